Source: an optimization exercise on an open RTL-to-GDS flow (aim: small area). Production flows keep margins and buffers that such runs may drop.
At most, simulation tests tie the RTL to the original design; equivalence was not proved.
The runs stand in the order in which they began. Some may have run side by side, so a run need not build on the results above it, and the first need not be the original design.
Some runs may be left out. An edit can pass the tests and still lose a function that they never use.
The RTL of runs 3 to 7 was laid out without a check of its function. No driver is modelled on the clock port, so clocking that relies on it looks cheaper here than on a real chip.

--- flow/constraint.sdc ---
create_clock -name core_clock -period 5.0 [get_ports {clk}]
set_input_delay 1.0000 -clock core_clock [delete_from_list [all_inputs] [get_ports {clk}]]
set_output_delay 1.0000 -clock core_clock [all_outputs]
set_load 0.01 [all_outputs]
--- flow/run.sh ---
#!/bin/bash
# synth_recipe.tcl (not shown) runs the flow's synth.tcl, then flattens the netlist and writes it again
# the make line also repeats each setting of config.mk as NAME=value (left out here)
make -C /OpenROAD-flow-scripts/flow DESIGN_CONFIG=/design/flow/config.mk WORK_HOME=/design/flow/orfs CLKGATE_MAP_FILE= SYNTH_SCRIPT=/design/flow/synth_recipe.tcl finish
--- flow/config.mk ---
export PLATFORM = sky130hd
export DESIGN_NAME = dense_1_feeder
export DESIGN_NICKNAME = dense_1_feeder
export VERILOG_FILES = /design/flow/design.v
export SDC_FILE = /design/flow/constraint.sdc
export NUM_CORES = 4
export LEC_CHECK = 0
export CAP_MARGIN = 20
export CORE_MARGIN = 2
export CORE_UTILIZATION = 40
export SLEW_MARGIN = 20
--- flow/design.v ---
module dense_1_feeder #(
  parameter int IN_W            = 32,
  parameter int OUT_W           = 128,
  parameter int WORDS_PER_FRAME = 8,
  parameter int GAP             = 64,
  parameter int DEPTH           = 16
) (
  input  logic             clk,
  input  logic             rst,
  input  logic             vld_in,
  input  logic [IN_W-1:0]  data_in,
  output logic             rdy_out,
  output logic             vld_out,
  output logic [OUT_W-1:0] data_out,
  output logic             last_out,
  output logic             ovf
);
  localparam int PACK    = OUT_W / IN_W;
  localparam int PACK_W  = (PACK > 1) ? $clog2(PACK) : 1;
  localparam int FRAME_W = (WORDS_PER_FRAME > 1) ? $clog2(WORDS_PER_FRAME) : 1;
  localparam int GAP_W   = $clog2(GAP);
  localparam int PTR_W   = $clog2(DEPTH);
  localparam int CNT_W   = $clog2(DEPTH) + 1;
  logic [PACK_W-1:0]  pack_cnt;
  logic [OUT_W-1:0]   pack_word;
  logic [FRAME_W-1:0] frame_idx;
  logic [GAP_W-1:0]   gap_cnt;
  logic [PTR_W-1:0]   wr_ptr;
  logic [PTR_W-1:0]   rd_ptr;
  logic [CNT_W-1:0]   fifo_count;
  logic [OUT_W-1:0]   mem_word [DEPTH];
  logic               mem_last [DEPTH];
  logic               accept;
  logic               push;
  logic               pop;
  logic               word_last;
  logic [OUT_W-1:0]   packed_next;
  assign rdy_out = !rst && (fifo_count < CNT_W'(DEPTH));
  assign accept  = vld_in && rdy_out;
  assign push    = accept && (pack_cnt == PACK_W'(PACK - 1));
  assign pop     = (fifo_count != '0) && (gap_cnt == '0);
  assign packed_next = (pack_word << IN_W) | OUT_W'(data_in);
  assign word_last   = (frame_idx == FRAME_W'(WORDS_PER_FRAME - 1));
  always_ff @(posedge clk) begin
    if (push) begin
      mem_word[wr_ptr] <= packed_next;
      mem_last[wr_ptr] <= word_last;
    end
  end
  always_ff @(posedge clk) begin
    if (rst) begin
      pack_cnt   <= '0;
      pack_word  <= '0;
      frame_idx  <= '0;
      gap_cnt    <= '0;
      wr_ptr     <= '0;
      rd_ptr     <= '0;
      fifo_count <= '0;
      vld_out    <= 1'b0;
      data_out   <= '0;
      last_out   <= 1'b0;
      ovf        <= 1'b0;
    end else begin
      if (vld_in && !rdy_out) begin
        ovf <= 1'b1;
      end
      if (accept) begin
        pack_word <= packed_next;
        if (pack_cnt == PACK_W'(PACK - 1)) begin
          pack_cnt <= '0;
        end else begin
          pack_cnt <= pack_cnt + 1'b1;
        end
      end
      if (push) begin
        wr_ptr <= wr_ptr + 1'b1;
        if (word_last) begin
          frame_idx <= '0;
        end else begin
          frame_idx <= frame_idx + 1'b1;
        end
      end
      if (push && !pop) begin
        fifo_count <= fifo_count + 1'b1;
      end else if (pop && !push) begin
        fifo_count <= fifo_count - 1'b1;
      end
      if (pop) begin
        gap_cnt <= GAP_W'(GAP - 1);
      end else if (gap_cnt != '0) begin
        gap_cnt <= gap_cnt - 1'b1;
      end
      vld_out <= pop;
      if (pop) begin
        rd_ptr   <= rd_ptr + 1'b1;
        data_out <= mem_word[rd_ptr];
        last_out <= mem_last[rd_ptr];
      end else begin
        last_out <= 1'b0;
      end
    end
  end
endmodule
==> results of run 1 <==
stage by stage:
step	instance area (um2)	worst slack, ps
after floorplan	86800	-762
after global placement	92100	893
after detailed placement	92100	860
after CTS	99400	1070
after global routing	99500	1090
final	99500	1170
sequential cells by signal (all words and copies together), names as in the netlist:
signal,flops
rd_ptr,4
wr_ptr,4
last_out,1
ovf,1
data_out,128
pack_word,96
mem_last,16
gap_cnt,6
pack_cnt,2
fifo_count,5
frame_idx,3
vld_out,1
mem_word,2048
worst max path at each step:
stage / start / endpoint / slack [ps] / cells past startpoint
floorplan: rst / mem_last[10] / -760 / 7
global placement: rst / data_out[98] / 890 / 6
detailed placement: rst / data_out[98] / 860 / 6
CTS: rst / rdy_out / 1070 / 4
global route: rst / rdy_out / 1090 / 4
finish: rst / rdy_out / 1170 / 4
worst register-to-register path: stages, from the launching register on:
cell,delay (ps)
dfxtp_4,960
inv_1,230
nor2_4,910
buf_4,780
a221o_1,320
layout by cell type (no fill, tap or decap), types with 11 or more instances in the layout:
| master | instances |
|---|---|
| bufinv_16 | 12 |
| nand2_1 | 208 |
| nor2_1 | 17 |
| edfxtp_1 | 2064 |
| mux4_2 | 516 |
| o21ai_0 | 99 |
| buf_4 | 45 |
| clkinv_1 | 36 |
| clkdlybuf4s50_1 | 166 |
| a21oi_1 | 11 |
| buf_12 | 46 |
| clkbuf_16 | 228 |
| dfxtp_1 | 245 |
| clkbuf_8 | 29 |
| ha_1 | 14 |
| nor3_1 | 129 |
| clkinv_2 | 38 |
| mux2_2 | 129 |
| nor2_4 | 13 |
| clkbuf_1 | 68 |
| mux2i_1 | 132 |
| a221o_1 | 128 |
per-layer routing:
layer,track usage,share of wire,vias up
met2,0.309,0.49,1300
met5,0,0.000062,-
li1,-,-,17200
met4,0.0466,0.021,2
met1,0.261,0.42,22000
met3,0.0298,0.061,246
kinds of logic after synthesis:
family                     Yosys count  synth area share
DFF                               2315             0.773
muxes                              777             0.166
and+or+nand+nor                    391            0.0196
AOI/OAI and AO/OA                  253            0.0228
buffers and inverters              249            0.0148
adders and majority gates           15           0.00225
xor gates and xnor gates             9          0.000910
cell type report:
cell class / count / area [um2]
antenna: 6 / 15.0
clock buffer: 325 / 6360
clock inverter: 104 / 1020
fill: 17600 / 116000
inverter: 10 / 47.5
multi-input combinational: 1445 / 18500
sequential: 2315 / 67000
tap: 2838 / 3550
timing repair buffer: 258 / 2930
==> key figures, run 1 <==
Placement
  – Placed Cells: 6866
  – Post-detail-place hpwl: 110000 um
  – GP Congestion: 0.723
  – Buffers added on ports: 166

Routing
  – Post-Route WL: 208000 um
  – DR iter-0 viols: 4160
  – Drt drc: 0
  – DR pass1 iterations: 5
  – Post-route ant nets: 0
  – Via density: 5.58
  – Drt wl/cell: 28.5 um
  – Vias: 40800

Clock tree
  – CTS tree: done
  – # resized after CTS: 0
  – Clock buffer depth: 3
  – Clock Latency Late Sink: 880 ps
  – Post-CTS Setup Bufs: 0
  – Reg clk slew, reported paths: 50 ps
  – CTS Root Cell: clkbuf_16
  – # hold bufs at CTS: 0
  – Num CTS Buffers: 226
  – # clock sinks: 2315
  – Clock H-tree levels: 4

Global routing
  – Final global-route overflow total: 0
  – GRT Resource Usage Total: 0.187
  – First-pass GRT wire length: 301000 um
  – Largest net degree at the start of global routing: 131
  – Vias in the first global route: 42100
  – Initial antenna violation count: 6

Yosys
  – FF+latch count, synth: 2315
  – Yosys warnings: 1
  – Top cells by area, synth: edfxtp_1, mux4_2, dfxtp_1
  – Share of the synthesized area in the top cell type: 0.715
  – Cell taking the most area after synthesis: edfxtp_1
  – Post-synth EDFFs: 2064
  – Register area share after synthesis: 0.773
  – Cell variety after synth: 40
  – Commonest cells in the netlist: edfxtp_1, mux4_2, dfxtp_1
  – Syn nets: 4059
  – Syn Std Cell Area: 0.0866 mm2
  – Count leader, synth: edfxtp_1
  – FFs w/ async S/R, synth: 0
  – Top_reg_cell synth: edfxtp_1
  – Post-synthesis cell count: 4009
  – Syn_area_per_cell: 21.6 um2

STA
  – Fin. Hold Viols: 0
  – Hold Slack: 474 ps
  – Max-slew violation count: 0
  – Fmax: 261 MHz
  – Clock skew: 72.0 ps
  – Unrepaired setup endpoints after global routing: false
  – Crit path time final: 3830 ps
  – Setup tns final: 0 ps
  – Slew headroom: 0.239
  – Final setup violating endpoints: 0
  – Period utilization: 0.765
  – Worst-Margin Slew: 1140 ps

Floorplan
  – I/O pins: 167
  – Core area: 0.215 mm2
  – Full die area: 0.220 mm2
  – Initial core utilization: 0.403
  – Die Width: 469 um
  – Row cnt: 170
  – Die Span Y: 469 um

Setup path
  – Worst path top cell family by delay: buffers and inverters
  – R2r startpoint: rd_ptr[0]
  – Cells along the critical path: clkdlybuf4s50_1 -> buf_4 -> nor2_1 -> clkdlybuf4s50_1
  – Reg-to-reg endpoint: data_out[82]
  – Highest-delay cell along the critical path: clkdlybuf4s50_1
  – Crit. End Element: primary output
  – Most numerous cell on the critical path: clkdlybuf4s50_1
  – Reg-to-reg slack, setup: 1730 ps
  – Worst path bufs/invs: 3
  – Worst path required time: 4000 ps
  – Max incr delay on CP: 600 ps
  – CP Launch Type: primary input
  – FF-to-FF path depth: 4
  – Crit path kind: primary input to primary output
  – WP data arrival: 2830 ps
  – Crit Path Max Fanout: 24

Min path
  – Critical hold path startpoint: ovf
  – Hold WC Path Type: flip-flop to flip-flop
  – Hold Crit Endpoint: ovf
  – WHS Path Cells: 2

Cells and area
  – Final nets: 4306
  – Layout Utilization: 0.463
  – Synth-to-layout area growth: 14.8%
  – Fin cells: 7301
  – Share of layout cells above drive strength 1: 0.246

Job
  – Max Cap Violations: 0

Status
  – Status: no timing/DRC/antenna violations
Power of run 1 is not shown: the default activity estimate is doubtful for this run.
==> inputs of run 2 (changes only) <==
==> flow/design.v (replaced) <==
module dense_1_feeder #(
  parameter int IN_W            = 32,
  parameter int OUT_W           = 128,
  parameter int WORDS_PER_FRAME = 8,
  parameter int GAP             = 64,
  parameter int DEPTH           = 16
) (
  input  logic             clk,
  input  logic             rst,
  input  logic             vld_in,
  input  logic [IN_W-1:0]  data_in,
  output logic             rdy_out,
  output logic             vld_out,
  output logic [OUT_W-1:0] data_out,
  output logic             last_out,
  output logic             ovf
);
  localparam int PACK    = OUT_W / IN_W;
  localparam int PACK_W  = (PACK > 1) ? $clog2(PACK) : 1;
  localparam int FRAME_W = (WORDS_PER_FRAME > 1) ? $clog2(WORDS_PER_FRAME) : 1;
  localparam int GAP_W   = $clog2(GAP);
  localparam int PTR_W   = $clog2(DEPTH);
  localparam int CNT_W   = $clog2(DEPTH) + 1;
  localparam int RING_N  = 15;
  logic [PACK_W-1:0]        pack_cnt;
  logic [OUT_W-IN_W-1:0]    pack_word;
  logic [GAP_W-1:0]         gap_cnt;
  logic [PTR_W-1:0]         wr_ptr;
  logic [PTR_W-1:0]         rd_ptr;
  logic [CNT_W-1:0]         fifo_count;
  logic [OUT_W-1:0]         hd;
  logic                     hd_vld;
  logic [OUT_W-1:0]         wb;
  logic                     wb_vld;
  logic [RING_N-1:0][OUT_W-1:0] ring;
  logic [RING_N-1:0][PTR_W-1:0] ring_seq;
  logic [RING_N-1:0]            ring_vld;
  logic               accept;
  logic               push;
  logic               pop;
  logic [OUT_W-1:0]   packed_next;
  logic               to_hd;
  logic               rd_hit;
  logic [RING_N-1:0]  in_free;
  logic [RING_N-1:0]  wr_here;
  assign rdy_out = !rst && (fifo_count < CNT_W'(DEPTH));
  assign accept  = vld_in && rdy_out;
  assign push    = accept && (pack_cnt == PACK_W'(PACK - 1));
  assign pop     = (fifo_count != '0) && (gap_cnt == '0);
  assign packed_next = {pack_word, data_in};
  assign to_hd  = push && !hd_vld && (fifo_count == '0);
  assign rd_hit = !hd_vld && ring_vld[RING_N-1] && (ring_seq[RING_N-1] == rd_ptr);
  always_comb begin
    logic taken;
    taken = 1'b0;
    for (int p = 0; p < RING_N; p++) begin
      in_free[p] = !ring_vld[(p + RING_N - 1) % RING_N] || (p == 0 && rd_hit);
      wr_here[p] = 1'b0;
      if (p % 4 == 0 && wb_vld && in_free[p] && !taken) begin
        wr_here[p] = 1'b1;
        taken      = 1'b1;
      end
    end
  end
  always_ff @(posedge clk) begin
    for (int p = 0; p < RING_N; p++) begin
      if (wr_here[p]) begin
        ring[p]     <= wb;
        ring_seq[p] <= wr_ptr - 1'b1;
      end else begin
        ring[p]     <= ring[(p + RING_N - 1) % RING_N];
        ring_seq[p] <= ring_seq[(p + RING_N - 1) % RING_N];
      end
    end
  end
  always_ff @(posedge clk) begin
    if (rst) begin
      ring_vld <= '0;
    end else begin
      for (int p = 0; p < RING_N; p++) begin
        ring_vld[p] <= wr_here[p] ||
                       (ring_vld[(p + RING_N - 1) % RING_N] && !(p == 0 && rd_hit));
      end
    end
  end
  always_ff @(posedge clk) begin
    if (accept) pack_word <= packed_next[OUT_W-IN_W-1:0];
    if (push && !to_hd) wb <= packed_next;
    if (to_hd) begin
      hd <= packed_next;
    end else if (rd_hit) begin
      hd <= ring[RING_N-1];
    end
  end
  always_ff @(posedge clk) begin
    if (rst) begin
      pack_cnt   <= '0;
      gap_cnt    <= '0;
      wr_ptr     <= '0;
      rd_ptr     <= '0;
      fifo_count <= '0;
      hd_vld     <= 1'b0;
      wb_vld     <= 1'b0;
      vld_out    <= 1'b0;
      data_out   <= '0;
      last_out   <= 1'b0;
      ovf        <= 1'b0;
    end else begin
      if (vld_in && !rdy_out) begin
        ovf <= 1'b1;
      end
      if (accept) begin
        pack_cnt <= pack_cnt + 1'b1;
      end
      if (push) begin
        wr_ptr <= wr_ptr + 1'b1;
      end
      if (push && !pop) begin
        fifo_count <= fifo_count + 1'b1;
      end else if (pop && !push) begin
        fifo_count <= fifo_count - 1'b1;
      end
      if (pop) begin
        gap_cnt <= GAP_W'(GAP - 1);
      end else if (gap_cnt != '0) begin
        gap_cnt <= gap_cnt - 1'b1;
      end
      if (push && !to_hd) begin
        wb_vld <= 1'b1;
      end else if (|wr_here) begin
        wb_vld <= 1'b0;
      end
      if (to_hd || rd_hit) begin
        hd_vld <= 1'b1;
      end else if (pop) begin
        hd_vld <= 1'b0;
      end
      vld_out <= pop;
      if (pop) begin
        rd_ptr   <= rd_ptr + 1'b1;
        data_out <= hd;
        last_out <= (rd_ptr[FRAME_W-1:0] == FRAME_W'(WORDS_PER_FRAME - 1));
      end else begin
        last_out <= 1'b0;
      end
    end
  end
endmodule
==> run 2 against run 1 <==
Against the previous run: utilization grew 1.6 points; die area decreased by 25%; non-clock buffer count shrank 66; flip-flop and latch count rose by 186; critical path depth increased by 7; largest cell class unchanged; wire length down 43%; register-to-register slack worse by 180 ps; synthesized area shrank 25%; clock skew fell by 25 ps; cell count shrank 11%; critical path type is now flip-flop to flip-flop; count of clock-buffer cells in the layout rose by 2; final area shrank 23%.
==> key figures, run 2 <==
Floorplan
  – Row cnt: 147 (was 170)
  – Initial core utilization: 0.403 (about the same)
  – Die Width: 406 um (was 469 um)
  – Full die area: 0.165 mm2 (was 0.220 mm2)
  – Die Span Y: 406 um (was 469 um)
  – Core area: 0.161 mm2 (was 0.215 mm2)
  – I/O pins: 167 (unchanged)

Yosys
  – Register area share after synthesis: 0.829 (was 0.773)
  – FFs w/ async S/R, synth: 0 (unchanged)
  – Yosys warnings: 1 (unchanged)
  – Share of the synthesized area in the top cell type: 0.666 (was 0.715)
  – Post-synth EDFFs: 352 (was 2064)
  – Count leader, synth: dfxtp_1 (was edfxtp_1)
  – Syn_area_per_cell: 16.8 um2 (was 21.6 um2)
  – Cell taking the most area after synthesis: dfxtp_1 (was edfxtp_1)
  – Commonest cells in the netlist: dfxtp_1, mux2_2, edfxtp_1 (was edfxtp_1, mux4_2, dfxtp_1)
  – FF+latch count, synth: 2501 (was 2315)
  – Top_reg_cell synth: dfxtp_1 (was edfxtp_1)
  – Post-synthesis cell count: 3850 (was 4009)
  – Cell variety after synth: 43 (was 40)
  – Syn Std Cell Area: 0.0646 mm2 (was 0.0866 mm2)
  – Syn nets: 3897 (was 4059)
  – Top cells by area, synth: dfxtp_1, edfxtp_1, mux2_2 (was edfxtp_1, mux4_2, dfxtp_1)

Cells and area
  – Synth-to-layout area growth: 18.8% (was 14.8%)
  – Register with the most flip-flops: ring (was mem_word)
  – Fin cells: 6479 (was 7301)
  – Max FFs per register: 1920 (was 2048)
  – Highest-count cells in the layout ignoring fill and taps: dfxtp_1, mux2_2, edfxtp_1, clkbuf_16, clkdlybuf4s50_1 (was edfxtp_1, mux4_2, dfxtp_1, clkbuf_16, nand2_1)
  – Final nets: 4163 (was 4306)
  – Fill cells: 13600 (was 17600)
  – Most common library cell in the layout ignoring fill and taps: dfxtp_1 (was edfxtp_1)
  – Sequential cell area: 0.0536 mm2 (was 0.0670 mm2)
  – Share of layout cells above drive strength 1: 0.224 (was 0.246)
  – Multi-input gate area: 0.0108 mm2 (was 0.0185 mm2)

Setup path
  – Crit path kind: flip-flop to flip-flop (was primary input to primary output)
  – Crit. End Element: flip-flop (was primary output)
  – Crit Path Max Fanout: 51 (was 24)
  – CP Launch Type: flip-flop (was primary input)
  – Worst path required time: 5710 ps (was 4000 ps)
  – WP data arrival: 4160 ps (was 2830 ps)

Min path
  – Hold WC Path Type: flip-flop to flip-flop (unchanged)

Clock tree
  – CTS Root Cell: clkbuf_16 (unchanged)
  – CTS tree: done (unchanged)
  – Clock Latency Late Sink: 820 ps (was 880 ps)
  – Reg clk slew, reported paths: 70 ps (was 50 ps)
  – Clock H-tree levels: 4 (unchanged)
  – Post-CTS Setup Bufs: 0 (unchanged)
  – Clock buffer depth: 3 (unchanged)
  – # clock sinks: 2501 (was 2315)
  – # resized after CTS: 0 (unchanged)
  – # hold bufs at CTS: 0 (unchanged)
  – Num CTS Buffers: 223 (was 226)

STA
  – Unrepaired setup endpoints after global routing: false (unchanged)
  – Worst-Margin Slew: 1110 ps (was 1140 ps)
  – Fmax: 290 MHz (was 261 MHz)
  – Hold Slack: 304 ps (was 474 ps)
  – Crit path time final: 3450 ps (was 3830 ps)
  – Clock skew: 47.3 ps (was 72.0 ps)
  – Final setup violating endpoints: 0 (unchanged)
  – Fin worst setup slack: 1550 ps (was 1170 ps)
  – Slew headroom: 0.263 (was 0.239)
  – Setup tns final: 0 ps (unchanged)
  – Max-slew violation count: 0 (unchanged)
  – Fin. Hold Viols: 0 (unchanged)
  – Period utilization: 0.690 (was 0.765)

Global routing
  – Met3 Resource Use GR: 0.0272 (was 0.0298)
  – Final global-route overflow total: 0 (unchanged)
  – Grt met2 use: 0.208 (was 0.309)
  – GRT Resource Usage Total: 0.145 (was 0.187)
  – Largest net degree at the start of global routing: 100 (was 131)
  – Grt peak-use layer: met1 (was met2)
  – First-pass GRT wire length: 181000 um (was 301000 um)
  – Initial antenna violation count: 3 (was 6)
  – GR Util met1: 0.219 (was 0.261)
  – Vias in the first global route: 29300 (was 42100)

Placement
  – Post-detail-place hpwl: 65200 um (was 110000 um)
  – Placed Cells: 6051 (was 6866)
  – Buffers added on ports: 166 (unchanged)
  – GP Congestion: 0.729 (was 0.723)
  – DP Worst Slack: 885 ps (was 860 ps)

Routing
  – DR pass1 iterations: 5 (unchanged)
  – Drt drc: 0 (unchanged)
  – Vias: 28700 (was 40800)
  – DR iter-0 viols: 1581 (was 4160)
  – Via density: 4.43 (was 5.58)
  – Post-Route WL: 119000 um (was 208000 um)
  – Post-route ant nets: 0 (unchanged)
  – Drt wl/cell: 18.3 um (was 28.5 um)

Status
  – Status: no timing/DRC/antenna violations (unchanged)

Job
  – Max Cap Violations: 0 (unchanged)
[run 2: cell types whose count changed after synthesis, moves of 128 or more]
cell	before	now
nand3_1	3	132
dfxtp_1	251	2149
a21oi_1	11	143
mux4_2	516	0
nand2_1	210	11
edfxtp_1	2064	352
a221o_1	128	0
mux2_2	129	574
[run 2: logic make-up after synthesis]
family                   after synthesis  share of synthesized area
flip-flops                          2501                      0.829
multiplexers                         659                      0.115
AO/OA/AOI/OAI                        295                     0.0239
AND/OR/NAND/NOR                      203                     0.0159
buffers and inverters                165                     0.0118
XOR/XNOR                              15                    0.00203
adder cells (fa/ha/maj)               12                    0.00244
[run 2: metal layers]
layer,up-vias,wire (um)
li1,13800,-
met1,14200,62200
met2,518,49200
met3,169,4870
met4,0,2290
met5,-,0
[run 2: final cells by class]
type                            instances  area share
Tap cell                             2160      0.0352
Multi-Input combinational cell       1184       0.141
Sequential cell                      2501       0.698
Clock inverter                         99      0.0130
Timing Repair Buffer                  192      0.0266
Antenna cell                            2   0.0000652
Clock buffer                          327      0.0856
Inverter                               14    0.000684
[run 2: per-stage QoR]
step	util	area [um2]
global route	0.478	76800
floorplan	-	65300
detailed placement	0.431	69200
global placement	0.431	69200
finish	0.478	76800
CTS	0.478	76800
[run 2: critical path: stages, from the launching register on]
cell and delay [ps]:
dfxtp_1 350, nor4_1 550, nand2_4 410, nor2_1 250
inv_1 140, ha_1 220, inv_1 160, ha_1 300
a21o_1 200, a21oi_1 180, mux2i_1 220, mux2_2 350
[run 2: path summary, 6_finish.rpt]
path / from / endpoint / slack [ps] / cells past startpoint
hold reg to reg: ring[1776] / ring[1904] / 300 / 0
hold / removal: ring[1776] / ring[1904] / 300 / 0
setup / recovery: gap_cnt[2] / fifo_count[4] / 1550 / 11
setup reg to reg: gap_cnt[2] / fifo_count[4] / 1550 / 11
Power of run 2 is not shown: the default activity estimate is doubtful for this run.
==> inputs of run 3 (changes only) <==
==> flow/design.v (replaced) <==
module dense_1_feeder #(
  parameter int IN_W            = 32,
  parameter int OUT_W           = 128,
  parameter int WORDS_PER_FRAME = 8,
  parameter int GAP             = 64,
  parameter int DEPTH           = 16
) (
  input  logic             clk,
  input  logic             rst,
  input  logic             vld_in,
  input  logic [IN_W-1:0]  data_in,
  output logic             rdy_out,
  output logic             vld_out,
  output logic [OUT_W-1:0] data_out,
  output logic             last_out,
  output logic             ovf
);
  localparam int PACK    = OUT_W / IN_W;
  localparam int PACK_W  = (PACK > 1) ? $clog2(PACK) : 1;
  localparam int FRAME_W = (WORDS_PER_FRAME > 1) ? $clog2(WORDS_PER_FRAME) : 1;
  localparam int GAP_W   = $clog2(GAP);
  localparam int CNT_W   = $clog2(DEPTH) + 1;
  localparam int RING_N  = DEPTH - 1;
  localparam int POS_W   = $clog2(RING_N);
  localparam int OCC_W   = $clog2(RING_N + 1);
  localparam int TAP     = 4;
  logic [PACK_W-1:0]        pack_cnt;
  logic [GAP_W-1:0]         gap_cnt;
  logic [FRAME_W-1:0]       rd_idx;
  logic [CNT_W-1:0]         fifo_count;
  logic [RING_N-1:0][PACK-1:0][IN_W-1:0] ring;
  logic [POS_W-1:0]             r_pos;      
  logic [CNT_W-1:0]             n_slot;     
  logic [PACK-1:0][IN_W-1:0]    lb;
  logic [PACK-1:0]              lb_vld;
  logic [PACK-1:0][POS_W-1:0]   w_pos;      
  logic [PACK-1:0][OCC_W-1:0]   occ;        
  logic [PACK-1:0][IN_W-1:0]    hd;
  logic [PACK-1:0]              hd_fill;
  logic                         hd_vld;
  logic               accept;
  logic               push;
  logic               pop;
  logic               bypass;
  logic               at_tap;
  logic [PACK-1:0]    tap_fill;
  logic [PACK-1:0]    fill_now;
  logic               release_hd;
  logic [PACK-1:0]    drop;
  logic [PACK-1:0]    beat_here;
  logic [RING_N-1:0][PACK-1:0] wr_here;
  logic [PACK-1:0]    wr_lane;
  logic [POS_W-1:0]   last_dist;
  logic               keep_last;
  assign rdy_out = !rst && (fifo_count < CNT_W'(DEPTH));
  assign accept  = vld_in && rdy_out;
  assign push    = accept && (pack_cnt == PACK_W'(PACK - 1));
  assign pop     = (fifo_count != '0) && (gap_cnt == '0);
  assign hd_vld  = &hd_fill;
  always_comb begin
    for (int j = 0; j < PACK; j++) begin
      beat_here[j] = accept && (pack_cnt == PACK_W'(PACK - 1 - j));
    end
  end
  assign bypass = (fifo_count == '0);
  assign at_tap = !hd_vld && (r_pos == POS_W'(RING_N - 1));
  always_comb begin
    for (int j = 0; j < PACK; j++) begin
      tap_fill[j] = at_tap && (occ[j] != '0);
      fill_now[j] = tap_fill[j] || (bypass && beat_here[j]);
    end
  end
  assign release_hd = !rst && !hd_vld && (&(hd_fill | fill_now));
  always_comb begin
    for (int j = 0; j < PACK; j++) begin
      drop[j] = release_hd && (occ[j] == '0);
    end
  end
  always_comb begin
    for (int j = 0; j < PACK; j++) begin
      wr_lane[j] = 1'b0;
      for (int p = 0; p < RING_N; p++) begin
        wr_here[p][j] = (p % TAP == 0) && !rst && lb_vld[j] && !drop[j] &&
                        (occ[j] != OCC_W'(RING_N)) &&
                        (w_pos[j] == POS_W'((p + RING_N - 1) % RING_N));
        wr_lane[j] = wr_lane[j] | wr_here[p][j];
      end
    end
  end
  assign last_dist = (r_pos == POS_W'(RING_N - 1)) ? '0 : r_pos + 1'b1;
  assign keep_last = !rst && !(release_hd && r_pos == POS_W'(RING_N - 1)) &&
                     ({1'b0, last_dist} < n_slot);
  always_ff @(posedge clk) begin
    for (int j = 0; j < PACK; j++) begin
      ring[0][j] <= (ring[RING_N-1][j] & {IN_W{keep_last}}) | (lb[j] & {IN_W{wr_here[0][j]}});
      for (int p = 1; p < RING_N; p++) begin
        ring[p][j] <= ring[p-1][j] | (lb[j] & {IN_W{wr_here[p][j]}});
      end
    end
  end
  always_ff @(posedge clk) begin
    for (int j = 0; j < PACK; j++) begin
      if (beat_here[j]) lb[j] <= data_in;
      if (bypass && beat_here[j]) begin
        hd[j] <= data_in;
      end else if (tap_fill[j]) begin
        hd[j] <= ring[RING_N-1][j];
      end
    end
  end
  always_ff @(posedge clk) begin
    if (rst) begin
      pack_cnt   <= '0;
      gap_cnt    <= '0;
      rd_idx     <= '0;
      fifo_count <= '0;
      r_pos      <= '0;
      n_slot     <= '0;
      lb_vld     <= '0;
      w_pos      <= '0;
      occ        <= '0;
      hd_fill    <= '0;
      vld_out    <= 1'b0;
      data_out   <= '0;
      last_out   <= 1'b0;
      ovf        <= 1'b0;
    end else begin
      if (vld_in && !rdy_out) begin
        ovf <= 1'b1;
      end
      if (accept) begin
        pack_cnt <= pack_cnt + 1'b1;
      end
      if (push && !pop) begin
        fifo_count <= fifo_count + 1'b1;
      end else if (pop && !push) begin
        fifo_count <= fifo_count - 1'b1;
      end
      if (pop) begin
        gap_cnt <= GAP_W'(GAP - 1);
      end else if (gap_cnt != '0) begin
        gap_cnt <= gap_cnt - 1'b1;
      end
      if (beat_here[PACK-1] && !release_hd) begin
        n_slot <= n_slot + 1'b1;
      end else if (release_hd && !beat_here[PACK-1]) begin
        n_slot <= n_slot - 1'b1;
      end
      if (!release_hd) r_pos <= (r_pos == POS_W'(RING_N - 1)) ? '0 : r_pos + 1'b1;
      for (int j = 0; j < PACK; j++) begin
        if (beat_here[j] && !drop[j]) begin
          lb_vld[j] <= 1'b1;
        end else if (wr_lane[j] || drop[j]) begin
          lb_vld[j] <= 1'b0;
        end
        if (!(wr_lane[j] || drop[j])) begin
          w_pos[j] <= (w_pos[j] == POS_W'(RING_N - 1)) ? '0 : w_pos[j] + 1'b1;
        end
        if (wr_lane[j] && !(release_hd && !drop[j])) begin
          occ[j] <= occ[j] + 1'b1;
        end else if (!wr_lane[j] && release_hd && !drop[j]) begin
          occ[j] <= occ[j] - 1'b1;
        end
      end
      if (pop) begin
        hd_fill <= '0;
      end else begin
        hd_fill <= hd_fill | fill_now;
      end
      vld_out <= pop;
      if (pop) begin
        rd_idx   <= rd_idx + 1'b1;
        data_out <= hd;
        last_out <= (rd_idx == FRAME_W'(WORDS_PER_FRAME - 1));
      end else begin
        last_out <= 1'b0;
      end
    end
  end
endmodule
--- a/flow/config.mk
+++ b/flow/config.mk
@@ -8,4 +8,6 @@
 export CAP_MARGIN = 20
 export CORE_MARGIN = 2
-export CORE_UTILIZATION = 40
+export CORE_UTILIZATION = 60
+export CTS_BUF_LIST = sky130_fd_sc_hd__clkbuf_4
+export CTS_CLUSTER_SIZE = 20
 export SLEW_MARGIN = 20
==> run 3 against run 2 <==
Against the previous run: highest routed layer unchanged; critical path type is now primary input to primary output; largest cell class unchanged; critical path depth decreased by 6; flip-flop and latch count is 129 lower; cell count down 0.96%.
==> key figures, run 3 <==
Cells and area
  – Final nets: 4690 (was 4163)
  – Share of layout cells above drive strength 1: 0.249 (was 0.224)
  – Register with the most flip-flops: ring (unchanged)
  – Most common library cell in the layout ignoring fill and taps: dfxtp_1 (unchanged)
  – Design area: 0.0719 mm2 (was 0.0768 mm2)
  – Fin cells: 6417 (was 6479)
  – Synth-to-layout area growth: 17.8% (was 18.8%)
  – Max FFs per register: 1920 (unchanged)
  – Highest-count cells in the layout ignoring fill and taps: dfxtp_1, clkbuf_4, nand2_1, edfxtp_1, a21o_1 (was dfxtp_1, mux2_2, edfxtp_1, clkbuf_16, clkdlybuf4s50_1)

STA
  – Clock skew: 124 ps (was 47.3 ps)
  – Max-slew violation count: 0 (unchanged)
  – Slew headroom: 0.256 (was 0.263)
  – Worst-Margin Slew: 1110 ps (about the same)
  – Hold Slack: 269 ps (was 304 ps)
  – Crit path time final: 4010 ps (was 3450 ps)
  – Fin. Hold Viols: 0 (unchanged)
  – Setup tns final: 0 ps (unchanged)
  – Fmax: 250 MHz (was 290 MHz)
  – Final setup violating endpoints: 0 (unchanged)
  – Period utilization: 0.801 (was 0.690)
  – Unrepaired setup endpoints after global routing: false (unchanged)

Setup path
  – Crit path depth: 5 (was 11)
  – Highest-delay cell along the critical path: buf_4 (was nor4_1)
  – Max incr delay on CP: 740 ps (was 550 ps)
  – Crit path from: rst (was gap_cnt[2])
  – Worst path bufs/invs: 4 (was 2)
  – Cells along the critical path: dlygate4sd3_1 -> buf_6 -> buf_4 -> nor2_1 -> clkdlybuf4s50_1 (was nor4_1 -> nand2_4 -> nor2_1 -> inv_1 -> ha_1 -> inv_1 -> ha_1 -> a21o_1 -> a21oi_1 -> mux2i_1 -> mux2_2)
  – Worst path required time: 4000 ps (was 5710 ps)
  – WP data arrival: 3010 ps (was 4160 ps)
  – Reg-to-reg endpoint: occ[7] (was fifo_count[4])
  – R2r startpoint: fifo_count[0] (was gap_cnt[2])
  – Crit. End Element: primary output (was flip-flop)
  – FF-to-FF path depth: 11 (unchanged)
  – CP Launch Type: primary input (was flip-flop)
  – Reg-to-reg slack, setup: 1070 ps (was 1550 ps)
  – Crit path kind: primary input to primary output (was flip-flop to flip-flop)
  – End point of the critical path: rdy_out (was fifo_count[4])
  – Crit Path Max Fanout: 84 (was 51)
  – Worst path top cell family by delay: buffers and inverters (was simple AND/OR/NAND/NOR gates)

Clock tree
  – CTS Root Cell: clkbuf_4 (was clkbuf_16)
  – Num CTS Buffers: 571 (was 223)
  – Clock buffer depth: 4 (was 3)
  – Clock H-tree levels: 6 (was 4)
  – # clock sinks: 2372 (was 2501)
  – Reg clk slew, reported paths: 60 ps (was 70 ps)
  – Clock Latency Late Sink: 1220 ps (was 820 ps)
  – # resized after CTS: 0 (unchanged)
  – CTS tree: done (unchanged)

Global routing
  – First-pass GRT wire length: 202000 um (was 181000 um)
  – Vias in the first global route: 35400 (was 29300)
  – GRT Resource Usage Total: 0.255 (was 0.145)
  – Initial antenna violation count: 10 (was 3)
  – Largest net degree at the start of global routing: 85 (was 100)
  – Final global-route overflow total: 0 (unchanged)

Floorplan
  – Row cnt: 117 (was 147)
  – Full die area: 0.104 mm2 (was 0.165 mm2)
  – Initial core utilization: 0.603 (was 0.403)
  – I/O pins: 167 (unchanged)
  – Die Span Y: 323 um (was 406 um)
  – Core area: 0.101 mm2 (was 0.161 mm2)
  – Die Width: 323 um (was 406 um)

Placement
  – Placed Cells: 5417 (was 6051)
  – Dpl cell area: 0.0645 mm2 (was 0.0692 mm2)
  – Buffers added on ports: 166 (unchanged)
  – GP Congestion: 0.799 (was 0.729)
  – Post-detail-place hpwl: 73900 um (was 65200 um)

Job
  – Max Cap Violations: 0 (unchanged)

Yosys
  – Register area share after synthesis: 0.820 (was 0.829)
  – Share of the synthesized area in the top cell type: 0.694 (was 0.666)
  – Syn_area_per_cell: 15.3 um2 (was 16.8 um2)
  – FF+latch count, synth: 2372 (was 2501)
  – Count leader, synth: dfxtp_1 (unchanged)
  – Post-synthesis cell count: 3990 (was 3850)
  – Yosys warnings: 1 (unchanged)
  – Syn Std Cell Area: 0.0610 mm2 (was 0.0646 mm2)
  – Cell variety after synth: 63 (was 43)
  – FFs w/ async S/R, synth: 0 (unchanged)
  – Top cells by area, synth: dfxtp_1, edfxtp_1, mux2_2 (unchanged)
  – Cell taking the most area after synthesis: dfxtp_1 (unchanged)
  – Commonest cells in the netlist: dfxtp_1, nand2_1, edfxtp_1 (was dfxtp_1, mux2_2, edfxtp_1)
  – Syn nets: 4057 (was 3897)
  – Post-synth EDFFs: 256 (was 352)
  – Top_reg_cell synth: dfxtp_1 (unchanged)

Routing
  – Drt drc: 0 (unchanged)
  – Post-route ant nets: 0 (unchanged)
  – DR iter-0 viols: 1845 (was 1581)
  – Post-Route WL: 132000 um (was 119000 um)
  – Via density: 5.12 (was 4.43)
  – DR pass1 iterations: 5 (unchanged)
  – Drt wl/cell: 20.5 um (was 18.3 um)
  – Vias: 32900 (was 28700)

Status
  – Status: no timing/DRC/antenna violations (unchanged)

Min path
  – Hold WC Path Type: flip-flop to flip-flop (unchanged)
[run 3: cell families after synthesis]
group                      after synthesis  share of synthesized area
AOI/OAI and AO/OA                      740                     0.0916
xor gates and xnor gates                19                    0.00273
adders and majority gates               34                    0.00762
buffers and inverters                  189                     0.0127
DFF                                   2372                      0.820
muxes                                  157                     0.0286
and+or+nand+nor                        479                     0.0369
[run 3: how the worst min path moves through the flow]
stage                           from          to  slack, ps  cells past startpoint
after global routing      ring[1087]  ring[1215]        280                      0
final                      ring[797]   ring[925]        270                      0
after global placement    ring[1335]  ring[1463]        310                      0
after CTS                  ring[797]   ring[925]        270                      0
after detailed placement  ring[1342]  ring[1470]        310                      0
after floorplan            ring[872]  ring[1000]        310                      0
[run 3: what timing repair did]
| item | in CTS | in global routing |
|---|---|---|
| hold endpoints to repair | 2 | 0 |
| hold buffers | 1 | 0 |
| setup buffers | 0 | 0 |
[run 3: metrics by stage]
step	utilization	setup slack [ps]
2_1_floorplan	-	545
3_3_place_gp	0.636	567
3_5_place_dp	0.636	482
4_1_cts	0.709	948
5_1_grt	0.710	826
6_report	0.710	995
[run 3: routing by layer]
layer	GRT usage	routed length (um)	vias up
met5	0	0	-
met4	0.106	2980	0
met3	0.0549	6170	227
met2	0.404	61900	868
met1	0.343	60700	16300
li1	-	-	15500
[run 3: area by class of cell]
| class | count | area [um2] |
|---|---|---|
| flip-flops and latches | 2372 | 50000 |
| fillers | 7084 | 29400 |
| multi-input cells | 1429 | 10400 |
| clock buffers | 864 | 6490 |
| repair buffers | 229 | 2220 |
| well taps | 1368 | 1710 |
| clock inverters | 127 | 890 |
| inverters | 20 | 77.6 |
| diodes | 8 | 20.0 |
Power of run 3 is not shown: the default activity estimate is doubtful for this run.
==> inputs of run 4 (changes only) <==
--- a/flow/config.mk
+++ b/flow/config.mk
@@ -9,5 +9,5 @@
 export CORE_MARGIN = 2
 export CORE_UTILIZATION = 60
-export CTS_BUF_LIST = sky130_fd_sc_hd__clkbuf_4
-export CTS_CLUSTER_SIZE = 20
+export CTS_BUF_LIST = sky130_fd_sc_hd__clkbuf_8
+export CTS_CLUSTER_SIZE = 30
 export SLEW_MARGIN = 20
==> run 4 against run 3 <==
Against the previous run: die area is the same; maximum frequency grew 1.5%; cell count shrank 5.8%; register-to-register slack lost 20 ps; clock skew shrank 62 ps; synthesized area is the same; flip-flop and latch count is the same; setup slack gained 60 ps; critical endpoint is now occ[7].
==> key figures, run 4 <==
STA
  – Slew headroom: 0.243 (was 0.256)
  – Max-slew violation count: 0 (unchanged)
  – Final setup violating endpoints: 0 (unchanged)
  – Setup tns final: 0 ps (unchanged)
  – Period utilization: 0.789 (was 0.801)
  – Worst-Margin Slew: 1130 ps (was 1110 ps)
  – Clock skew: 61.8 ps (was 124 ps)
  – Unrepaired setup endpoints after global routing: false (unchanged)
  – Fmax: 253 MHz (was 250 MHz)
  – Fin. Hold Viols: 0 (unchanged)
  – Crit path time final: 3950 ps (was 4010 ps)

Routing
  – DR iter-0 viols: 1996 (was 1845)
  – Post-route ant nets: 0 (unchanged)
  – DR pass1 iterations: 7 (was 5)
  – Drt wl/cell: 21.4 um (was 20.5 um)
  – Post-Route WL: 129000 um (was 132000 um)
  – Drt drc: 0 (unchanged)
  – Via density: 5.20 (was 5.12)
  – Vias: 31400 (was 32900)

Clock tree
  – CTS Root Cell: clkbuf_8 (was clkbuf_4)
  – Clock buffer depth: 4 (unchanged)
  – # hold bufs at CTS: 0 (was 1)
  – CTS tree: done (unchanged)
  – # clock sinks: 2372 (unchanged)
  – Num CTS Buffers: 353 (was 571)
  – # resized after CTS: 0 (unchanged)
  – Clock H-tree levels: 5 (was 6)
  – Post-CTS Setup Bufs: 0 (unchanged)
  – Clock Latency Late Sink: 950 ps (was 1220 ps)
  – Reg clk slew, reported paths: 60 ps (about the same)

Yosys
  – Syn_area_per_cell: 15.3 um2 (unchanged)
  – Syn nets: 4057 (unchanged)
  – Commonest cells in the netlist: dfxtp_1, nand2_1, edfxtp_1 (unchanged)
  – Register area share after synthesis: 0.820 (unchanged)
  – FF+latch count, synth: 2372 (unchanged)
  – Share of the synthesized area in the top cell type: 0.694 (unchanged)
  – FFs w/ async S/R, synth: 0 (unchanged)
  – Post-synthesis cell count: 3990 (unchanged)
  – Top cells by area, synth: dfxtp_1, edfxtp_1, mux2_2 (unchanged)
  – Syn Std Cell Area: 0.0610 mm2 (unchanged)
  – Cell variety after synth: 63 (unchanged)
  – Yosys warnings: 1 (unchanged)
  – Cell taking the most area after synthesis: dfxtp_1 (unchanged)
  – Top_reg_cell synth: dfxtp_1 (unchanged)
  – Post-synth EDFFs: 256 (unchanged)
  – Count leader, synth: dfxtp_1 (unchanged)

Cells and area
  – Share of layout cells above drive strength 1: 0.180 (was 0.249)
  – Highest-count cells in the layout ignoring fill and taps: dfxtp_1, clkbuf_8, nand2_1, edfxtp_1, a21o_1 (was dfxtp_1, clkbuf_4, nand2_1, edfxtp_1, a21o_1)
  – Register with the most flip-flops: ring (unchanged)
  – Synth-to-layout area growth: 17.2% (was 17.8%)
  – Final nets: 4471 (was 4690)
  – Most common library cell in the layout ignoring fill and taps: dfxtp_1 (unchanged)
  – Max FFs per register: 1920 (unchanged)
  – Fill cells: 6980 (was 7084)

Global routing
  – First-pass GRT wire length: 197000 um (was 202000 um)
  – Vias in the first global route: 33200 (was 35400)
  – Largest net degree at the start of global routing: 85 (unchanged)
  – Final global-route overflow total: 0 (unchanged)
  – Initial antenna violation count: 7 (was 10)
  – GRT Resource Usage Total: 0.250 (was 0.255)

Placement
  – Buffers added on ports: 166 (unchanged)
  – Post-detail-place hpwl: 73900 um (unchanged)
  – GP Congestion: 0.799 (unchanged)

Floorplan
  – Die Span Y: 323 um (unchanged)
  – Row cnt: 117 (unchanged)
  – Full die area: 0.104 mm2 (unchanged)
  – Die Width: 323 um (unchanged)
  – Initial core utilization: 0.603 (unchanged)
  – I/O pins: 167 (unchanged)
  – Core area: 0.101 mm2 (unchanged)

Setup path
  – CP Launch Type: flip-flop (was primary input)
  – Crit path kind: flip-flop to flip-flop (was primary input to primary output)
  – Worst path required time: 5780 ps (was 4000 ps)
  – WP data arrival: 4730 ps (was 3010 ps)
  – Crit Path Max Fanout: 8 (was 84)
  – Crit. End Element: flip-flop (was primary output)

Status
  – Status: no timing/DRC/antenna violations (unchanged)

Min path
  – Hold WC Path Type: flip-flop to flip-flop (unchanged)

Job
  – Max Cap Violations: 0 (unchanged)
==> run 4: area by class of cell <==
class,count,area (um2),share of cell area
clock buffers,443,6100,0.0852
repair buffers,228,2210,0.0310
diodes,3,7.51,0.000105
well taps,1368,1710,0.0239
multi-input cells,1429,10400,0.146
flip-flops and latches,2372,50000,0.700
clock inverters,185,942,0.0132
inverters,20,77.6,0.00108
==> run 4: path summary, 6_finish.rpt <==
path                            slack (ps)        end  depth (start not counted)          start
worst max-delay path                  1050     occ[7]                         11  fifo_count[0]
worst min-delay path                   290  ring[925]                          0      ring[797]
worst max register to register        1050     occ[7]                         11  fifo_count[0]
worst min register to register         290  ring[925]                          0      ring[797]
==> run 4: layer usage <==
layer  up-vias  part of all wire  global-route usage
li1      14700                 -                   -
met1     15700              0.47               0.345
met2       776              0.46               0.394
met3       224             0.042              0.0443
met4         0             0.028              0.0990
met5         -                 0                   0
==> run 4: logic make-up after synthesis <==
logic type,synth area share
adders and majority gates,0.00762
AOI/OAI and AO/OA,0.0916
xor gates and xnor gates,0.00273
muxes,0.0286
buffers and inverters,0.0127
and+or+nand+nor,0.0369
DFF,0.820
==> run 4: stage by stage <==
step                setup slack [ps]   util  hold slack [ps]  cells  cell area (um2)
floorplan                        545      -              310   3990            61000
global placement                 567  0.636              310   5416            64400
detailed placement               482  0.636              312   5417            64500
CTS                             1170  0.706              217   6045            71500
global route                     865  0.706              245   6046            71500
finish                          1050  0.706              292   6048            71500
==> run 4: critical path, stage by stage, from the launching register on <==
cell,delay [ps]
dfxtp_1,380
nor4_4,740
a21oi_1,230
a21oi_1,440
nand3_1,440
nand3b_1,320
ha_1,270
a21o_1,180
a21oi_1,210
nor2_1,90
mux2i_1,190
mux2_2,360
Power of run 4 is not shown: the default activity estimate is doubtful for this run.
==> inputs of run 5 (changes only) <==
--- a/flow/config.mk
+++ b/flow/config.mk
@@ -8,6 +8,4 @@
 export CAP_MARGIN = 20
 export CORE_MARGIN = 2
-export CORE_UTILIZATION = 60
-export CTS_BUF_LIST = sky130_fd_sc_hd__clkbuf_8
-export CTS_CLUSTER_SIZE = 30
+export CORE_UTILIZATION = 40
 export SLEW_MARGIN = 20
==> run 5 against run 4 <==
Against the previous run: sequential share of layout area shrank 1.1 points; final area grew 1.6%; die area rose by 49%; count of clock-buffer cells in the layout down 116; critical endpoint is now occ[15]; hold slack gained 17 ps.
==> key figures, run 5 <==
STA
  – Unrepaired setup endpoints after global routing: false (unchanged)
  – Final setup violating endpoints: 0 (unchanged)
  – Fin. Hold Viols: 0 (unchanged)
  – Period utilization: 0.759 (was 0.789)
  – Crit path time final: 3790 ps (was 3950 ps)
  – Max-slew violation count: 0 (unchanged)
  – Slew headroom: 0.228 (was 0.243)
  – Worst-Margin Slew: 1160 ps (was 1130 ps)
  – Clock skew: 26.8 ps (was 61.8 ps)
  – Setup tns final: 0 ps (unchanged)
  – Fmax: 264 MHz (was 253 MHz)

Routing
  – Post-Route WL: 128000 um (was 129000 um)
  – Drt wl/cell: 19.7 um (was 21.4 um)
  – DR pass1 iterations: 5 (was 7)
  – Vias: 30100 (was 31400)
  – DR iter-0 viols: 1744 (was 1996)
  – Post-route ant nets: 0 (unchanged)
  – Drt drc: 0 (unchanged)
  – Via density: 4.65 (was 5.20)

Global routing
  – Largest net degree at the start of global routing: 138 (was 85)
  – Vias in the first global route: 30000 (was 33200)
  – GRT Resource Usage Total: 0.162 (was 0.250)
  – Initial antenna violation count: 9 (was 7)
  – First-pass GRT wire length: 190000 um (was 197000 um)
  – Final global-route overflow total: 0 (unchanged)

Yosys
  – Syn Std Cell Area: 0.0610 mm2 (unchanged)
  – Cell variety after synth: 63 (unchanged)
  – Post-synth EDFFs: 256 (unchanged)
  – Count leader, synth: dfxtp_1 (unchanged)
  – Post-synthesis cell count: 3990 (unchanged)
  – FFs w/ async S/R, synth: 0 (unchanged)
  – Top_reg_cell synth: dfxtp_1 (unchanged)
  – Cell taking the most area after synthesis: dfxtp_1 (unchanged)
  – Yosys warnings: 1 (unchanged)
  – Share of the synthesized area in the top cell type: 0.694 (unchanged)
  – Syn_area_per_cell: 15.3 um2 (unchanged)
  – Top cells by area, synth: dfxtp_1, edfxtp_1, mux2_2 (unchanged)
  – Register area share after synthesis: 0.820 (unchanged)
  – Syn nets: 4057 (unchanged)
  – Commonest cells in the netlist: dfxtp_1, nand2_1, edfxtp_1 (unchanged)
  – FF+latch count, synth: 2372 (unchanged)

Clock tree
  – Clock buffer depth: 3 (was 4)
  – Clock Latency Late Sink: 820 ps (was 950 ps)
  – Clock H-tree levels: 4 (was 5)
  – # clock sinks: 2372 (unchanged)
  – CTS tree: done (unchanged)
  – # resized after CTS: 0 (unchanged)
  – CTS Root Cell: clkbuf_16 (was clkbuf_8)
  – Reg clk slew, reported paths: 70 ps (was 60 ps)
  – Num CTS Buffers: 214 (was 353)
  – Post-CTS Setup Bufs: 0 (unchanged)
  – # hold bufs at CTS: 0 (unchanged)

Placement
  – Post-detail-place hpwl: 72300 um (was 73900 um)
  – Buffers added on ports: 166 (unchanged)
  – GP Congestion: 0.757 (was 0.799)
  – Placed Cells: 6082 (was 5417)

Cells and area
  – Synth-to-layout area growth: 19.0% (was 17.2%)
  – Most common library cell in the layout ignoring fill and taps: dfxtp_1 (unchanged)
  – Final nets: 4335 (was 4471)
  – Max FFs per register: 1920 (unchanged)
  – Fin cells: 6485 (was 6048)
  – Register with the most flip-flops: ring (unchanged)
  – Highest-count cells in the layout ignoring fill and taps: dfxtp_1, nand2_1, edfxtp_1, clkbuf_16, a21o_1 (was dfxtp_1, clkbuf_8, nand2_1, edfxtp_1, a21o_1)
  – Share of layout cells above drive strength 1: 0.155 (was 0.180)

Setup path
  – Crit. End Element: flip-flop (unchanged)
  – Highest-delay cell along the critical path: clkdlybuf4s50_1 (was nor4_4)
  – Max incr delay on CP: 690 ps (was 740 ps)
  – Worst path bufs/invs: 1 (was 0)
  – Crit path kind: primary input to flip-flop (was flip-flop to flip-flop)
  – Cells along the critical path: clkdlybuf4s50_1 -> and4bb_2 -> a221oi_2 -> a31oi_1 -> nand3_1 -> nand3b_1 -> ha_1 -> a21o_1 -> a21oi_1 -> nor2_1 -> mux2i_1 -> mux2_2 (was nor4_4 -> a21oi_1 -> a21oi_1 -> nand3_1 -> nand3b_1 -> ha_1 -> a21o_1 -> a21oi_1 -> nor2_1 -> mux2i_1 -> mux2_2)
  – Crit Path Max Fanout: 7 (was 8)
  – Worst path top cell family by delay: simple AND/OR/NAND/NOR gates (unchanged)
  – Worst path required time: 5700 ps (was 5780 ps)
  – CP Launch Type: primary input (was flip-flop)
  – WP data arrival: 4490 ps (was 4730 ps)

Floorplan
  – Die Span Y: 395 um (was 323 um)
  – Core area: 0.152 mm2 (was 0.101 mm2)
  – Row cnt: 143 (was 117)
  – Full die area: 0.156 mm2 (was 0.104 mm2)
  – Initial core utilization: 0.402 (was 0.603)
  – Die Width: 395 um (was 323 um)
  – I/O pins: 167 (unchanged)

Status
  – Status: no timing/DRC/antenna violations (unchanged)

Job
  – Max Cap Violations: 0 (unchanged)

Min path
  – Hold WC Path Type: flip-flop to flip-flop (unchanged)
==> run 5: cell counts after synthesis <==
Identical to the previous run, type by type.
==> run 5: stage by stage <==
step                area (um2)  setup slack (ps)  hold WS [ps]   util
floorplan                61000               545           310      -
global placement         65400               547           309  0.431
detailed placement       65400               479           312  0.431
CTS                      72700              1240           305  0.479
global route             72700               978           311  0.479
finish                   72700              1210           309  0.479
==> run 5: final cells by class <==
type                    instances  area [um2]
diodes                          4        10.0
clock buffers                 327        6520
clock inverters                72         788
fillers                     13100       79100
inverters                      20        80.1
multi-input cells            1429       10400
flip-flops and latches       2372       50000
well taps                    2030        2540
repair buffers                231        2250
==> run 5: logic make-up (layout without fill, tap and decap cells) <==
| logic type | count (synthesis) | after routing | synth area share |
|---|---|---|---|
| compound gates | 740 | 740 | 0.0916 |
| flops | 2372 | 2372 | 0.820 |
| simple gates | 479 | 479 | 0.0369 |
| fa+ha+maj | 34 | 34 | 0.00762 |
| buf+inv | 189 | 650 | 0.0127 |
| mux | 157 | 157 | 0.0286 |
| other cells | 0 | 4 | 0 |
| xor+xnor | 19 | 19 | 0.00273 |
==> run 5: worst reg2reg max path, cell delays in order, from the launching register on <==
cell	delay [ps]
dfxtp_1	380
nor4_4	720
a21oi_1	210
a21oi_1	420
nand3_1	410
nand3b_1	330
ha_1	280
a21o_1	180
a21oi_1	170
nor2_1	60
mux2i_1	160
mux2_2	350
==> run 5: worst paths after layout <==
kind / cells after the start / end / slack [ps] / start
max: 12 / occ[15] / 1210 / vld_in
min reg2reg: 0 / ring[1351] / 310 / ring[1223]
max reg2reg: 11 / occ[15] / 1210 / fifo_count[0]
min: 0 / ring[1351] / 310 / ring[1223]
==> run 5: routing by layer <==
metal | wire length (um) | track usage | up-vias | share of wire
li1 | - | - | 14400 | -
met1 | 61800 | 0.228 | 15000 | 0.48
met2 | 57500 | 0.254 | 546 | 0.45
met3 | 5150 | 0.0281 | 196 | 0.040
met4 | 3050 | 0.0530 | 2 | 0.024
met5 | 9 | 0 | - | 0.000071
Power of run 5 is not shown: the default activity estimate is doubtful for this run.
==> inputs of run 6 (changes only) <==
--- a/flow/design.v
+++ b/flow/design.v
@@ -29,4 +29,5 @@
   logic [FRAME_W-1:0]       rd_idx;
   logic [CNT_W-1:0]         fifo_count;
+  logic [RING_N-1:0][PACK-1:0][IN_W-1:0] ring_q;
   logic [RING_N-1:0][PACK-1:0][IN_W-1:0] ring;
   logic [POS_W-1:0]             r_pos;      
@@ -91,9 +92,20 @@
   assign keep_last = !rst && !(release_hd && r_pos == POS_W'(RING_N - 1)) &&
                      ({1'b0, last_dist} < n_slot);
+  always_comb begin
+    for (int p = 0; p < RING_N; p++) begin
+      ring[p] = ((p / TAP) % 2 == 1) ? ~ring_q[p] : ring_q[p];
+    end
+  end
   always_ff @(posedge clk) begin
     for (int j = 0; j < PACK; j++) begin
-      ring[0][j] <= (ring[RING_N-1][j] & {IN_W{keep_last}}) | (lb[j] & {IN_W{wr_here[0][j]}});
-      for (int p = 1; p < RING_N; p++) begin
-        ring[p][j] <= ring[p-1][j] | (lb[j] & {IN_W{wr_here[p][j]}});
+      for (int p = 0; p < RING_N; p++) begin
+        if (p == 0) begin
+          ring_q[p][j] <= (ring[RING_N-1][j] & {IN_W{keep_last}}) | (lb[j] & {IN_W{wr_here[p][j]}});
+        end else if (p % TAP == 0) begin
+          ring_q[p][j] <= (((p / TAP) % 2 == 1) ? ~(ring[p-1][j] | (lb[j] & {IN_W{wr_here[p][j]}}))
+                                                :  (ring[p-1][j] | (lb[j] & {IN_W{wr_here[p][j]}})));
+        end else begin
+          ring_q[p][j] <= ring_q[p-1][j];
+        end
       end
     end
--- a/flow/config.mk
+++ b/flow/config.mk
@@ -6,6 +6,9 @@
 export NUM_CORES = 4
 export LEC_CHECK = 0
+export ABC_AREA = 1
 export CAP_MARGIN = 20
 export CORE_MARGIN = 2
-export CORE_UTILIZATION = 40
+export CORE_UTILIZATION = 60
+export CTS_CLUSTER_DIAMETER = 60
+export CTS_CLUSTER_SIZE = 30
 export SLEW_MARGIN = 20
==> run 6 against run 5 <==
Against the previous run: die area is 34% lower; final area is 6.0% lower; via count is 2.8% lower; global-route usage is 5.3 points higher; count of clock-buffer cells in the layout is 174 lower; hold slack worse by 7.2 ps; largest cell class unchanged.
==> key figures, run 6 <==
Clock tree
  – Clock H-tree levels: 4 (unchanged)
  – CTS Root Cell: clkbuf_16 (unchanged)
  – Clock Latency Late Sink: 760 ps (was 820 ps)
  – Num CTS Buffers: 130 (was 214)
  – Post-CTS Setup Bufs: 0 (unchanged)
  – Clock buffer depth: 3 (unchanged)
  – Reg clk slew, reported paths: 100 ps (was 70 ps)
  – # resized after CTS: 0 (unchanged)
  – CTS tree: done (unchanged)
  – # clock sinks: 2372 (unchanged)
  – # hold bufs at CTS: 0 (unchanged)

Status
  – Status: no timing/DRC/antenna violations (unchanged)

Setup path
  – Crit path from: gap_cnt[0] (was vld_in)
  – Crit. End Element: flip-flop (unchanged)
  – Cells along the critical path: inv_1 -> ha_1 -> inv_1 -> nor3_1 -> inv_1 -> nor3_1 -> inv_1 -> nor2_1 -> inv_1 -> nor2_4 -> buf_4 -> a22o_1 (was clkdlybuf4s50_1 -> and4bb_2 -> a221oi_2 -> a31oi_1 -> nand3_1 -> nand3b_1 -> ha_1 -> a21o_1 -> a21oi_1 -> nor2_1 -> mux2i_1 -> mux2_2)
  – R2r startpoint: gap_cnt[0] (was fifo_count[0])
  – WP data arrival: 4290 ps (was 4490 ps)
  – CP Launch Type: flip-flop (was primary input)
  – Max incr delay on CP: 910 ps (was 690 ps)
  – Crit Path Max Fanout: 76 (was 7)
  – Crit path kind: flip-flop to flip-flop (was primary input to flip-flop)
  – Worst path required time: 5680 ps (was 5700 ps)
  – Most numerous cell on the critical path: inv_1
  – Highest-delay cell along the critical path: buf_4 (was clkdlybuf4s50_1)

STA
  – Worst-Margin Slew: 1070 ps (was 1160 ps)
  – Fin. Hold Viols: 0 (unchanged)
  – Final setup violating endpoints: 0 (unchanged)
  – Crit path time final: 3610 ps (was 3790 ps)
  – Clock skew: 44.0 ps (was 26.8 ps)
  – Unrepaired setup endpoints after global routing: false (unchanged)
  – Hold Slack: 302 ps (was 309 ps)
  – Period utilization: 0.722 (was 0.759)
  – Max-slew violation count: 0 (unchanged)
  – Setup tns final: 0 ps (unchanged)
  – Slew headroom: 0.285 (was 0.228)
  – Fmax: 277 MHz (was 264 MHz)

Floorplan
  – Die Width: 322 um (was 395 um)
  – Full die area: 0.103 mm2 (was 0.156 mm2)
  – Core area: 0.100 mm2 (was 0.152 mm2)
  – Die Span Y: 322 um (was 395 um)
  – Initial core utilization: 0.605 (was 0.402)
  – I/O pins: 167 (unchanged)
  – Row cnt: 116 (was 143)

Yosys
  – Syn nets: 4381 (was 4057)
  – Top cells by area, synth: dfxtp_1, edfxtp_1, o21bai_1 (was dfxtp_1, edfxtp_1, mux2_2)
  – Yosys warnings: 1 (unchanged)
  – Post-synth EDFFs: 256 (unchanged)
  – Syn Std Cell Area: 0.0605 mm2 (was 0.0610 mm2)
  – FFs w/ async S/R, synth: 0 (unchanged)
  – Register area share after synthesis: 0.827 (was 0.820)
  – Cell taking the most area after synthesis: dfxtp_1 (unchanged)
  – Top_reg_cell synth: dfxtp_1 (unchanged)
  – Commonest cells in the netlist: dfxtp_1, inv_1, o21ai_0 (was dfxtp_1, nand2_1, edfxtp_1)
  – FF+latch count, synth: 2372 (unchanged)
  – Post-synthesis cell count: 4314 (was 3990)
  – Share of the synthesized area in the top cell type: 0.700 (was 0.694)
  – Syn_area_per_cell: 14.0 um2 (was 15.3 um2)
  – Count leader, synth: dfxtp_1 (unchanged)
  – Cell variety after synth: 42 (was 63)

Cells and area
  – Layout Utilization: 0.683 (was 0.479)
  – Highest-count cells in the layout ignoring fill and taps: dfxtp_1, inv_1, o21ai_0, o21bai_1, edfxtp_1 (was dfxtp_1, nand2_1, edfxtp_1, clkbuf_16, a21o_1)
  – Register with the most flip-flops: ring_q (was ring)
  – Fin cells: 5947 (was 6485)
  – Multi-input gate area: 0.00811 mm2 (was 0.0104 mm2)
  – Sequential cell area: 0.0500 mm2 (about the same)
  – Fill cells: 7157 (was 13100)
  – Max FFs per register: 1920 (unchanged)
  – Share of layout cells above drive strength 1: 0.0682 (was 0.155)
  – Final nets: 4610 (was 4335)
  – Most common library cell in the layout ignoring fill and taps: dfxtp_1 (unchanged)
  – Synth-to-layout area growth: 13.0% (was 19.0%)

Routing
  – Drt wl/cell: 18.5 um (was 19.7 um)
  – Drt drc: 0 (unchanged)
  – DR iter-0 viols: 1858 (was 1744)
  – DR pass1 iterations: 5 (unchanged)
  – Post-route ant nets: 0 (unchanged)
  – Post-Route WL: 110000 um (was 128000 um)
  – Via density: 4.93 (was 4.65)
  – Vias: 29300 (was 30100)

Global routing
  – Vias in the first global route: 28200 (was 30000)
  – Largest net degree at the start of global routing: 95 (was 138)
  – First-pass GRT wire length: 168000 um (was 190000 um)
  – GRT Resource Usage Total: 0.215 (was 0.162)
  – Final global-route overflow total: 0 (unchanged)
  – Initial antenna violation count: 1 (was 9)

Job
  – Max Cap Violations: 0 (unchanged)

Placement
  – Post-detail-place hpwl: 63500 um (was 72300 um)
  – GP Congestion: 0.755 (was 0.757)
  – Buffers added on ports: 166 (unchanged)
  – Placed Cells: 5709 (was 6082)

Min path
  – Hold WC Path Type: flip-flop to flip-flop (unchanged)
  – Critical hold path startpoint: ring_q[1555] (was ring[1223])
run 6: cell type report:
| cell class | count | share of cell area |
|---|---|---|
| Multi-Input combinational cell | 1329 | 0.119 |
| Antenna cell | 1 | 0.0000366 |
| Clock inverter | 84 | 0.0153 |
| Timing Repair Buffer | 217 | 0.0303 |
| Tap cell | 1298 | 0.0238 |
| Inverter | 493 | 0.0271 |
| Sequential cell | 2372 | 0.732 |
| Clock buffer | 153 | 0.0526 |
run 6: worst max-delay path, delay by kind of cell, from the launching register on:
family	cells	cell delay [ps]
buf+inv	6	1380
simple gates	4	1310
flops	1	340
compound gates	1	250
fa+ha+maj	1	170
run 6: cell families (layout without fill, tap and decap cells):
kind of cell | after synthesis | after routing | synth area share
AO/OA/AOI/OAI | 884 | 884 | 0.0955
XOR/XNOR | 13 | 13 | 0.00188
adder cells (fa/ha/maj) | 32 | 32 | 0.00736
buffers and inverters | 613 | 947 | 0.0395
flip-flops | 2372 | 2372 | 0.827
other | 0 | 1 | 0
AND/OR/NAND/NOR | 400 | 400 | 0.0286
run 6: metrics by stage:
stage | setup slack (ps) | cell area (um2)
after CTS | 1330 | 68300
after global placement | 769 | 63700
after global routing | 1060 | 68300
final | 1390 | 68300
after detailed placement | 711 | 63700
after floorplan | 238 | 60500
run 6: worst paths after layout:
| kind | to | slack, ps | cells after the start |
|---|---|---|---|
| max reg2reg | data_out[51] | 1390 | 12 |
| max | data_out[51] | 1390 | 12 |
| min | ring_q[1683] | 300 | 0 |
| min reg2reg | ring_q[1683] | 300 | 0 |
run 6: per-layer routing:
| layer | routed length (um) | GRT usage | part of all wire |
|---|---|---|---|
| met1 | 54800 | 0.318 | 0.50 |
| met3 | 3780 | 0.0319 | 0.034 |
| met4 | 2900 | 0.0688 | 0.026 |
| met2 | 48600 | 0.329 | 0.44 |
| met5 | 0 | 0 | 0 |
Power of run 6 is not shown: the default activity estimate is doubtful for this run.
==> inputs of run 7 (changes only) <==
--- a/flow/config.mk
+++ b/flow/config.mk
@@ -10,5 +10,5 @@
 export CORE_MARGIN = 2
 export CORE_UTILIZATION = 60
-export CTS_CLUSTER_DIAMETER = 60
-export CTS_CLUSTER_SIZE = 30
+export CTS_CLUSTER_DIAMETER = 80
+export CTS_CLUSTER_SIZE = 36
 export SLEW_MARGIN = 20
==> run 7 against run 6 <==
Against the previous run: still clean on timing, DRC and antenna; via count shrank 1.8%; synthesized area is the same; synthesized cell count did not move; maximum frequency about the same; critical path type is now primary input to flip-flop.
==> key figures, run 7 <==
Status
  – Status: no timing/DRC/antenna violations (unchanged)

Placement
  – Post-detail-place hpwl: 63500 um (unchanged)
  – Buffers added on ports: 166 (unchanged)
  – GP Congestion: 0.755 (unchanged)

Global routing
  – GRT Resource Usage Total: 0.209 (was 0.215)
  – Largest net degree at the start of global routing: 95 (unchanged)
  – Vias in the first global route: 27300 (was 28200)
  – Final global-route overflow total: 0 (unchanged)
  – Initial antenna violation count: 1 (unchanged)
  – First-pass GRT wire length: 164000 um (was 168000 um)

Floorplan
  – Die Width: 322 um (unchanged)
  – I/O pins: 167 (unchanged)
  – Full die area: 0.103 mm2 (unchanged)
  – Core area: 0.100 mm2 (unchanged)
  – Initial core utilization: 0.605 (unchanged)
  – Row cnt: 116 (unchanged)
  – Die Span Y: 322 um (unchanged)

Yosys
  – FF+latch count, synth: 2372 (unchanged)
  – XOR/XNOR Fraction of Synth Area: 0.00188 (unchanged)
  – Mux cell area share after synthesis: 0 (unchanged)
  – Syn nets: 4381 (unchanged)
  – Area share of fa/ha/maj cells after synthesis: 0.00736 (unchanged)
  – Commonest cells in the netlist: dfxtp_1, inv_1, o21ai_0 (unchanged)
  – Count leader, synth: dfxtp_1 (unchanged)
  – Syn_area_per_cell: 14.0 um2 (unchanged)
  – Post-synthesis cell count: 4314 (unchanged)
  – Top_reg_cell synth: dfxtp_1 (unchanged)
  – Yosys warnings: 1 (unchanged)
  – Syn Std Cell Area: 0.0605 mm2 (unchanged)
  – Compound-gate portion of the synthesized area: 0.0955 (unchanged)
  – Register area share after synthesis: 0.827 (unchanged)
  – Cell taking the most area after synthesis: dfxtp_1 (unchanged)
  – Largest family of logic cells by synthesized area: compound AO/OA/AOI/OAI gates (unchanged)
  – FFs w/ async S/R, synth: 0 (unchanged)
  – Cell variety after synth: 42 (unchanged)
  – Share of the synthesized area in the top cell type: 0.700 (unchanged)
  – Area share of and/or/nand/nor cells after synthesis: 0.0286 (unchanged)
  – Post-synth EDFFs: 256 (unchanged)
  – Top cells by area, synth: dfxtp_1, edfxtp_1, o21bai_1 (unchanged)

Cells and area
  – Final nets: 4556 (was 4610)
  – Antenna diodes: 0 (was 1)
  – Register with the most flip-flops: ring_q (unchanged)
  – Highest-count cells in the layout ignoring fill and taps: dfxtp_1, inv_1, o21ai_0, o21bai_1, edfxtp_1 (unchanged)
  – Max FFs per register: 1920 (unchanged)
  – Synth-to-layout area growth: 9.03% (was 13.0%)
  – Most common library cell in the layout ignoring fill and taps: dfxtp_1 (unchanged)
  – Fill cells: 7423 (was 7157)
  – Share of layout cells above drive strength 1: 0.0396 (was 0.0682)

Clock tree
  – Reg clk slew, reported paths: 120 ps (was 100 ps)
  – # resized after CTS: 0 (unchanged)
  – Post-CTS Setup Bufs: 0 (unchanged)
  – Clock Latency Late Sink: 700 ps (was 760 ps)
  – # hold bufs at CTS: 0 (unchanged)
  – Clock buffer depth: 3 (unchanged)
  – CTS tree: done (unchanged)
  – Num CTS Buffers: 76 (was 130)
  – Clock H-tree levels: 3 (was 4)
  – # clock sinks: 2372 (unchanged)
  – CTS Root Cell: clkbuf_16 (unchanged)

Routing
  – Drt drc: 0 (unchanged)
  – DR pass1 iterations: 5 (unchanged)
  – Vias: 28800 (was 29300)
  – Post-Route WL: 108000 um (was 110000 um)
  – Via density: 4.92 (was 4.93)
  – DR iter-0 viols: 1980 (was 1858)
  – Post-route ant nets: 0 (unchanged)
  – Drt wl/cell: 18.5 um (about the same)

Setup path
  – Reg-to-reg slack, setup: 1410 ps (was 1390 ps)
  – Worst path required time: 5560 ps (was 5680 ps)
  – CP Launch Type: primary input (was flip-flop)
  – Crit Path Max Fanout: 37 (was 76)
  – Crit. End Element: flip-flop (unchanged)
  – Crit path from: rst (was gap_cnt[0])
  – WP data arrival: 4170 ps (was 4290 ps)
  – End point of the critical path: occ[11] (was data_out[51])
  – FF-to-FF path depth: 12 (unchanged)
  – Crit path kind: primary input to flip-flop (was flip-flop to flip-flop)
  – Reg-to-reg endpoint: data_out[111] (was data_out[51])
  – R2r startpoint: gap_cnt[0] (unchanged)

STA
  – Max-slew violation count: 0 (unchanged)
  – Fmax: 277 MHz (about the same)
  – Worst-Margin Slew: 1070 ps (about the same)
  – Crit path time final: 3610 ps (about the same)
  – Fin. Hold Viols: 0 (unchanged)
  – Period utilization: 0.721 (was 0.722)
  – Slew headroom: 0.285 (about the same)
  – Setup tns final: 0 ps (unchanged)
  – Clock skew: 43.7 ps (was 44.0 ps)
  – Final setup violating endpoints: 0 (unchanged)
  – Unrepaired setup endpoints after global routing: false (unchanged)

Min path
  – Hold WC Path Type: flip-flop to flip-flop (unchanged)
  – Critical hold path startpoint: ring_q[521] (was ring_q[1555])

Job
  – Max Cap Violations: 0 (unchanged)
## run 7: cell counts after synthesis
No cell type changed its count.
## run 7: per-layer routing
| metal | up-vias | global-route usage | wire (um) |
|---|---|---|---|
| li1 | 14300 | - | - |
| met1 | 13900 | 0.315 | 54500 |
| met2 | 420 | 0.323 | 47600 |
| met3 | 116 | 0.0260 | 3740 |
| met4 | 0 | 0.0553 | 2390 |
| met5 | - | 0 | 0 |
## run 7: worst max-delay path: stages
cell             delay [ps]
clkdlybuf4s50_1         520
buf_4                   400
clkinv_1                120
buf_4                   280
and3_1                  240
o211ai_1                150
nand2_2                 150
nand2_1                 270
ha_1                    320
nand2_1                  80
nand2_1                  40
a31oi_1                 200
nand4_1                 150
a21oi_1                 150
nor2_1                   60
## run 7: cell families (layout without fill, tap and decap cells)
group / count (synthesis) / count (layout)
AO/OA/AOI/OAI: 884 / 884
XOR/XNOR: 13 / 13
adder cells (fa/ha/maj): 32 / 32
buffers and inverters: 613 / 845
flip-flops: 2372 / 2372
AND/OR/NAND/NOR: 400 / 400
## run 7: how the worst min path moves through the flow
stage / end / depth (start not counted)
final: ring_q[649] / 0
after global routing: ring_q[778] / 0
after CTS: ring_q[649] / 0
after detailed placement: ring_q[142] / 0
after global placement: ring_q[713] / 0
after floorplan: ring_q[1000] / 0
## run 7: cell type report
type	count	area [um2]	share of cell area
clock buffers	129	2170	0.0330
repair buffers	217	2070	0.0314
clock inverters	6	91.3	0.00138
multi-input cells	1329	8110	0.123
inverters	493	1850	0.0281
flip-flops and latches	2372	50000	0.759
well taps	1298	1620	0.0246
## run 7: per-stage QoR
step | instance area [um2] | utilization | instances | hold slack (ps) | setup slack (ps)
floorplan | 60500 | - | 4314 | 310 | 238
global placement | 63700 | 0.637 | 5709 | 310 | 769
detailed placement | 63700 | 0.637 | 5709 | 312 | 711
CTS | 66000 | 0.660 | 5844 | 321 | 1360
global route | 66000 | 0.660 | 5844 | 320 | 1080
finish | 66000 | 0.660 | 5844 | 323 | 1390
Power of run 7 is not shown: the default activity estimate is doubtful for this run.
==> inputs of run 8 (changes only) <==
--- a/flow/design.v
+++ b/flow/design.v
@@ -23,6 +23,6 @@
   localparam int RING_N  = DEPTH - 1;
   localparam int POS_W   = $clog2(RING_N);
-  localparam int OCC_W   = $clog2(RING_N + 1);
   localparam int TAP     = 4;
+  localparam logic [POS_W:0] RING_NV = RING_N;
   logic [PACK_W-1:0]        pack_cnt;
   logic [GAP_W-1:0]         gap_cnt;
@@ -36,5 +36,7 @@
   logic [PACK-1:0]              lb_vld;
   logic [PACK-1:0][POS_W-1:0]   w_pos;      
-  logic [PACK-1:0][OCC_W-1:0]   occ;        
+  logic [PACK-1:0][CNT_W-1:0]   occ;        
+  logic [PACK-1:0]              missing;    
+  logic                         packing;
   logic [PACK-1:0][IN_W-1:0]    hd;
   logic [PACK-1:0]              hd_fill;
@@ -59,4 +61,15 @@
   assign pop     = (fifo_count != '0) && (gap_cnt == '0);
   assign hd_vld  = &hd_fill;
+  assign packing = (pack_cnt != '0);
+  assign n_slot  = fifo_count - CNT_W'(hd_vld) + CNT_W'(packing);
+  always_comb begin
+    for (int j = 0; j < PACK; j++) begin
+      logic [POS_W:0] back;
+      missing[j] = packing && (pack_cnt <= PACK_W'(PACK - 1 - j));
+      occ[j]     = n_slot - CNT_W'(lb_vld[j]) - CNT_W'(missing[j]);
+      back       = {1'b0, r_pos} + RING_NV - occ[j][POS_W:0];
+      w_pos[j]   = (back >= RING_NV) ? POS_W'(back - RING_NV) : back[POS_W-1:0];
+    end
+  end
   always_comb begin
     for (int j = 0; j < PACK; j++) begin
@@ -83,5 +96,5 @@
       for (int p = 0; p < RING_N; p++) begin
         wr_here[p][j] = (p % TAP == 0) && !rst && lb_vld[j] && !drop[j] &&
-                        (occ[j] != OCC_W'(RING_N)) &&
+                        (occ[j] != CNT_W'(RING_N)) &&
                         (w_pos[j] == POS_W'((p + RING_N - 1) % RING_N));
         wr_lane[j] = wr_lane[j] | wr_here[p][j];
@@ -128,8 +141,5 @@
       fifo_count <= '0;
       r_pos      <= '0;
-      n_slot     <= '0;
       lb_vld     <= '0;
-      w_pos      <= '0;
-      occ        <= '0;
       hd_fill    <= '0;
       vld_out    <= 1'b0;
@@ -154,9 +164,4 @@
         gap_cnt <= gap_cnt - 1'b1;
       end
-      if (beat_here[PACK-1] && !release_hd) begin
-        n_slot <= n_slot + 1'b1;
-      end else if (release_hd && !beat_here[PACK-1]) begin
-        n_slot <= n_slot - 1'b1;
-      end
       if (!release_hd) r_pos <= (r_pos == POS_W'(RING_N - 1)) ? '0 : r_pos + 1'b1;
       for (int j = 0; j < PACK; j++) begin
@@ -165,12 +170,4 @@
         end else if (wr_lane[j] || drop[j]) begin
           lb_vld[j] <= 1'b0;
-        end
-        if (!(wr_lane[j] || drop[j])) begin
-          w_pos[j] <= (w_pos[j] == POS_W'(RING_N - 1)) ? '0 : w_pos[j] + 1'b1;
-        end
-        if (wr_lane[j] && !(release_hd && !drop[j])) begin
-          occ[j] <= occ[j] + 1'b1;
-        end else if (!wr_lane[j] && release_hd && !drop[j]) begin
-          occ[j] <= occ[j] - 1'b1;
         end
       end
==> flow/flow/run.sh (new file) <==
#!/bin/bash
set -euo pipefail
here=$PWD
res=$here/orfs/results/$FLOW_PLATFORM/dense_1_feeder/base

# 1. standard synthesis, up to the Yosys netlist
bash standard.sh $res/1_2_yosys.v > synth.log 2>&1

# re-map the combinational logic
mkdir -p remap
cp $res/1_2_yosys.v remap/in.v
cp $res/1_2_yosys.v remap/standard_1_2_yosys.v
export REMAP_LIB=$FLOW_HOME/platforms/$FLOW_PLATFORM/lib/sky130_fd_sc_hd__tt_025C_1v80.lib
YOSYS=${YOSYS_EXE:-$FLOW_HOME/../tools/install/yosys/bin/yosys}
(cd remap && $YOSYS -c $here/flow/remap.tcl) > remap.log 2>&1
cp remap/out.v $res/1_2_yosys.v
touch $res/1_2_yosys.v

# 2. the rest of the standard flow, with its own clock tree settings
export CTS_ARGS="-sink_clustering_enable -repair_clock_nets -dont_use_dummy_load -sink_clustering_size 32 -sink_clustering_max_diameter 70"
bash standard.sh > layout.log 2>&1
==> flow/flow/remap.tcl (new file) <==
# Re-map the combinational logic of the standard synthesis netlist for
# area. Flip-flops (and tie cells) are kept as they are: same instances,
# names and cell types. Reads in.v, writes out.v in the current folder.
set lib $::env(REMAP_LIB)
yosys read_liberty -ignore_miss_func $lib
yosys read_verilog -sv in.v
yosys hierarchy -top $::env(FLOW_TOP)
yosys blackbox sky130_fd_sc_hd__conb_1 sky130_fd_sc_hd__dfbbn_1 sky130_fd_sc_hd__dfbbn_2 sky130_fd_sc_hd__dfbbp_1 sky130_fd_sc_hd__dfrbp_1 sky130_fd_sc_hd__dfrbp_2 sky130_fd_sc_hd__dfrtn_1 sky130_fd_sc_hd__dfrtp_1 sky130_fd_sc_hd__dfrtp_2 sky130_fd_sc_hd__dfrtp_4 sky130_fd_sc_hd__dfsbp_1 sky130_fd_sc_hd__dfsbp_2 sky130_fd_sc_hd__dfstp_1 sky130_fd_sc_hd__dfstp_2 sky130_fd_sc_hd__dfstp_4 sky130_fd_sc_hd__dfxbp_1 sky130_fd_sc_hd__dfxbp_2 sky130_fd_sc_hd__dfxtp_1 sky130_fd_sc_hd__dfxtp_2 sky130_fd_sc_hd__dfxtp_4 sky130_fd_sc_hd__dlclkp_1 sky130_fd_sc_hd__dlclkp_2 sky130_fd_sc_hd__dlclkp_4 sky130_fd_sc_hd__dlrbn_1 sky130_fd_sc_hd__dlrbn_2 sky130_fd_sc_hd__dlrbp_1 sky130_fd_sc_hd__dlrbp_2 sky130_fd_sc_hd__dlrtn_1 sky130_fd_sc_hd__dlrtn_2 sky130_fd_sc_hd__dlrtn_4 sky130_fd_sc_hd__dlrtp_1 sky130_fd_sc_hd__dlrtp_2 sky130_fd_sc_hd__dlrtp_4 sky130_fd_sc_hd__dlxbn_1 sky130_fd_sc_hd__dlxbn_2 sky130_fd_sc_hd__dlxbp_1 sky130_fd_sc_hd__dlxtn_1 sky130_fd_sc_hd__dlxtn_2 sky130_fd_sc_hd__dlxtn_4 sky130_fd_sc_hd__dlxtp_1 sky130_fd_sc_hd__dlygate4sd1_1 sky130_fd_sc_hd__dlygate4sd2_1 sky130_fd_sc_hd__dlygate4sd3_1 sky130_fd_sc_hd__dlymetal6s2s_1 sky130_fd_sc_hd__dlymetal6s4s_1 sky130_fd_sc_hd__dlymetal6s6s_1 sky130_fd_sc_hd__edfxbp_1 sky130_fd_sc_hd__edfxtp_1 sky130_fd_sc_hd__sdfbbn_1 sky130_fd_sc_hd__sdfbbn_2 sky130_fd_sc_hd__sdfbbp_1 sky130_fd_sc_hd__sdfrbp_1 sky130_fd_sc_hd__sdfrbp_2 sky130_fd_sc_hd__sdfrtn_1 sky130_fd_sc_hd__sdfrtp_1 sky130_fd_sc_hd__sdfrtp_2 sky130_fd_sc_hd__sdfrtp_4 sky130_fd_sc_hd__sdfsbp_1 sky130_fd_sc_hd__sdfsbp_2 sky130_fd_sc_hd__sdfstp_1 sky130_fd_sc_hd__sdfstp_2 sky130_fd_sc_hd__sdfstp_4 sky130_fd_sc_hd__sdfxbp_1 sky130_fd_sc_hd__sdfxbp_2 sky130_fd_sc_hd__sdfxtp_1 sky130_fd_sc_hd__sdfxtp_2 sky130_fd_sc_hd__sdfxtp_4 
yosys flatten
yosys opt_clean -purge
yosys abc -liberty $lib -script "+strash;dc2;dch,-f;amap,-m;topo" -dont_use sky130_fd_sc_hd__lpflow_bleeder_1 -dont_use sky130_fd_sc_hd__lpflow_clkbufkapwr_1 -dont_use sky130_fd_sc_hd__lpflow_clkbufkapwr_16 -dont_use sky130_fd_sc_hd__lpflow_clkbufkapwr_2 -dont_use sky130_fd_sc_hd__lpflow_clkbufkapwr_4 -dont_use sky130_fd_sc_hd__lpflow_clkbufkapwr_8 -dont_use sky130_fd_sc_hd__lpflow_clkinvkapwr_1 -dont_use sky130_fd_sc_hd__lpflow_clkinvkapwr_16 -dont_use sky130_fd_sc_hd__lpflow_clkinvkapwr_2 -dont_use sky130_fd_sc_hd__lpflow_clkinvkapwr_4 -dont_use sky130_fd_sc_hd__lpflow_clkinvkapwr_8 -dont_use sky130_fd_sc_hd__lpflow_decapkapwr_12 -dont_use sky130_fd_sc_hd__lpflow_decapkapwr_3 -dont_use sky130_fd_sc_hd__lpflow_decapkapwr_4 -dont_use sky130_fd_sc_hd__lpflow_decapkapwr_6 -dont_use sky130_fd_sc_hd__lpflow_decapkapwr_8 -dont_use sky130_fd_sc_hd__lpflow_inputiso0n_1 -dont_use sky130_fd_sc_hd__lpflow_inputiso0p_1 -dont_use sky130_fd_sc_hd__lpflow_inputiso1n_1 -dont_use sky130_fd_sc_hd__lpflow_inputiso1p_1 -dont_use sky130_fd_sc_hd__lpflow_inputisolatch_1 -dont_use sky130_fd_sc_hd__lpflow_isobufsrc_1 -dont_use sky130_fd_sc_hd__lpflow_isobufsrc_16 -dont_use sky130_fd_sc_hd__lpflow_isobufsrc_2 -dont_use sky130_fd_sc_hd__lpflow_isobufsrc_4 -dont_use sky130_fd_sc_hd__lpflow_isobufsrc_8 -dont_use sky130_fd_sc_hd__lpflow_isobufsrckapwr_16 -dont_use sky130_fd_sc_hd__lpflow_lsbuf_lh_hl_isowell_tap_1 -dont_use sky130_fd_sc_hd__lpflow_lsbuf_lh_hl_isowell_tap_2 -dont_use sky130_fd_sc_hd__lpflow_lsbuf_lh_hl_isowell_tap_4 -dont_use sky130_fd_sc_hd__lpflow_lsbuf_lh_isowell_4 -dont_use sky130_fd_sc_hd__lpflow_lsbuf_lh_isowell_tap_1 -dont_use sky130_fd_sc_hd__lpflow_lsbuf_lh_isowell_tap_2 -dont_use sky130_fd_sc_hd__lpflow_lsbuf_lh_isowell_tap_4 -dont_use sky130_fd_sc_hd__probe_p_8 -dont_use sky130_fd_sc_hd__probec_p_8 
yosys opt_clean -purge
yosys hilomap -singleton -hicell sky130_fd_sc_hd__conb_1 HI -locell sky130_fd_sc_hd__conb_1 LO
yosys opt_clean -purge
yosys tee -o stat.txt stat -liberty $lib
yosys write_verilog -noattr -noexpr -nohex -nodec out.v
==> flow/standard.sh (new file) <==
#!/bin/bash
# synth_recipe.tcl (not shown) runs the flow's synth.tcl, then flattens the netlist and writes it again
# the make line also repeats each setting of config.mk as NAME=value (left out here)
make -C /OpenROAD-flow-scripts/flow DESIGN_CONFIG=/design/flow/config.mk WORK_HOME=/design/flow/orfs CLKGATE_MAP_FILE= SYNTH_SCRIPT=/design/flow/synth_recipe.tcl "${@:-finish}"
--- a/flow/config.mk
+++ b/flow/config.mk
@@ -10,5 +10,3 @@
 export CORE_MARGIN = 2
 export CORE_UTILIZATION = 60
-export CTS_CLUSTER_DIAMETER = 80
-export CTS_CLUSTER_SIZE = 36
 export SLEW_MARGIN = 20
removed: flow/run.sh
==> run 8 against run 7 <==
Against the previous run: global-route usage grew 4.7 points; hold slack lost 73 ps; synthesized cell count shrank 14%; wire length grew 17%; critical path type is now flip-flop to flip-flop; synthesized area shrank 5.7%; sequential share of layout area grew 1.2 points; cell count shrank 8.9%; utilization grew 1.7 points; final area shrank 2.9%; setup slack lost 1100 ps; critical path depth grew 10; via count grew 3.2%; still clean.
==> key figures, run 8 <==
Status
  – Status: no timing/DRC/antenna violations (unchanged)

Cells and area
  – Fill cells: 6599 (was 7423)
  – Design area: 0.0640 mm2 (was 0.0660 mm2)
  – Highest-count cells in the layout ignoring fill and taps: dfxtp_1, o22ai_1, edfxtp_1, clkinv_1, clkdlybuf4s50_1 (was dfxtp_1, inv_1, o21ai_0, o21bai_1, edfxtp_1)
  – Antenna diodes: 0 (unchanged)
  – Fin cells: 5326 (was 5844)
  – Max FFs per register: 1920 (unchanged)
  – Share of layout cells above drive strength 1: 0.0685 (was 0.0396)
  – Synth-to-layout area growth: 12.3% (was 9.03%)
  – Final nets: 4098 (was 4556)
  – Register with the most flip-flops: ring_q (unchanged)
  – Most common library cell in the layout ignoring fill and taps: dfxtp_1 (unchanged)

Global routing
  – First-pass GRT wire length: 187000 um (was 164000 um)
  – Vias in the first global route: 29700 (was 27300)
  – Largest net degree at the start of global routing: 135 (was 95)
  – Final global-route overflow total: 0 (unchanged)
  – Initial antenna violation count: 1 (unchanged)
  – GRT Resource Usage Total: 0.256 (was 0.209)

STA
  – Final setup violating endpoints: 0 (unchanged)
  – Crit path time final: 4670 ps (was 3610 ps)
  – Fmax: 214 MHz (was 277 MHz)
  – Max-slew violation count: 0 (unchanged)
  – Setup tns final: 0 ps (unchanged)
  – Fin. Hold Viols: 0 (unchanged)
  – Worst-Margin Slew: 1090 ps (was 1070 ps)
  – Clock skew: 84.1 ps (was 43.7 ps)
  – Slew headroom: 0.271 (was 0.285)
  – Fin worst setup slack: 328 ps (was 1390 ps)
  – Unrepaired setup endpoints after global routing: true (was false)
  – Period utilization: 0.934 (was 0.721)

Clock tree
  – # hold bufs at CTS: 0 (unchanged)
  – Clock Latency Late Sink: 700 ps (about the same)
  – # clock sinks: 2335 (was 2372)
  – Clock H-tree levels: 3 (unchanged)
  – CTS tree: done (unchanged)
  – CTS Root Cell: clkbuf_16 (unchanged)
  – Reg clk slew, reported paths: 110 ps (was 120 ps)
  – Clock buffer depth: 3 (unchanged)
  – Num CTS Buffers: 88 (was 76)

Setup path
  – R2r startpoint: pack_cnt[1] (was gap_cnt[0])
  – Worst path bufs/invs: 4 (unchanged)
  – Worst path required time: 5570 ps (was 5560 ps)
  – Crit. End Element: flip-flop (unchanged)
  – Crit Path Max Fanout: 16 (was 37)
  – Most numerous cell on the critical path: nand2_1 (unchanged)
  – Crit path from: pack_cnt[1] (was rst)
  – Max incr delay on CP: 610 ps (was 520 ps)
  – FF-to-FF path depth: 25 (was 12)
  – Worst path top cell family by delay: simple AND/OR/NAND/NOR gates (was buffers and inverters)
  – Crit path kind: flip-flop to flip-flop (was primary input to flip-flop)
  – Reg-to-reg endpoint: ring_q[90] (was data_out[111])
  – Highest-delay cell along the critical path: or4b_4 (was clkdlybuf4s50_1)
  – End point of the critical path: ring_q[90] (was occ[11])
  – Reg-to-reg slack, setup: 330 ps (was 1410 ps)
  – CP Launch Type: flip-flop (was primary input)
  – Crit path depth: 25 (was 15)
  – WP data arrival: 5240 ps (was 4170 ps)

Placement
  – DP Worst Slack: -159 ps (was 711 ps)
  – GP Congestion: 0.846 (was 0.755)
  – Dpl cell area: 0.0616 mm2 (was 0.0637 mm2)
  – Post-detail-place hpwl: 74300 um (was 63500 um)
  – Buffers added on ports: 166 (unchanged)
  – Placed Cells: 5230 (was 5709)

Routing
  – Vias: 29700 (was 28800)
  – Post-Route WL: 127000 um (was 108000 um)
  – Post-route ant nets: 0 (unchanged)
  – Drt wl/cell: 23.8 um (was 18.5 um)
  – Via density: 5.58 (was 4.92)
  – DR pass1 iterations: 5 (unchanged)
  – Drt drc: 0 (unchanged)
  – DR iter-0 viols: 2756 (was 1980)

Floorplan
  – Die Span Y: 312 um (was 322 um)
  – Full die area: 0.0975 mm2 (was 0.103 mm2)
  – Initial core utilization: 0.603 (was 0.605)
  – Die Width: 312 um (was 322 um)
  – Row cnt: 113 (was 116)
  – I/O pins: 167 (unchanged)
  – Core area: 0.0946 mm2 (was 0.100 mm2)

Yosys
  – Syn nets: 3751 (was 4381)
  – Syn_area_per_cell: 15.3 um2 (was 14.0 um2)
  – Syn Std Cell Area: 0.0570 mm2 (was 0.0605 mm2)
  – Post-synthesis cell count: 3716 (was 4314)
  – Yosys warnings: 1 (unchanged)

Min path
  – Critical hold path startpoint: ring_q[1589] (was ring_q[521])
  – WHS Path Cells: 0 (unchanged)
  – Hold WC Path Type: flip-flop to flip-flop (unchanged)

Job
  – Max Cap Violations: 0 (unchanged)
==> run 8: worst reg2reg max path, cell delays in order (launching register included) <==
cell      delay [ps]
dfxtp_4          380
nor2_4           160
clkinv_4         110
nor3_4           180
a21oi_2           80
a21oi_4          260
clkinv_2         130
o22ai_4          210
nor2_2            80
a21oi_2          200
clkinv_2         160
nor2_2           170
or2_0            170
nand2_1          100
a221oi_2         270
nor2_1            80
a21oi_1          170
nand2_1           90
nand2_1          100
o21ai_0          130
nor2_1           110
a21oi_1           80
nand2b_1         230
or4b_4           610
buf_12           200
o22ai_1          150
==> run 8: worst min path at each step <==
stage	endpoint	slack [ps]
2_1_floorplan	ring_q[1000]	310
3_3_place_gp	ring_q[1853]	310
3_5_place_dp	ring_q[1021]	310
4_1_cts	ring_q[1717]	260
5_1_grt	ring_q[1717]	260
6_report	ring_q[1717]	250
==> run 8: metrics by stage <==
step                utilization  hold WS [ps]
floorplan                     -           310
global route              0.677           263
finish                    0.677           250
CTS                       0.675           255
detailed placement        0.652           312
global placement          0.652           310
==> run 8: final cells by class <==
cell class / instances / area, um2 / share of cell area
inverter: 227 / 892 / 0.0139
timing repair buffer: 257 / 2650 / 0.0413
multi-input combinational: 1154 / 7390 / 0.115
sequential: 2335 / 49300 / 0.770
clock buffer: 88 / 2200 / 0.0344
tap: 1265 / 1580 / 0.0247
==> run 8: layer usage <==
layer | track usage | wire (um) | share of wire | vias to the layer above
li1 | - | - | - | 13800
met1 | 0.379 | 59000 | 0.47 | 14900
met2 | 0.394 | 56800 | 0.45 | 884
met3 | 0.0374 | 7370 | 0.058 | 187
met4 | 0.0762 | 3390 | 0.027 | 2
met5 | 0 | 13 | 0.00010 | -
==> run 8: timing repair <==
action | 4_1_cts | 5_1_grt
resized for setup | 3 | 38
endpoints found under the setup margin | 94 | 508
hold endpoints to repair | 0 | 0
pin swaps | 1 | 7
gates cloned | 0 | 1
setup buffers | 0 | 7
Power of run 8 is not shown: the default activity estimate is doubtful for this run.
==> inputs of run 9 (changes only) <==
--- a/flow/flow/run.sh
+++ b/flow/flow/run.sh
@@ -17,5 +17,7 @@
 touch $res/1_2_yosys.v
 
-# 2. the rest of the standard flow, with its own clock tree settings
+# 2. the rest of the standard flow, with its own clock tree settings and
+#    the smallest buffer on each port
 export CTS_ARGS="-sink_clustering_enable -repair_clock_nets -dont_use_dummy_load -sink_clustering_size 32 -sink_clustering_max_diameter 70"
+export BUFFER_PORTS_ARGS="-buffer_cell sky130_fd_sc_hd__buf_1"
 bash standard.sh > layout.log 2>&1
--- a/flow/config.mk
+++ b/flow/config.mk
@@ -7,6 +7,6 @@
 export LEC_CHECK = 0
 export ABC_AREA = 1
-export CAP_MARGIN = 20
+export CAP_MARGIN = 0
 export CORE_MARGIN = 2
 export CORE_UTILIZATION = 60
-export SLEW_MARGIN = 20
+export SLEW_MARGIN = 0
==> run 9 against run 8 <==
Against the previous run: setup slack got worse by 56 ps; cell count is essentially flat; register-to-register slack got worse by 60 ps; synthesized cell count did not move; first-iteration DRC count down 7.5%; still clean on timing, DRC and antenna; count of clock-buffer cells in the layout fell by 1; sequential share of layout area grew 1.3 points; flip-flop and latch count unchanged; critical path depth is 3 higher; maximum frequency decreased by 1.2%; die area unchanged.
==> key figures, run 9 <==
Floorplan
  – Core area: 0.0946 mm2 (unchanged)
  – Die Span Y: 312 um (unchanged)
  – I/O pins: 167 (unchanged)
  – Initial core utilization: 0.603 (unchanged)
  – Die Width: 312 um (unchanged)
  – Full die area: 0.0975 mm2 (unchanged)
  – Row cnt: 113 (unchanged)

Clock tree
  – CTS tree: done (unchanged)
  – # hold bufs at CTS: 0 (unchanged)
  – Clock buffer depth: 3 (unchanged)
  – CTS Root Cell: clkbuf_16 (unchanged)
  – # clock sinks: 2335 (unchanged)
  – Clock Latency Late Sink: 690 ps (was 700 ps)
  – Reg clk slew, reported paths: 110 ps (about the same)
  – Num CTS Buffers: 87 (was 88)
  – Clock H-tree levels: 3 (unchanged)

Min path
  – Hold WC Path Type: flip-flop to flip-flop (unchanged)
  – Hold Crit Endpoint: ring_q[315] (was ring_q[1717])
  – Critical hold path startpoint: ring_q[187] (was ring_q[1589])
  – WHS Path Cells: 0 (unchanged)

Setup path
  – Highest-delay cell along the critical path: a311o_1 (was or4b_4)
  – Crit. End Element: flip-flop (unchanged)
  – Worst path required time: 5490 ps (was 5570 ps)
  – Reg-to-reg endpoint: ring_q[581] (was ring_q[90])
  – R2r startpoint: hd_fill[2] (was pack_cnt[1])
  – FF-to-FF path depth: 28 (was 25)
  – WP data arrival: 5220 ps (was 5240 ps)
  – CP Launch Type: flip-flop (unchanged)
  – Max incr delay on CP: 380 ps (was 610 ps)
  – Reg-to-reg slack, setup: 270 ps (was 330 ps)
  – Crit Path Max Fanout: 16 (unchanged)
  – Crit path kind: flip-flop to flip-flop (unchanged)

Global routing
  – Initial antenna violation count: 6 (was 1)
  – Final global-route overflow total: 0 (unchanged)
  – GR Util met1: 0.389 (was 0.379)
  – First-pass GRT wire length: 188000 um (was 187000 um)
  – Met3 Resource Use GR: 0.0376 (was 0.0374)
  – Grt met2 use: 0.398 (was 0.394)
  – Largest net degree at the start of global routing: 131 (was 135)
  – Grt peak-use layer: met2 (unchanged)
  – Vias in the first global route: 29300 (was 29700)
  – GRT Resource Usage Total: 0.258 (was 0.256)

Cells and area
  – Final nets: 4098 (unchanged)
  – Register with the most flip-flops: ring_q (unchanged)
  – Highest-count cells in the layout ignoring fill and taps: dfxtp_1, o22ai_1, edfxtp_1, clkinv_1, buf_1 (was dfxtp_1, o22ai_1, edfxtp_1, clkinv_1, clkdlybuf4s50_1)
  – Fill cells: 6807 (was 6599)
  – Share of layout cells above drive strength 1: 0.0667 (was 0.0685)
  – Layout Utilization: 0.666 (was 0.677)
  – Fin cells: 5327 (was 5326)
  – Max FFs per register: 1920 (unchanged)
  – Synth-to-layout area growth: 10.4% (was 12.3%)
  – Most common library cell in the layout ignoring fill and taps: dfxtp_1 (unchanged)

STA
  – Clock skew: 71.5 ps (was 84.1 ps)
  – Final setup violating endpoints: 0 (unchanged)
  – Hold Slack: 274 ps (was 250 ps)
  – Period utilization: 0.946 (was 0.934)
  – Worst-Margin Slew: 977 ps (was 1090 ps)
  – Fin. Hold Viols: 0 (unchanged)
  – Fmax: 211 MHz (was 214 MHz)
  – Crit path time final: 4730 ps (was 4670 ps)
  – Max-slew violation count: 0 (unchanged)
  – Slew headroom: 0.349 (was 0.271)

Placement
  – GP Congestion: 0.885 (was 0.846)
  – Placed Cells: 5225 (was 5230)
  – Post-detail-place hpwl: 73200 um (was 74300 um)
  – Buffers added on ports: 166 (unchanged)

Routing
  – Post-route ant nets: 0 (unchanged)
  – Vias: 29600 (was 29700)
  – DR pass1 iterations: 5 (unchanged)
  – Drt wl/cell: 23.9 um (was 23.8 um)
  – Drt drc: 0 (unchanged)
  – DR iter-0 viols: 2550 (was 2756)
  – Post-Route WL: 127000 um (about the same)
  – Via density: 5.55 (was 5.58)

Yosys
  – Syn_area_per_cell: 15.3 um2 (unchanged)
  – Yosys warnings: 1 (unchanged)
  – Syn Std Cell Area: 0.0570 mm2 (unchanged)
  – Syn nets: 3751 (unchanged)
  – Post-synthesis cell count: 3716 (unchanged)

Job
  – Max Cap Violations: 0 (unchanged)

Status
  – Status: no timing/DRC/antenna violations (unchanged)
## run 9: cell types whose count changed in the layout (fill, tap and decap cells not counted), moves of 2 or more
cell / delta
buf_1: +166
clkdlybuf4s50_1: -166
nor2_1: +6
nor2_2: -6
o21ai_0: +2
o21ai_1: -2
## run 9: critical path: cells and delay by family (launching register included)
kind	cells	cell delay [ps]
compound gates	8	1260
buf+inv	7	1010
simple gates	13	1890
flops	1	360
## run 9: cell type report
cell class                      instances  area (um2)  share of cell area
Multi-Input combinational cell       1154        7350               0.117
Antenna cell                            1        2.50           0.0000397
Timing Repair Buffer                  258        1630              0.0258
Inverter                              227         895              0.0142
Sequential cell                      2335       49300               0.783
Tap cell                             1265        1580              0.0251
Clock buffer                           87        2180              0.0346
## run 9: what timing repair did
| item | CTS | global route |
|---|---|---|
| endpoints found under the setup margin | 49 | 502 |
| pin swaps | 0 | 10 |
| gates resized for setup | 4 | 29 |
| setup buffers | 0 | 13 |
| gates cloned | 0 | 1 |
## run 9: stage by stage
step | TNS (ps) | setup WS, ps | area (um2)
floorplan | -84750 | -567 | 57500
global placement | -1230 | -60.2 | 60600
detailed placement | -2460 | -128 | 60600
CTS | 0 | 39.8 | 62800
global route | -140 | -37.4 | 63000
finish | 0 | 272 | 63000
## run 9: layer usage
metal | vias to the layer above | wire length, um
met1 | 14900 | 60100
met2 | 795 | 57100
met3 | 170 | 6890
met4 | 2 | 3130
met5 | - | 9
li1 | 13800 | -
## run 9: worst max-delay path by stage
stage              endpoint   startpoint  slack [ps]
2_1_floorplan     lb_vld[2]   hd_fill[0]        -570
3_3_place_gp     ring_q[94]  pack_cnt[1]         -60
3_5_place_dp   ring_q[1036]  pack_cnt[1]        -130
4_1_cts          ring_q[66]   hd_fill[3]          40
5_1_grt         ring_q[581]   hd_fill[2]         -40
6_report        ring_q[581]   hd_fill[2]         270
Power of run 9 is not shown: the default activity estimate is doubtful for this run.
==> inputs of run 10 (changes only) <==
--- a/flow/flow/run.sh
+++ b/flow/flow/run.sh
@@ -19,5 +19,5 @@
 # 2. the rest of the standard flow, with its own clock tree settings and
 #    the smallest buffer on each port
-export CTS_ARGS="-sink_clustering_enable -repair_clock_nets -dont_use_dummy_load -sink_clustering_size 32 -sink_clustering_max_diameter 70"
+export CTS_ARGS="-sink_clustering_enable -repair_clock_nets -dont_use_dummy_load -sink_clustering_size 36 -sink_clustering_max_diameter 60"
 export BUFFER_PORTS_ARGS="-buffer_cell sky130_fd_sc_hd__buf_1"
 bash standard.sh > layout.log 2>&1
--- a/flow/config.mk
+++ b/flow/config.mk
@@ -9,4 +9,4 @@
 export CAP_MARGIN = 0
 export CORE_MARGIN = 2
-export CORE_UTILIZATION = 60
+export CORE_UTILIZATION = 75
 export SLEW_MARGIN = 0
==> run 10 against run 9 <==
Against the previous run: still clean on timing, DRC and antenna; hold slack worse by 19 ps; flip-flop and latch count stayed put; synthesized area stayed put; register-to-register slack worse by 30 ps; critical path depth is 3 lower; utilization is 17 points higher; global-route usage is 7.8 points higher; cell count is 5.2% lower; first-iteration DRC count is 13% higher; synthesized cell count stayed put; critical path type unchanged; critical endpoint is now ring_q[86]; largest cell class unchanged.
==> key figures, run 10 <==
STA
  – Crit path time final: 4760 ps (was 4730 ps)
  – Max-slew violation count: 0 (unchanged)
  – Fin. Hold Viols: 0 (unchanged)
  – Fmax: 210 MHz (was 211 MHz)
  – Clock skew: 119 ps (was 71.5 ps)
  – Worst-Margin Slew: 1060 ps (was 977 ps)
  – Final setup violating endpoints: 0 (unchanged)
  – Slew headroom: 0.290 (was 0.349)
  – Period utilization: 0.953 (was 0.946)

Job
  – Max Cap Violations: 0 (unchanged)

Floorplan
  – Full die area: 0.0783 mm2 (was 0.0975 mm2)
  – Row cnt: 101 (was 113)
  – Die Width: 280 um (was 312 um)
  – Die Span Y: 280 um (was 312 um)
  – Core area: 0.0756 mm2 (was 0.0946 mm2)
  – I/O pins: 167 (unchanged)
  – Initial core utilization: 0.755 (was 0.603)

Cells and area
  – Final nets: 4107 (was 4098)
  – Register with the most flip-flops: ring_q (unchanged)
  – Most common library cell in the layout ignoring fill and taps: dfxtp_1 (unchanged)
  – Max FFs per register: 1920 (unchanged)
  – Fill cells: 3729 (was 6807)
  – Share of layout cells above drive strength 1: 0.0683 (was 0.0667)
  – Highest-count cells in the layout ignoring fill and taps: dfxtp_1, o22ai_1, edfxtp_1, clkinv_1, buf_1 (unchanged)
  – Fin cells: 5048 (was 5327)
  – Synth-to-layout area growth: 10.1% (was 10.4%)
  – Antenna diodes: 0 (was 1)

Min path
  – Hold WC Path Type: flip-flop to flip-flop (unchanged)

Setup path
  – WP data arrival: 5350 ps (was 5220 ps)
  – CP Launch Type: flip-flop (unchanged)
  – Crit path kind: flip-flop to flip-flop (unchanged)
  – Worst path required time: 5590 ps (was 5490 ps)
  – Crit. End Element: flip-flop (unchanged)
  – Crit Path Max Fanout: 18 (was 16)

Clock tree
  – CTS tree: done (unchanged)
  – Num CTS Buffers: 97 (was 87)
  – # clock sinks: 2335 (unchanged)
  – CTS Root Cell: clkbuf_16 (unchanged)
  – Reg clk slew, reported paths: 120 ps (was 110 ps)
  – Clock Latency Late Sink: 730 ps (was 690 ps)
  – Clock buffer depth: 3 (unchanged)
  – Clock H-tree levels: 3 (unchanged)

Global routing
  – Vias in the first global route: 31600 (was 29300)
  – Final global-route overflow total: 0 (unchanged)
  – First-pass GRT wire length: 195000 um (was 188000 um)
  – GRT Resource Usage Total: 0.336 (was 0.258)
  – Largest net degree at the start of global routing: 69 (was 131)
  – Initial antenna violation count: 1 (was 6)

Routing
  – Via density: 6.11 (was 5.55)
  – Drt drc: 0 (unchanged)
  – Post-Route WL: 132000 um (was 127000 um)
  – Post-route ant nets: 0 (unchanged)
  – Drt wl/cell: 26.2 um (was 23.9 um)
  – DR pass1 iterations: 7 (was 5)
  – Vias: 30800 (was 29600)
  – DR iter-0 viols: 2878 (was 2550)

Status
  – Status: no timing/DRC/antenna violations (unchanged)

Yosys
  – Yosys warnings: 1 (unchanged)
  – Syn_area_per_cell: 15.3 um2 (unchanged)
  – Post-synthesis cell count: 3716 (unchanged)
  – Syn Std Cell Area: 0.0570 mm2 (unchanged)
  – Syn nets: 3751 (unchanged)

Placement
  – Placed Cells: 4943 (was 5225)
  – GP Congestion: 0.864 (was 0.885)
  – Post-detail-place hpwl: 76000 um (was 73200 um)
  – Buffers added on ports: 166 (unchanged)
[run 10: cell type report]
class | instances | area (um2) | area share
Tap cell | 978 | 1220 | 0.0195
Clock buffer | 97 | 2430 | 0.0387
Inverter | 227 | 893 | 0.0142
Sequential cell | 2335 | 49300 | 0.785
Multi-Input combinational cell | 1154 | 7370 | 0.117
Timing Repair Buffer | 257 | 1580 | 0.0251
[run 10: critical path: stages (launching register included)]
cell and delay [ps]:
dfxtp_1 350, nand4_1 100, buf_4 170, nor3_4 250, a21oi_2 70, a21oi_4 260
inv_4 100, o22ai_4 200, nor2_2 80, a21oi_2 210, clkinv_2 150, a22oi_1 210
or2_0 190, nand2_1 100, a221oi_2 270, nor2_1 80, a21oi_1 200, nand2_1 110
nand2_1 110, o21ai_0 130, nor2_1 130, a21oi_1 90, nand2b_1 210, or4b_4 550
buf_6 220, o22ai_1 160
[run 10: timing repair]
action | in CTS | in global routing
gates cloned | 0 | 1
setup buffers | 2 | 5
pin swaps | 1 | 9
setup endpoints to repair | 159 | 431
gates resized for setup | 9 | 32
hold buffers | 0 | 0
[run 10: worst paths after layout]
check                                    end  slack (ps)  depth (start not counted)    startpoint
worst max-delay path              ring_q[86]         240                         25    hd_fill[3]
worst max register to register    ring_q[86]         240                         25    hd_fill[3]
worst min-delay path            ring_q[1530]         260                          0  ring_q[1402]
worst min register to register  ring_q[1530]         260                          0  ring_q[1402]
[run 10: metal layers]
layer,global-route usage,vias to the layer above,wire (um)
met2,0.545,1310,63200
met3,0.0551,259,9760
li1,-,13800,-
met5,0,-,0
met4,0.120,0,4210
met1,0.466,15500,55200
[run 10: per-stage QoR]
stage	area [um2]	hold slack (ps)	setup WS, ps	util	TNS, ps
CTS	62600	259	34.3	0.829	0
finish	62800	256	237	0.831	0
global route	62800	267	-26.5	0.831	-26.5
floorplan	57500	310	-567	-	-84750
detailed placement	60200	312	-244	0.796	-19380
global placement	60200	310	-93.4	0.796	-3290
Power of run 10 is not shown: the default activity estimate is doubtful for this run.
==> inputs of run 11 (changes only) <==
--- a/flow/design.v
+++ b/flow/design.v
@@ -35,5 +35,5 @@
   logic [PACK-1:0][IN_W-1:0]    lb;
   logic [PACK-1:0]              lb_vld;
-  logic [PACK-1:0][POS_W-1:0]   w_pos;      
+  logic [RING_N-1:0][POS_W-1:0] in_dist;    
   logic [PACK-1:0][CNT_W-1:0]   occ;        
   logic [PACK-1:0]              missing;    
@@ -65,9 +65,11 @@
   always_comb begin
     for (int j = 0; j < PACK; j++) begin
-      logic [POS_W:0] back;
       missing[j] = packing && (pack_cnt <= PACK_W'(PACK - 1 - j));
       occ[j]     = n_slot - CNT_W'(lb_vld[j]) - CNT_W'(missing[j]);
-      back       = {1'b0, r_pos} + RING_NV - occ[j][POS_W:0];
-      w_pos[j]   = (back >= RING_NV) ? POS_W'(back - RING_NV) : back[POS_W-1:0];
+    end
+    for (int p = 0; p < RING_N; p++) begin
+      logic [POS_W:0] back;
+      back       = POS_W'(r_pos) + RING_NV - ((p + RING_N - 1) % RING_N);
+      in_dist[p] = (back >= RING_NV) ? POS_W'(back - RING_NV) : back[POS_W-1:0];
     end
   end
@@ -96,11 +98,10 @@
       for (int p = 0; p < RING_N; p++) begin
         wr_here[p][j] = (p % TAP == 0) && !rst && lb_vld[j] && !drop[j] &&
-                        (occ[j] != CNT_W'(RING_N)) &&
-                        (w_pos[j] == POS_W'((p + RING_N - 1) % RING_N));
+                        (occ[j] == {1'b0, in_dist[p]});
         wr_lane[j] = wr_lane[j] | wr_here[p][j];
       end
     end
   end
-  assign last_dist = (r_pos == POS_W'(RING_N - 1)) ? '0 : r_pos + 1'b1;
+  assign last_dist = in_dist[0];
   assign keep_last = !rst && !(release_hd && r_pos == POS_W'(RING_N - 1)) &&
                      ({1'b0, last_dist} < n_slot);
--- a/flow/flow/run.sh
+++ b/flow/flow/run.sh
@@ -19,5 +19,5 @@
 # 2. the rest of the standard flow, with its own clock tree settings and
 #    the smallest buffer on each port
-export CTS_ARGS="-sink_clustering_enable -repair_clock_nets -dont_use_dummy_load -sink_clustering_size 36 -sink_clustering_max_diameter 60"
+export CTS_ARGS="-sink_clustering_enable -repair_clock_nets -dont_use_dummy_load -sink_clustering_size 32 -sink_clustering_max_diameter 70"
 export BUFFER_PORTS_ARGS="-buffer_cell sky130_fd_sc_hd__buf_1"
 bash standard.sh > layout.log 2>&1
--- a/flow/config.mk
+++ b/flow/config.mk
@@ -9,4 +9,4 @@
 export CAP_MARGIN = 0
 export CORE_MARGIN = 2
-export CORE_UTILIZATION = 75
+export CORE_UTILIZATION = 60
 export SLEW_MARGIN = 0
==> run 11 against run 10 <==
Against the previous run: count of clock-buffer cells in the layout fell by 10; synthesized area about the same; cell count increased by 5.9%; first-iteration DRC count down 16%; global-route usage decreased by 7.0 points; synthesized cell count is 0.30% lower.
==> key figures, run 11 <==
Routing
  – Drt wl/cell: 24.5 um (was 26.2 um)
  – Post-route ant nets: 0 (unchanged)
  – Via density: 5.54 (was 6.11)
  – DR pass1 iterations: 6 (was 7)
  – DR iter-0 viols: 2411 (was 2878)
  – Drt drc: 0 (unchanged)
  – Vias: 29600 (was 30800)
  – Post-Route WL: 131000 um (was 132000 um)

Setup path
  – R2r startpoint: fifo_count[1] (was hd_fill[3])
  – Cells along the critical path: clkinv_1 -> o22ai_1 -> clkinv_1 -> o22ai_1 -> nor2_1 -> a21oi_1 -> clkinv_1 -> nand2_1 -> o21ai_0 -> nor3_2 -> o21ai_4 -> nor2_1 -> nor4_4 -> buf_4 -> a21oi_2 -> nand2_1 -> or2_4 -> nor4_4 -> buf_4 -> a21oi_1
  – Crit path from: fifo_count[1] (was hd_fill[3])
  – Reg-to-reg slack, setup: 400 ps (was 240 ps)
  – Crit. End Element: flip-flop (unchanged)
  – Crit Path Max Fanout: 14 (was 18)
  – Max incr delay on CP: 400 ps (was 550 ps)
  – Most numerous cell on the critical path: clkinv_1 (was nand2_1)
  – WP data arrival: 5170 ps (was 5350 ps)
  – Crit path kind: flip-flop to flip-flop (unchanged)
  – CP Launch Type: flip-flop (unchanged)
  – Worst path required time: 5570 ps (was 5590 ps)
  – Highest-delay cell along the critical path: dfxtp_1 (was or4b_4)

Clock tree
  – CTS Root Cell: clkbuf_16 (unchanged)
  – # hold bufs at CTS: 0 (unchanged)
  – Clock H-tree levels: 3 (unchanged)
  – Reg clk slew, reported paths: 110 ps (was 120 ps)
  – Clock buffer depth: 3 (unchanged)
  – # clock sinks: 2335 (unchanged)
  – Num CTS Buffers: 87 (was 97)
  – Clock Latency Late Sink: 690 ps (was 730 ps)
  – CTS tree: done (unchanged)

STA
  – Fin. Hold Viols: 0 (unchanged)
  – Fin worst setup slack: 396 ps (was 237 ps)
  – Worst-Margin Slew: 1110 ps (was 1060 ps)
  – Slew headroom: 0.255 (was 0.290)
  – Crit path time final: 4600 ps (was 4760 ps)
  – Clock skew: 84.9 ps (was 119 ps)
  – Setup tns final: 0 ps (unchanged)
  – Hold Slack: 303 ps (was 256 ps)
  – Max-slew violation count: 0 (unchanged)
  – Period utilization: 0.921 (was 0.953)
  – Fmax: 217 MHz (was 210 MHz)
  – Final setup violating endpoints: 0 (unchanged)

Cells and area
  – Synth-to-layout area growth: 10.4% (was 10.1%)
  – Most common library cell in the layout ignoring fill and taps: dfxtp_1 (unchanged)
  – Final nets: 4117 (was 4107)
  – Highest-count cells in the layout ignoring fill and taps: dfxtp_1, o22ai_1, edfxtp_1, clkinv_1, buf_1 (unchanged)
  – Share of layout cells above drive strength 1: 0.0652 (was 0.0683)
  – Register with the most flip-flops: ring_q (unchanged)
  – Design area: 0.0629 mm2 (was 0.0628 mm2)
  – Max FFs per register: 1920 (unchanged)

Yosys
  – Syn nets: 3740 (was 3751)
  – Syn Std Cell Area: 0.0570 mm2 (about the same)
  – Yosys warnings: 1 (unchanged)
  – Post-synthesis cell count: 3705 (was 3716)
  – Syn_area_per_cell: 15.4 um2 (was 15.3 um2)

Global routing
  – GRT Resource Usage Total: 0.266 (was 0.336)
  – First-pass GRT wire length: 192000 um (was 195000 um)
  – Final global-route overflow total: 0 (unchanged)
  – Initial antenna violation count: 14 (was 1)
  – Vias in the first global route: 29800 (was 31600)
  – Largest net degree at the start of global routing: 85 (was 69)

Placement
  – DP Worst Slack: -8.38 ps (was -244 ps)
  – Post-detail-place hpwl: 80600 um (was 76000 um)
  – Dpl cell area: 0.0606 mm2 (was 0.0602 mm2)
  – GP Congestion: 0.880 (was 0.864)
  – Buffers added on ports: 166 (unchanged)

Status
  – Status: no timing/DRC/antenna violations (unchanged)

Floorplan
  – Die Width: 312 um (was 280 um)
  – Row cnt: 113 (was 101)
  – Initial core utilization: 0.603 (was 0.755)
  – Die Span Y: 312 um (was 280 um)
  – Core area: 0.0946 mm2 (was 0.0756 mm2)
  – I/O pins: 167 (unchanged)
  – Full die area: 0.0975 mm2 (was 0.0783 mm2)

Min path
  – Critical hold path startpoint: ring_q[606] (was ring_q[1402])
  – Hold WC Path Type: flip-flop to flip-flop (unchanged)

Job
  – Max Cap Violations: 0 (unchanged)
run 11: cell types whose count changed in the layout (fill, tap and decap cells not counted), moves of 21 or more:
cell | before | now
nor2_1 | 102 | 135
o22ai_1 | 270 | 295
a21oi_1 | 138 | 159
buf_4 | 66 | 98
a31oi_1 | 161 | 97
nand2_1 | 53 | 28
run 11: path summary, 6_finish.rpt:
kind                                     end  cells after the start
worst min-delay path             ring_q[734]                      0
worst max register to register  ring_q[1656]                     20
worst min register to register   ring_q[734]                      0
worst max-delay path            ring_q[1656]                     20
run 11: final cells by class:
type	instances	area (um2)
Inverter	241	928
Clock buffer	87	2180
Fill cell	6780	31600
Multi-Input combinational cell	1131	7170
Antenna cell	1	2.50
Timing Repair Buffer	286	1780
Tap cell	1265	1580
Sequential cell	2335	49300
run 11: stage by stage:
step / cells / utilization
floorplan: 3705 / -
global placement: 5244 / 0.641
detailed placement: 5244 / 0.641
CTS: 5332 / 0.664
global route: 5345 / 0.665
finish: 5346 / 0.666
run 11: layer usage:
metal	track usage	vias up	wire length (um)
li1	-	13800	-
met1	0.380	14900	59200
met2	0.424	765	60600
met3	0.0468	183	7650
met4	0.0695	0	3330
met5	0	-	0
run 11: critical path, delay by kind of cell (launching register included):
kind	cells	cell delay [ps]
AOI/OAI and AO/OA	7	1430
and+or+nand+nor	8	1560
DFF	1	400
buffers and inverters	5	1100
run 11: what timing repair did:
action,CTS,global route
cloned,1,1
pin swaps,1,4
gates resized for setup,0,16
endpoints found under the setup margin,7,375
setup buffers,0,12
Power of run 11 is not shown: the default activity estimate is doubtful for this run.
==> inputs of run 12 (changes only) <==
--- a/flow/flow/run.sh
+++ b/flow/flow/run.sh
@@ -19,5 +19,5 @@
 # 2. the rest of the standard flow, with its own clock tree settings and
 #    the smallest buffer on each port
-export CTS_ARGS="-sink_clustering_enable -repair_clock_nets -dont_use_dummy_load -sink_clustering_size 32 -sink_clustering_max_diameter 70"
+export CTS_ARGS="-sink_clustering_enable -repair_clock_nets -dont_use_dummy_load -sink_clustering_size 20 -sink_clustering_max_diameter 40 -buf_list {sky130_fd_sc_hd__clkbuf_16 sky130_fd_sc_hd__clkbuf_8} -sink_clustering_buffer sky130_fd_sc_hd__clkbuf_8"
 export BUFFER_PORTS_ARGS="-buffer_cell sky130_fd_sc_hd__buf_1"
 bash standard.sh > layout.log 2>&1
==> run 12 against run 11 <==
Against the previous run: cell count up 1.7%; utilization up 0.46 points; highest routed layer unchanged; sequential share of layout area down 0.53 points; register-to-register slack worse by 20 ps; via count up 1.4%; critical path depth up 1; critical endpoint is now ring_q[1662]; non-clock buffer count up 1.
==> key figures, run 12 <==
Yosys
  – Syn Std Cell Area: 0.0570 mm2 (unchanged)
  – Syn nets: 3740 (unchanged)
  – Post-synthesis cell count: 3705 (unchanged)
  – Syn_area_per_cell: 15.4 um2 (unchanged)
  – Yosys warnings: 1 (unchanged)

Floorplan
  – Core area: 0.0946 mm2 (unchanged)
  – Die Width: 312 um (unchanged)
  – I/O pins: 167 (unchanged)
  – Full die area: 0.0975 mm2 (unchanged)
  – Initial core utilization: 0.603 (unchanged)
  – Row cnt: 113 (unchanged)
  – Die Span Y: 312 um (unchanged)

Setup path
  – Crit path from: fifo_count[2] (was fifo_count[1])
  – Crit Path Max Fanout: 14 (unchanged)
  – Max incr delay on CP: 460 ps (was 400 ps)
  – CP Launch Type: flip-flop (unchanged)
  – Cells along the critical path: clkinv_1 -> o22ai_1 -> clkinv_1 -> o22ai_1 -> nor2_1 -> a21oi_1 -> nor2_1 -> a21oi_2 -> inv_2 -> nor4_4 -> o21ai_4 -> nor2_1 -> or3_1 -> nor4_4 -> buf_4 -> a21oi_2 -> nand2_1 -> or2_4 -> nor4_4 -> buf_4 -> a21oi_1 (was clkinv_1 -> o22ai_1 -> clkinv_1 -> o22ai_1 -> nor2_1 -> a21oi_1 -> clkinv_1 -> nand2_1 -> o21ai_0 -> nor3_2 -> o21ai_4 -> nor2_1 -> nor4_4 -> buf_4 -> a21oi_2 -> nand2_1 -> or2_4 -> nor4_4 -> buf_4 -> a21oi_1)
  – FF-to-FF path depth: 21 (was 20)
  – Crit. End Element: flip-flop (unchanged)
  – Reg-to-reg slack, setup: 380 ps (was 400 ps)
  – Reg-to-reg endpoint: ring_q[1662] (was ring_q[1656])
  – Worst path required time: 5590 ps (was 5570 ps)
  – Highest-delay cell along the critical path: dfxtp_1 (unchanged)
  – Crit path kind: flip-flop to flip-flop (unchanged)
  – R2r startpoint: fifo_count[2] (was fifo_count[1])
  – WP data arrival: 5210 ps (was 5170 ps)

Routing
  – Drt drc: 0 (unchanged)
  – Post-route ant nets: 0 (unchanged)
  – Vias: 30000 (was 29600)
  – DR iter-0 viols: 2367 (was 2411)
  – Post-Route WL: 131000 um (about the same)
  – Drt wl/cell: 24.2 um (was 24.5 um)
  – DR pass1 iterations: 7 (was 6)
  – Via density: 5.52 (was 5.54)

Clock tree
  – Clock Latency Late Sink: 750 ps (was 690 ps)
  – Clock buffer depth: 3 (unchanged)
  – # hold bufs at CTS: 0 (unchanged)
  – # clock sinks: 2335 (unchanged)
  – Clock H-tree levels: 4 (was 3)
  – Num CTS Buffers: 174 (was 87)
  – CTS Root Cell: clkbuf_16 (unchanged)
  – Reg clk slew, reported paths: 90 ps (was 110 ps)
  – CTS tree: done (unchanged)

STA
  – Final setup violating endpoints: 0 (unchanged)
  – Slew headroom: 0.213 (was 0.255)
  – Fin worst setup slack: 377 ps (was 396 ps)
  – Max-slew violation count: 0 (unchanged)
  – Clock skew: 83.4 ps (was 84.9 ps)
  – Fin. Hold Viols: 0 (unchanged)
  – Period utilization: 0.925 (was 0.921)
  – Unrepaired setup endpoints after global routing: false
  – Fmax: 216 MHz (was 217 MHz)
  – Worst-Margin Slew: 1170 ps (was 1110 ps)
  – Crit path time final: 4620 ps (was 4600 ps)
  – Setup tns final: 0 ps (unchanged)

Global routing
  – Largest net degree at the start of global routing: 85 (unchanged)
  – First-pass GRT wire length: 194000 um (was 192000 um)
  – Final global-route overflow total: 0 (unchanged)
  – GRT Resource Usage Total: 0.269 (was 0.266)
  – Vias in the first global route: 30500 (was 29800)
  – Initial antenna violation count: 15 (was 14)

Placement
  – GP Congestion: 0.880 (unchanged)
  – Buffers added on ports: 166 (unchanged)
  – DP Worst Slack: -8.38 ps (unchanged)
  – Post-detail-place hpwl: 80600 um (unchanged)
  – Placed Cells: 5244 (unchanged)

Cells and area
  – Share of layout cells above drive strength 1: 0.0845 (was 0.0652)
  – Layout Utilization: 0.670 (was 0.666)
  – Final nets: 4204 (was 4117)
  – Fin cells: 5435 (was 5346)
  – Max FFs per register: 1920 (unchanged)
  – Most common library cell in the layout ignoring fill and taps: dfxtp_1 (unchanged)
  – Synth-to-layout area growth: 11.2% (was 10.4%)
  – Highest-count cells in the layout ignoring fill and taps: dfxtp_1, o22ai_1, edfxtp_1, clkinv_1, buf_1 (unchanged)
  – Register with the most flip-flops: ring_q (unchanged)

Min path
  – Hold WC Path Type: flip-flop to flip-flop (unchanged)
  – WHS Path Cells: 0 (unchanged)
  – Critical hold path startpoint: ring_q[1066] (was ring_q[606])
  – Hold Crit Endpoint: ring_q[1194] (was ring_q[734])

Job
  – Max Cap Violations: 0 (unchanged)

Status
  – Status: no timing/DRC/antenna violations (unchanged)
## run 12: timing repair
item | in CTS | in global routing
cloned | 0 | 1
pin swaps | 1 | 4
setup buffers | 0 | 13
setup endpoints to repair | 1 | 366
gates resized for setup | 0 | 14
## run 12: critical path, delay by kind of cell (launching register included)
kind	cells	cell delay (ps)
AO/OA/AOI/OAI	7	1390
buffers and inverters	5	880
flip-flops	1	460
AND/OR/NAND/NOR	9	1730
## run 12: per-stage QoR
stage,hold WS (ps),cell area [um2]
floorplan,310,57300
global placement,310,60600
detailed placement,312,60600
CTS,276,63200
global route,271,63400
finish,278,63400
## run 12: per-layer routing
metal | wire, um | track usage | part of all wire
met2 | 60700 | 0.424 | 0.46
met3 | 8060 | 0.0507 | 0.061
met5 | 0 | 0 | 0
met4 | 3460 | 0.0847 | 0.026
met1 | 59300 | 0.381 | 0.45
## run 12: how the worst max path moves through the flow
stage | cells past startpoint | slack [ps] | endpoint
6_report | 21 | 380 | ring_q[1662]
5_1_grt | 26 | 10 | ring_q[1066]
4_1_cts | 25 | 10 | ring_q[553]
3_5_place_dp | 25 | -8 | ring_q[575]
3_3_place_gp | 28 | 180 | ring_q[550]
2_1_floorplan | 12 | -4340 | ring_q[0]
## run 12: layout make-up
| type | instances | area (um2) |
|---|---|---|
| repair buffers | 287 | 1810 |
| inverters | 241 | 928 |
| well taps | 1265 | 1580 |
| diodes | 3 | 7.51 |
| fillers | 6729 | 31200 |
| multi-input cells | 1130 | 7160 |
| flip-flops and latches | 2335 | 49300 |
| clock buffers | 174 | 2590 |
Power of run 12 is not shown: the default activity estimate is doubtful for this run.
==> inputs of run 13 (changes only) <==
--- a/flow/flow/run.sh
+++ b/flow/flow/run.sh
@@ -19,5 +19,5 @@
 # 2. the rest of the standard flow, with its own clock tree settings and
 #    the smallest buffer on each port
-export CTS_ARGS="-sink_clustering_enable -repair_clock_nets -dont_use_dummy_load -sink_clustering_size 20 -sink_clustering_max_diameter 40 -buf_list {sky130_fd_sc_hd__clkbuf_16 sky130_fd_sc_hd__clkbuf_8} -sink_clustering_buffer sky130_fd_sc_hd__clkbuf_8"
+export CTS_ARGS="-sink_clustering_enable -repair_clock_nets -dont_use_dummy_load -sink_clustering_size 18 -sink_clustering_max_diameter 50 -buf_list {sky130_fd_sc_hd__clkbuf_16 sky130_fd_sc_hd__clkbuf_8} -sink_clustering_buffer sky130_fd_sc_hd__clkbuf_8"
 export BUFFER_PORTS_ARGS="-buffer_cell sky130_fd_sc_hd__buf_1"
 bash standard.sh > layout.log 2>&1
==> run 13 against run 12 <==
Against the previous run: still clean; setup slack got worse by 32 ps; non-clock buffer count decreased by 8; sequential share of layout area increased by 0.39 points; highest routed layer unchanged.
==> key figures, run 13 <==
Status
  – Status: no timing/DRC/antenna violations (unchanged)

Cells and area
  – Fin cells: 5409 (was 5435)
  – Synth-to-layout area growth: 10.6% (was 11.2%)
  – Fill cells: 6759 (was 6729)
  – Register with the most flip-flops: ring_q (unchanged)
  – Final nets: 4180 (was 4204)
  – Highest-count cells in the layout ignoring fill and taps: dfxtp_1, o22ai_1, edfxtp_1, clkinv_1, buf_1 (unchanged)
  – Share of layout cells above drive strength 1: 0.0801 (was 0.0845)
  – Max FFs per register: 1920 (unchanged)
  – Most common library cell in the layout ignoring fill and taps: dfxtp_1 (unchanged)

Clock tree
  – CTS tree: done (unchanged)
  – # hold bufs at CTS: 0 (unchanged)
  – # clock sinks: 2335 (unchanged)
  – Num CTS Buffers: 157 (was 174)
  – Clock H-tree levels: 4 (unchanged)
  – Reg clk slew, reported paths: 100 ps (was 90 ps)
  – Clock Latency Late Sink: 760 ps (was 750 ps)
  – CTS Root Cell: clkbuf_16 (unchanged)
  – Clock buffer depth: 3 (unchanged)

STA
  – Setup tns final: 0 ps (unchanged)
  – Worst-Margin Slew: 1150 ps (was 1170 ps)
  – Fmax: 215 MHz (was 216 MHz)
  – Period utilization: 0.931 (was 0.925)
  – Fin. Hold Viols: 0 (unchanged)
  – Slew headroom: 0.225 (was 0.213)
  – Final setup violating endpoints: 0 (unchanged)
  – Crit path time final: 4650 ps (was 4620 ps)
  – Clock skew: 106 ps (was 83.4 ps)
  – Max-slew violation count: 0 (unchanged)

Setup path
  – R2r startpoint: fifo_count[1] (was fifo_count[2])
  – Crit path kind: flip-flop to flip-flop (unchanged)
  – Crit path from: fifo_count[1] (was fifo_count[2])
  – WP data arrival: 5230 ps (was 5210 ps)
  – Worst path required time: 5580 ps (was 5590 ps)
  – CP Launch Type: flip-flop (unchanged)
  – Crit. End Element: flip-flop (unchanged)
  – Crit Path Max Fanout: 19 (was 14)

Floorplan
  – Full die area: 0.0975 mm2 (unchanged)
  – Core area: 0.0946 mm2 (unchanged)
  – I/O pins: 167 (unchanged)
  – Row cnt: 113 (unchanged)
  – Die Span Y: 312 um (unchanged)
  – Initial core utilization: 0.603 (unchanged)
  – Die Width: 312 um (unchanged)

Routing
  – Drt wl/cell: 24.4 um (was 24.2 um)
  – Post-Route WL: 132000 um (was 131000 um)
  – DR iter-0 viols: 2352 (was 2367)
  – Via density: 5.56 (was 5.52)
  – DR pass1 iterations: 6 (was 7)
  – Drt drc: 0 (unchanged)
  – Vias: 30100 (was 30000)
  – Post-route ant nets: 0 (unchanged)

Global routing
  – First-pass GRT wire length: 194000 um (about the same)
  – Initial antenna violation count: 12 (was 15)
  – GRT Resource Usage Total: 0.270 (was 0.269)
  – Final global-route overflow total: 0 (unchanged)
  – Vias in the first global route: 30600 (was 30500)
  – Largest net degree at the start of global routing: 85 (unchanged)

Min path
  – Critical hold path startpoint: ring_q[1630] (was ring_q[1066])
  – Hold WC Path Type: flip-flop to flip-flop (unchanged)

Yosys
  – Syn_area_per_cell: 15.4 um2 (unchanged)
  – Syn Std Cell Area: 0.0570 mm2 (unchanged)
  – Post-synthesis cell count: 3705 (unchanged)
  – Yosys warnings: 1 (unchanged)
  – Syn nets: 3740 (unchanged)

Placement
  – GP Congestion: 0.880 (unchanged)
  – Post-detail-place hpwl: 80600 um (unchanged)
  – Buffers added on ports: 166 (unchanged)
  – Placed Cells: 5244 (unchanged)

Job
  – Max Cap Violations: 0 (unchanged)
[run 13: worst paths after layout]
check	endpoint	slack [ps]	cells past startpoint
worst min-delay path	ring_q[1758]	280	0
worst min register to register	ring_q[1758]	280	0
worst max-delay path	lb_vld[3]	350	22
worst max register to register	lb_vld[3]	350	22
[run 13: critical path: stages (launching register included)]
cell	delay (ps)
dfxtp_1	390
clkinv_1	250
o22ai_1	350
clkinv_1	110
o22ai_1	220
nor2_1	80
a21oi_2	210
nor2_1	130
a21oi_2	160
inv_2	90
nor4_4	410
o21ai_4	120
nor2_1	120
or3_1	160
nor4_4	60
buf_4	170
a21oi_2	230
nand2_1	130
or2_4	300
nor4_4	330
buf_12	230
nor4_1	70
o21a_1	170
[run 13: timing repair]
item                       4_1_cts  5_1_grt
cloned                           1        1
resized for setup                0       18
setup endpoints to repair       14      377
setup buffers                    0        5
pin swaps                        1        3
[run 13: per-stage QoR]
step / util / worst slack (ps) / area [um2] / hold WS, ps
floorplan: - / -4340 / 57300 / 310
global placement: 0.641 / 176 / 60600 / 310
detailed placement: 0.641 / -8.38 / 60600 / 312
CTS: 0.666 / 141 / 63000 / 272
global route: 0.667 / -27.5 / 63100 / 269
finish: 0.667 / 345 / 63100 / 276
[run 13: metal layers]
layer	GRT usage	up-vias	routed length (um)
li1	-	13900	-
met4	0.0816	0	3390
met5	0	-	0
met1	0.382	15100	59100
met2	0.427	842	61100
met3	0.0514	207	8380
[run 13: cell type report]
class                           count  area, um2  share of cell area
Clock buffer                      157       2350              0.0373
Multi-Input combinational cell   1131       7180               0.114
Antenna cell                        1       2.50           0.0000397
Tap cell                         1265       1580              0.0251
Timing Repair Buffer              279       1710              0.0272
Inverter                          241        928              0.0147
Sequential cell                  2335      49300               0.782
Power of run 13 is not shown: the default activity estimate is doubtful for this run.
==> inputs of run 14 (changes only) <==
--- a/flow/flow/run.sh
+++ b/flow/flow/run.sh
@@ -19,5 +19,5 @@
 # 2. the rest of the standard flow, with its own clock tree settings and
 #    the smallest buffer on each port
-export CTS_ARGS="-sink_clustering_enable -repair_clock_nets -dont_use_dummy_load -sink_clustering_size 18 -sink_clustering_max_diameter 50 -buf_list {sky130_fd_sc_hd__clkbuf_16 sky130_fd_sc_hd__clkbuf_8} -sink_clustering_buffer sky130_fd_sc_hd__clkbuf_8"
+export CTS_ARGS="-sink_clustering_enable -repair_clock_nets -dont_use_dummy_load -sink_clustering_size 40 -sink_clustering_max_diameter 50"
 export BUFFER_PORTS_ARGS="-buffer_cell sky130_fd_sc_hd__buf_1"
 bash standard.sh > layout.log 2>&1
==> run 14 against run 13 <==
Against the previous run: non-clock buffer count up 6; largest cell class unchanged; clock skew shrank 6.8 ps; cell count fell by 0.26%; sequential share of layout area fell by 1.4 points; still clean; critical path type unchanged; wire length is 0.21% lower; maximum frequency grew 1.4%; via count down 0.78%.
==> key figures, run 14 <==
Cells and area
  – Register with the most flip-flops: ring_q (unchanged)
  – Share of layout cells above drive strength 1: 0.0761 (was 0.0801)
  – Synth-to-layout area growth: 12.6% (was 10.6%)
  – Most common library cell in the layout ignoring fill and taps: dfxtp_1 (unchanged)
  – Layout Utilization: 0.679 (was 0.667)
  – Highest-count cells in the layout ignoring fill and taps: dfxtp_1, o22ai_1, edfxtp_1, clkinv_1, buf_1 (unchanged)
  – Max FFs per register: 1920 (unchanged)
  – Final nets: 4164 (was 4180)
  – Design area: 0.0642 mm2 (was 0.0631 mm2)
  – Fill cells: 6662 (was 6759)
  – Multi-input gate area: 0.00716 mm2 (was 0.00718 mm2)
  – Sequential cell area: 0.0493 mm2 (unchanged)

Global routing
  – Vias in the first global route: 30500 (was 30600)
  – First-pass GRT wire length: 194000 um (about the same)
  – Final global-route overflow total: 0 (unchanged)
  – Initial antenna violation count: 14 (was 12)
  – GRT Resource Usage Total: 0.270 (about the same)
  – Largest net degree at the start of global routing: 85 (unchanged)

Status
  – Status: no timing/DRC/antenna violations (unchanged)

Floorplan
  – Die Width: 312 um (unchanged)
  – Full die area: 0.0975 mm2 (unchanged)
  – Core area: 0.0946 mm2 (unchanged)
  – Initial core utilization: 0.603 (unchanged)
  – I/O pins: 167 (unchanged)
  – Row cnt: 113 (unchanged)
  – Die Span Y: 312 um (unchanged)

Clock tree
  – Num CTS Buffers: 136 (was 157)
  – Clock Latency Late Sink: 770 ps (was 760 ps)
  – # hold bufs at CTS: 0 (unchanged)
  – CTS Root Cell: clkbuf_16 (unchanged)
  – Clock buffer depth: 3 (unchanged)
  – Clock H-tree levels: 4 (unchanged)
  – Reg clk slew, reported paths: 120 ps (was 100 ps)
  – # clock sinks: 2335 (unchanged)
  – CTS tree: done (unchanged)

Placement
  – Buffers added on ports: 166 (unchanged)
  – GP Congestion: 0.880 (unchanged)
  – Post-detail-place hpwl: 80600 um (unchanged)
  – Dpl cell area: 0.0606 mm2 (unchanged)

Job
  – Max Cap Violations: 0 (unchanged)

STA
  – Slew headroom: 0.258 (was 0.225)
  – Crit path time final: 4590 ps (was 4650 ps)
  – Fin. Hold Viols: 0 (unchanged)
  – Fmax: 218 MHz (was 215 MHz)
  – Final setup violating endpoints: 0 (unchanged)
  – Worst-Margin Slew: 1100 ps (was 1150 ps)
  – Period utilization: 0.918 (was 0.931)
  – Unrepaired setup endpoints after global routing: false
  – Max-slew violation count: 0 (unchanged)
  – Clock skew: 99.4 ps (was 106 ps)

Setup path
  – Max incr delay on CP: 410 ps (about the same)
  – R2r startpoint: fifo_count[1] (unchanged)
  – Crit Path Max Fanout: 9 (was 19)
  – Crit. End Element: flip-flop (unchanged)
  – WP data arrival: 5160 ps (was 5230 ps)
  – Worst path required time: 5570 ps (was 5580 ps)
  – Cells along the critical path: clkinv_1 -> o22ai_1 -> clkinv_1 -> o22ai_1 -> nor2_1 -> a21oi_1 -> nor2_2 -> a21oi_2 -> inv_2 -> nor4_4 -> o21ai_4 -> nor2_1 -> or3_1 -> nor4_4 -> buf_4 -> a21oi_2 -> nand2_1 -> or2_4 -> nor4_4 -> buf_12 -> nor4_1 -> o21a_1 (was clkinv_1 -> o22ai_1 -> clkinv_1 -> o22ai_1 -> nor2_1 -> a21oi_2 -> nor2_1 -> a21oi_2 -> inv_2 -> nor4_4 -> o21ai_4 -> nor2_1 -> or3_1 -> nor4_4 -> buf_4 -> a21oi_2 -> nand2_1 -> or2_4 -> nor4_4 -> buf_12 -> nor4_1 -> o21a_1)
  – Worst path bufs/invs: 5 (unchanged)
  – Crit path from: fifo_count[1] (unchanged)
  – CP Launch Type: flip-flop (unchanged)
  – Most numerous cell on the critical path: nor4_4
  – Crit path kind: flip-flop to flip-flop (unchanged)
  – Highest-delay cell along the critical path: nor4_4 (unchanged)
  – Worst path top cell family by delay: simple AND/OR/NAND/NOR gates (unchanged)

Routing
  – Drt drc: 0 (unchanged)
  – DR pass1 iterations: 8 (was 6)
  – Drt wl/cell: 24.4 um (about the same)
  – DR iter-0 viols: 2314 (was 2352)
  – Post-route ant nets: 0 (unchanged)
  – Post-Route WL: 132000 um (about the same)
  – Vias: 29800 (was 30100)
  – Via density: 5.53 (was 5.56)

Yosys
  – Syn nets: 3740 (unchanged)
  – Yosys warnings: 1 (unchanged)
  – Syn_area_per_cell: 15.4 um2 (unchanged)
  – Post-synthesis cell count: 3705 (unchanged)
  – Syn Std Cell Area: 0.0570 mm2 (unchanged)

Min path
  – Hold WC Path Type: flip-flop to flip-flop (unchanged)
  – Critical hold path startpoint: ring_q[577] (was ring_q[1630])
[run 14: what timing repair did]
item | in CTS | in global routing
cloned | 0 | 1
endpoints found under the setup margin | 1 | 375
pin swaps | 1 | 4
setup buffers | 0 | 11
gates resized for setup | 0 | 17
[run 14: worst register-to-register path, cell delays in order (launching register included)]
cell	delay, ps
dfxtp_1	380
clkinv_1	230
o22ai_1	340
clkinv_1	130
o22ai_1	180
nor2_1	60
a21oi_1	340
nor2_2	120
a21oi_2	160
inv_2	90
nor4_4	410
o21ai_4	120
nor2_1	120
or3_1	160
nor4_4	60
buf_4	170
a21oi_2	230
nand2_1	140
or2_4	300
nor4_4	350
buf_12	170
nor4_1	50
o21a_1	170
[run 14: worst paths after layout]
| kind | slack (ps) | end | cells past startpoint |
|---|---|---|---|
| max reg2reg | 410 | lb_vld[3] | 22 |
| min reg2reg | 280 | ring_q[705] | 0 |
| max | 410 | lb_vld[3] | 22 |
| min | 280 | ring_q[705] | 0 |
[run 14: cell type report]
class / count / share of cell area
diodes: 3 / 0.000117
clock buffers: 136 / 0.0530
inverters: 241 / 0.0145
multi-input cells: 1130 / 0.112
flip-flops and latches: 2335 / 0.768
well taps: 1265 / 0.0247
repair buffers: 285 / 0.0282
[run 14: routing by layer]
layer	vias up	wire [um]	track usage
li1	13800	-	-
met1	15000	59300	0.380
met2	814	61000	0.428
met3	203	8050	0.0534
met4	0	3280	0.0812
met5	-	0	0
[run 14: stage by stage]
| step | TNS, ps | std cells | hold slack, ps | setup WS [ps] |
|---|---|---|---|---|
| after floorplan | -580040 | 3705 | 310 | -4340 |
| after global placement | 0 | 5244 | 310 | 176 |
| after detailed placement | -15.2 | 5244 | 312 | -8.38 |
| after CTS | 0 | 5380 | 279 | 19.2 |
| after global routing | 0 | 5392 | 280 | 16.2 |
| final | 0 | 5395 | 283 | 411 |
Power of run 14 is not shown: the default activity estimate is doubtful for this run.
==> inputs of run 15 (changes only) <==
--- a/flow/flow/run.sh
+++ b/flow/flow/run.sh
@@ -19,5 +19,5 @@
 # 2. the rest of the standard flow, with its own clock tree settings and
 #    the smallest buffer on each port
-export CTS_ARGS="-sink_clustering_enable -repair_clock_nets -dont_use_dummy_load -sink_clustering_size 40 -sink_clustering_max_diameter 50"
+export CTS_ARGS="-sink_clustering_enable -repair_clock_nets -dont_use_dummy_load -sink_clustering_size 48 -sink_clustering_max_diameter 55"
 export BUFFER_PORTS_ARGS="-buffer_cell sky130_fd_sc_hd__buf_1"
 bash standard.sh > layout.log 2>&1
==> run 15 against run 14 <==
Against the previous run: critical path type unchanged; sequential share of layout area increased by 0.22 points; synthesized cell count did not move; final area is 0.28% lower; largest cell class unchanged; via count rose by 0.23%; global-route usage is essentially flat; count of clock-buffer cells in the layout down 5; setup slack worse by 36 ps; register-to-register slack got worse by 40 ps.
==> key figures, run 15 <==
Global routing
  – Initial antenna violation count: 12 (was 14)
  – First-pass GRT wire length: 194000 um (about the same)
  – Largest net degree at the start of global routing: 85 (unchanged)
  – GRT Resource Usage Total: 0.269 (was 0.270)
  – Vias in the first global route: 30400 (was 30500)
  – Final global-route overflow total: 0 (unchanged)

Min path
  – Hold WC Path Type: flip-flop to flip-flop (unchanged)
  – WHS Path Cells: 0 (unchanged)
  – Hold Crit Endpoint: ring_q[1758] (was ring_q[705])
  – Critical hold path startpoint: ring_q[1630] (was ring_q[577])

Clock tree
  – Clock buffer depth: 3 (unchanged)
  – Clock Latency Late Sink: 750 ps (was 770 ps)
  – Reg clk slew, reported paths: 100 ps (was 120 ps)
  – Num CTS Buffers: 131 (was 136)
  – # clock sinks: 2335 (unchanged)
  – # hold bufs at CTS: 0 (unchanged)
  – Clock H-tree levels: 4 (unchanged)
  – CTS tree: done (unchanged)
  – CTS Root Cell: clkbuf_16 (unchanged)

Setup path
  – Worst path required time: 5600 ps (was 5570 ps)
  – WP data arrival: 5230 ps (was 5160 ps)
  – CP Launch Type: flip-flop (unchanged)
  – Crit path kind: flip-flop to flip-flop (unchanged)
  – Crit. End Element: flip-flop (unchanged)
  – FF-to-FF path depth: 20 (was 22)
  – Reg-to-reg slack, setup: 380 ps (was 410 ps)
  – Reg-to-reg endpoint: ring_q[1662] (was lb_vld[3])
  – R2r startpoint: fifo_count[1] (unchanged)
  – Crit Path Max Fanout: 14 (was 9)

STA
  – Period utilization: 0.925 (was 0.918)
  – Setup tns final: 0 ps (unchanged)
  – Worst-Margin Slew: 1130 ps (was 1100 ps)
  – Clock skew: 89.5 ps (was 99.4 ps)
  – Fin. Hold Viols: 0 (unchanged)
  – Final setup violating endpoints: 0 (unchanged)
  – Hold Slack: 245 ps (was 283 ps)
  – Fmax: 216 MHz (was 218 MHz)
  – Max-slew violation count: 0 (unchanged)
  – Slew headroom: 0.242 (was 0.258)
  – Crit path time final: 4620 ps (was 4590 ps)
  – Unrepaired setup endpoints after global routing: true (was false)

Yosys
  – Post-synthesis cell count: 3705 (unchanged)
  – Syn Std Cell Area: 0.0570 mm2 (unchanged)
  – Syn_area_per_cell: 15.4 um2 (unchanged)
  – Syn nets: 3740 (unchanged)
  – Yosys warnings: 1 (unchanged)

Cells and area
  – Highest-count cells in the layout ignoring fill and taps: dfxtp_1, o22ai_1, edfxtp_1, clkinv_1, buf_1 (unchanged)
  – Max FFs per register: 1920 (unchanged)
  – Share of layout cells above drive strength 1: 0.0740 (was 0.0761)
  – Layout Utilization: 0.677 (was 0.679)
  – Register with the most flip-flops: ring_q (unchanged)
  – Final nets: 4156 (was 4164)
  – Synth-to-layout area growth: 12.3% (was 12.6%)
  – Most common library cell in the layout ignoring fill and taps: dfxtp_1 (unchanged)

Floorplan
  – Die Width: 312 um (unchanged)
  – Die Span Y: 312 um (unchanged)
  – Initial core utilization: 0.603 (unchanged)
  – Core area: 0.0946 mm2 (unchanged)
  – Row cnt: 113 (unchanged)
  – Full die area: 0.0975 mm2 (unchanged)
  – I/O pins: 167 (unchanged)

Routing
  – DR pass1 iterations: 5 (was 8)
  – Drt wl/cell: 24.4 um (about the same)
  – Post-route ant nets: 0 (unchanged)
  – Vias: 29900 (was 29800)
  – Drt drc: 0 (unchanged)
  – DR iter-0 viols: 2321 (was 2314)
  – Via density: 5.55 (was 5.53)
  – Post-Route WL: 132000 um (about the same)

Job
  – Max Cap Violations: 0 (unchanged)

Placement
  – Post-detail-place hpwl: 80600 um (unchanged)
  – Buffers added on ports: 166 (unchanged)
  – GP Congestion: 0.880 (unchanged)

Status
  – Status: no timing/DRC/antenna violations (unchanged)
-- run 15: layer usage --
metal / share of wire / GRT usage / vias to the layer above
met2: 0.46 / 0.428 / 750
li1: - / - / 13800
met5: 0 / 0 / -
met1: 0.45 / 0.382 / 15100
met4: 0.024 / 0.0794 / 0
met3: 0.060 / 0.0497 / 190
-- run 15: cell type report --
type | count | area [um2]
clock buffer | 131 | 3280
tap | 1265 | 1580
inverter | 241 | 928
fill | 6657 | 30600
sequential | 2335 | 49300
timing repair buffer | 282 | 1760
antenna | 1 | 2.50
multi-input combinational | 1130 | 7160
-- run 15: worst max-delay path by stage --
| stage | from | cells past startpoint | to |
|---|---|---|---|
| finish | fifo_count[1] | 20 | ring_q[1662] |
| global route | hd_fill[1] | 24 | ring_q[1662] |
| CTS | pack_cnt[1] | 25 | lb_vld[3] |
| detailed placement | pack_cnt[1] | 25 | ring_q[575] |
| global placement | hd_fill[1] | 28 | ring_q[550] |
| floorplan | rst | 12 | ring_q[0] |
-- run 15: what timing repair did --
action / 4_1_cts / 5_1_grt
cloned: 1 / 0
resized for setup: 0 / 15
pin swaps: 1 / 3
setup endpoints to repair: 17 / 382
setup buffers: 0 / 8
hold endpoints to repair: 0 / 0
-- run 15: metrics by stage --
| stage | setup slack, ps | instances | instance area [um2] |
|---|---|---|---|
| 2_1_floorplan | -4340 | 3705 | 57300 |
| 3_3_place_gp | 176 | 5244 | 60600 |
| 3_5_place_dp | -8.38 | 5244 | 60600 |
| 4_1_cts | 131 | 5376 | 63900 |
| 5_1_grt | -17.5 | 5384 | 64000 |
| 6_report | 375 | 5385 | 64000 |
-- run 15: critical path: stages (launching register included) --
cell and delay [ps]:
dfxtp_1 380, clkinv_1 230, o22ai_1 340, clkinv_1 120, o22ai_1 170, nor2_1 60, a21oi_1 340, clkinv_1 260
nand2_1 160, o21ai_0 140, nor3_2 320, o21ai_4 100, nor2_1 200, nor4_4 60, buf_4 170, a21oi_2 220
nand2_1 140, or2_4 300, nor4_4 340, buf_4 330, a21oi_1 100
Power of run 15 is not shown: the default activity estimate is doubtful for this run.
==> inputs of run 16 (changes only) <==
--- a/flow/flow/run.sh
+++ b/flow/flow/run.sh
@@ -19,5 +19,5 @@
 # 2. the rest of the standard flow, with its own clock tree settings and
 #    the smallest buffer on each port
-export CTS_ARGS="-sink_clustering_enable -repair_clock_nets -dont_use_dummy_load -sink_clustering_size 48 -sink_clustering_max_diameter 55"
+export CTS_ARGS="-sink_clustering_enable -repair_clock_nets -dont_use_dummy_load -sink_clustering_size 34 -sink_clustering_max_diameter 70"
 export BUFFER_PORTS_ARGS="-buffer_cell sky130_fd_sc_hd__buf_1"
 bash standard.sh > layout.log 2>&1
==> run 16 against run 15 <==
Against the previous run: non-clock buffer count is 4 higher; via count is 1.1% lower; synthesized cell count stayed put; maximum frequency is 0.83% higher.
==> key figures, run 16 <==
Clock tree
  – Reg clk slew, reported paths: 110 ps (was 100 ps)
  – Clock Latency Late Sink: 710 ps (was 750 ps)
  – Clock buffer depth: 3 (unchanged)
  – CTS Root Cell: clkbuf_16 (unchanged)
  – CTS tree: done (unchanged)
  – Clock H-tree levels: 3 (was 4)
  – Num CTS Buffers: 85 (was 131)
  – # clock sinks: 2335 (unchanged)
  – # hold bufs at CTS: 0 (unchanged)

Status
  – Status: no timing/DRC/antenna violations (unchanged)

Global routing
  – Largest net degree at the start of global routing: 85 (unchanged)
  – Grt met2 use: 0.425 (was 0.428)
  – Vias in the first global route: 29700 (was 30400)
  – Final global-route overflow total: 0 (unchanged)
  – Met3 Resource Use GR: 0.0448 (was 0.0497)
  – GRT Resource Usage Total: 0.266 (was 0.269)
  – Grt peak-use layer: met2 (unchanged)
  – GR Util met1: 0.381 (was 0.382)
  – First-pass GRT wire length: 192000 um (was 194000 um)
  – Initial antenna violation count: 15 (was 12)

Routing
  – DR pass1 iterations: 7 (was 5)
  – DR iter-0 viols: 2365 (was 2321)
  – Via density: 5.53 (was 5.55)
  – Drt drc: 0 (unchanged)
  – Post-Route WL: 131000 um (was 132000 um)
  – Vias: 29500 (was 29900)
  – Post-route ant nets: 0 (unchanged)
  – Drt wl/cell: 24.5 um (was 24.4 um)

STA
  – Max-slew violation count: 0 (unchanged)
  – Slew headroom: 0.212 (was 0.242)
  – Fmax: 218 MHz (was 216 MHz)
  – Crit path time final: 4590 ps (was 4620 ps)
  – Fin worst setup slack: 413 ps (was 375 ps)
  – Period utilization: 0.917 (was 0.925)
  – Clock skew: 98.4 ps (was 89.5 ps)
  – Hold Slack: 258 ps (was 245 ps)
  – Fin. Hold Viols: 0 (unchanged)
  – Final setup violating endpoints: 0 (unchanged)
  – Worst-Margin Slew: 1170 ps (was 1130 ps)

Floorplan
  – Die Span Y: 312 um (unchanged)
  – Full die area: 0.0975 mm2 (unchanged)
  – Initial core utilization: 0.603 (unchanged)
  – I/O pins: 167 (unchanged)
  – Row cnt: 113 (unchanged)
  – Core area: 0.0946 mm2 (unchanged)
  – Die Width: 312 um (unchanged)

Cells and area
  – Synth-to-layout area growth: 10.4% (was 12.3%)
  – Max FFs per register: 1920 (unchanged)
  – Share of layout cells above drive strength 1: 0.0647 (was 0.0740)
  – Final nets: 4115 (was 4156)
  – Most common library cell in the layout ignoring fill and taps: dfxtp_1 (unchanged)
  – Register with the most flip-flops: ring_q (unchanged)
  – Highest-count cells in the layout ignoring fill and taps: dfxtp_1, o22ai_1, edfxtp_1, clkinv_1, buf_1 (unchanged)

Yosys
  – Syn nets: 3740 (unchanged)
  – Syn_area_per_cell: 15.4 um2 (unchanged)
  – Yosys warnings: 1 (unchanged)
  – Syn Std Cell Area: 0.0570 mm2 (unchanged)
  – Post-synthesis cell count: 3705 (unchanged)

Setup path
  – End point of the critical path: ring_q[1066] (was ring_q[1662])
  – Worst path required time: 5490 ps (was 5600 ps)
  – Crit path kind: flip-flop to flip-flop (unchanged)
  – FF-to-FF path depth: 26 (was 20)
  – R2r startpoint: hd_fill[1] (was fifo_count[1])
  – WP data arrival: 5080 ps (was 5230 ps)
  – CP Launch Type: flip-flop (unchanged)
  – Crit Path Max Fanout: 23 (was 14)
  – Reg-to-reg endpoint: ring_q[1066] (was ring_q[1662])
  – Reg-to-reg slack, setup: 410 ps (was 380 ps)
  – Crit. End Element: flip-flop (unchanged)
  – Crit path from: hd_fill[1] (was fifo_count[1])

Job
  – Max Cap Violations: 0 (unchanged)

Min path
  – Hold WC Path Type: flip-flop to flip-flop (unchanged)
  – WHS Path Cells: 0 (unchanged)

Placement
  – Buffers added on ports: 166 (unchanged)
  – DP Worst Slack: -8.38 ps (unchanged)
  – Post-detail-place hpwl: 80600 um (unchanged)
  – GP Congestion: 0.880 (unchanged)
-- run 16: repair_timing --
| item | CTS | global route |
|---|---|---|
| gates cloned | 1 | 1 |
| setup buffers | 0 | 12 |
| resized for setup | 0 | 15 |
| pin swaps | 1 | 4 |
| endpoints found under the setup margin | 5 | 374 |
-- run 16: worst min path at each step --
stage / startpoint / endpoint / slack (ps)
finish: ring_q[1706] / ring_q[1834] / 260
global route: ring_q[170] / ring_q[298] / 260
CTS: ring_q[1706] / ring_q[1834] / 250
detailed placement: ring_q[76] / ring_q[204] / 310
global placement: ring_q[1064] / ring_q[1192] / 310
floorplan: ring_q[872] / ring_q[1000] / 310
-- run 16: routing by layer --
metal	part of all wire	vias to the layer above
li1	-	13700
met1	0.45	14900
met2	0.46	733
met3	0.057	190
met4	0.027	0
met5	0	-
-- run 16: area by class of cell --
| class | count | area [um2] |
|---|---|---|
| Antenna cell | 1 | 2.50 |
| Clock buffer | 85 | 2130 |
| Fill cell | 6790 | 31700 |
| Inverter | 241 | 928 |
| Multi-Input combinational cell | 1131 | 7170 |
| Sequential cell | 2335 | 49300 |
| Tap cell | 1265 | 1580 |
| Timing Repair Buffer | 286 | 1790 |
-- run 16: worst max-delay path, stage by stage, from the launching register on --
cell and delay, ps:
dfxtp_1 360, nand4_1 130, clkinv_1 100, nor2_1 170, clkinv_1 100, nor2_1 130, nor2_1 50, a21oi_1 190
nand2_1 90, o21ai_0 180, nand2_1 180, nor2_2 190, a21oi_2 60, inv_2 110, nor4_4 80, o21ai_4 200
nor2_1 70, or3_1 350, nor4_4 310, clkinv_2 200, nor4_1 260, buf_4 220, nor2_4 90, buf_4 160
nand2_4 60, buf_12 200, o21ai_0 140
-- run 16: through the flow --
stage                     area [um2]  setup TNS (ps)  instances  utilization
final                          62900               0       5344        0.665
after global placement         60600               0       5244        0.641
after detailed placement       60600           -15.2       5244        0.641
after global routing           62900           -3.15       5343        0.665
after CTS                      62700               0       5330        0.663
after floorplan                57300         -580040       3705            -
Power of run 16 is not shown: the default activity estimate is doubtful for this run.
==> inputs of run 17 (changes only) <==
--- a/flow/flow/run.sh
+++ b/flow/flow/run.sh
@@ -19,5 +19,5 @@
 # 2. the rest of the standard flow, with its own clock tree settings and
 #    the smallest buffer on each port
-export CTS_ARGS="-sink_clustering_enable -repair_clock_nets -dont_use_dummy_load -sink_clustering_size 34 -sink_clustering_max_diameter 70"
+export CTS_ARGS="-sink_clustering_enable -repair_clock_nets -dont_use_dummy_load -sink_clustering_size 30 -sink_clustering_max_diameter 90"
 export BUFFER_PORTS_ARGS="-buffer_cell sky130_fd_sc_hd__buf_1"
 bash standard.sh > layout.log 2>&1
==> run 17 against run 16 <==
Against the previous run: cell count hardly changed; critical path depth fell by 3; setup slack worse by 19 ps; clock skew shrank 66 ps; utilization is essentially flat.
==> key figures, run 17 <==
Status
  – Status: no timing/DRC/antenna violations (unchanged)

Cells and area
  – Share of layout cells above drive strength 1: 0.0640 (was 0.0647)
  – Fill cells: 6760 (was 6790)
  – Design area: 0.0629 mm2 (about the same)
  – Final nets: 4112 (was 4115)
  – Max FFs per register: 1920 (unchanged)
  – Highest-count cells in the layout ignoring fill and taps: dfxtp_1, o22ai_1, edfxtp_1, clkinv_1, buf_1 (unchanged)
  – Layout Utilization: 0.665 (about the same)
  – Synth-to-layout area growth: 10.4% (about the same)
  – Register with the most flip-flops: ring_q (unchanged)
  – Most common library cell in the layout ignoring fill and taps: dfxtp_1 (unchanged)

Routing
  – Drt drc: 0 (unchanged)
  – Via density: 5.53 (about the same)
  – Post-route ant nets: 0 (unchanged)
  – DR pass1 iterations: 5 (was 7)
  – Vias: 29600 (was 29500)
  – DR iter-0 viols: 2404 (was 2365)
  – Drt wl/cell: 24.4 um (was 24.5 um)
  – Post-Route WL: 131000 um (about the same)

Yosys
  – Yosys warnings: 1 (unchanged)
  – Syn Std Cell Area: 0.0570 mm2 (unchanged)
  – Syn_area_per_cell: 15.4 um2 (unchanged)
  – Post-synthesis cell count: 3705 (unchanged)
  – Syn nets: 3740 (unchanged)

STA
  – Slew headroom: 0.162 (was 0.212)
  – Crit path time final: 4610 ps (was 4590 ps)
  – Worst-Margin Slew: 1240 ps (was 1170 ps)
  – Max-slew violation count: 0 (unchanged)
  – Fmax: 217 MHz (was 218 MHz)
  – Final setup violating endpoints: 0 (unchanged)
  – Clock skew: 32.9 ps (was 98.4 ps)
  – Fin. Hold Viols: 0 (unchanged)
  – Period utilization: 0.921 (was 0.917)

Floorplan
  – Die Width: 312 um (unchanged)
  – I/O pins: 167 (unchanged)
  – Full die area: 0.0975 mm2 (unchanged)
  – Core area: 0.0946 mm2 (unchanged)
  – Initial core utilization: 0.603 (unchanged)
  – Die Span Y: 312 um (unchanged)
  – Row cnt: 113 (unchanged)

Setup path
  – Crit. End Element: flip-flop (unchanged)
  – Max incr delay on CP: 400 ps (was 360 ps)
  – Crit path kind: flip-flop to flip-flop (unchanged)
  – CP Launch Type: flip-flop (unchanged)
  – Highest-delay cell along the critical path: dfxtp_1 (unchanged)
  – Cells along the critical path: clkinv_1 -> o22ai_1 -> clkinv_1 -> o22ai_1 -> nor2_1 -> a21oi_1 -> buf_4 -> a21oi_2 -> inv_2 -> nor4_4 -> o21ai_4 -> nor2_1 -> or3_1 -> nor4_4 -> clkinv_2 -> nor4_1 -> buf_4 -> nor2_4 -> nand2b_4 -> buf_12 -> buf_12 -> nor2_1 -> nor2_1
  – Crit Path Max Fanout: 13 (was 23)
  – WP data arrival: 5220 ps (was 5080 ps)
  – Most numerous cell on the critical path: nor2_1 (unchanged)
  – Worst path required time: 5610 ps (was 5490 ps)
  – Reg-to-reg slack, setup: 390 ps (was 410 ps)

Global routing
  – GR Util met1: 0.378 (was 0.381)
  – Met3 Resource Use GR: 0.0482 (was 0.0448)
  – Vias in the first global route: 29700 (about the same)
  – Largest net degree at the start of global routing: 85 (unchanged)
  – Grt peak-use layer: met2 (unchanged)
  – First-pass GRT wire length: 192000 um (about the same)
  – Grt met2 use: 0.423 (was 0.425)
  – Final global-route overflow total: 0 (unchanged)
  – GRT Resource Usage Total: 0.266 (about the same)
  – Initial antenna violation count: 15 (unchanged)

Clock tree
  – Reg clk slew, reported paths: 100 ps (was 110 ps)
  – Clock Latency Late Sink: 700 ps (was 710 ps)
  – CTS Root Cell: clkbuf_16 (unchanged)
  – # hold bufs at CTS: 0 (unchanged)
  – Clock H-tree levels: 3 (unchanged)
  – # clock sinks: 2335 (unchanged)
  – Num CTS Buffers: 87 (was 85)
  – CTS tree: done (unchanged)
  – Clock buffer depth: 3 (unchanged)

Placement
  – Buffers added on ports: 166 (unchanged)
  – GP Congestion: 0.880 (unchanged)
  – Post-detail-place hpwl: 80600 um (unchanged)
  – Dpl cell area: 0.0606 mm2 (unchanged)

Min path
  – Hold WC Path Type: flip-flop to flip-flop (unchanged)

Job
  – Max Cap Violations: 0 (unchanged)
==> run 17: worst paths after layout <==
kind	from	endpoint	cells after the start
setup / recovery	fifo_count[1]	ring_q[558]	23
hold / removal	ring_q[767]	ring_q[895]	0
setup reg to reg	fifo_count[1]	ring_q[558]	23
hold reg to reg	ring_q[767]	ring_q[895]	0
==> run 17: metrics by stage <==
| stage | worst slack (ps) | std cells | TNS, ps | hold slack [ps] |
|---|---|---|---|---|
| after detailed placement | -8.38 | 5244 | -15.2 | 312 |
| after global placement | 176 | 5244 | 0 | 310 |
| after CTS | 191 | 5332 | 0 | 317 |
| final | 395 | 5341 | 0 | 317 |
| after global routing | -1.76 | 5340 | -1.76 | 324 |
| after floorplan | -4340 | 3705 | -580040 | 310 |
==> run 17: what timing repair did <==
| action | in CTS | in global routing |
|---|---|---|
| gates resized for setup | 0 | 17 |
| cloned | 1 | 0 |
| endpoints found under the setup margin | 11 | 379 |
| pin swaps | 1 | 3 |
| setup buffers | 0 | 8 |
==> run 17: worst max-delay path: cells and delay by family, from the launching register on <==
family          cells  cell delay [ps]
flops               1              400
compound gates      5             1130
simple gates       10             1530
buf+inv             8             1430
==> run 17: layer usage <==
layer / share of wire / routed length, um / up-vias
li1: - / - / 13700
met1: 0.45 / 58700 / 14900
met2: 0.46 / 60300 / 750
met3: 0.062 / 8060 / 188
met4: 0.027 / 3480 / 0
met5: 0 / 0 / -
==> run 17: area by class of cell <==
class | count | area (um2) | area share
clock buffers | 87 | 2180 | 0.0346
multi-input cells | 1130 | 7160 | 0.114
inverters | 241 | 928 | 0.0148
repair buffers | 282 | 1780 | 0.0283
well taps | 1265 | 1580 | 0.0251
flip-flops and latches | 2335 | 49300 | 0.783
diodes | 1 | 2.50 | 0.0000398
Power of run 17 is not shown: the default activity estimate is doubtful for this run.
==> inputs of run 18 (changes only) <==
--- a/flow/config.mk
+++ b/flow/config.mk
@@ -10,3 +10,4 @@
 export CORE_MARGIN = 2
 export CORE_UTILIZATION = 60
+export GPL_TIMING_DRIVEN = 0
 export SLEW_MARGIN = 0
==> run 18 against run 17 <==
Against the previous run: flip-flop and latch count is the same; die area unchanged; via count increased by 1.1%; synthesized area is the same; largest cell class unchanged.
==> key figures, run 18 <==
Placement
  – Post-detail-place hpwl: 80400 um (was 80600 um)
  – GP Congestion: 0.834 (was 0.880)
  – Buffers added on ports: 166 (unchanged)
  – Dpl cell area: 0.0607 mm2 (was 0.0606 mm2)

Cells and area
  – Synth-to-layout area growth: 11.8% (was 10.4%)
  – Fill cells: 6607 (was 6760)
  – Register with the most flip-flops: ring_q (unchanged)
  – Most common library cell in the layout ignoring fill and taps: dfxtp_1 (unchanged)
  – Layout Utilization: 0.674 (was 0.665)
  – Share of layout cells above drive strength 1: 0.0749 (was 0.0640)
  – Final nets: 4109 (was 4112)
  – Max FFs per register: 1920 (unchanged)
  – Highest-count cells in the layout ignoring fill and taps: dfxtp_1, o22ai_1, edfxtp_1, clkinv_1, buf_1 (unchanged)
  – Design area: 0.0637 mm2 (was 0.0629 mm2)

Routing
  – Drt wl/cell: 25.3 um (was 24.4 um)
  – Vias: 29900 (was 29600)
  – Post-route ant nets: 0 (unchanged)
  – DR pass1 iterations: 6 (was 5)
  – DR iter-0 viols: 2667 (was 2404)
  – Drt drc: 0 (unchanged)
  – Post-Route WL: 135000 um (was 131000 um)
  – Via density: 5.60 (was 5.53)

Yosys
  – Syn Std Cell Area: 0.0570 mm2 (unchanged)
  – Yosys warnings: 1 (unchanged)
  – Syn_area_per_cell: 15.4 um2 (unchanged)
  – Syn nets: 3740 (unchanged)
  – Post-synthesis cell count: 3705 (unchanged)

STA
  – Crit path time final: 4770 ps (was 4610 ps)
  – Final setup violating endpoints: 0 (unchanged)
  – Slew headroom: 0.0788 (was 0.162)
  – Fmax: 209 MHz (was 217 MHz)
  – Max-slew violation count: 0 (unchanged)
  – Clock skew: 79.7 ps (was 32.9 ps)
  – Worst-Margin Slew: 1380 ps (was 1240 ps)
  – Period utilization: 0.955 (was 0.921)
  – Fin. Hold Viols: 0 (unchanged)

Floorplan
  – Die Width: 312 um (unchanged)
  – Row cnt: 113 (unchanged)
  – Core area: 0.0946 mm2 (unchanged)
  – Initial core utilization: 0.603 (unchanged)
  – Full die area: 0.0975 mm2 (unchanged)
  – Die Span Y: 312 um (unchanged)
  – I/O pins: 167 (unchanged)

Global routing
  – First-pass GRT wire length: 196000 um (was 192000 um)
  – Initial antenna violation count: 12 (was 15)
  – GRT Resource Usage Total: 0.275 (was 0.266)
  – Vias in the first global route: 29800 (was 29700)
  – Largest net degree at the start of global routing: 93 (was 85)
  – Final global-route overflow total: 0 (unchanged)

Setup path
  – R2r startpoint: hd_fill[0] (was fifo_count[1])
  – Max incr delay on CP: 370 ps (was 400 ps)
  – Worst path bufs/invs: 9 (was 8)
  – Worst path required time: 5590 ps (was 5610 ps)
  – CP Launch Type: flip-flop (unchanged)
  – Highest-delay cell along the critical path: dfxtp_1 (unchanged)
  – WP data arrival: 5360 ps (was 5220 ps)
  – Reg-to-reg slack, setup: 230 ps (was 390 ps)
  – Crit. End Element: flip-flop (unchanged)
  – Crit Path Max Fanout: 12 (was 13)
  – Crit path kind: flip-flop to flip-flop (unchanged)
  – Worst path top cell family by delay: simple AND/OR/NAND/NOR gates (unchanged)
  – Crit path from: hd_fill[0] (was fifo_count[1])
  – Most numerous cell on the critical path: buf_4 (was nor2_1)

Clock tree
  – CTS Root Cell: clkbuf_16 (unchanged)
  – Clock Latency Late Sink: 710 ps (was 700 ps)
  – Clock buffer depth: 3 (unchanged)
  – # clock sinks: 2335 (unchanged)
  – Reg clk slew, reported paths: 110 ps (was 100 ps)
  – Clock H-tree levels: 3 (unchanged)
  – CTS tree: done (unchanged)
  – # hold bufs at CTS: 0 (unchanged)
  – Num CTS Buffers: 88 (was 87)

Status
  – Status: no timing/DRC/antenna violations (unchanged)

Min path
  – Hold WC Path Type: flip-flop to flip-flop (unchanged)
  – Critical hold path startpoint: ring_q[1738] (was ring_q[767])

Job
  – Max Cap Violations: 0 (unchanged)
run 18: cell types whose count changed in the layout (fill, tap and decap cells not counted), sizes merged:
cell,before,now
buf,282,274
nor2,150,151
or4,1,2
or3,2,3
clkinvlp,0,1
diode,1,2
nand2b,1,2
clkinv,235,234
clkbuf,87,88
inv,6,5
bufinv,0,1
run 18: final cells by class:
type                            instances  area, um2  area share
Antenna cell                            2       5.00   0.0000785
Clock buffer                           88       2200      0.0346
Sequential cell                      2335      49300       0.774
Timing Repair Buffer                  274       2220      0.0348
Multi-Input combinational cell       1134       7430       0.117
Inverter                              241        976      0.0153
Tap cell                             1265       1580      0.0248
run 18: repair_timing:
action	4_1_cts	5_1_grt
setup buffers	42	9
gates cloned	5	0
setup endpoints to repair	610	442
pin swaps	22	8
gates resized for setup	45	38
run 18: per-stage QoR:
stage / setup slack (ps) / cells / TNS (ps) / hold WS (ps)
after floorplan: -4340 / 3705 / -580040 / 310
after global placement: -17040 / 5136 / -4875070 / 310
after detailed placement: -3830 / 5193 / -1682950 / 312
after CTS: 5.71 / 5328 / 0 / 284
after global routing: -9.80 / 5337 / -23.2 / 280
final: 226 / 5339 / 0 / 278
run 18: final timing paths:
check,endpoint,cells after the start
worst max register to register,ring_q[547],27
worst min-delay path,ring_q[1866],0
worst min register to register,ring_q[1866],0
worst max-delay path,ring_q[547],27
run 18: per-layer routing:
metal  up-vias  GRT usage  share of wire
li1      13800          -              -
met1     15000      0.400           0.45
met2       916      0.428           0.45
met3       195     0.0579          0.073
met4         2     0.0620          0.023
met5         -          0       0.000096
run 18: worst register-to-register path, cell delays in order (launching register included):
cell and delay [ps]:
dfxtp_1 370, nand4_1 140, buf_4 170, buf_4 140, nor3_4 220, o21ai_0 140, o22ai_2 220, nor2_1 100
a21oi_4 200, buf_4 150, inv_2 50, nand2_1 120, nor2_1 70, a21oi_2 360, nor3_2 130, o21ai_4 270
nor2_4 70, nor4_4 250, buf_4 180, clkinv_2 100, buf_4 160, nor4_4 210, nor2_4 160, buf_4 260
nand2b_4 140, buf_12 140, nor2_1 50, nor2_1 110
Power of run 18 is not shown: the default activity estimate is doubtful for this run.
==> inputs of run 19 (changes only) <==
--- a/flow/config.mk
+++ b/flow/config.mk
@@ -9,5 +9,4 @@
 export CAP_MARGIN = 0
 export CORE_MARGIN = 2
-export CORE_UTILIZATION = 60
-export GPL_TIMING_DRIVEN = 0
+export CORE_UTILIZATION = 70
 export SLEW_MARGIN = 0
==> run 19 against run 18 <==
Against the previous run: still clean; synthesized cell count did not move; setup slack gained 230 ps; final area shrank 1.8%; first-iteration DRC count fell by 15%; via count is 0.13% lower; register-to-register slack improved by 230 ps; clock skew is 3.5 ps higher; critical path depth is 7 lower; critical path type unchanged.
==> key figures, run 19 <==
Status
  – Status: no timing/DRC/antenna violations (unchanged)

Floorplan
  – Die Width: 289 um (was 312 um)
  – Die Span Y: 289 um (was 312 um)
  – I/O pins: 167 (unchanged)
  – Initial core utilization: 0.708 (was 0.603)
  – Full die area: 0.0837 mm2 (was 0.0975 mm2)
  – Core area: 0.0805 mm2 (was 0.0946 mm2)
  – Row cnt: 104 (was 113)

Clock tree
  – CTS tree: done (unchanged)
  – # clock sinks: 2335 (unchanged)
  – Clock buffer depth: 3 (unchanged)
  – Num CTS Buffers: 88 (unchanged)
  – Reg clk slew, reported paths: 110 ps (about the same)
  – CTS Root Cell: clkbuf_16 (unchanged)
  – Clock H-tree levels: 3 (unchanged)
  – # hold bufs at CTS: 0 (unchanged)
  – Clock Latency Late Sink: 700 ps (was 710 ps)

Placement
  – Buffers added on ports: 166 (unchanged)
  – Post-detail-place hpwl: 76300 um (was 80400 um)
  – GP Congestion: 0.888 (was 0.834)

Global routing
  – Grt met2 use: 0.488 (was 0.428)
  – Largest net degree at the start of global routing: 75 (was 93)
  – GRT Resource Usage Total: 0.303 (was 0.275)
  – Initial antenna violation count: 11 (was 12)
  – GR Util met1: 0.426 (was 0.400)
  – Met3 Resource Use GR: 0.0504 (was 0.0579)
  – Vias in the first global route: 30200 (was 29800)
  – First-pass GRT wire length: 186000 um (was 196000 um)
  – Grt peak-use layer: met2 (unchanged)
  – Final global-route overflow total: 0 (unchanged)

STA
  – Crit path time final: 4550 ps (was 4770 ps)
  – Worst-Margin Slew: 1160 ps (was 1380 ps)
  – Period utilization: 0.909 (was 0.955)
  – Hold Slack: 276 ps (was 278 ps)
  – Slew headroom: 0.217 (was 0.0788)
  – Clock skew: 83.3 ps (was 79.7 ps)
  – Max-slew violation count: 0 (unchanged)
  – Fin. Hold Viols: 0 (unchanged)
  – Fmax: 220 MHz (was 209 MHz)
  – Final setup violating endpoints: 0 (unchanged)

Job
  – Max Cap Violations: 0 (unchanged)

Setup path
  – Crit path kind: flip-flop to flip-flop (unchanged)
  – WP data arrival: 5080 ps (was 5360 ps)
  – Crit Path Max Fanout: 18 (was 12)
  – Worst path required time: 5540 ps (was 5590 ps)
  – Crit. End Element: flip-flop (unchanged)
  – CP Launch Type: flip-flop (unchanged)
  – FF-to-FF path depth: 20 (was 27)

Routing
  – DR pass1 iterations: 5 (was 6)
  – Vias: 29900 (about the same)
  – DR iter-0 viols: 2257 (was 2667)
  – Via density: 5.82 (was 5.60)
  – Drt wl/cell: 24.9 um (was 25.3 um)
  – Post-route ant nets: 0 (unchanged)
  – Post-Route WL: 128000 um (was 135000 um)
  – Drt drc: 0 (unchanged)

Cells and area
  – Fill cells: 4589 (was 6607)
  – Share of layout cells above drive strength 1: 0.0637 (was 0.0749)
  – Synth-to-layout area growth: 9.77% (was 11.8%)
  – Register with the most flip-flops: ring_q (unchanged)
  – Most common library cell in the layout ignoring fill and taps: dfxtp_1 (unchanged)
  – Highest-count cells in the layout ignoring fill and taps: dfxtp_1, o22ai_1, edfxtp_1, clkinv_1, buf_1 (unchanged)
  – Final nets: 4106 (was 4109)
  – Max FFs per register: 1920 (unchanged)

Yosys
  – Post-synthesis cell count: 3705 (unchanged)
  – Syn_area_per_cell: 15.4 um2 (unchanged)
  – Yosys warnings: 1 (unchanged)
  – Syn Std Cell Area: 0.0570 mm2 (unchanged)
  – Syn nets: 3740 (unchanged)

Min path
  – Hold WC Path Type: flip-flop to flip-flop (unchanged)
  – WHS Path Cells: 0 (unchanged)
==> run 19: worst paths after layout <==
| path | from | endpoint | slack [ps] |
|---|---|---|---|
| setup / recovery | fifo_count[2] | ring_q[634] | 450 |
| hold / removal | ring_q[72] | ring_q[200] | 280 |
| setup reg to reg | fifo_count[2] | ring_q[634] | 450 |
| hold reg to reg | ring_q[72] | ring_q[200] | 280 |
==> run 19: per-stage QoR <==
stage | instance area, um2 | setup slack [ps] | utilization | setup TNS, ps | std cells
finish | 62600 | 455 | 0.777 | 0 | 5130
global route | 62600 | -0.371 | 0.777 | -0.371 | 5129
CTS | 62400 | 58.3 | 0.775 | 0 | 5122
detailed placement | 60200 | -88.6 | 0.747 | -1470 | 5033
global placement | 60200 | 143 | 0.747 | 0 | 5033
floorplan | 57300 | -4340 | - | -580040 | 3705
==> run 19: routing by layer <==
metal / share of wire / up-vias
li1: - / 13700
met2: 0.47 / 975
met1: 0.44 / 14900
met5: 0.00014 / -
met3: 0.062 / 222
met4: 0.032 / 2
==> run 19: layout make-up <==
class / instances / area (um2) / share of cell area
flip-flops and latches: 2335 / 49300 / 0.788
diodes: 1 / 2.50 / 0.0000400
clock buffers: 88 / 2200 / 0.0352
multi-input cells: 1131 / 7210 / 0.115
repair buffers: 274 / 1580 / 0.0252
inverters: 241 / 950 / 0.0152
well taps: 1060 / 1330 / 0.0212
==> run 19: worst max-delay path: stages, from the launching register on <==
cell	delay [ps]
dfxtp_1	480
clkinv_1	210
o22ai_1	330
clkinv_1	110
o22ai_1	180
nor2_1	60
a21oi_1	290
clkinv_1	260
nand2_1	160
o21ai_0	150
nor3_2	310
o21ai_4	100
nor2_1	210
nor4_4	70
buf_4	170
a21oi_2	210
nand2_1	130
or2_4	290
nor4_4	180
buf_4	390
a21oi_1	130
==> run 19: repair_timing <==
item | in CTS | in global routing
cloned | 1 | 1
endpoints found under the hold margin | 0 | 0
setup endpoints to repair | 32 | 452
resized for setup | 2 | 26
setup buffers | 0 | 6
pin swaps | 0 | 5
Power of run 19 is not shown: the default activity estimate is doubtful for this run.
==> inputs of run 20 (changes only) <==
--- a/flow/config.mk
+++ b/flow/config.mk
@@ -9,4 +9,5 @@
 export CAP_MARGIN = 0
 export CORE_MARGIN = 2
-export CORE_UTILIZATION = 70
+export CORE_UTILIZATION = 60
+export PLACE_DENSITY = 0.75
 export SLEW_MARGIN = 0
==> run 20 against run 19 <==
Against the previous run: still clean; count of clock-buffer cells in the layout increased by 1; hold slack got worse by 5.2 ps; critical path depth increased by 7; maximum frequency decreased by 3.5%; utilization decreased by 11 points; critical endpoint is now ring_q[629]; largest cell class unchanged.
==> key figures, run 20 <==
Placement
  – GP Congestion: 0.902 (was 0.888)
  – Placed Cells: 5239 (was 5033)
  – Dpl cell area: 0.0605 mm2 (was 0.0602 mm2)
  – Post-detail-place hpwl: 73400 um (was 76300 um)
  – Buffers added on ports: 166 (unchanged)
  – DP Worst Slack: 5.88 ps (was -88.6 ps)

STA
  – Fin worst setup slack: 290 ps (was 455 ps)
  – Crit path time final: 4710 ps (was 4550 ps)
  – Fmax: 212 MHz (was 220 MHz)
  – Fin. Hold Viols: 0 (unchanged)
  – Max-slew violation count: 0 (unchanged)
  – Period utilization: 0.942 (was 0.909)
  – Clock skew: 108 ps (was 83.3 ps)
  – Final setup violating endpoints: 0 (unchanged)
  – Slew headroom: 0.358 (was 0.217)
  – Worst-Margin Slew: 963 ps (was 1160 ps)

Clock tree
  – Clock buffer depth: 3 (unchanged)
  – # clock sinks: 2335 (unchanged)
  – Clock H-tree levels: 3 (unchanged)
  – CTS tree: done (unchanged)
  – CTS Root Cell: clkbuf_16 (unchanged)
  – Reg clk slew, reported paths: 110 ps (about the same)
  – Num CTS Buffers: 89 (was 88)
  – Clock Latency Late Sink: 710 ps (was 700 ps)

Global routing
  – GR Util met1: 0.358 (was 0.426)
  – Initial antenna violation count: 12 (was 11)
  – GRT Resource Usage Total: 0.247 (was 0.303)
  – First-pass GRT wire length: 179000 um (was 186000 um)
  – Vias in the first global route: 28500 (was 30200)
  – Grt met2 use: 0.388 (was 0.488)
  – Grt peak-use layer: met2 (unchanged)
  – Met3 Resource Use GR: 0.0372 (was 0.0504)
  – Final global-route overflow total: 0 (unchanged)
  – Largest net degree at the start of global routing: 93 (was 75)

Setup path
  – Reg-to-reg endpoint: ring_q[629] (was ring_q[634])
  – Crit. End Element: flip-flop (unchanged)
  – WP data arrival: 5250 ps (was 5080 ps)
  – CP Launch Type: flip-flop (unchanged)
  – FF-to-FF path depth: 27 (was 20)
  – R2r startpoint: hd_fill[2] (was fifo_count[2])
  – Highest-delay cell along the critical path: dfxtp_1 (unchanged)
  – Crit path kind: flip-flop to flip-flop (unchanged)
  – Reg-to-reg slack, setup: 290 ps (was 450 ps)
  – Worst path top cell family by delay: simple AND/OR/NAND/NOR gates (unchanged)
  – Most numerous cell on the critical path: nor2_1 (was clkinv_1)
  – Crit Path Max Fanout: 32 (was 18)
  – Worst path required time: 5540 ps (about the same)
  – Worst path bufs/invs: 6 (was 5)
  – Max incr delay on CP: 340 ps (was 480 ps)

Routing
  – DR iter-0 viols: 2651 (was 2257)
  – Drt drc: 0 (unchanged)
  – Drt wl/cell: 23.1 um (was 24.9 um)
  – Via density: 5.49 (was 5.82)
  – Vias: 29300 (was 29900)
  – Post-Route WL: 123000 um (was 128000 um)
  – DR pass1 iterations: 8 (was 5)
  – Post-route ant nets: 0 (unchanged)

Floorplan
  – Full die area: 0.0975 mm2 (was 0.0837 mm2)
  – Core area: 0.0946 mm2 (was 0.0805 mm2)
  – Initial core utilization: 0.603 (was 0.708)
  – Die Width: 312 um (was 289 um)
  – Die Span Y: 312 um (was 289 um)
  – Row cnt: 113 (was 104)
  – I/O pins: 167 (unchanged)

Cells and area
  – Design area: 0.0629 mm2 (was 0.0626 mm2)
  – Fin cells: 5341 (was 5130)
  – Share of layout cells above drive strength 1: 0.0633 (was 0.0637)
  – Max FFs per register: 1920 (unchanged)
  – Highest-count cells in the layout ignoring fill and taps: dfxtp_1, o22ai_1, edfxtp_1, clkinv_1, buf_1 (unchanged)
  – Register with the most flip-flops: ring_q (unchanged)
  – Most common library cell in the layout ignoring fill and taps: dfxtp_1 (unchanged)
  – Final nets: 4112 (was 4106)
  – Synth-to-layout area growth: 10.4% (was 9.77%)

Min path
  – WHS Path Cells: 0 (unchanged)
  – Critical hold path startpoint: ring_q[706] (was ring_q[72])
  – Hold WC Path Type: flip-flop to flip-flop (unchanged)
  – Hold Crit Endpoint: ring_q[834] (was ring_q[200])

Yosys
  – Post-synthesis cell count: 3705 (unchanged)
  – Syn_area_per_cell: 15.4 um2 (unchanged)
  – Yosys warnings: 1 (unchanged)
  – Syn nets: 3740 (unchanged)
  – Syn Std Cell Area: 0.0570 mm2 (unchanged)

Job
  – Max Cap Violations: 0 (unchanged)

Status
  – Status: no timing/DRC/antenna violations (unchanged)
==> run 20: changes by cell type in the layout (fill, tap and decap cells not counted), moves of 3 or more <==
cell,change
inv_2,-3
nor2_1,+3
buf_12,+4
nor2_2,-4
clkinv_1,+3
==> run 20: worst max path at each step <==
| stage | depth (start not counted) | slack (ps) | start | to |
|---|---|---|---|---|
| final | 27 | 290 | hd_fill[2] | ring_q[629] |
| after global routing | 25 | -40 | pack_cnt[1] | ring_q[66] |
| after CTS | 21 | 170 | pack_cnt[1] | ring_q[596] |
| after detailed placement | 27 | 6 | pack_cnt[1] | ring_q[551] |
| after global placement | 27 | 220 | pack_cnt[1] | ring_q[558] |
| after floorplan | 12 | -4340 | rst | ring_q[0] |
==> run 20: layout make-up <==
cell class / instances / area (um2)
diodes: 1 / 2.50
clock buffers: 89 / 2230
flip-flops and latches: 2335 / 49300
inverters: 241 / 937
multi-input cells: 1131 / 7200
repair buffers: 279 / 1660
well taps: 1265 / 1580
fillers: 6372 / 31700
==> run 20: worst register-to-register path: stages (launching register included) <==
cell      delay [ps]
dfxtp_1          340
nand4_1          130
clkinv_1         110
nor2_1           160
clkinv_1         100
nor2_1           140
nor2_1            60
a21oi_1          200
nand2_1          100
o22ai_1          220
nor2_1            60
a21oi_1          160
clkinv_1         230
nor2_1           210
a21oi_2           80
nor3_1           140
nand3_1          150
clkinv_1         130
o21ai_4           60
nor2_2           170
nor4_4            80
buf_4            170
a21oi_2          230
nand2_2          190
or2_4            320
nor4_4           230
buf_12           260
a21oi_1          190
==> run 20: stage by stage <==
step	TNS, ps	util	hold WS, ps
global route	-304	0.665	267
detailed placement	0	0.639	312
finish	0	0.665	271
floorplan	-580040	-	310
global placement	0	0.639	310
CTS	0	0.663	276
==> run 20: timing repair <==
item,CTS,global route
cloned,0,2
resized for setup,1,19
pin swaps,0,2
hold buffers,0,0
setup endpoints to repair,13,340
setup buffers,0,10
==> run 20: layer usage <==
metal | vias up | part of all wire
met4 | 0 | 0.028
met2 | 940 | 0.46
met5 | - | 0
li1 | 13800 | -
met3 | 172 | 0.064
met1 | 14500 | 0.45
Power of run 20 is not shown: the default activity estimate is doubtful for this run.
==> inputs of run 21 (changes only) <==
--- a/flow/config.mk
+++ b/flow/config.mk
@@ -9,5 +9,4 @@
 export CAP_MARGIN = 0
 export CORE_MARGIN = 2
-export CORE_UTILIZATION = 60
-export PLACE_DENSITY = 0.75
+export CORE_UTILIZATION = 80
 export SLEW_MARGIN = 0
==> run 21 against run 20 <==
Against the previous run: synthesized cell count stayed put; via count grew 13%; synthesized area unchanged; global-route usage is 18 points higher; largest cell class unchanged; critical endpoint is now ring_q[107]; first-iteration DRC count grew 75%; flip-flop and latch count is the same.
==> key figures, run 21 <==
Cells and area
  – Most common library cell in the layout ignoring fill and taps: dfxtp_1 (unchanged)
  – Register with the most flip-flops: ring_q (unchanged)
  – Share of layout cells above drive strength 1: 0.0659 (was 0.0633)
  – Synth-to-layout area growth: 9.67% (was 10.4%)
  – Max FFs per register: 1920 (unchanged)
  – Final nets: 4116 (was 4112)
  – Highest-count cells in the layout ignoring fill and taps: dfxtp_1, o22ai_1, edfxtp_1, clkinv_1, buf_1 (unchanged)

Floorplan
  – Die Width: 271 um (was 312 um)
  – I/O pins: 167 (unchanged)
  – Die Span Y: 271 um (was 312 um)
  – Core area: 0.0703 mm2 (was 0.0946 mm2)
  – Row cnt: 97 (was 113)
  – Initial core utilization: 0.811 (was 0.603)
  – Full die area: 0.0734 mm2 (was 0.0975 mm2)

Routing
  – Vias: 33300 (was 29300)
  – Post-Route WL: 161000 um (was 123000 um)
  – Via density: 6.63 (was 5.49)
  – Drt wl/cell: 32.2 um (was 23.1 um)
  – Post-route ant nets: 0 (unchanged)
  – DR iter-0 viols: 4651 (was 2651)
  – DR pass1 iterations: 6 (was 8)
  – Drt drc: 0 (unchanged)

Setup path
  – Worst path top cell family by delay: simple AND/OR/NAND/NOR gates (unchanged)
  – Crit Path Max Fanout: 18 (was 32)
  – Crit path kind: flip-flop to flip-flop (unchanged)
  – Cells along the critical path: nand4_1 -> buf_4 -> nor3_1 -> o21ai_0 -> o22ai_1 -> nor2_1 -> a21oi_2 -> buf_4 -> clkinv_1 -> nand2_1 -> o21ai_0 -> nor3_2 -> o21ai_4 -> nor2_1 -> nor4_4 -> buf_4 -> a21oi_2 -> nand2_1 -> or4_4 -> buf_12 -> o22ai_1
  – Reg-to-reg endpoint: ring_q[107] (was ring_q[629])
  – Highest-delay cell along the critical path: or4_4 (was dfxtp_1)
  – Reg-to-reg slack, setup: 70 ps (was 290 ps)
  – WP data arrival: 5460 ps (was 5250 ps)
  – Crit. End Element: flip-flop (unchanged)
  – FF-to-FF path depth: 21 (was 27)
  – Worst path bufs/invs: 5 (was 6)
  – Max incr delay on CP: 560 ps (was 340 ps)
  – Most numerous cell on the critical path: buf_4 (was nor2_1)
  – CP Launch Type: flip-flop (unchanged)
  – Worst path required time: 5540 ps (about the same)
  – R2r startpoint: hd_fill[1] (was hd_fill[2])

STA
  – Fmax: 203 MHz (was 212 MHz)
  – Worst-Margin Slew: 1390 ps (was 963 ps)
  – Final setup violating endpoints: 0 (unchanged)
  – Fin. Hold Viols: 0 (unchanged)
  – Hold Slack: 297 ps (was 271 ps)
  – Period utilization: 0.985 (was 0.942)
  – Crit path time final: 4930 ps (was 4710 ps)
  – Max-slew violation count: 0 (unchanged)
  – Setup tns final: 0 ps (unchanged)
  – Slew headroom: 0.0683 (was 0.358)
  – Clock skew: 63.1 ps (was 108 ps)

Min path
  – Hold WC Path Type: flip-flop to flip-flop (unchanged)
  – WHS Path Cells: 0 (unchanged)
  – Hold Crit Endpoint: ring_q[818] (was ring_q[834])
  – Critical hold path startpoint: ring_q[690] (was ring_q[706])

Status
  – Status: no timing/DRC/antenna violations (unchanged)

Yosys
  – Syn Std Cell Area: 0.0570 mm2 (unchanged)
  – Syn_area_per_cell: 15.4 um2 (unchanged)
  – Yosys warnings: 1 (unchanged)
  – Post-synthesis cell count: 3705 (unchanged)
  – Syn nets: 3740 (unchanged)

Global routing
  – Vias in the first global route: 34100 (was 28500)
  – Final global-route overflow total: 0 (unchanged)
  – GRT Resource Usage Total: 0.429 (was 0.247)
  – First-pass GRT wire length: 228000 um (was 179000 um)
  – Initial antenna violation count: 11 (was 12)
  – Largest net degree at the start of global routing: 94 (was 93)

Clock tree
  – Clock H-tree levels: 3 (unchanged)
  – CTS tree: done (unchanged)
  – Num CTS Buffers: 87 (was 89)
  – Clock Latency Late Sink: 710 ps (about the same)
  – # clock sinks: 2335 (unchanged)
  – Reg clk slew, reported paths: 120 ps (was 110 ps)
  – Clock buffer depth: 3 (unchanged)
  – CTS Root Cell: clkbuf_16 (unchanged)

Placement
  – GP Congestion: 0.902 (about the same)
  – Post-detail-place hpwl: 84500 um (was 73400 um)
  – Buffers added on ports: 166 (unchanged)

Job
  – Max Cap Violations: 0 (unchanged)
-- run 21: layout make-up --
| type | count | area (um2) |
|---|---|---|
| multi-input cells | 1130 | 7200 |
| well taps | 940 | 1180 |
| diodes | 1 | 2.50 |
| inverters | 241 | 937 |
| fillers | 2403 | 7750 |
| repair buffers | 286 | 1720 |
| flip-flops and latches | 2335 | 49300 |
| clock buffers | 87 | 2180 |
-- run 21: how the worst max path moves through the flow --
stage	startpoint	endpoint	slack [ps]	depth (start not counted)
floorplan	rst	ring_q[0]	-4340	12
global placement	hd_fill[1]	ring_q[602]	160	22
detailed placement	hd_fill[1]	ring_q[583]	-150	22
CTS	hd_fill[1]	ring_q[1077]	20	25
global route	hd_fill[1]	ring_q[107]	-170	23
finish	hd_fill[1]	ring_q[107]	70	21
-- run 21: timing repair --
action / 4_1_cts / 5_1_grt
pin swaps: 1 / 4
cloned: 0 / 2
hold buffers: 0 / 0
setup endpoints to repair: 41 / 378
endpoints found under the hold margin: 0 / 0
setup buffers: 2 / 9
gates resized for setup: 3 / 39
-- run 21: layer usage --
| metal | GRT usage | part of all wire | vias to the layer above |
|---|---|---|---|
| li1 | - | - | 13700 |
| met5 | 0 | 0.00037 | - |
| met3 | 0.102 | 0.10 | 579 |
| met4 | 0.221 | 0.059 | 8 |
| met1 | 0.533 | 0.35 | 16500 |
| met2 | 0.706 | 0.49 | 2425 |
-- run 21: metrics by stage --
| stage | util | setup WS, ps | cells | cell area, um2 |
|---|---|---|---|---|
| final | 0.890 | 74.9 | 5020 | 62500 |
| after global routing | 0.890 | -171 | 5019 | 62500 |
| after CTS | 0.887 | 15.3 | 5008 | 62300 |
| after detailed placement | 0.855 | -151 | 4919 | 60100 |
| after global placement | 0.855 | 160 | 4919 | 60100 |
| after floorplan | - | -4340 | 3705 | 57300 |
Power of run 21 is not shown: the default activity estimate is doubtful for this run.
==> inputs of run 22 (changes only) <==
--- a/flow/config.mk
+++ b/flow/config.mk
@@ -9,4 +9,5 @@
 export CAP_MARGIN = 0
 export CORE_MARGIN = 2
-export CORE_UTILIZATION = 80
+export CORE_UTILIZATION = 70
+export PLACE_DENSITY = 0.8
 export SLEW_MARGIN = 0
==> run 22 against run 21 <==
Against the previous run: critical endpoint is now ring_q[630]; final area shrank 0.11%; die area grew 14%; flip-flop and latch count is the same; cell count grew 1.8%; largest cell class unchanged; clock skew grew 7.6 ps; register-to-register slack gained 290 ps; maximum frequency grew 6.2%; critical path depth grew 2.
==> key figures, run 22 <==
STA
  – Fin. Hold Viols: 0 (unchanged)
  – Final setup violating endpoints: 0 (unchanged)
  – Worst-Margin Slew: 1130 ps (was 1390 ps)
  – Slew headroom: 0.238 (was 0.0683)
  – Setup tns final: 0 ps (unchanged)
  – Period utilization: 0.927 (was 0.985)
  – Clock skew: 70.8 ps (was 63.1 ps)
  – Fmax: 216 MHz (was 203 MHz)
  – Crit path time final: 4640 ps (was 4930 ps)
  – Max-slew violation count: 0 (unchanged)

Cells and area
  – Register with the most flip-flops: ring_q (unchanged)
  – Most common library cell in the layout ignoring fill and taps: dfxtp_1 (unchanged)
  – Max FFs per register: 1920 (unchanged)
  – Final nets: 4087 (was 4116)
  – Highest-count cells in the layout ignoring fill and taps: dfxtp_1, o22ai_1, edfxtp_1, clkinv_1, buf_1 (unchanged)
  – Synth-to-layout area growth: 9.55% (was 9.67%)
  – Share of layout cells above drive strength 1: 0.0595 (was 0.0659)
  – Antenna diodes: 0 (was 1)

Clock tree
  – Clock Latency Late Sink: 690 ps (was 710 ps)
  – Clock buffer depth: 3 (unchanged)
  – Reg clk slew, reported paths: 110 ps (was 120 ps)
  – Clock H-tree levels: 3 (unchanged)
  – CTS Root Cell: clkbuf_16 (unchanged)
  – # hold bufs at CTS: 0 (unchanged)
  – Num CTS Buffers: 88 (was 87)
  – CTS tree: done (unchanged)
  – # clock sinks: 2335 (unchanged)

Global routing
  – Vias in the first global route: 29500 (was 34100)
  – First-pass GRT wire length: 185000 um (was 228000 um)
  – GRT Resource Usage Total: 0.303 (was 0.429)
  – Final global-route overflow total: 0 (unchanged)
  – Largest net degree at the start of global routing: 92 (was 94)
  – Initial antenna violation count: 7 (was 11)

Yosys
  – Yosys warnings: 1 (unchanged)
  – Syn_area_per_cell: 15.4 um2 (unchanged)
  – Syn nets: 3740 (unchanged)
  – Syn Std Cell Area: 0.0570 mm2 (unchanged)
  – Post-synthesis cell count: 3705 (unchanged)

Floorplan
  – Core area: 0.0805 mm2 (was 0.0703 mm2)
  – Die Span Y: 289 um (was 271 um)
  – I/O pins: 167 (unchanged)
  – Row cnt: 104 (was 97)
  – Die Width: 289 um (was 271 um)
  – Full die area: 0.0837 mm2 (was 0.0734 mm2)
  – Initial core utilization: 0.708 (was 0.811)

Min path
  – Hold WC Path Type: flip-flop to flip-flop (unchanged)
  – WHS Path Cells: 0 (unchanged)

Routing
  – Post-route ant nets: 0 (unchanged)
  – Drt wl/cell: 24.8 um (was 32.2 um)
  – Vias: 30100 (was 33300)
  – DR pass1 iterations: 7 (was 6)
  – Post-Route WL: 127000 um (was 161000 um)
  – Via density: 5.89 (was 6.63)
  – DR iter-0 viols: 2763 (was 4651)
  – Drt drc: 0 (unchanged)

Setup path
  – Crit path kind: flip-flop to flip-flop (unchanged)
  – WP data arrival: 5180 ps (was 5460 ps)
  – FF-to-FF path depth: 23 (was 21)
  – Crit Path Max Fanout: 20 (was 18)
  – CP Launch Type: flip-flop (unchanged)
  – Crit. End Element: flip-flop (unchanged)
  – Worst path required time: 5540 ps (about the same)

Status
  – Status: no timing/DRC/antenna violations (unchanged)

Placement
  – Post-detail-place hpwl: 74800 um (was 84500 um)
  – Buffers added on ports: 166 (unchanged)
  – GP Congestion: 0.930 (was 0.902)

Job
  – Max Cap Violations: 0 (unchanged)
==> run 22: timing repair <==
| item | CTS | global route |
|---|---|---|
| setup buffers | 0 | 3 |
| endpoints found under the hold margin | 0 | 0 |
| setup endpoints to repair | 2 | 441 |
| pin swaps | 0 | 2 |
| resized for setup | 1 | 23 |
| gates cloned | 0 | 0 |
==> run 22: metrics by stage <==
stage	setup WS, ps	area (um2)	utilization	std cells	hold slack (ps)
after CTS	98.6	62300	0.774	5107	269
after floorplan	-4340	57300	-	3705	310
after detailed placement	63.9	60100	0.747	5019	312
after global routing	-57.7	62400	0.775	5110	257
final	364	62400	0.775	5110	267
after global placement	279	60100	0.747	5019	309
==> run 22: final timing paths <==
check                           slack (ps)           end    startpoint
worst max-delay path                   360   ring_q[630]    hd_fill[1]
worst min register to register         270  ring_q[1159]  ring_q[1031]
worst min-delay path                   270  ring_q[1159]  ring_q[1031]
worst max register to register         360   ring_q[630]    hd_fill[1]
==> run 22: area by class of cell <==
cell class | count | area (um2)
multi-input combinational | 1129 | 7190
fill | 4502 | 18100
clock buffer | 88 | 2200
sequential | 2335 | 49300
inverter | 241 | 938
timing repair buffer | 257 | 1490
tap | 1060 | 1330
==> run 22: critical path, stage by stage (launching register included) <==
cell	delay, ps
dfxtp_1	400
nand4_1	190
buf_4	200
nor2_1	200
nor2_1	110
a21oi_2	160
buf_4	180
nor2_1	60
o22ai_1	150
nor2_1	90
a21oi_1	530
nand3_1	280
clkinv_1	150
o21ai_4	70
nor2_2	160
nor4_4	70
buf_4	170
a21oi_2	180
nand2_1	120
or2_4	290
nor4_4	250
buf_4	220
buf_12	180
a21oi_1	100
==> run 22: per-layer routing <==
metal | GRT usage | up-vias | share of wire
li1 | - | 13700 | -
met1 | 0.424 | 15000 | 0.42
met3 | 0.0580 | 223 | 0.076
met5 | 0 | - | 0.00010
met2 | 0.490 | 1156 | 0.47
met4 | 0.0822 | 2 | 0.027
Power of run 22 is not shown: the default activity estimate is doubtful for this run.
==> inputs of run 23 (changes only) <==
--- a/flow/flow/remap.tcl
+++ b/flow/flow/remap.tcl
@@ -6,5 +6,5 @@
 yosys read_verilog -sv in.v
 yosys hierarchy -top $::env(FLOW_TOP)
-yosys blackbox sky130_fd_sc_hd__conb_1 sky130_fd_sc_hd__dfbbn_1 sky130_fd_sc_hd__dfbbn_2 sky130_fd_sc_hd__dfbbp_1 sky130_fd_sc_hd__dfrbp_1 sky130_fd_sc_hd__dfrbp_2 sky130_fd_sc_hd__dfrtn_1 sky130_fd_sc_hd__dfrtp_1 sky130_fd_sc_hd__dfrtp_2 sky130_fd_sc_hd__dfrtp_4 sky130_fd_sc_hd__dfsbp_1 sky130_fd_sc_hd__dfsbp_2 sky130_fd_sc_hd__dfstp_1 sky130_fd_sc_hd__dfstp_2 sky130_fd_sc_hd__dfstp_4 sky130_fd_sc_hd__dfxbp_1 sky130_fd_sc_hd__dfxbp_2 sky130_fd_sc_hd__dfxtp_1 sky130_fd_sc_hd__dfxtp_2 sky130_fd_sc_hd__dfxtp_4 sky130_fd_sc_hd__dlclkp_1 sky130_fd_sc_hd__dlclkp_2 sky130_fd_sc_hd__dlclkp_4 sky130_fd_sc_hd__dlrbn_1 sky130_fd_sc_hd__dlrbn_2 sky130_fd_sc_hd__dlrbp_1 sky130_fd_sc_hd__dlrbp_2 sky130_fd_sc_hd__dlrtn_1 sky130_fd_sc_hd__dlrtn_2 sky130_fd_sc_hd__dlrtn_4 sky130_fd_sc_hd__dlrtp_1 sky130_fd_sc_hd__dlrtp_2 sky130_fd_sc_hd__dlrtp_4 sky130_fd_sc_hd__dlxbn_1 sky130_fd_sc_hd__dlxbn_2 sky130_fd_sc_hd__dlxbp_1 sky130_fd_sc_hd__dlxtn_1 sky130_fd_sc_hd__dlxtn_2 sky130_fd_sc_hd__dlxtn_4 sky130_fd_sc_hd__dlxtp_1 sky130_fd_sc_hd__dlygate4sd1_1 sky130_fd_sc_hd__dlygate4sd2_1 sky130_fd_sc_hd__dlygate4sd3_1 sky130_fd_sc_hd__dlymetal6s2s_1 sky130_fd_sc_hd__dlymetal6s4s_1 sky130_fd_sc_hd__dlymetal6s6s_1 sky130_fd_sc_hd__edfxbp_1 sky130_fd_sc_hd__edfxtp_1 sky130_fd_sc_hd__sdfbbn_1 sky130_fd_sc_hd__sdfbbn_2 sky130_fd_sc_hd__sdfbbp_1 sky130_fd_sc_hd__sdfrbp_1 sky130_fd_sc_hd__sdfrbp_2 sky130_fd_sc_hd__sdfrtn_1 sky130_fd_sc_hd__sdfrtp_1 sky130_fd_sc_hd__sdfrtp_2 sky130_fd_sc_hd__sdfrtp_4 sky130_fd_sc_hd__sdfsbp_1 sky130_fd_sc_hd__sdfsbp_2 sky130_fd_sc_hd__sdfstp_1 sky130_fd_sc_hd__sdfstp_2 sky130_fd_sc_hd__sdfstp_4 sky130_fd_sc_hd__sdfxbp_1 sky130_fd_sc_hd__sdfxbp_2 sky130_fd_sc_hd__sdfxtp_1 sky130_fd_sc_hd__sdfxtp_2 sky130_fd_sc_hd__sdfxtp_4 
+yosys blackbox sky130_fd_sc_hd__conb_1 sky130_fd_sc_hd__dfbbn_1 sky130_fd_sc_hd__dfbbn_2 sky130_fd_sc_hd__dfbbp_1 sky130_fd_sc_hd__dfrbp_1 sky130_fd_sc_hd__dfrbp_2 sky130_fd_sc_hd__dfrtn_1 sky130_fd_sc_hd__dfrtp_1 sky130_fd_sc_hd__dfrtp_2 sky130_fd_sc_hd__dfrtp_4 sky130_fd_sc_hd__dfsbp_1 sky130_fd_sc_hd__dfsbp_2 sky130_fd_sc_hd__dfstp_1 sky130_fd_sc_hd__dfstp_2 sky130_fd_sc_hd__dfstp_4 sky130_fd_sc_hd__dfxbp_1 sky130_fd_sc_hd__dfxbp_2 sky130_fd_sc_hd__dfxtp_1 sky130_fd_sc_hd__dfxtp_2 sky130_fd_sc_hd__dfxtp_4 sky130_fd_sc_hd__dlclkp_1 sky130_fd_sc_hd__dlclkp_2 sky130_fd_sc_hd__dlclkp_4 sky130_fd_sc_hd__dlrbn_1 sky130_fd_sc_hd__dlrbn_2 sky130_fd_sc_hd__dlrbp_1 sky130_fd_sc_hd__dlrbp_2 sky130_fd_sc_hd__dlrtn_1 sky130_fd_sc_hd__dlrtn_2 sky130_fd_sc_hd__dlrtn_4 sky130_fd_sc_hd__dlrtp_1 sky130_fd_sc_hd__dlrtp_2 sky130_fd_sc_hd__dlrtp_4 sky130_fd_sc_hd__dlxbn_1 sky130_fd_sc_hd__dlxbn_2 sky130_fd_sc_hd__dlxbp_1 sky130_fd_sc_hd__dlxtn_1 sky130_fd_sc_hd__dlxtn_2 sky130_fd_sc_hd__dlxtn_4 sky130_fd_sc_hd__dlxtp_1 sky130_fd_sc_hd__dlygate4sd1_1 sky130_fd_sc_hd__dlygate4sd2_1 sky130_fd_sc_hd__dlygate4sd3_1 sky130_fd_sc_hd__dlymetal6s2s_1 sky130_fd_sc_hd__dlymetal6s4s_1 sky130_fd_sc_hd__dlymetal6s6s_1 sky130_fd_sc_hd__edfxbp_1 sky130_fd_sc_hd__edfxtp_1 sky130_fd_sc_hd__sdfbbn_1 sky130_fd_sc_hd__sdfbbn_2 sky130_fd_sc_hd__sdfbbp_1 sky130_fd_sc_hd__sdfrbp_1 sky130_fd_sc_hd__sdfrbp_2 sky130_fd_sc_hd__sdfrtn_1 sky130_fd_sc_hd__sdfrtp_1 sky130_fd_sc_hd__sdfrtp_2 sky130_fd_sc_hd__sdfrtp_4 sky130_fd_sc_hd__sdfsbp_1 sky130_fd_sc_hd__sdfsbp_2 sky130_fd_sc_hd__sdfstp_1 sky130_fd_sc_hd__sdfstp_2 sky130_fd_sc_hd__sdfstp_4 sky130_fd_sc_hd__sdfxbp_1 sky130_fd_sc_hd__sdfxbp_2 sky130_fd_sc_hd__sdfxtp_1 sky130_fd_sc_hd__sdfxtp_2 sky130_fd_sc_hd__sdfxtp_4
 yosys flatten
 yosys opt_clean -purge
==> run 23 against run 22 <==
Against the previous run: global-route usage did not move; non-clock buffer count stayed put; maximum frequency unchanged; critical path depth stayed put; setup slack stayed put; critical endpoint unchanged; hold slack stayed put; via count is the same; wire length did not move; flip-flop and latch count is the same.
==> key figures, run 23 <==
STA
  – Period utilization: 0.927 (unchanged)
  – Worst-Margin Slew: 1130 ps (unchanged)
  – Slew headroom: 0.238 (unchanged)
  – Crit path time final: 4640 ps (unchanged)
  – Clock skew: 70.8 ps (unchanged)
  – Fmax: 216 MHz (unchanged)
  – Final setup violating endpoints: 0 (unchanged)
  – Fin. Hold Viols: 0 (unchanged)
  – Max-slew violation count: 0 (unchanged)
  – Hold Slack: 267 ps (unchanged)

Global routing
  – Largest net degree at the start of global routing: 92 (unchanged)
  – Final global-route overflow total: 0 (unchanged)
  – GRT Resource Usage Total: 0.303 (unchanged)
  – Initial antenna violation count: 7 (unchanged)
  – First-pass GRT wire length: 185000 um (unchanged)
  – Vias in the first global route: 29500 (unchanged)

Job
  – Max Cap Violations: 0 (unchanged)

Floorplan
  – I/O pins: 167 (unchanged)
  – Full die area: 0.0837 mm2 (unchanged)
  – Row cnt: 104 (unchanged)
  – Die Width: 289 um (unchanged)
  – Initial core utilization: 0.708 (unchanged)
  – Die Span Y: 289 um (unchanged)
  – Core area: 0.0805 mm2 (unchanged)

Cells and area
  – Final nets: 4087 (unchanged)
  – Sequential cell area: 0.0493 mm2 (unchanged)
  – Highest-count cells in the layout ignoring fill and taps: dfxtp_1, o22ai_1, edfxtp_1, clkinv_1, buf_1 (unchanged)
  – Most common library cell in the layout ignoring fill and taps: dfxtp_1 (unchanged)
  – Fill cells: 4502 (unchanged)
  – Max FFs per register: 1920 (unchanged)
  – Register with the most flip-flops: ring_q (unchanged)
  – Synth-to-layout area growth: 9.55% (unchanged)
  – Share of layout cells above drive strength 1: 0.0595 (unchanged)
  – Multi-input gate area: 0.00719 mm2 (unchanged)
  – Antenna diodes: 0 (unchanged)

Setup path
  – Highest-delay cell along the critical path: a21oi_1 (unchanged)
  – Worst path top cell family by delay: simple AND/OR/NAND/NOR gates (unchanged)
  – CP Launch Type: flip-flop (unchanged)
  – Worst path bufs/invs: 6 (unchanged)
  – Cells along the critical path: nand4_1 -> buf_4 -> nor2_1 -> nor2_1 -> a21oi_2 -> buf_4 -> nor2_1 -> o22ai_1 -> nor2_1 -> a21oi_1 -> nand3_1 -> clkinv_1 -> o21ai_4 -> nor2_2 -> nor4_4 -> buf_4 -> a21oi_2 -> nand2_1 -> or2_4 -> nor4_4 -> buf_4 -> buf_12 -> a21oi_1 (unchanged)
  – Crit path kind: flip-flop to flip-flop (unchanged)
  – Worst path required time: 5540 ps (about the same)
  – Crit Path Max Fanout: 20 (unchanged)
  – Max incr delay on CP: 530 ps (about the same)
  – Crit. End Element: flip-flop (unchanged)
  – WP data arrival: 5180 ps (about the same)

Routing
  – Met1 WL: 53600 um (unchanged)
  – DR iter-0 viols: 2763 (unchanged)
  – Drt drc: 0 (unchanged)
  – Post-Route WL: 127000 um (unchanged)
  – Vias: 30100 (unchanged)
  – Met3 routed WL: 9680 um (unchanged)
  – Routed wl met2: 60100 um (unchanged)
  – Via density: 5.89 (unchanged)
  – DR pass1 iterations: 7 (unchanged)
  – Top Metal Used: met5 (unchanged)
  – Post-route ant nets: 0 (unchanged)
  – Drt wl/cell: 24.8 um (unchanged)

Yosys
  – Post-synthesis cell count: 3705 (unchanged)
  – Yosys warnings: 1 (unchanged)
  – Syn_area_per_cell: 15.4 um2 (unchanged)
  – Syn Std Cell Area: 0.0570 mm2 (unchanged)
  – Syn nets: 3740 (unchanged)

Clock tree
  – Clock H-tree levels: 3 (unchanged)
  – # clock sinks: 2335 (unchanged)
  – CTS Root Cell: clkbuf_16 (unchanged)
  – Clock buffer depth: 3 (unchanged)
  – CTS tree: done (unchanged)
  – Num CTS Buffers: 88 (unchanged)
  – Reg clk slew, reported paths: 110 ps (about the same)
  – Clock Latency Late Sink: 690 ps (about the same)

Placement
  – Buffers added on ports: 166 (unchanged)
  – GP Congestion: 0.930 (unchanged)
  – Post-detail-place hpwl: 74800 um (unchanged)

Status
  – Status: no timing/DRC/antenna violations (unchanged)

Min path
  – Hold WC Path Type: flip-flop to flip-flop (unchanged)
-- run 23: layout make-up --
| class | count | area share |
|---|---|---|
| Sequential cell | 2335 | 0.790 |
| Inverter | 241 | 0.0150 |
| Multi-Input combinational cell | 1129 | 0.115 |
| Clock buffer | 88 | 0.0353 |
| Timing Repair Buffer | 257 | 0.0238 |
| Tap cell | 1060 | 0.0212 |
-- run 23: worst paths after layout --
check / start / end / slack, ps / cells past startpoint
worst min register to register: ring_q[1031] / ring_q[1159] / 270 / 0
worst min-delay path: ring_q[1031] / ring_q[1159] / 270 / 0
worst max register to register: hd_fill[1] / ring_q[630] / 360 / 23
worst max-delay path: hd_fill[1] / ring_q[630] / 360 / 23
-- run 23: timing repair --
item | CTS | global route
resized for setup | 1 | 23
pin swaps | 0 | 2
endpoints found under the hold margin | 0 | 0
hold buffers | 0 | 0
setup endpoints to repair | 2 | 441
setup buffers | 0 | 3
-- run 23: through the flow --
step / instance area [um2] / worst slack, ps / cells / setup TNS (ps) / utilization
6_report: 62400 / 364 / 5110 / 0 / 0.775
5_1_grt: 62400 / -57.7 / 5110 / -170 / 0.775
2_1_floorplan: 57300 / -4340 / 3705 / -580040 / -
3_5_place_dp: 60100 / 63.9 / 5019 / 0 / 0.747
3_3_place_gp: 60100 / 279 / 5019 / 0 / 0.747
4_1_cts: 62300 / 98.6 / 5107 / 0 / 0.774
-- run 23: metal layers --
metal	vias up	track usage
met5	-	0
met4	2	0.0822
met3	223	0.0580
met2	1156	0.490
met1	15000	0.424
li1	13700	-
Power of run 23 is not shown: the default activity estimate is doubtful for this run.
==> inputs of run 24 (changes only) <==
--- a/flow/config.mk
+++ b/flow/config.mk
@@ -10,4 +10,4 @@
 export CORE_MARGIN = 2
 export CORE_UTILIZATION = 70
-export PLACE_DENSITY = 0.8
+export PLACE_DENSITY = 0.9
 export SLEW_MARGIN = 0
==> run 24 against run 23 <==
Against the previous run: count of clock-buffer cells in the layout stayed put; clock skew is 16 ps lower; critical endpoint is now ring_q[1593]; global-route usage is 4.2 points higher; first-iteration DRC count is 44% higher; synthesized cell count stayed put.
==> key figures, run 24 <==
STA
  – Fmax: 211 MHz (was 216 MHz)
  – Fin. Hold Viols: 0 (unchanged)
  – Max-slew violation count: 0 (unchanged)
  – Final setup violating endpoints: 0 (unchanged)
  – Hold Slack: 265 ps (was 267 ps)
  – Slew headroom: 0.287 (was 0.238)
  – Clock skew: 55.1 ps (was 70.8 ps)
  – Worst-Margin Slew: 1060 ps (was 1130 ps)
  – Period utilization: 0.949 (was 0.927)
  – Unrepaired setup endpoints after global routing: true
  – Crit path time final: 4750 ps (was 4640 ps)

Cells and area
  – Share of layout cells above drive strength 1: 0.0631 (was 0.0595)
  – Synth-to-layout area growth: 9.78% (was 9.55%)
  – Final nets: 4109 (was 4087)
  – Most common library cell in the layout ignoring fill and taps: dfxtp_1 (unchanged)
  – Register with the most flip-flops: ring_q (unchanged)
  – Highest-count cells in the layout ignoring fill and taps: dfxtp_1, o22ai_1, edfxtp_1, clkinv_1, buf_1 (unchanged)
  – Max FFs per register: 1920 (unchanged)
  – Fill cells: 3890 (was 4502)
  – Design area: 0.0626 mm2 (was 0.0624 mm2)
  – Fin cells: 5136 (was 5110)

Clock tree
  – Clock buffer depth: 3 (unchanged)
  – Clock Latency Late Sink: 700 ps (was 690 ps)
  – Clock H-tree levels: 3 (unchanged)
  – # clock sinks: 2335 (unchanged)
  – CTS tree: done (unchanged)
  – CTS Root Cell: clkbuf_16 (unchanged)
  – Num CTS Buffers: 88 (unchanged)
  – Reg clk slew, reported paths: 110 ps (about the same)

Min path
  – WHS Path Cells: 0 (unchanged)
  – Hold WC Path Type: flip-flop to flip-flop (unchanged)

Setup path
  – Crit path depth: 25 (was 23)
  – Crit. End Element: flip-flop (unchanged)
  – Worst path required time: 5570 ps (was 5540 ps)
  – Crit Path Max Fanout: 17 (was 20)
  – Worst path bufs/invs: 7 (was 6)
  – CP Launch Type: flip-flop (unchanged)
  – Max incr delay on CP: 380 ps (was 530 ps)
  – Crit path kind: flip-flop to flip-flop (unchanged)
  – Highest-delay cell along the critical path: dfxtp_1 (was a21oi_1)
  – Worst path top cell family by delay: simple AND/OR/NAND/NOR gates (unchanged)
  – Most numerous cell on the critical path: nor2_1
  – WP data arrival: 5320 ps (was 5180 ps)
  – FF-to-FF path depth: 25 (was 23)

Placement
  – Placed Cells: 5036 (was 5019)
  – GP Congestion: 0.962 (was 0.930)
  – Dpl cell area: 0.0602 mm2 (was 0.0601 mm2)
  – Buffers added on ports: 166 (unchanged)
  – Post-detail-place hpwl: 82000 um (was 74800 um)

Yosys
  – Syn Std Cell Area: 0.0570 mm2 (unchanged)
  – Post-synthesis cell count: 3705 (unchanged)
  – Yosys warnings: 1 (unchanged)
  – Syn nets: 3740 (unchanged)
  – Syn_area_per_cell: 15.4 um2 (unchanged)

Floorplan
  – Row cnt: 104 (unchanged)
  – Die Width: 289 um (unchanged)
  – Full die area: 0.0837 mm2 (unchanged)
  – Initial core utilization: 0.708 (unchanged)
  – I/O pins: 167 (unchanged)
  – Core area: 0.0805 mm2 (unchanged)
  – Die Span Y: 289 um (unchanged)

Status
  – Status: no timing/DRC/antenna violations (unchanged)

Global routing
  – First-pass GRT wire length: 210000 um (was 185000 um)
  – Largest net degree at the start of global routing: 130 (was 92)
  – Vias in the first global route: 32300 (was 29500)
  – Final global-route overflow total: 0 (unchanged)
  – Initial antenna violation count: 13 (was 7)
  – GRT Resource Usage Total: 0.345 (was 0.303)

Routing
  – Via density: 6.29 (was 5.89)
  – Drt wl/cell: 28.4 um (was 24.8 um)
  – Vias: 32300 (was 30100)
  – Post-route ant nets: 0 (unchanged)
  – DR iter-0 viols: 3983 (was 2763)
  – DR pass1 iterations: 6 (was 7)
  – Post-Route WL: 146000 um (was 127000 um)
  – Drt drc: 0 (unchanged)

Job
  – Max Cap Violations: 0 (unchanged)
run 24: changes by cell type in the layout (fill, tap and decap cells not counted), moves of 2 or more:
cell	previous run	this run
buf_6	1	4
o21ai_0	111	106
buf_12	14	10
buf_4	76	95
nor2_2	2	4
o21ai_2	2	0
diode_2	0	4
o21ai_1	45	52
inv_2	4	1
a21oi_2	7	5
clkinv_1	229	232
run 24: worst register-to-register path, delay by kind of cell, from the launching register on:
kind / cells / cell delay, ps
and+or+nand+nor: 14 / 2540
DFF: 1 / 380
AOI/OAI and AO/OA: 4 / 610
buffers and inverters: 7 / 1120
run 24: metal layers:
metal	GRT usage	vias to the layer above	routed length [um]
li1	-	13700	-
met1	0.452	15900	54100
met2	0.553	2183	69400
met3	0.0698	497	14800
met4	0.174	2	7750
met5	0	-	10
run 24: metrics by stage:
stage,utilization,setup slack (ps),TNS (ps)
3_3_place_gp,0.747,180,0
6_report,0.777,255,0
4_1_cts,0.775,22.3,0
2_1_floorplan,-,-4340,-580040
3_5_place_dp,0.747,-65.8,-922
5_1_grt,0.777,-44.7,-144
run 24: final cells by class:
class | count | area [um2] | share of cell area
Clock buffer | 88 | 2200 | 0.0352
Antenna cell | 4 | 10.0 | 0.000160
Inverter | 241 | 937 | 0.0150
Sequential cell | 2335 | 49300 | 0.788
Timing Repair Buffer | 276 | 1600 | 0.0255
Multi-Input combinational cell | 1132 | 7200 | 0.115
Tap cell | 1060 | 1330 | 0.0212
run 24: path summary, 6_finish.rpt:
check / start / end / slack [ps]
max: pack_cnt[0] / ring_q[1593] / 250
min: ring_q[836] / ring_q[964] / 270
max reg2reg: pack_cnt[0] / ring_q[1593] / 250
min reg2reg: ring_q[836] / ring_q[964] / 270
run 24: what timing repair did:
action                     CTS  global route
gates cloned                 1             2
setup endpoints to repair   56           340
gates resized for setup      2            26
hold buffers                 0             0
pin swaps                    0             5
setup buffers                0             5
Power of run 24 is not shown: the default activity estimate is doubtful for this run.
==> inputs of run 25 (changes only) <==
--- a/flow/flow/run.sh
+++ b/flow/flow/run.sh
@@ -19,5 +19,5 @@
 # 2. the rest of the standard flow, with its own clock tree settings and
 #    the smallest buffer on each port
-export CTS_ARGS="-sink_clustering_enable -repair_clock_nets -dont_use_dummy_load -sink_clustering_size 30 -sink_clustering_max_diameter 90"
+export CTS_ARGS="-sink_clustering_enable -repair_clock_nets -dont_use_dummy_load -sink_clustering_size 34 -sink_clustering_max_diameter 100"
 export BUFFER_PORTS_ARGS="-buffer_cell sky130_fd_sc_hd__buf_1"
 bash standard.sh > layout.log 2>&1
--- a/flow/config.mk
+++ b/flow/config.mk
@@ -10,4 +10,4 @@
 export CORE_MARGIN = 2
 export CORE_UTILIZATION = 70
-export PLACE_DENSITY = 0.9
+export PLACE_DENSITY = 0.8
 export SLEW_MARGIN = 0
==> run 25 against run 24 <==
Against the previous run: cell count down 0.64%; count of clock-buffer cells in the layout down 9; via count down 7.5%; largest cell class unchanged; setup slack worse by 2.3 ps; critical endpoint is now ring_q[1647].
==> key figures, run 25 <==
Clock tree
  – # clock sinks: 2335 (unchanged)
  – Clock H-tree levels: 3 (unchanged)
  – Clock Latency Late Sink: 680 ps (was 700 ps)
  – # hold bufs at CTS: 0 (unchanged)
  – CTS Root Cell: clkbuf_16 (unchanged)
  – CTS tree: done (unchanged)
  – Reg clk slew, reported paths: 120 ps (was 110 ps)
  – Clock buffer depth: 3 (unchanged)
  – Num CTS Buffers: 79 (was 88)

STA
  – Worst-Margin Slew: 1120 ps (was 1060 ps)
  – Slew headroom: 0.242 (was 0.287)
  – Fmax: 211 MHz (about the same)
  – Period utilization: 0.949 (about the same)
  – Crit path time final: 4750 ps (about the same)
  – Hold Slack: 266 ps (was 265 ps)
  – Max-slew violation count: 0 (unchanged)
  – Fin. Hold Viols: 0 (unchanged)
  – Clock skew: 70.8 ps (was 55.1 ps)
  – Final setup violating endpoints: 0 (unchanged)

Global routing
  – GRT Resource Usage Total: 0.295 (was 0.345)
  – First-pass GRT wire length: 181000 um (was 210000 um)
  – Initial antenna violation count: 10 (was 13)
  – Final global-route overflow total: 0 (unchanged)
  – Largest net degree at the start of global routing: 92 (was 130)
  – Vias in the first global route: 28900 (was 32300)

Yosys
  – Yosys warnings: 1 (unchanged)
  – Syn nets: 3740 (unchanged)
  – Syn Std Cell Area: 0.0570 mm2 (unchanged)
  – Post-synthesis cell count: 3705 (unchanged)
  – Syn_area_per_cell: 15.4 um2 (unchanged)

Min path
  – Hold WC Path Type: flip-flop to flip-flop (unchanged)

Status
  – Status: no timing/DRC/antenna violations (unchanged)

Setup path
  – Worst path required time: 5570 ps (about the same)
  – Cells along the critical path: nand4_1 -> buf_4 -> nor2_1 -> nor2_1 -> a21oi_2 -> buf_4 -> nor2_1 -> o22ai_1 -> nor2_1 -> a21oi_1 -> nand3_1 -> clkinv_1 -> o21ai_4 -> nor2_2 -> nor4_4 -> buf_4 -> a21oi_2 -> nand2_1 -> or2_4 -> nor4_4 -> buf_12 -> buf_6 -> a21oi_1
  – Highest-delay cell along the critical path: a21oi_1 (was dfxtp_1)
  – Max incr delay on CP: 550 ps (was 380 ps)
  – Crit path kind: flip-flop to flip-flop (unchanged)
  – Crit. End Element: flip-flop (unchanged)
  – Crit Path Max Fanout: 16 (was 17)
  – WP data arrival: 5320 ps (about the same)
  – Most numerous cell on the critical path: nor2_1 (unchanged)
  – CP Launch Type: flip-flop (unchanged)

Routing
  – Post-Route WL: 124000 um (was 146000 um)
  – Drt wl/cell: 24.4 um (was 28.4 um)
  – DR pass1 iterations: 9 (was 6)
  – Vias: 29900 (was 32300)
  – Via density: 5.86 (was 6.29)
  – Post-route ant nets: 0 (unchanged)
  – Drt drc: 0 (unchanged)
  – DR iter-0 viols: 2761 (was 3983)

Floorplan
  – Initial core utilization: 0.708 (unchanged)
  – Die Width: 289 um (unchanged)
  – I/O pins: 167 (unchanged)
  – Full die area: 0.0837 mm2 (unchanged)
  – Core area: 0.0805 mm2 (unchanged)
  – Row cnt: 104 (unchanged)
  – Die Span Y: 289 um (unchanged)

Cells and area
  – Synth-to-layout area growth: 9.25% (was 9.78%)
  – Max FFs per register: 1920 (unchanged)
  – Final nets: 4080 (was 4109)
  – Share of layout cells above drive strength 1: 0.0584 (was 0.0631)
  – Register with the most flip-flops: ring_q (unchanged)
  – Highest-count cells in the layout ignoring fill and taps: dfxtp_1, o22ai_1, edfxtp_1, clkinv_1, buf_1 (unchanged)
  – Most common library cell in the layout ignoring fill and taps: dfxtp_1 (unchanged)
  – Fill cells: 4526 (was 3890)
  – Antenna diodes: 0 (was 4)

Job
  – Max Cap Violations: 0 (unchanged)

Placement
  – Post-detail-place hpwl: 74800 um (was 82000 um)
  – Buffers added on ports: 166 (unchanged)
  – GP Congestion: 0.930 (was 0.962)
## run 25: worst max-delay path: cells and delay by family, from the launching register on
| kind | cells | cell delay [ps] |
|---|---|---|
| simple gates | 11 | 1840 |
| buf+inv | 6 | 1120 |
| flops | 1 | 400 |
| compound gates | 6 | 1250 |
## run 25: repair_timing
action                                  in CTS  in global routing
cloned                                       0                  1
endpoints found under the setup margin      11                443
setup buffers                                0                  4
pin swaps                                    0                  3
gates resized for setup                      1                 25
## run 25: path summary, 6_finish.rpt
kind | start | to | slack [ps] | cells past startpoint
setup / recovery | hd_fill[1] | ring_q[1647] | 250 | 23
hold / removal | ring_q[67] | ring_q[195] | 270 | 0
setup reg to reg | hd_fill[1] | ring_q[1647] | 250 | 23
hold reg to reg | ring_q[67] | ring_q[195] | 270 | 0
## run 25: metrics by stage
stage	cell area, um2	std cells	setup slack (ps)	TNS, ps	util
after global placement	60100	5019	279	0	0.747
final	62300	5103	253	0	0.773
after CTS	62100	5098	84.9	0	0.771
after global routing	62300	5103	-82.4	-2310	0.773
after floorplan	57300	3705	-4340	-580040	-
after detailed placement	60100	5019	63.9	0	0.747
## run 25: layout make-up
| type | instances | area, um2 | share of cell area |
|---|---|---|---|
| Multi-Input combinational cell | 1129 | 7200 | 0.116 |
| Clock buffer | 79 | 1980 | 0.0317 |
| Sequential cell | 2335 | 49300 | 0.792 |
| Tap cell | 1060 | 1330 | 0.0213 |
| Timing Repair Buffer | 259 | 1520 | 0.0244 |
| Inverter | 241 | 950 | 0.0152 |
## run 25: routing by layer
layer	track usage	vias to the layer above	share of wire	wire length [um]
li1	-	13700	-	-
met2	0.471	1168	0.47	58100
met1	0.423	14800	0.43	53500
met3	0.0480	227	0.076	9440
met4	0.0813	2	0.027	3400
met5	0	-	0.00010	13
Power of run 25 is not shown: the default activity estimate is doubtful for this run.

-- separate check: timing with driven ports --
The flow's constraints put no driver on any port. The routed layouts listed below were extracted and timed again, unchanged, in two steps.
Step 1, drivers: a clkbuf_16 drives clk and a buf_2 each remaining input, both assumed.
Step 2 times the ports against the registers' clock, not the clock port: input delays grow and output delays shrink by t, the midpoint of the rising clock arrivals with the driver on.
a / b / c = ideal / step 1 / step 2; a / b = the first two.
| run | t (ns) | slack for setup (ns) | worst hold slack (ns) | worst register clock-pin slew, ns | pins driven straight from the clock port |
|---|---|---|---|---|---|
| run 1 | 0.929 | 1.175 / 1.152 / 0.928 | 0.474 / 0.474 / 0.474 | 0.07 / 0.07 | 1 |
| run 2 | 0.870 | 1.551 / 1.551 / 0.861 | 0.304 / 0.304 / 0.304 | 0.07 / 0.07 | 1 |
| run 3 | 1.219 | 0.995 / 0.969 / 0.205 | 0.269 / 0.269 / 0.269 | 0.08 / 0.08 | 1 |
| run 4 | 0.986 | 1.054 / 1.054 / 0.350 | 0.292 / 0.291 / 0.292 | 0.07 / 0.07 | 1 |
| run 5 | 0.873 | 1.207 / 1.208 / 0.378 | 0.309 / 0.309 / 0.309 | 0.07 / 0.07 | 1 |
| run 6 | 0.802 | 1.390 / 1.390 / 0.658 | 0.302 / 0.302 / 0.302 | 0.11 / 0.11 | 1 |
| run 7 | 0.747 | 1.393 / 1.409 / 0.688 | 0.323 / 0.323 / 0.323 | 0.12 / 0.12 | 1 |
| run 8 | 0.723 | 0.328 / 0.328 / 0.328 | 0.250 / 0.250 / 0.250 | 0.11 / 0.11 | 1 |
| run 9 | 0.725 | 0.272 / 0.272 / 0.272 | 0.274 / 0.274 / 0.274 | 0.11 / 0.11 | 1 |
| run 10 | 0.740 | 0.237 / 0.237 / 0.237 | 0.256 / 0.256 / 0.256 | 0.12 / 0.12 | 1 |
| run 11 | 0.724 | 0.396 / 0.396 / 0.396 | 0.303 / 0.303 / 0.303 | 0.11 / 0.11 | 1 |
| run 12 | 0.786 | 0.377 / 0.377 / 0.377 | 0.278 / 0.278 / 0.278 | 0.11 / 0.11 | 1 |
| run 13 | 0.776 | 0.345 / 0.345 / 0.345 | 0.276 / 0.276 / 0.276 | 0.11 / 0.11 | 1 |
| run 14 | 0.796 | 0.411 / 0.411 / 0.411 | 0.283 / 0.283 / 0.283 | 0.12 / 0.12 | 1 |
| run 15 | 0.773 | 0.375 / 0.375 / 0.375 | 0.245 / 0.245 / 0.245 | 0.11 / 0.11 | 1 |
| run 16 | 0.728 | 0.413 / 0.413 / 0.413 | 0.258 / 0.258 / 0.258 | 0.12 / 0.12 | 1 |
| run 17 | 0.755 | 0.395 / 0.395 / 0.395 | 0.317 / 0.317 / 0.317 | 0.11 / 0.11 | 1 |
| run 18 | 0.742 | 0.226 / 0.226 / -0.413 | 0.278 / 0.278 / 0.278 | 0.11 / 0.11 | 1 |
| run 19 | 0.724 | 0.455 / 0.455 / 0.455 | 0.276 / 0.276 / 0.276 | 0.11 / 0.11 | 1 |
| run 20 | 0.726 | 0.290 / 0.290 / 0.290 | 0.271 / 0.271 / 0.271 | 0.11 / 0.11 | 1 |
| run 21 | 0.742 | 0.075 / 0.075 / 0.075 | 0.297 / 0.297 / 0.297 | 0.12 / 0.12 | 1 |
| run 22 | 0.717 | 0.364 / 0.364 / 0.364 | 0.267 / 0.267 / 0.267 | 0.11 / 0.11 | 1 |
| run 23 | 0.717 | 0.364 / 0.364 / 0.364 | 0.267 / 0.267 / 0.267 | 0.11 / 0.11 | 1 |
| run 24 | 0.726 | 0.255 / 0.255 / 0.255 | 0.265 / 0.265 / 0.265 | 0.12 / 0.12 | 1 |
| run 25 | 0.713 | 0.253 / 0.253 / 0.253 | 0.266 / 0.266 / 0.266 | 0.12 / 0.12 | 1 |
Met with ideal ports but missed after step 2: setup timing in run 18. For run 5, which loses most, drivers alone change the setup slack by +0.001 ns; drivers and shift together by -0.829 ns.
